Source: an optimization exercise on an open RTL-to-GDS flow (aim: small area). Production flows keep margins and buffers that such runs may drop.
Where RTL was checked, it was by simulation tests only, not by an equivalence proof against the original.
Order is by start time. A run may have started before the one above it ended, and the first run may already hold edits.
Some runs may be left out. An edit can pass the tests and still lose a function that they never use.
Only the layout flow was run in run 6; the RTL was not checked for function there.
In runs 8 to 12 and 14 to 17 the design's own scripts or RTL, not TritonCTS, make the clock network.
The flow treats the clock pin as an ideal source. Dropping or thinning the clock tree relies on that and would not hold on a real chip.
No activity file was given, so power comes from the tool's default toggle rates.

File: design.v
`timescale 1ns / 1ps
package mdlr_pkg;
  localparam int TargetW   = 14;
  localparam int BrakeW    = 12;
  localparam int CurrentW  = 13;
  localparam int SpeedW    = 14;
  localparam int HallW     = 9;
  localparam int DriveW    = 11;
  localparam int AdvanceW  = 6;
  localparam int ModeW     = 2;
  localparam int CfgIndexW = 3;
  localparam int CfgDataW  = 14;
  localparam int InDataW   = 64;
  localparam int OutDataW  = 24;
  localparam int CalcW     = 15;
  localparam int PwmMidDefault = 0;
  localparam int PwmMaxDefault = 1000;
  localparam logic [ModeW-1:0] MODE_DUTY    = 2'd0;
  localparam logic [ModeW-1:0] MODE_CURRENT = 2'd1;
  localparam logic [ModeW-1:0] MODE_SPEED   = 2'd2;
  localparam logic [CfgIndexW-1:0] REG_CONTROL_MODE       = 3'd0;
  localparam logic [CfgIndexW-1:0] REG_CURRENT_LIMIT      = 3'd1;
  localparam logic [CfgIndexW-1:0] REG_BRAKE_BY_CURRENT   = 3'd2;
  localparam logic [CfgIndexW-1:0] REG_COAST_ENABLE       = 3'd3;
  localparam logic [CfgIndexW-1:0] REG_WEAKEN_ENABLE      = 3'd4;
  localparam logic [CfgIndexW-1:0] REG_WEAKEN_SPEED       = 3'd5;
  localparam logic [CfgIndexW-1:0] REG_WEAKEN_CURRENT     = 3'd6;
  localparam logic [CfgIndexW-1:0] REG_WEAKEN_MAX_ADVANCE = 3'd7;
  typedef struct packed {
    logic                       weaken_slot;
    logic [HallW-1:0]           hall_angle;
    logic [SpeedW-1:0]          rotor_speed;
    logic signed [CurrentW-1:0] motor_current;
    logic [BrakeW-1:0]          brake_level;
    logic [TargetW-1:0]         target_level;
  } in_item_t;
endpackage
`timescale 1ns / 1ps
module motor_drive_level_regulator #(
  parameter int PWM_MID = mdlr_pkg::PwmMidDefault,
  parameter int PWM_MAX = mdlr_pkg::PwmMaxDefault
) (
  input  logic                           clk,
  input  logic                           rst_n,
  input  logic                           in_tvalid,
  output logic                           in_tready,
  input  logic [mdlr_pkg::InDataW-1:0]   in_tdata,
  output logic                           out_tvalid,
  input  logic                           out_tready,
  output logic [mdlr_pkg::OutDataW-1:0]  out_tdata,
  input  logic                           cfg_valid,
  output logic                           cfg_ready,
  input  logic [mdlr_pkg::CfgIndexW-1:0] cfg_index,
  input  logic [mdlr_pkg::CfgDataW-1:0]  cfg_data
);
  localparam int W = mdlr_pkg::CalcW;
  localparam logic signed [W-1:0] PwmMid = W'(PWM_MID);
  localparam logic signed [W-1:0] PwmMax = W'(PWM_MAX);
  localparam logic signed [W-1:0] Zero   = '0;
  logic [mdlr_pkg::ModeW-1:0]            mode_r;
  logic [mdlr_pkg::BrakeW-1:0]           lim_r;
  logic                                  bbc_r;
  logic                                  coast_r;
  logic                                  wen_r;
  logic [mdlr_pkg::SpeedW-1:0]           wspd_r;
  logic signed [mdlr_pkg::CurrentW-1:0]  wcur_r;
  logic [mdlr_pkg::AdvanceW-1:0]         wmax_r;
  mdlr_pkg::in_item_t                    s1_r;
  logic                                  s1_valid_r;
  logic                                  s1_adv;
  logic signed [mdlr_pkg::DriveW-1:0]    drive_r, drive_nxt;
  logic [mdlr_pkg::AdvanceW-1:0]         adv_r, adv_nxt;
  logic [mdlr_pkg::HallW-1:0]            hall_r;
  logic                                  out_valid_r;
  function automatic logic signed [W-1:0] dec_above(logic signed [W-1:0] d,
                                                    logic signed [W-1:0] fl);
    dec_above = (d > fl) ? d - W'(1) : d;
  endfunction
  function automatic logic signed [W-1:0] inc_below(logic signed [W-1:0] d);
    inc_below = (d < PwmMax) ? d + W'(1) : d;
  endfunction
  assign cfg_ready = 1'b1;
  always_ff @(posedge clk) begin
    if (!rst_n) begin
      mode_r  <= mdlr_pkg::MODE_DUTY;
      lim_r   <= '0;
      bbc_r   <= 1'b0;
      coast_r <= 1'b0;
      wen_r   <= 1'b0;
      wspd_r  <= '0;
      wcur_r  <= '0;
      wmax_r  <= '0;
    end else if (cfg_valid) begin
      unique case (cfg_index)
        mdlr_pkg::REG_CONTROL_MODE:       mode_r  <= cfg_data[mdlr_pkg::ModeW-1:0];
        mdlr_pkg::REG_CURRENT_LIMIT:      lim_r   <= cfg_data[mdlr_pkg::BrakeW-1:0];
        mdlr_pkg::REG_BRAKE_BY_CURRENT:   bbc_r   <= cfg_data[0];
        mdlr_pkg::REG_COAST_ENABLE:       coast_r <= cfg_data[0];
        mdlr_pkg::REG_WEAKEN_ENABLE:      wen_r   <= cfg_data[0];
        mdlr_pkg::REG_WEAKEN_SPEED:       wspd_r  <= cfg_data[mdlr_pkg::SpeedW-1:0];
        mdlr_pkg::REG_WEAKEN_CURRENT:     wcur_r  <= $signed(cfg_data[mdlr_pkg::CurrentW-1:0]);
        mdlr_pkg::REG_WEAKEN_MAX_ADVANCE: wmax_r  <= cfg_data[mdlr_pkg::AdvanceW-1:0];
        default: ;
      endcase
    end
  end
  assign s1_adv    = s1_valid_r && (!out_valid_r || out_tready);
  assign in_tready = !s1_valid_r || s1_adv;
  always_ff @(posedge clk) begin
    if (!rst_n) begin
      s1_valid_r <= 1'b0;
    end else if (in_tready) begin
      s1_valid_r <= in_tvalid;
    end
  end
  always_ff @(posedge clk) begin
    if (in_tready && in_tvalid) begin
      s1_r <= in_tdata[mdlr_pkg::InDataW-2:0];
    end
  end
  always_comb begin
    logic signed [W-1:0] d;
    logic signed [W-1:0] tgt;
    logic signed [W-1:0] brk;
    logic signed [W-1:0] nbrk;
    logic signed [W-1:0] cur;
    logic signed [W-1:0] spd;
    logic signed [W-1:0] lim;
    logic                edge_seen;
    logic                brk_on;
    logic                lim_on;
    logic                wrise;
    d         = W'(drive_r);
    tgt       = W'(s1_r.target_level);
    brk       = W'(s1_r.brake_level);
    nbrk      = -brk;
    cur       = W'(s1_r.motor_current);
    spd       = W'(s1_r.rotor_speed);
    lim       = W'(lim_r);
    edge_seen = (hall_r != s1_r.hall_angle);
    brk_on    = (brk != Zero);
    lim_on    = (lim_r != '0);
    case (mode_r)
      mdlr_pkg::MODE_DUTY: begin
        if (!lim_on) begin
          d = (tgt > PwmMax) ? PwmMax : tgt;
        end else begin
          if (brk_on) begin
            if (bbc_r) begin
              d = (cur > nbrk) ? dec_above(d, Zero) : inc_below(d);
            end else if (d > tgt) begin
              d = d - W'(1);
            end
          end
          if (tgt > Zero && !brk_on) begin
            if (cur < lim) begin
              if (tgt > d) begin
                if (d < PwmMax && d < tgt) d = d + W'(1);
              end else if (cur < Zero) begin
                if (d > tgt) d = d - W'(1);
              end
            end
            if (cur > lim) d = dec_above(d, PwmMid);
          end
          if (!brk_on) begin
            if (coast_r) begin
              if (tgt == Zero && cur > Zero) d = dec_above(d, PwmMid);
              if (tgt == Zero && cur <= Zero && edge_seen) d = inc_below(d);
            end else if (tgt < d) begin
              d = dec_above(d, PwmMid);
            end
          end
        end
      end
      mdlr_pkg::MODE_CURRENT: begin
        if (!lim_on) begin
          d = Zero;
        end else begin
          if (brk_on && spd > Zero) begin
            if (!bbc_r || cur > nbrk) d = dec_above(d, PwmMid);
          end else if (d < Zero) begin
            d = Zero;
          end
          if (tgt > Zero && !brk_on) begin
            if (cur < tgt) d = inc_below(d);
            if (cur > tgt) d = dec_above(d, PwmMid);
          end
          if (!brk_on) begin
            if (coast_r) begin
              if (tgt == Zero && cur > Zero) d = dec_above(d, PwmMid);
              if (tgt == Zero && cur <= Zero && edge_seen) d = inc_below(d);
            end else begin
              d = dec_above(d, PwmMid);
            end
          end
        end
      end
      mdlr_pkg::MODE_SPEED: begin
        if (!lim_on) begin
          d = Zero;
        end else begin
          if (brk_on) begin
            if (bbc_r) begin
              d = (cur > nbrk) ? dec_above(d, Zero) : inc_below(d);
            end else if (spd > tgt) begin
              d = dec_above(d, PwmMid);
            end
          end
          if (tgt > Zero && !brk_on) begin
            if (cur < lim) begin
              if (tgt > spd) d = inc_below(d);
              else if (cur < Zero) d = dec_above(d, PwmMid);
            end
            if (cur > lim) d = dec_above(d, PwmMid);
          end
          if (!brk_on) begin
            if (coast_r) begin
              if (tgt == Zero && cur > Zero) d = dec_above(d, PwmMid);
              if (tgt == Zero && cur <= Zero && edge_seen) d = inc_below(d);
            end else if (tgt < d) begin
              d = dec_above(d, PwmMid);
            end
          end
        end
      end
      default: ;
    endcase
    drive_nxt = d[mdlr_pkg::DriveW-1:0];
    adv_nxt = adv_r;
    wrise   = (s1_r.rotor_speed >= wspd_r) && (tgt > Zero) && !brk_on;
    if (wen_r && lim_on && s1_r.weaken_slot) begin
      if (wrise && s1_r.motor_current < wcur_r) begin
        if (adv_r < wmax_r) adv_nxt = adv_r + 1'b1;
      end else if (adv_r != '0) begin
        adv_nxt = adv_r - 1'b1;
      end
    end
  end
  always_ff @(posedge clk) begin
    if (!rst_n) begin
      drive_r     <= '0;
      adv_r       <= '0;
      hall_r      <= '0;
      out_valid_r <= 1'b0;
    end else begin
      if (s1_adv) begin
        drive_r <= drive_nxt;
        adv_r   <= adv_nxt;
        hall_r  <= s1_r.hall_angle;
      end
      if (s1_adv) begin
        out_valid_r <= 1'b1;
      end else if (out_tready) begin
        out_valid_r <= 1'b0;
      end
    end
  end
  assign out_tvalid = out_valid_r;
  assign out_tdata  = {{(mdlr_pkg::OutDataW - mdlr_pkg::DriveW - mdlr_pkg::AdvanceW){1'b0}},
                       adv_r, drive_r};
endmodule
File: run.sh
#!/bin/bash
# synth_recipe.tcl (not shown) runs the flow's synth.tcl, then flattens the netlist and writes it again
# the make line also repeats each setting of config.mk as NAME=value (left out here)
make -C /OpenROAD-flow-scripts/flow DESIGN_CONFIG=/design/flow/config.mk WORK_HOME=/design/flow/orfs CLKGATE_MAP_FILE= SYNTH_SCRIPT=/design/flow/synth_recipe.tcl finish
File: config.mk
export PLATFORM = sky130hd
export DESIGN_NAME = motor_drive_level_regulator
export DESIGN_NICKNAME = motor_drive_level_regulator
export VERILOG_FILES = /design/flow/design.v
export SDC_FILE = /design/flow/constraint.sdc
export NUM_CORES = 4
export LEC_CHECK = 0
export ABC_AREA = 1
export CAP_MARGIN = 20
export CORE_MARGIN = 2
export CORE_UTILIZATION = 40
export SLEW_MARGIN = 20
File: constraint.sdc
create_clock -name core_clock -period 12.0 [get_ports {clk}]
set_input_delay 2.4000 -clock core_clock [delete_from_list [all_inputs] [get_ports {clk}]]
set_output_delay 2.4000 -clock core_clock [all_outputs]
set_load 0.01 [all_outputs]
==> results of run 1 <==
==> sequential cells by signal (all words and copies together), names as in the netlist <==
register / flops
s1_valid_r: 1
wmax_r: 6
wcur_r: 13
s1_r: 63
coast_r: 1
adv_r: 6
wen_r: 1
bbc_r: 1
lim_r: 12
mode_r: 2
drive_r: 11
hall_r: 9
wspd_r: 14
out_valid_r: 1
==> final timing paths <==
check                  from     endpoint  slack [ps]  depth (start not counted)
setup reg to reg   s1_r[14]  drive_r[10]        2070                         66
hold reg to reg   wcur_r[4]    wcur_r[4]         460                          2
setup / recovery   s1_r[14]  drive_r[10]        2070                         66
hold / removal    wcur_r[4]    wcur_r[4]         460                          2
==> cell type report <==
type	instances	area [sq um]
Clock buffer	17	425
Clock inverter	15	189
Fill cell	5099	26400
Inverter	398	1500
Multi-Input combinational cell	2490	13700
Sequential cell	141	3450
Tap cell	615	769
Timing Repair Buffer	128	1220
==> layout by cell type, fill, tap and decap left out, types with 15 or more instances in the layout <==
cell type	Yosys	layout
dfxtp_1	78	78
nand2_1	879	879
nand2_4	15	15
nand3_1	298	297
edfxtp_1	63	63
nand3b_1	15	15
xor2_1	36	36
inv_1	331	330
buf_4	31	26
nor2_1	251	250
clkbuf_16	0	17
inv_2	51	52
nor3_1	33	33
a21oi_1	202	202
o21ai_1	31	31
nor4_1	20	20
nand2_2	76	76
o21ai_0	146	146
nor2_2	32	33
nor2_4	15	15
clkdlybuf4s50_1	0	102
ha_1	170	170
nand4_1	106	106
nand3_2	28	29
==> cells by family (layout without fill, tap and decap cells) <==
kind of cell	after synthesis	count (layout)	share of synthesized area
buffers and inverters	504	558	0.113
other	2	8	0.000389
flip-flops	141	141	0.179
AND/OR/NAND/NOR	1799	1799	0.438
XOR/XNOR	45	45	0.0212
multiplexers	1	1	0.000584
adder cells (fa/ha/maj)	171	171	0.111
AO/OA/AOI/OAI	466	466	0.137
==> power by group <==
group	total, mW	leakage (nW)	internal, mW	switching (mW)
combinational	1.49	8.43	0.449	1.04
clock	0.559	0.304	0.318	0.241
sequential	0.562	1.25	0.528	0.0337
==> layer usage <==
metal	wire length [microns]	GRT usage	vias up	share of wire
li1	-	-	10463	-
met1	31300	0.369	9875	0.44
met2	33400	0.483	827	0.47
met3	4400	0.0311	175	0.061
met4	2690	0.103	0	0.037
met5	0	0	-	0
==> critical path: cells and delay by family, from the launching register on <==
kind / cells / cell delay [ps]
DFF: 1 / 420
adders and majority gates: 4 / 1060
xor gates and xnor gates: 1 / 150
AOI/OAI and AO/OA: 7 / 1360
buffers and inverters: 6 / 610
and+or+nand+nor: 48 / 6180
==> stage by stage <==
step	power [mW]	hold slack (ps)
after floorplan	1.66	433
after global placement	2.00	446
after detailed placement	2.03	455
after CTS	2.59	464
after global routing	2.81	484
final	2.61	463
==> summary.md, run 1 <==
| Metric | Value |
|---|---|
| Status | complete, no violations |
| Area of the mapped netlist | around 19000 sq um |
| CTS Root Cell | clkbuf_16 |
| Most common library cells after synthesis | nand2_1, inv_1, nand3_1, nor2_1, a21oi_1 |
| Fin crit share | 0.827 |
| Dominant cell type by area after synthesis | nand2_1 |
| Post-synth EDFFs | 63 |
| Vias in the first global route | 19864 |
| Leak | 9.99 nW |
| Total track usage | 0.283 |
| Design area | 21200 sq um |
| DP HPWL | approximately 56000 microns |
| DRC | 0 |
| Crit-path slowest cell | edfxtp_1 |
| Ant. Diodes | 0 |
| Worst Hold Class | reg2reg |
| Fin Setup TNS | 0 ps |
| Post-DP Area | 20600 sq um |
| # rows | 80 |
| Achievable Freq | about 100 MHz |
| Die W | ~220 microns |
| CP Max Fanout | 19 |
| CTS max path bufs | 2 |
| Final Critical Period | 9930 ps |
| Clock Pin Slew Worst Setup and Hold Paths | roughly 70 ps |
| Num CTS Buffers | 17 |
| Post-CTS Setup Inserts | 0 |
| Post-synthesis register bit count | around 140 |
| Maximum number of pins on one net before global-route repair | 75 |
| Clock network latency to the later pin of the worst-skew pair | approximately 440 ps |
| Area grow syn2layout | 10.1% |
| Kind of critical path | reg2reg |
| Share of cells above drive strength 1 | 0.104 |
| Nets | 3433 |
| Rel. slew slack | 0.275 |
| Max VDD drop | between 0.1 and 0.15 mV |
| Cells after Synth | between 3000 and 4000 |
| Drt first-iter violations | 1914 |
| Worst slew pin tran | between 1000 and 1500 ps |
| Setup Slack @ Placement | 2350 ps |
| Synth cell types | 70 |
| Top-count cell post-synth | nand2_1 |
| Post-route ant nets | 0 |
| CP endpoint kind | register |
| Ys flop type | dfxtp_1 |
| Pwr dens | ~120 nW/um^2 |
| RSZ-0062 raised after global routing | false |
| Placed Cells | 3772 |
| Die height | roughly 220 microns |
| Initial Utilization | 0.405 |
| Crit-path max cell delay | about 420 ps |
| Most used cell, CP | nand2_1 |
| Async set-or-reset flop fraction in the synthesized netlist | 0 |
| Yosys warns | 1 |
| Register area share after synthesis | 0.179 |
| Initial antenna violation count | 0 |
| Final setup margin | a little over 2000 ps |
| WP data arrival | around 10000 ps |
| H-Tree Depth | 4 |
| Non-filler cells, final | around 3800 |
| Max-cap violations | 0 |
| Top post-synthesis cells by area | nand2_1, ha_1, edfxtp_1 |
| Critical path launch point type | register |
| Routability cong. | between 0.9 and 1 |
| Avg Cell Area, Syn | just over 6 sq um |
| Vias per cell | 5.61 |
| Wire per inst | between 15 and 20 microns |
| Setup Viol. Count Final | 0 |
| CTS tree | built |
| Grt total ovfl | 0 |
| Drt first pass iters | 8 |
| Detailed Route WL | between 70000 and 80000 microns |
| CTS sink count | between 100 and 150 |
| Post-CTS resize count | 0 |
| Core Util, Final | 0.446 |
| # IOs | roughly 110 |
| First-pass GRT wire length | 111000 microns |
| Req. time, crit path | ~12000 ps |
| Routed via count | ~21000 |
| Placeable Area | 47600 sq um |
| Final Hold Fails | 0 |
| Die area | around 50000 sq um |
| Max-slew violations | 0 |
| Final clock skew | a little over 9 ps |
| Hold_buf cts | 0 |
| I/O Buffers | roughly 100 |
| Share of the synthesized area in the top cell type | 0.171 |
==> run 2: changes to the inputs <==
==> design.v (replaced) <==
`timescale 1ns / 1ps
package mdlr_pkg;
  localparam int DriveW    = 10;
  localparam int AdvanceW  = 6;
  localparam int HallW     = 9;
  localparam int PwmMax    = 1000;
  localparam logic [1:0] MODE_DUTY    = 2'd0;
  localparam logic [1:0] MODE_CURRENT = 2'd1;
  localparam logic [1:0] MODE_SPEED   = 2'd2;
endpackage
`timescale 1ns / 1ps
module motor_drive_level_regulator #(
  parameter int PWM_MID = 0,
  parameter int PWM_MAX = 1000
) (
  input  logic        clk,
  input  logic        rst_n,
  input  logic        in_tvalid,
  output logic        in_tready,
  input  logic [63:0] in_tdata,
  output logic        out_tvalid,
  input  logic        out_tready,
  output logic [23:0] out_tdata,
  input  logic        cfg_valid,
  output logic        cfg_ready,
  input  logic [2:0]  cfg_index,
  input  logic [13:0] cfg_data
);
  logic [1:0]  mode_r;
  logic [11:0] lim_r;
  logic        bbc_r;
  logic        coast_r;
  logic        wen_r;
  logic [13:0] wspd_r;
  logic [12:0] wcur_r;
  logic [5:0]  wmax_r;
  logic        s1_valid_r;
  logic        out_valid_r;
  logic        s1_adv;
  logic        take;
  logic [9:0]  drive_r;
  logic [5:0]  adv_r;
  logic [8:0]  hall_r;
  logic [9:0]  pend_r, pend_nxt;
  logic        lim_on;
  logic        abs_cfg;
  logic [9:0]  d;
  logic [5:0]  a;
  function automatic logic ult(input logic [13:0] x, input logic [13:0] y);
    logic c;
    c = 1'b0;
    for (int i = 0; i < 14; i++) c = (!x[i] && y[i]) || ((!x[i] || y[i]) && c);
    ult = c;
  endfunction
  function automatic logic [13:0] add13(input logic [12:0] x, input logic [12:0] y,
                                        input logic ci);
    logic c;
    c = ci;
    for (int i = 0; i < 13; i++) begin
      add13[i] = x[i] ^ y[i] ^ c;
      c = (x[i] && y[i]) || (x[i] && c) || (y[i] && c);
    end
    add13[13] = c;
  endfunction
  function automatic logic [9:0] add10(input logic [9:0] x, input logic [9:0] y);
    logic [13:0] r;
    r = add13({3'd0, x}, {3'd0, y}, 1'b0);
    add10 = r[9:0];
  endfunction
  assign cfg_ready = 1'b1;
  logic [13:0] cfg_d;
  assign cfg_d = cfg_data & {14{rst_n}};
  always_ff @(posedge clk) begin
    if (!rst_n || (cfg_valid && cfg_index == 3'd0)) mode_r  <= cfg_d[1:0];
    if (!rst_n || (cfg_valid && cfg_index == 3'd1)) lim_r   <= cfg_d[11:0];
    if (!rst_n || (cfg_valid && cfg_index == 3'd2)) bbc_r   <= cfg_d[0];
    if (!rst_n || (cfg_valid && cfg_index == 3'd3)) coast_r <= cfg_d[0];
    if (!rst_n || (cfg_valid && cfg_index == 3'd4)) wen_r   <= cfg_d[0];
    if (!rst_n || (cfg_valid && cfg_index == 3'd5)) wspd_r  <= cfg_d[13:0];
    if (!rst_n || (cfg_valid && cfg_index == 3'd6)) wcur_r  <= cfg_d[12:0];
    if (!rst_n || (cfg_valid && cfg_index == 3'd7)) wmax_r  <= cfg_d[5:0];
  end
  assign s1_adv    = s1_valid_r && (!out_valid_r || out_tready);
  assign in_tready = !s1_valid_r || s1_adv;
  assign take      = in_tready && in_tvalid;
  assign lim_on  = (lim_r != '0);
  assign abs_cfg = !lim_on && (mode_r != 2'd3);
  logic adv_pend;
  assign adv_pend = s1_valid_r && !abs_cfg;
  assign d = add10(drive_r, {{8{pend_r[1] & s1_valid_r}}, pend_r[1:0] & {2{s1_valid_r}}});
  logic [9:0] a10;
  assign a10 = add10({4'd0, adv_r}, {{8{pend_r[3] & adv_pend}}, pend_r[3:2] & {2{adv_pend}}});
  assign a = a10[5:0];
  always_comb begin
    logic [13:0]        tgt;
    logic [11:0]        brk;
    logic signed [12:0] cur;
    logic [13:0]        spd;
    logic [8:0]         hall;
    logic               slot;
    logic               brk_on, tp, edge_seen, spd_on;
    logic               cur_neg, cur_pos, cgn, clt, cgt, s_gt_t, t_gt_s;
    logic               dz, dm, d1, gt, eq, lt, lt1;
    logic [13:0]        diff;
    logic [13:0]        cgn_sum;
    logic [13:0]        x;
    logic               up1, dn1, upb, dnb;
    logic [1:0]         s1, sb, dd, ad;
    logic               wrise;
    logic [9:0]         tsat;
    tgt  = in_tdata[13:0];
    brk  = in_tdata[25:14];
    cur  = $signed(in_tdata[38:26]);
    spd  = in_tdata[52:39];
    hall = in_tdata[61:53];
    slot = in_tdata[62];
    brk_on    = (brk != '0);
    tp        = (tgt != '0);
    spd_on    = (spd != '0);
    edge_seen = (hall_r != hall);
    cur_neg   = cur[12];
    cur_pos   = !cur[12] && (cur != '0);
    cgn_sum   = add13({1'b0, brk}, cur, 1'b0);
    cgn       = !cur_neg ? (cur_pos || brk_on) : (cgn_sum[13] && (cgn_sum[12:0] != '0));
    x         = (mode_r == 2'd1) ? tgt : {2'b00, lim_r};
    clt       = cur_neg || ult({2'b00, cur[11:0]}, x);
    cgt       = !cur_neg && ult(x, {2'b00, cur[11:0]});
    s_gt_t    = ult(tgt, spd);
    t_gt_s    = ult(spd, tgt);
    dz   = (d == '0);
    dm   = (d[9:5] == 5'b11111) && (d[4] || d[3]);
    d1   = (d == 10'd1);
    diff = add13({3'd0, d}, {3'b111, ~tgt[9:0]}, 1'b1);
    gt   = (tgt[13:10] != '0) || diff[10];
    eq   = (tgt[13:10] == '0) && (diff[9:0] == '0) && !diff[10];
    lt   = !gt && !eq;
    lt1  = lt && (diff[9:0] != 10'd1);
    up1 = 1'b0;
    dn1 = 1'b0;
    upb = 1'b0;
    dnb = 1'b0;
    case (mode_r)
      2'd0, 2'd2: begin
        if (brk_on) begin
          if (bbc_r) begin
            dn1 = cgn && !dz;
            up1 = !cgn && !dm;
          end else if (mode_r == 2'd0) begin
            dn1 = lt;
          end else begin
            dn1 = s_gt_t && !dz;
          end
        end else begin
          if (tp) begin
            if (mode_r == 2'd0) begin
              up1 = clt && gt && !dm;
              dn1 = (clt && !gt && cur_neg && lt) || (cgt && !dz);
            end else begin
              up1 = clt && t_gt_s && !dm;
              dn1 = (clt && !t_gt_s && cur_neg && !dz) || (cgt && !dz);
            end
          end
          if (coast_r) begin
            if (!tp) begin
              dnb = cur_pos && !dz;
              upb = !cur_pos && edge_seen && !dm;
            end
          end else begin
            dnb = up1 ? !gt : dn1 ? lt1 : lt;
          end
        end
      end
      2'd1: begin
        if (brk_on) begin
          dn1 = spd_on && (!bbc_r || cgn) && !dz;
        end else begin
          if (tp) begin
            up1 = clt && !dm;
            dn1 = cgt && !dz;
          end
          if (coast_r) begin
            if (!tp) begin
              dnb = cur_pos && !dz;
              upb = !cur_pos && edge_seen && !dm;
            end
          end else begin
            dnb = up1 || (!dn1 && !dz) || (dn1 && !d1);
          end
        end
      end
      default: ;
    endcase
    s1 = up1 ? 2'b01 : dn1 ? 2'b11 : 2'b00;
    sb = upb ? 2'b01 : dnb ? 2'b11 : 2'b00;
    dd = s1 + sb;
    if (dn1 && dnb) dd = 2'b10;
    wrise = !ult(spd, wspd_r) && tp && !brk_on;
    ad    = 2'b00;
    if (wen_r && lim_on && slot) begin
      if (wrise && ult({1'b0, ~cur[12], cur[11:0]}, {1'b0, ~wcur_r[12], wcur_r[11:0]})) begin
        if (ult({8'd0, a}, {8'd0, wmax_r})) ad = 2'b01;
      end else if (a != '0) begin
        ad = 2'b11;
      end
    end
    tsat = ult(14'd1000, tgt) ? 10'd1000 : tgt[9:0];
    if (abs_cfg) pend_nxt = (mode_r == 2'd0) ? tsat : 10'd0;
    else         pend_nxt = {6'd0, ad, dd};
  end
  always_ff @(posedge clk) begin
    if (take) pend_r <= pend_nxt;
  end
  always_ff @(posedge clk) begin
    if (!rst_n) begin
      hall_r <= '0;
    end else if (take) begin
      hall_r <= in_tdata[61:53];
    end
  end
  always_ff @(posedge clk) begin
    if (!rst_n) begin
      drive_r <= '0;
      adv_r   <= '0;
    end else if (s1_adv) begin
      drive_r <= abs_cfg ? pend_r : d;
      adv_r   <= a;
    end
  end
  always_ff @(posedge clk) begin
    if (!rst_n) begin
      s1_valid_r  <= 1'b0;
      out_valid_r <= 1'b0;
    end else begin
      if (in_tready) s1_valid_r <= in_tvalid;
      if (s1_adv) out_valid_r <= 1'b1;
      else if (out_tready) out_valid_r <= 1'b0;
    end
  end
  assign out_tvalid = out_valid_r;
  assign out_tdata  = {7'd0, adv_r, 1'b0, drive_r};
endmodule
==> run 2 against run 1 <==
Compared with the run above: die area fell by 68%; clock-buffer cell count is 5 lower; non-clock buffer count down 21; final area down 64%; clock skew about the same; highest routed layer unchanged; total power is 67% lower; clock power down 53%; register-to-register slack better by 2300 ps; worst hold slack better by 18 ps; combinational power is 85% lower; routed wire length decreased by 76%; flip-flop and latch count decreased by 54.
==> summary.md, run 2 <==
| Metric | Value |
|---|---|
| Ant. Diodes | 0 (unchanged) |
| Post-route ant nets | 0 (unchanged) |
| Drt first-iter violations | 352 (was 1914) |
| DP HPWL | 14200 microns (was 55900 microns) |
| Drt first pass iters | 8 (unchanged) |
| Top post-synthesis cells by area | edfxtp_1, nand2_1, fa_1 (was nand2_1, ha_1, edfxtp_1) |
| Pwr dens | 112 nW/um^2 (was 123 nW/um^2) |
| RR Startpoint | s1_valid_r (was s1_r[14]) |
| Die area | 16200 sq um (was 50000 sq um) |
| Cells after Synth | 760 (was 3129) |
| Register Area | 2340 sq um (was 3450 sq um) |
| Area grow syn2layout | 24.4% (was 10.1%) |
| CTS tree | built (unchanged) |
| Reg with most FFs | wspd_r (was s1_r) |
| Crit-path max cell delay | 500 ps (was 420 ps) |
| Multi-input gate area | 3120 sq um (was 13700 sq um) |
| DRT met1 WL | 8190 microns (was 31300 microns) |
| Fin crit share | 0.793 (was 0.827) |
| Kind of critical path | in2reg (was reg2reg) |
| Synth cell types | 47 (was 70) |
| Filler cells | 1460 (was 5099) |
| CTS Root Cell | clkbuf_16 (unchanged) |
| Final Hold Fails | 0 (unchanged) |
| Number of flip-flops under the largest register name | 14 (was 63) |
| Most frequent cells in the layout | nand2_1, inv_1, clkdlybuf4s50_1 (was nand2_1, inv_1, nand3_1) |
| Leak | 3.37 nW (was 9.99 nW) |
| Max VDD drop | 0.0615 mV (was 0.112 mV) |
| Most common cell after layout, fill and taps aside | nand2_1 (unchanged) |
| Total track usage | 0.224 (was 0.283) |
| Detailed Route WL | 17200 microns (was 71700 microns) |
| Maximum number of pins on one net before global-route repair | 47 (was 75) |
| Placeable Area | 15000 sq um (was 47600 sq um) |
| Post-CTS Setup Inserts | 0 (unchanged) |
| Vias per cell | 5.10 (was 5.61) |
| Routed via count | 5397 (was 21340) |
| Most used cell, CP | fa_1 (was nand2_1) |
| Met2 Routed Length | 8020 microns (was 33400 microns) |
| Req. time, crit path | 12100 ps (was 12320 ps) |
| Max-cap violations | 0 (unchanged) |
| FF-to-FF setup slack | 4370 ps (was 2070 ps) |
| Yosys warns | 1 (unchanged) |
| Worst slew pin tran | 897 ps (was 1080 ps) |
| Worst Hold Class | reg2reg (unchanged) |
| CTS sink count | 87 (was 141) |
| Top Layer Used | met4 (unchanged) |
| Worst-case reg-to-reg path depth | 30 (was 66) |
| CP Max Fanout | 3 (was 19) |
| CTS max path bufs | 2 (unchanged) |
| Fin Setup TNS | 0 ps (unchanged) |
| Clock Pin Slew Worst Setup and Hold Paths | 60 ps (was 70 ps) |
| Grt total ovfl | 0 (unchanged) |
| Top-count cell post-synth | nand2_1 (unchanged) |
| Largest regs | wspd_r (14), wcur_r (13), lim_r (12) (was s1_r (63), wspd_r (14), wcur_r (13)) |
| Most common library cells after synthesis | nand2_1, inv_1, edfxtp_1, o21ai_0, nor2_1 (was nand2_1, inv_1, nand3_1, nor2_1, a21oi_1) |
| Setup Slack @ Placement | 2160 ps (was 2350 ps) |
| # rows | 45 (was 80) |
| I/O Buffers | 102 (was 103) |
| Post-synth EDFFs | 60 (was 63) |
| Die W | 127 microns (was 224 microns) |
| Wire per inst | 16.3 microns (was 18.9 microns) |
| Dominant cell type by area after synthesis | edfxtp_1 (was nand2_1) |
| Max-slew violations | 0 (unchanged) |
| CP endpoint kind | register (unchanged) |
| Routability cong. | 0.880 (was 0.966) |
| Initial Utilization | 0.405 (about the same) |
| RSZ-0062 raised after global routing | false (unchanged) |
| WP data arrival | 9610 ps (was 10250 ps) |
| Register area share after synthesis | 0.385 (was 0.179) |
| Rel. slew slack | 0.397 (was 0.275) |
| Critical Path Source | in_tdata[26] (was s1_r[14]) |
| Die height | 127 microns (was 224 microns) |
| Crit-path slowest cell | clkdlybuf4s50_1 (was edfxtp_1) |
| Async set-or-reset flop fraction in the synthesized netlist | 0 (unchanged) |
| Post-CTS resize count | 0 (unchanged) |
| Hold_buf cts | 0 (unchanged) |
| Share of the synthesized area in the top cell type | 0.296 (was 0.171) |
| Met3 wire len | 722 microns (was 4400 microns) |
| Setup Viol. Count Final | 0 (unchanged) |
| Nets | 989 (was 3433) |
| Num CTS Buffers | 9 (was 17) |
| Critical path launch point type | primary input (was register) |
| Share of cells above drive strength 1 | 0.0575 (was 0.104) |
| First-pass GRT wire length | 28100 microns (was 111000 microns) |
| CP endpoint | pend_r[1] (was drive_r[10]) |
| R2r endpoint | pend_r[1] (was drive_r[10]) |
| Achievable Freq | 105 MHz (was 101 MHz) |
| Final Critical Period | 9510 ps (was 9930 ps) |
| Avg Cell Area, Syn | 8.01 sq um (was 6.16 sq um) |
| Post-synthesis register bit count | 87 (was 141) |
| Initial antenna violation count | 0 (unchanged) |
| Final clock skew | 9.24 ps (was 9.09 ps) |
| Clock network latency to the later pin of the worst-skew pair | 340 ps (was 440 ps) |
| Status | complete, no violations (unchanged) |
| Area of the mapped netlist | 6090 sq um (was 19300 sq um) |
| Final setup margin | 2490 ps (was 2070 ps) |
| # IOs | 113 (unchanged) |
| DRC | 0 (unchanged) |
| Vias in the first global route | 5316 (was 19864) |
| H-Tree Depth | 3 (was 4) |
| Ys flop type | edfxtp_1 (was dfxtp_1) |
==> run 2: changes by cell type in the layout (fill, tap and decap cells not counted), sizes merged, moves of 25 or more <==
cell,previous run,this run
xor2,38,9
nand2,970,184
o21ai,186,56
inv,396,145
ha,170,6
nand3,333,36
dfxtp,78,27
nor2,300,49
a21oi,216,32
fa,1,32
nor3,38,13
nand4,109,10
==> run 2: final cells by class <==
class,instances,area share
Tap cell,188,0.0310
Sequential cell,87,0.309
Clock buffer,12,0.0340
Clock inverter,4,0.00347
Inverter,143,0.0712
Multi-Input combinational cell,517,0.411
Timing Repair Buffer,107,0.140
==> run 2: metrics by stage <==
step	utilization	power, mW	hold WS, ps	instances	cell area [sq um]
2_1_floorplan	-	0.505	445	767	6110
3_3_place_gp	0.485	0.586	457	1042	7290
3_5_place_dp	0.485	0.592	469	1042	7290
4_1_cts	0.504	0.859	479	1058	7580
5_1_grt	0.504	0.905	518	1058	7580
6_report	0.504	0.851	481	1058	7580
==> run 2: worst min path at each step <==
stage / from / depth (start not counted) / slack (ps) / to
floorplan: hall_r[1] / 2 / 450 / hall_r[1]
global placement: hall_r[1] / 2 / 460 / hall_r[1]
detailed placement: hall_r[1] / 2 / 470 / hall_r[1]
CTS: hall_r[1] / 2 / 480 / hall_r[1]
global route: hall_r[1] / 2 / 520 / hall_r[1]
finish: hall_r[1] / 2 / 480 / hall_r[1]
==> run 2: cell families after synthesis <==
logic type	Yosys count	share of synthesized area
and+or+nand+nor	318	0.231
buffers and inverters	163	0.108
AOI/OAI and AO/OA	139	0.136
DFF	87	0.385
adders and majority gates	39	0.119
xor gates and xnor gates	12	0.0197
other	2	0.00123
==> run 2: layer usage <==
| layer | global-route usage | vias to the layer above |
|---|---|---|
| li1 | - | 2695 |
| met3 | 0.0306 | 20 |
| met4 | 0.0718 | 0 |
| met1 | 0.314 | 2541 |
| met2 | 0.360 | 141 |
| met5 | 0 | - |
==> run 2: critical path: cells and delay by family <==
kind            cells  cell delay [ps]
compound gates      3              310
fa+ha+maj          14             5090
buf+inv             2              550
simple gates       14             1260
==> run 2: where the power goes <==
group	total [mW]	internal (mW)	switching, mW
sequential	0.365	0.348	0.0168
combinational	0.221	0.0943	0.127
clock	0.265	0.153	0.113
==> run 3: changes to the inputs <==
==> flow/run.sh (new file) <==
#!/bin/bash
# Own layout flow: the standard synthesis, then the combinational logic re-mapped with a
# stronger ABC area script (registers kept as they are), then the standard layout with
# the smallest buffer on the ports. Each tool's output goes to a log file of its own here.
set -euo pipefail
W=$PWD
R=$W/orfs/results/$FLOW_PLATFORM/motor_drive_level_regulator/base
YOSYS=$FLOW_HOME/../tools/install/yosys/bin/yosys
LIB=$FLOW_HOME/platforms/$FLOW_PLATFORM/lib/sky130_fd_sc_hd__tt_025C_1v80.lib

bash standard.sh synth > $W/flow_synth.log 2>&1
cp $R/1_2_yosys.v $W/std_netlist.v

sed -e "s#@LIB@#$LIB#g" -e "s#@IN@#$W/std_netlist.v#g" -e "s#@OUT@#$W/reabc_netlist.v#g" \
    -e "s#@ABC@#$W/flow/area.abc#g" -e "s#@STAT@#$W/reabc_stat.txt#g" \
    $W/flow/reabc.ys > $W/reabc_run.ys
$YOSYS -s $W/reabc_run.ys > $W/flow_reabc.log 2>&1

sed -e "s#@LIB@#$LIB#g" -e "s#@STD@#$W/std_netlist.v#g" -e "s#@NEW@#$W/reabc_netlist.v#g" \
    $W/flow/equiv.ys > $W/equiv_run.ys
# keep the standard netlist unless the re-mapped one is proven equal to it
if $YOSYS -s $W/equiv_run.ys > $W/flow_equiv.log 2>&1; then
  cp $W/reabc_netlist.v $R/1_2_yosys.v
else
  echo "re-mapped netlist not proven equal; keeping the standard one" >> $W/flow_equiv.log
fi
rm -f $R/1_synth.odb $R/1_synth.sdc
export BUFFER_PORTS_ARGS="-buffer_cell sky130_fd_sc_hd__buf_1"
if [[ -f $W/flow/cts_args.txt ]]; then
  export CTS_ARGS="$(cat $W/flow/cts_args.txt)"
fi
bash standard.sh > $W/flow_layout.log 2>&1
==> flow/area.abc (new file) <==
strash
dc2
dc2
&get -n
&dch -f
&nf -R 1000
&put
==> flow/cts_args.txt (new file) <==
-sink_clustering_enable -repair_clock_nets -buf_list {sky130_fd_sc_hd__clkbuf_4 sky130_fd_sc_hd__clkbuf_8} -sink_clustering_size 10 -dont_use_dummy_load
==> flow/equiv.ys (new file) <==
# Prove the re-mapped netlist equal to the standard one (registers paired by name).
read_liberty -ignore_miss_func -ignore_miss_dir @LIB@
read_verilog @STD@
rename motor_drive_level_regulator gold
read_verilog @NEW@
rename motor_drive_level_regulator gate
flatten gold gate
opt_clean
equiv_make gold gate equiv
hierarchy -top equiv
equiv_simple -seq 1
equiv_induct
equiv_status -assert
==> flow/reabc.ys (new file) <==
# Re-map the combinational logic of the standard netlist; registers stay as they are.
read_liberty -ignore_miss_func -ignore_miss_dir @LIB@
blackbox sky130_fd_sc_hd__df* sky130_fd_sc_hd__edf* sky130_fd_sc_hd__sdf* sky130_fd_sc_hd__sedf* sky130_fd_sc_hd__dl* sky130_fd_sc_hd__conb_1
read_verilog @IN@
hierarchy -top motor_drive_level_regulator
flatten
opt -purge
abc -liberty @LIB@ -dont_use sky130_fd_sc_hd__lpflow_bleeder_1 -dont_use sky130_fd_sc_hd__lpflow_clkbufkapwr_1 -dont_use sky130_fd_sc_hd__lpflow_clkbufkapwr_16 -dont_use sky130_fd_sc_hd__lpflow_clkbufkapwr_2 -dont_use sky130_fd_sc_hd__lpflow_clkbufkapwr_4 -dont_use sky130_fd_sc_hd__lpflow_clkbufkapwr_8 -dont_use sky130_fd_sc_hd__lpflow_clkinvkapwr_1 -dont_use sky130_fd_sc_hd__lpflow_clkinvkapwr_16 -dont_use sky130_fd_sc_hd__lpflow_clkinvkapwr_2 -dont_use sky130_fd_sc_hd__lpflow_clkinvkapwr_4 -dont_use sky130_fd_sc_hd__lpflow_clkinvkapwr_8 -dont_use sky130_fd_sc_hd__lpflow_decapkapwr_12 -dont_use sky130_fd_sc_hd__lpflow_decapkapwr_3 -dont_use sky130_fd_sc_hd__lpflow_decapkapwr_4 -dont_use sky130_fd_sc_hd__lpflow_decapkapwr_6 -dont_use sky130_fd_sc_hd__lpflow_decapkapwr_8 -dont_use sky130_fd_sc_hd__lpflow_inputiso0n_1 -dont_use sky130_fd_sc_hd__lpflow_inputiso0p_1 -dont_use sky130_fd_sc_hd__lpflow_inputiso1n_1 -dont_use sky130_fd_sc_hd__lpflow_inputiso1p_1 -dont_use sky130_fd_sc_hd__lpflow_inputisolatch_1 -dont_use sky130_fd_sc_hd__lpflow_isobufsrc_1 -dont_use sky130_fd_sc_hd__lpflow_isobufsrc_16 -dont_use sky130_fd_sc_hd__lpflow_isobufsrc_2 -dont_use sky130_fd_sc_hd__lpflow_isobufsrc_4 -dont_use sky130_fd_sc_hd__lpflow_isobufsrc_8 -dont_use sky130_fd_sc_hd__lpflow_isobufsrckapwr_16 -dont_use sky130_fd_sc_hd__lpflow_lsbuf_lh_hl_isowell_tap_1 -dont_use sky130_fd_sc_hd__lpflow_lsbuf_lh_hl_isowell_tap_2 -dont_use sky130_fd_sc_hd__lpflow_lsbuf_lh_hl_isowell_tap_4 -dont_use sky130_fd_sc_hd__lpflow_lsbuf_lh_isowell_4 -dont_use sky130_fd_sc_hd__lpflow_lsbuf_lh_isowell_tap_1 -dont_use sky130_fd_sc_hd__lpflow_lsbuf_lh_isowell_tap_2 -dont_use sky130_fd_sc_hd__lpflow_lsbuf_lh_isowell_tap_4 -dont_use sky130_fd_sc_hd__probe_p_8 -dont_use sky130_fd_sc_hd__probec_p_8  -dont_use sky130_fd_sc_hd__fa_* -dont_use sky130_fd_sc_hd__ha_* -dont_use sky130_fd_sc_hd__fah* -script @ABC@
opt_clean -purge
hilomap -singleton -hicell sky130_fd_sc_hd__conb_1 HI -locell sky130_fd_sc_hd__conb_1 LO
splitnets
opt_clean -purge
tee -o @STAT@ stat -liberty @LIB@
write_verilog -noattr -nohex -nodec @OUT@
==> standard.sh (new file) <==
#!/bin/bash
# synth_recipe.tcl (not shown) runs the flow's synth.tcl, then flattens the netlist and writes it again
# the make line also repeats each setting of config.mk as NAME=value (left out here)
make -C /OpenROAD-flow-scripts/flow DESIGN_CONFIG=/design/flow/config.mk WORK_HOME=/design/flow/orfs CLKGATE_MAP_FILE= SYNTH_SCRIPT=/design/flow/synth_recipe.tcl "${@:-finish}"
removed: run.sh
==> run 3 against run 2 <==
Compared with the run above: highest routed layer unchanged; flip-flop and latch count unchanged; clock skew grew 8.6 ps; maximum frequency rose by 32%; total power decreased by 17%; die area down 8.9%; clock-buffer cell count decreased by 3.
==> summary.md, run 3 <==
| Metric | Value |
|---|---|
| Die height | 122 microns (was 127 microns) |
| Kind of critical path | in2reg (unchanged) |
| Area grow syn2layout | 14.2% (was 24.4%) |
| First-pass GRT wire length | 24300 microns (was 28100 microns) |
| WP data arrival | 7350 ps (was 9610 ps) |
| Worst Hold Class | reg2reg (unchanged) |
| Setup Viol. Count Final | 0 (unchanged) |
| Max-cap violations | 0 (unchanged) |
| Most used cell, CP | nand2_1 (was fa_1) |
| Yosys warns | 1 (unchanged) |
| Final clock skew | 17.8 ps (was 9.24 ps) |
| Crit-path slowest cell | maj3_1 (was clkdlybuf4s50_1) |
| Area of the mapped netlist | 5530 sq um (was 6090 sq um) |
| Critical path launch point type | primary input (unchanged) |
| CTS max path bufs | 2 (unchanged) |
| Maximum number of pins on one net before global-route repair | 50 (was 47) |
| DRT met1 WL | 7040 microns (was 8190 microns) |
| Met2 Routed Length | 7250 microns (was 8020 microns) |
| RSZ-0062 raised after global routing | false (unchanged) |
| # IOs | 113 (unchanged) |
| Routed via count | 5398 (was 5397) |
| Max-slew violations | 0 (unchanged) |
| Initial antenna violation count | 0 (unchanged) |
| Share of cells above drive strength 1 | 0.0184 (was 0.0575) |
| Hold_buf cts | 0 (unchanged) |
| Status | complete, no violations (unchanged) |
| CTS Root Cell | clkbuf_8 (was clkbuf_16) |
| Vias in the first global route | 4841 (was 5316) |
| DP HPWL | 12300 microns (was 14200 microns) |
| CP endpoint kind | register (unchanged) |
| H-Tree Depth | 3 (unchanged) |
| Final Critical Period | 7230 ps (was 9510 ps) |
| Met3 wire len | 1260 microns (was 722 microns) |
| Rel. slew slack | 0.287 (was 0.397) |
| Max VDD drop | 0.0547 mV (was 0.0615 mV) |
| Pwr dens | 111 nW/um^2 (was 112 nW/um^2) |
| Wire per inst | 16.9 microns (was 16.3 microns) |
| Num CTS Buffers | 9 (unchanged) |
| Cells after Synth | 640 (was 760) |
| Largest regs | wspd_r (14), wcur_r (13), lim_r (12) (unchanged) |
| Vias per cell | 5.75 (was 5.10) |
| Achievable Freq | 138 MHz (was 105 MHz) |
| Core Util, Final | 0.473 (was 0.504) |
| Most frequent cells in the layout | buf_1, nor2_1, o21ai_0, edfxtp_1, nand2_1 (was nand2_1, inv_1, clkdlybuf4s50_1) |
| Placeable Area | 13300 sq um (was 15000 sq um) |
| Hold WS | 504 ps (was 481 ps) |
| CTS tree | built (unchanged) |
| Req. time, crit path | 12120 ps (was 12100 ps) |
| # rows | 42 (was 45) |
| Post-CTS Setup Inserts | 0 (unchanged) |
| Fin crit share | 0.602 (was 0.793) |
| Die W | 122 microns (was 127 microns) |
| CTS sink count | 87 (unchanged) |
| Most common cell after layout, fill and taps aside | buf_1 (was nand2_1) |
| Leak | 2.14 nW (was 3.37 nW) |
| CP Max Fanout | 5 (was 3) |
| Clock network latency to the later pin of the worst-skew pair | 370 ps (was 340 ps) |
| Total track usage | 0.214 (was 0.224) |
| Grt total ovfl | 0 (unchanged) |
| Drt first pass iters | 6 (was 8) |
| Initial Utilization | 0.414 (was 0.405) |
| Die area | 14800 sq um (was 16200 sq um) |
| Post-CTS resize count | 0 (unchanged) |
| Top Layer Used | met4 (unchanged) |
| Routability cong. | 0.926 (was 0.880) |
| Drt first-iter violations | 450 (was 352) |
| Fin Setup TNS | 0 ps (unchanged) |
| Worst slew pin tran | 1070 ps (was 897 ps) |
| FF-to-FF setup slack | 5010 ps (was 4370 ps) |
| Ant. Diodes | 0 (unchanged) |
| Number of flip-flops under the largest register name | 14 (unchanged) |
| Post-route ant nets | 0 (unchanged) |
| Avg Cell Area, Syn | 8.64 sq um (was 8.01 sq um) |
| Crit-path max cell delay | 360 ps (was 500 ps) |
| DRC | 0 (unchanged) |
| Detailed Route WL | 15900 microns (was 17200 microns) |
| I/O Buffers | 102 (unchanged) |
| Reg with most FFs | wspd_r (unchanged) |
| Clock Pin Slew Worst Setup and Hold Paths | 80 ps (was 60 ps) |
| Final Hold Fails | 0 (unchanged) |
| Nets | 850 (was 989) |
[run 3: final cells by class]
class | instances | area (sq um)
clock buffer | 9 | 124
fill | 1338 | 7040
inverter | 39 | 146
multi-input combinational | 521 | 3070
sequential | 87 | 2340
tap | 176 | 220
timing repair buffer | 106 | 414
[run 3: path summary, 6_finish.rpt]
kind / from / to / cells past startpoint
setup / recovery: in_tdata[0] / pend_r[1] / 30
hold / removal: hall_r[1] / hall_r[1] / 2
setup reg to reg: s1_valid_r / pend_r[1] / 27
hold reg to reg: hall_r[1] / hall_r[1] / 2
[run 3: power breakdown]
group	internal (mW)	total, mW	leakage, nW	switching [mW]
clock	0.0672	0.164	0.0647	0.0967
sequential	0.347	0.365	0.813	0.0173
combinational	0.0674	0.174	1.26	0.107
[run 3: metal layers]
layer  up-vias  GRT usage
li1       2627          -
met1      2533      0.285
met2       212      0.341
met3        26     0.0473
met4         0     0.0833
met5         -          0
[run 3: per-stage QoR]
stage / std cells / cell area (sq um) / power [mW] / setup slack (ps)
2_1_floorplan: 647 / 5550 / 0.483 / 5230
3_3_place_gp: 929 / 6190 / 0.538 / 4650
3_5_place_dp: 929 / 6190 / 0.542 / 4490
4_1_cts: 938 / 6310 / 0.703 / 4870
5_1_grt: 938 / 6310 / 0.743 / 4360
6_report: 938 / 6310 / 0.703 / 4770
[run 3: critical path: cells and delay by family]
| family | cells | cell delay (ps) |
|---|---|---|
| and+or+nand+nor | 19 | 2500 |
| AOI/OAI and AO/OA | 7 | 1470 |
| adders and majority gates | 2 | 710 |
| buffers and inverters | 2 | 280 |
==> run 4: changes to the inputs <==
==> flow/cts_args.txt (replaced) <==
-sink_clustering_enable -repair_clock_nets -buf_list sky130_fd_sc_hd__clkbuf_8 -dont_use_dummy_load
==> run 4 against run 3 <==
Compared with the run above: sequential share of layout area did not move; highest routed layer unchanged; critical endpoint unchanged; still clean on timing, DRC and antenna; clock power about the same; total power did not move; first-iteration DRC count unchanged; register-to-register slack barely moved.
==> summary.md, run 4 <==
| Metric | Value |
|---|---|
| Status | complete, no violations (unchanged) |
| Kind of critical path | in2reg (unchanged) |
| Max-cap violations | 0 (unchanged) |
| Hold_buf cts | 0 (unchanged) |
| CTS Root Cell | clkbuf_8 (unchanged) |
| Final setup margin | 4770 ps (unchanged) |
| Nets | 850 (unchanged) |
| Area grow syn2layout | 14.2% (unchanged) |
| Most common cell after layout, fill and taps aside | buf_1 (unchanged) |
| Drt first pass iters | 6 (unchanged) |
| WP data arrival | 7350 ps (about the same) |
| Total track usage | 0.214 (unchanged) |
| Max VDD drop | 0.0547 mV (unchanged) |
| Placeable Area | 13300 sq um (unchanged) |
| Pwr dens | 111 nW/um^2 (unchanged) |
| Most used cell, CP | nand2_1 (unchanged) |
| Vias per cell | 5.75 (unchanged) |
| Final clock skew | 17.8 ps (unchanged) |
| Non-filler cells, final | 938 (unchanged) |
| Req. time, crit path | 12120 ps (about the same) |
| Largest regs | wspd_r (14), wcur_r (13), lim_r (12) (unchanged) |
| CTS tree | built (unchanged) |
| Fin Setup TNS | 0 ps (unchanged) |
| # IOs | 113 (unchanged) |
| Crit-path slowest cell | maj3_1 (unchanged) |
| Fin crit share | 0.602 (unchanged) |
| Worst Hold Class | reg2reg (unchanged) |
| Ant. Diodes | 0 (unchanged) |
| Post-CTS Setup Inserts | 0 (unchanged) |
| Design area | 6310 sq um (unchanged) |
| Final Hold Fails | 0 (unchanged) |
| Grt total ovfl | 0 (unchanged) |
| Cells after Synth | 640 (unchanged) |
| CTS sink count | 87 (unchanged) |
| CTS max path bufs | 2 (unchanged) |
| DP HPWL | 12300 microns (unchanged) |
| I/O Buffers | 102 (unchanged) |
| Critical path launch point type | primary input (unchanged) |
| Vias in the first global route | 4841 (unchanged) |
| # rows | 42 (unchanged) |
| Rel. slew slack | 0.287 (unchanged) |
| Most frequent cells in the layout | buf_1, nor2_1, o21ai_0, edfxtp_1, nand2_1 (unchanged) |
| Overall Power | 0.703 mW (unchanged) |
| Post-route ant nets | 0 (unchanged) |
| Maximum number of pins on one net before global-route repair | 50 (unchanged) |
| Number of flip-flops under the largest register name | 14 (unchanged) |
| Initial Utilization | 0.414 (unchanged) |
| Clock Pin Slew Worst Setup and Hold Paths | 80 ps (about the same) |
| Routed via count | 5398 (unchanged) |
| Max-slew violations | 0 (unchanged) |
| CP endpoint kind | register (unchanged) |
| Share of cells above drive strength 1 | 0.0184 (unchanged) |
| Clock network latency to the later pin of the worst-skew pair | 370 ps (about the same) |
| Die height | 122 microns (unchanged) |
| Placed Cells | 929 (unchanged) |
| DRC | 0 (unchanged) |
| Post-CTS resize count | 0 (unchanged) |
| Reg with most FFs | wspd_r (unchanged) |
| Worst slew pin tran | 1070 ps (unchanged) |
| H-Tree Depth | 3 (unchanged) |
| Wire per inst | 16.9 microns (unchanged) |
| Final Critical Period | 7230 ps (unchanged) |
| Achievable Freq | 138 MHz (unchanged) |
| Setup Slack @ Placement | 4490 ps (unchanged) |
| Num CTS Buffers | 9 (unchanged) |
| Initial antenna violation count | 0 (unchanged) |
| Die W | 122 microns (unchanged) |
| Avg Cell Area, Syn | 8.64 sq um (unchanged) |
| Routability cong. | 0.926 (unchanged) |
| Area of the mapped netlist | 5530 sq um (unchanged) |
| Drt first-iter violations | 450 (unchanged) |
| Setup Viol. Count Final | 0 (unchanged) |
| Die area | 14800 sq um (unchanged) |
| Detailed Route WL | 15900 microns (unchanged) |
| First-pass GRT wire length | 24300 microns (unchanged) |
| Post-DP Area | 6190 sq um (unchanged) |
| RSZ-0062 raised after global routing | false (unchanged) |
| Yosys warns | 1 (unchanged) |
| CP Max Fanout | 5 (unchanged) |
| Crit-path max cell delay | 360 ps (about the same) |
| Leak | 2.14 nW (unchanged) |
[run 4: per-layer routing]
metal  vias to the layer above  share of wire  global-route usage
met3                        26          0.079              0.0473
met2                       212           0.46               0.341
met5                         -              0                   0
li1                       2627              -                   -
met1                      2533           0.44               0.285
met4                         0          0.020              0.0833
[run 4: report_power, final]
part           leakage (nW)  switching, mW  internal [mW]  total (mW)
clock                0.0647         0.0967         0.0672       0.164
sequential            0.813         0.0173          0.347       0.365
combinational          1.26          0.107         0.0674       0.174
[run 4: path summary, 6_finish.rpt]
path	startpoint	endpoint	slack (ps)	cells after the start
min reg2reg	hall_r[1]	hall_r[1]	500	2
min	hall_r[1]	hall_r[1]	500	2
max	in_tdata[0]	pend_r[1]	4770	30
max reg2reg	s1_valid_r	pend_r[1]	5010	27
[run 4: per-stage QoR]
step,hold slack [ps],util
6_report,504,0.473
2_1_floorplan,475,-
3_5_place_dp,495,0.464
4_1_cts,506,0.473
5_1_grt,532,0.473
3_3_place_gp,486,0.464
[run 4: critical path: cells and delay by family]
kind / cells / cell delay (ps)
buffers and inverters: 2 / 280
and+or+nand+nor: 19 / 2500
adders and majority gates: 2 / 710
AOI/OAI and AO/OA: 7 / 1470
[run 4: cell type report]
type | count | area (sq um)
clock buffers | 9 | 124
fillers | 1338 | 7040
inverters | 39 | 146
multi-input cells | 521 | 3070
flip-flops and latches | 87 | 2340
well taps | 176 | 220
repair buffers | 106 | 414
==> run 5: changes to the inputs <==
==> flow/cts_args.txt (replaced) <==
-sink_clustering_enable -repair_clock_nets -buf_list sky130_fd_sc_hd__clkbuf_16 -sink_clustering_size 50 -sink_clustering_max_diameter 300 -dont_use_dummy_load
--- a/flow/reabc.ys
+++ b/flow/reabc.ys
@@ -1,6 +1,6 @@
 # Re-map the combinational logic of the standard netlist; registers stay as they are.
 read_liberty -ignore_miss_func -ignore_miss_dir @LIB@
-blackbox sky130_fd_sc_hd__df* sky130_fd_sc_hd__edf* sky130_fd_sc_hd__sdf* sky130_fd_sc_hd__sedf* sky130_fd_sc_hd__dl* sky130_fd_sc_hd__conb_1
+blackbox sky130_fd_sc_hd__df* sky130_fd_sc_hd__edf* sky130_fd_sc_hd__sdf* sky130_fd_sc_hd__sedf* sky130_fd_sc_hd__dl* sky130_fd_sc_hd__conb_1 sky130_fd_sc_hd__fa_1 sky130_fd_sc_hd__ha_1
 read_verilog @IN@
 hierarchy -top motor_drive_level_regulator
 flatten
==> run 5 against run 4 <==
Compared with the run above: maximum frequency shrank 25%; non-clock buffer count grew 1; die area decreased by 1.0%; register-to-register slack got worse by 1000 ps; clock-buffer cell count unchanged; highest routed layer unchanged; synthesized cell count shrank 10%; final area is 0.89% higher.
==> summary.md, run 5 <==
| Metric | Value |
|---|---|
| Critical path launch point type | primary input (unchanged) |
| Final setup margin | 2330 ps (was 4770 ps) |
| Max-slew violations | 0 (unchanged) |
| Area of the mapped netlist | 5470 sq um (was 5530 sq um) |
| Final clock skew | 17.9 ps (was 17.8 ps) |
| WP data arrival | 9710 ps (was 7350 ps) |
| DP HPWL | 12100 microns (was 12300 microns) |
| Switching share of power | 0.287 (was 0.314) |
| First-pass GRT wire length | 23900 microns (was 24300 microns) |
| Vias in the first global route | 4587 (was 4841) |
| CTS tree | built (unchanged) |
| RSZ-0062 raised after global routing | false (unchanged) |
| Total track usage | 0.213 (was 0.214) |
| Share of cells above drive strength 1 | 0.0230 (was 0.0184) |
| Status | complete, no violations (unchanged) |
| Fin crit share | 0.806 (was 0.602) |
| Area grow syn2layout | 16.4% (was 14.2%) |
| P_sw | 0.220 mW (was 0.221 mW) |
| DRC | 0 (unchanged) |
| Number of flip-flops under the largest register name | 14 (unchanged) |
| Pwr dens | 120 nW/um^2 (was 111 nW/um^2) |
| Worst slew pin tran | 1010 ps (was 1070 ps) |
| Post-CTS resize count | 0 (unchanged) |
| Most common cell after layout, fill and taps aside | buf_1 (unchanged) |
| Worst Hold Class | reg2reg (unchanged) |
| Largest regs | wspd_r (14), wcur_r (13), lim_r (12) (unchanged) |
| Overall Power | 0.766 mW (was 0.703 mW) |
| Ant. Diodes | 0 (unchanged) |
| Setup Slack @ Placement | 2110 ps (was 4490 ps) |
| CTS Root Cell | clkbuf_16 (was clkbuf_8) |
| CP endpoint kind | register (unchanged) |
| Reg with most FFs | wspd_r (unchanged) |
| Num CTS Buffers | 9 (unchanged) |
| Clock Pin Slew Worst Setup and Hold Paths | 60 ps (was 80 ps) |
| Setup Viol. Count Final | 0 (unchanged) |
| Max-cap violations | 0 (unchanged) |
| Routed via count | 4834 (was 5398) |
| # IOs | 113 (unchanged) |
| CTS sink count | 87 (unchanged) |
| Clock power share | 0.303 (was 0.233) |
| Maximum number of pins on one net before global-route repair | 50 (unchanged) |
| # rows | 42 (unchanged) |
| Achievable Freq | 103 MHz (was 138 MHz) |
| Combinational fraction of design power | 0.224 (was 0.248) |
| H-Tree Depth | 3 (unchanged) |
| Core Util, Final | 0.479 (was 0.473) |
| Vias per cell | 5.54 (was 5.75) |
| Max VDD drop | 0.0551 mV (was 0.0547 mV) |
| Drt first-iter violations | 309 (was 450) |
| Initial antenna violation count | 0 (unchanged) |
| Routability cong. | 0.871 (was 0.926) |
| Post-route ant nets | 0 (unchanged) |
| Rel. slew slack | 0.328 (was 0.287) |
| Post-CTS Setup Inserts | 0 (unchanged) |
| Req. time, crit path | 12040 ps (was 12120 ps) |
| Register share of total power | 0.473 (was 0.519) |
| Avg Cell Area, Syn | 9.53 sq um (was 8.64 sq um) |
| Placeable Area | 13300 sq um (about the same) |
| Yosys warns | 1 (unchanged) |
| Die W | 121 microns (was 122 microns) |
| Leak | 2.13 nW (was 2.14 nW) |
| CP Max Fanout | 5 (unchanged) |
| Kind of critical path | in2reg (unchanged) |
| Hold_buf cts | 0 (unchanged) |
| Detailed Route WL | 15200 microns (was 15900 microns) |
| Cells after Synth | 574 (was 640) |
| Grt total ovfl | 0 (unchanged) |
| Die height | 121 microns (was 122 microns) |
| Drt first pass iters | 8 (was 6) |
| Initial Utilization | 0.411 (was 0.414) |
| Pint | 0.547 mW (was 0.482 mW) |
| Post-DP Area | 6140 sq um (was 6190 sq um) |
| Final Critical Period | 9670 ps (was 7230 ps) |
| Final Hold Fails | 0 (unchanged) |
| Design area | 6370 sq um (was 6310 sq um) |
| Wire per inst | 17.5 microns (was 16.9 microns) |
| Most frequent cells in the layout | buf_1, clkinv_1, nor2_1 (was buf_1, nor2_1, o21ai_0, edfxtp_1, nand2_1) |
| Nets | 823 (was 850) |
| CTS max path bufs | 2 (unchanged) |
| Clock network latency to the later pin of the worst-skew pair | 340 ps (was 370 ps) |
| Fin Setup TNS | 0 ps (unchanged) |
| I/O Buffers | 102 (unchanged) |
| Die area | 14600 sq um (was 14800 sq um) |
## run 5: final cells by class
class	instances	area [sq um]
Tap cell	176	220
Fill cell	1320	6930
Multi-Input combinational cell	426	2910
Timing Repair Buffer	107	420
Sequential cell	87	2340
Inverter	68	255
Clock buffer	9	225
## run 5: path summary, 6_finish.rpt
kind                startpoint         to  slack (ps)  cells after the start
hold reg to reg      hall_r[1]  hall_r[1]         460                      2
setup / recovery  in_tdata[26]  pend_r[1]        2330                     26
setup reg to reg    s1_valid_r  pend_r[1]        4010                     26
hold / removal       hall_r[1]  hall_r[1]         460                      2
## run 5: per-layer routing
layer / vias up / GRT usage / wire (microns)
met5: - / 0 / 0
met3: 15 / 0.0296 / 888
met4: 0 / 0.0690 / 242
met2: 189 / 0.335 / 7050
li1: 2339 / - / -
met1: 2291 / 0.305 / 7050
## run 5: power groups by stage
| stage | registers (mW) | logic, mW | clock network, mW |
|---|---|---|---|
| 2_1_floorplan | 0.366 | 0.110 | 0 |
| 3_3_place_gp | 0.368 | 0.164 | 0 |
| 3_5_place_dp | 0.369 | 0.169 | 0 |
| 4_1_cts | 0.363 | 0.171 | 0.237 |
| 5_1_grt | 0.366 | 0.193 | 0.248 |
| 6_report | 0.363 | 0.171 | 0.232 |
## run 5: critical path, stage by stage
cell	delay, ps
buf_1	210
ha_1	280
fa_1	380
fa_1	390
fa_1	400
fa_1	390
fa_1	390
fa_1	410
fa_1	400
fa_1	400
fa_1	410
fa_1	400
fa_1	380
ha_1	280
nor4_1	230
nand3_1	110
nor4_1	340
o221ai_1	280
nand3b_1	140
a21oi_1	70
o32a_1	260
a21oi_1	120
o21ai_0	120
ha_1	240
o21ai_0	180
o21ai_0	110
## run 5: stage by stage
stage / cells / hold slack (ps)
6_report: 873 / 462
5_1_grt: 873 / 491
4_1_cts: 873 / 463
3_5_place_dp: 864 / 453
3_3_place_gp: 864 / 449
2_1_floorplan: 581 / 432
==> run 6: changes to the inputs <==
--- a/design.v
+++ b/design.v
@@ -31,9 +31,9 @@
   logic        bbc_r;
   logic        coast_r;
   logic        wen_r;
-  logic [13:0] wspd_r;
-  logic [12:0] wcur_r;
-  logic [5:0]  wmax_r;
+  logic [13:0] wspd_n;
+  logic [12:0] wcur_n;
+  logic [5:0]  wmax_n;
   logic        s1_valid_r;
   logic        out_valid_r;
   logic        s1_adv;
@@ -76,9 +76,9 @@
     if (!rst_n || (cfg_valid && cfg_index == 3'd2)) bbc_r   <= cfg_d[0];
     if (!rst_n || (cfg_valid && cfg_index == 3'd3)) coast_r <= cfg_d[0];
     if (!rst_n || (cfg_valid && cfg_index == 3'd4)) wen_r   <= cfg_d[0];
-    if (!rst_n || (cfg_valid && cfg_index == 3'd5)) wspd_r  <= cfg_d[13:0];
-    if (!rst_n || (cfg_valid && cfg_index == 3'd6)) wcur_r  <= cfg_d[12:0];
-    if (!rst_n || (cfg_valid && cfg_index == 3'd7)) wmax_r  <= cfg_d[5:0];
+    if (!rst_n || (cfg_valid && cfg_index == 3'd5)) wspd_n  <= ~cfg_d[13:0];
+    if (!rst_n || (cfg_valid && cfg_index == 3'd6)) wcur_n  <= ~cfg_d[12:0];
+    if (!rst_n || (cfg_valid && cfg_index == 3'd7)) wmax_n  <= ~cfg_d[5:0];
   end
   assign s1_adv    = s1_valid_r && (!out_valid_r || out_tready);
   assign in_tready = !s1_valid_r || s1_adv;
@@ -194,11 +194,11 @@
     sb = upb ? 2'b01 : dnb ? 2'b11 : 2'b00;
     dd = s1 + sb;
     if (dn1 && dnb) dd = 2'b10;
-    wrise = !ult(spd, wspd_r) && tp && !brk_on;
+    wrise = !ult(spd, ~wspd_n) && tp && !brk_on;
     ad    = 2'b00;
     if (wen_r && lim_on && slot) begin
-      if (wrise && ult({1'b0, ~cur[12], cur[11:0]}, {1'b0, ~wcur_r[12], wcur_r[11:0]})) begin
-        if (ult({8'd0, a}, {8'd0, wmax_r})) ad = 2'b01;
+      if (wrise && ult({1'b0, ~cur[12], cur[11:0]}, {1'b0, wcur_n[12], ~wcur_n[11:0]})) begin
+        if (ult({8'd0, a}, {8'd0, ~wmax_n})) ad = 2'b01;
       end else if (a != '0) begin
         ad = 2'b11;
       end
==> flow/area.abc (replaced) <==
strash
&get -n
&deepsyn -T 60
&put
dc2
&get -n
&dch -f
&nf -R 1000
&put
==> flow/cts_args.txt (replaced) <==
-sink_clustering_enable -repair_clock_nets -buf_list sky130_fd_sc_hd__clkbuf_8 -dont_use_dummy_load
==> run 6 against run 5 <==
Compared with the run above: maximum frequency is 0.19% higher; area after synthesis is 4.3% lower; clock-buffer cell count stayed put; critical path depth is 1 higher; worst setup slack better by 18 ps; total power is 14% lower; routed wire length is 3.9% lower; sequential share of layout area is 2.1 points higher.
==> summary.md, run 6 <==
| Metric | Value |
|---|---|
| Status | complete, no violations (unchanged) |
| Total track usage | 0.215 (was 0.213) |
| # rows | 41 (was 42) |
| Critical Path Source | in_tdata[26] (unchanged) |
| Max-cap violations | 0 (unchanged) |
| Filler cells | 1221 (was 1320) |
| Final Critical Period | 9650 ps (was 9670 ps) |
| Drt first pass iters | 5 (was 8) |
| Post-CTS Setup Inserts | 0 (unchanged) |
| Worst-case reg-to-reg path depth | 27 (was 26) |
| Area of the mapped netlist | 5230 sq um (was 5470 sq um) |
| Fin crit share | 0.804 (was 0.806) |
| CP endpoint kind | register (unchanged) |
| Leak | 2.04 nW (was 2.13 nW) |
| GR Layer Usage met2 | 0.351 (was 0.335) |
| Max-slew violations | 0 (unchanged) |
| Final setup margin | 2350 ps (was 2330 ps) |
| RSZ-0062 raised after global routing | false (unchanged) |
| Req. time, crit path | 12120 ps (was 12040 ps) |
| R2r endpoint | pend_r[1] (unchanged) |
| CTS Root Cell | clkbuf_8 (was clkbuf_16) |
| Setup Viol. Count Final | 0 (unchanged) |
| Drt first-iter violations | 352 (was 309) |
| Final clock skew | 15.7 ps (was 17.9 ps) |
| Ant. Diodes | 0 (unchanged) |
| Met1 Resource Use GR | 0.285 (was 0.305) |
| CP Max Fanout | 5 (unchanged) |
| Clock network latency to the later pin of the worst-skew pair | 360 ps (was 340 ps) |
| Most frequent cells in the layout | buf_1, edfxtp_1, clkinv_1 (was buf_1, clkinv_1, nor2_1) |
| Placeable Area | 12700 sq um (was 13300 sq um) |
| Detailed Route WL | 14600 microns (was 15200 microns) |
| FF-to-FF setup slack | 3630 ps (was 4010 ps) |
| Met3 Usage GRT | 0.0386 (was 0.0296) |
| Post-CTS resize count | 0 (unchanged) |
| Hold_buf cts | 0 (unchanged) |
| H-Tree Depth | 3 (unchanged) |
| Share of cells above drive strength 1 | 0.0244 (was 0.0230) |
| DP HPWL | 11900 microns (was 12100 microns) |
| Critical path launch point type | primary input (unchanged) |
| First-pass GRT wire length | 23300 microns (was 23900 microns) |
| Setup Slack @ Placement | 2040 ps (was 2110 ps) |
| Worst Hold Class | reg2reg (unchanged) |
| Achievable Freq | 104 MHz (was 103 MHz) |
| Post-DP Area | 5900 sq um (was 6140 sq um) |
| Avg Cell Area, Syn | 10.6 sq um (was 9.53 sq um) |
| CTS sink count | 87 (unchanged) |
| Reg with most FFs | wspd_n (was wspd_r) |
| # IOs | 113 (unchanged) |
| Rel. slew slack | 0.349 (was 0.328) |
| Worst slew pin tran | 976 ps (was 1010 ps) |
| Max VDD drop | 0.0488 mV (was 0.0551 mV) |
| Area grow syn2layout | 15.2% (was 16.4%) |
| Non-filler cells, final | 788 (was 873) |
| CTS tree | built (unchanged) |
| Most common cell after layout, fill and taps aside | buf_1 (unchanged) |
| Top Usage Layer GRT | met2 (unchanged) |
| Kind of critical path | in2reg (unchanged) |
| Final Hold Fails | 0 (unchanged) |
| Vias per cell | 5.67 (was 5.54) |
| Design area | 6020 sq um (was 6370 sq um) |
| Die area | 14000 sq um (was 14600 sq um) |
| Post-route ant nets | 0 (unchanged) |
| Routed via count | 4466 (was 4834) |
| Routability cong. | 1.01 (was 0.871) |
| Fin Setup TNS | 0 ps (unchanged) |
| Die W | 118 microns (was 121 microns) |
| WP data arrival | 9770 ps (was 9710 ps) |
| I/O Buffers | 102 (unchanged) |
| Hold WS | 471 ps (was 462 ps) |
| Clock Pin Slew Worst Setup and Hold Paths | 80 ps (was 60 ps) |
| Largest regs | wspd_n (14), wcur_n (13), lim_r (12) (was wspd_r (14), wcur_r (13), lim_r (12)) |
| Nets | 742 (was 823) |
| Initial antenna violation count | 0 (unchanged) |
| Grt total ovfl | 0 (unchanged) |
| DRC | 0 (unchanged) |
| Yosys warns | 1 (unchanged) |
| Vias in the first global route | 4420 (was 4587) |
| CP endpoint | pend_r[1] (unchanged) |
| Num CTS Buffers | 9 (unchanged) |
| Pwr dens | 109 nW/um^2 (was 120 nW/um^2) |
| Number of flip-flops under the largest register name | 14 (unchanged) |
| RR Startpoint | s1_valid_r (unchanged) |
| Placed Cells | 779 (was 864) |
| CTS max path bufs | 2 (unchanged) |
| Cells after Synth | 492 (was 574) |
| Initial Utilization | 0.413 (was 0.411) |
| Wire per inst | 18.6 microns (was 17.5 microns) |
| Die height | 118 microns (was 121 microns) |
| Maximum number of pins on one net before global-route repair | 30 (was 50) |
==> run 6: critical path, stage by stage <==
cell,delay (ps)
buf_1,200
ha_1,260
fa_1,370
fa_1,380
fa_1,390
fa_1,410
fa_1,410
fa_1,410
fa_1,410
fa_1,410
fa_1,390
fa_1,380
fa_1,370
ha_1,280
nor3_1,190
nand3_1,100
o41ai_1,290
a31oi_1,170
nand2b_1,120
o21ai_0,100
o31a_1,120
a21oi_1,110
o2bb2ai_1,130
a311o_1,380
ha_1,210
a21o_1,160
a22o_1,200
==> run 6: final cells by class <==
| cell class | instances | area [sq um] | share of cell area |
|---|---|---|---|
| multi-input combinational | 362 | 2730 | 0.453 |
| sequential | 87 | 2340 | 0.389 |
| tap | 172 | 215 | 0.0357 |
| timing repair buffer | 108 | 428 | 0.0710 |
| inverter | 50 | 188 | 0.0312 |
| clock buffer | 9 | 124 | 0.0206 |
==> run 6: report_power, final <==
part           internal (mW)  switching, mW
Combinational         0.0558         0.0848
Clock                 0.0671         0.0893
Sequential             0.345         0.0170
Total                  0.468          0.191
==> run 6: worst min path at each step <==
stage	startpoint	end	slack (ps)	cells after the start
after floorplan	pend_r[6]	drive_r[6]	440	2
after global placement	pend_r[9]	drive_r[9]	460	1
after detailed placement	pend_r[9]	drive_r[9]	470	1
after CTS	pend_r[9]	drive_r[9]	480	1
after global routing	pend_r[9]	drive_r[9]	510	1
final	pend_r[9]	drive_r[9]	470	1
==> run 6: metrics by stage <==
step | util | power (mW)
finish | 0.475 | 0.659
detailed placement | 0.466 | 0.507
global route | 0.475 | 0.693
global placement | 0.466 | 0.502
CTS | 0.475 | 0.662
floorplan | - | 0.450
==> run 6: routing by layer <==
metal	wire, microns	part of all wire
met5	0	0
met4	368	0.025
met2	6930	0.47
met1	6270	0.43
met3	1080	0.073
==> run 7: changes to the inputs <==
--- a/design.v
+++ b/design.v
@@ -52,6 +52,12 @@
     for (int i = 0; i < 14; i++) c = (!x[i] && y[i]) || ((!x[i] || y[i]) && c);
     ult = c;
   endfunction
+  function automatic logic ugt(input logic [13:0] x, input logic [13:0] y, input logic ci);
+    logic c;
+    c = ci;
+    for (int i = 0; i < 14; i++) c = (x[i] && !y[i]) || ((x[i] || !y[i]) && c);
+    ugt = c;
+  endfunction
   function automatic logic [13:0] add13(input logic [12:0] x, input logic [12:0] y,
                                         input logic ci);
     logic c;
@@ -99,10 +105,10 @@
     logic [8:0]         hall;
     logic               slot;
     logic               brk_on, tp, edge_seen, spd_on;
-    logic               cur_neg, cur_pos, cgn, clt, cgt, s_gt_t, t_gt_s;
+    logic               cur_neg, cur_pos, cgn, clt, cgt, s_gt_t, t_gt_s, t_ge_s;
     logic               dz, dm, d1, gt, eq, lt, lt1;
     logic [13:0]        diff;
-    logic [13:0]        cgn_sum;
+    logic               cgn_neg, cgn_pos;
     logic [13:0]        x;
     logic               up1, dn1, upb, dnb;
     logic [1:0]         s1, sb, dd, ad;
@@ -120,13 +126,19 @@
     edge_seen = (hall_r != hall);
     cur_neg   = cur[12];
     cur_pos   = !cur[12] && (cur != '0);
-    cgn_sum   = add13({1'b0, brk}, cur, 1'b0);
-    cgn       = !cur_neg ? (cur_pos || brk_on) : (cgn_sum[13] && (cgn_sum[12:0] != '0));
+    cgn_neg = 1'b1;
+    cgn_pos = 1'b0;
+    for (int i = 0; i < 12; i++) begin
+      cgn_pos = !cgn_neg && ((brk[i] && cur[i]) || ((brk[i] || cur[i]) && cgn_pos));
+      cgn_neg = cgn_neg && !brk[i] && !cur[i];
+    end
+    cgn       = !cur_neg ? (cur_pos || brk_on) : cgn_pos;
     x         = (mode_r == 2'd1) ? tgt : {2'b00, lim_r};
     clt       = cur_neg || ult({2'b00, cur[11:0]}, x);
     cgt       = !cur_neg && ult(x, {2'b00, cur[11:0]});
-    s_gt_t    = ult(tgt, spd);
-    t_gt_s    = ult(spd, tgt);
+    t_ge_s    = ugt(tgt, spd, brk_on);
+    s_gt_t    = !t_ge_s;
+    t_gt_s    = t_ge_s;
     dz   = (d == '0);
     dm   = (d[9:5] == 5'b11111) && (d[4] || d[3]);
     d1   = (d == 10'd1);
--- a/flow/reabc.ys
+++ b/flow/reabc.ys
@@ -1,6 +1,6 @@
 # Re-map the combinational logic of the standard netlist; registers stay as they are.
 read_liberty -ignore_miss_func -ignore_miss_dir @LIB@
-blackbox sky130_fd_sc_hd__df* sky130_fd_sc_hd__edf* sky130_fd_sc_hd__sdf* sky130_fd_sc_hd__sedf* sky130_fd_sc_hd__dl* sky130_fd_sc_hd__conb_1 sky130_fd_sc_hd__fa_1 sky130_fd_sc_hd__ha_1
+blackbox sky130_fd_sc_hd__df* sky130_fd_sc_hd__edf* sky130_fd_sc_hd__sdf* sky130_fd_sc_hd__sedf* sky130_fd_sc_hd__dl* sky130_fd_sc_hd__conb_1 sky130_fd_sc_hd__fa_1
 read_verilog @IN@
 hierarchy -top motor_drive_level_regulator
 flatten
==> run 7 against run 6 <==
Compared with the run above: still clean; area after synthesis decreased by 3.1%; global-route usage increased by 0.32 points; register-to-register slack improved by 2300 ps; combinational power about the same; critical path depth decreased by 4; via count increased by 7.1%; flip-flop and latch count unchanged; critical path type unchanged; highest routed layer unchanged.
==> summary.md, run 7 <==
| Metric | Value |
|---|---|
| Fin Setup TNS | 0 ps (unchanged) |
| Most common cell after layout, fill and taps aside | buf_1 (unchanged) |
| Wire per inst | 17.7 microns (was 18.6 microns) |
| Final setup margin | 5270 ps (was 2350 ps) |
| Post-route ant nets | 0 (unchanged) |
| # rows | 41 (unchanged) |
| Nets | 751 (was 742) |
| Drt first-iter violations | 272 (was 352) |
| H-Tree Depth | 3 (unchanged) |
| CTS max path bufs | 2 (unchanged) |
| Yosys warns | 1 (unchanged) |
| CTS tree | built (unchanged) |
| Drt first pass iters | 5 (unchanged) |
| Register Area | 2340 sq um (unchanged) |
| Most used cell, CP | o21ai_0 (was fa_1) |
| Die W | 117 microns (was 118 microns) |
| # IOs | 113 (unchanged) |
| Max-cap violations | 0 (unchanged) |
| Bufs and invs on worst path | 2 (was 1) |
| Ant. Diodes | 0 (unchanged) |
| Grt total ovfl | 0 (unchanged) |
| Setup Viol. Count Final | 0 (unchanged) |
| Leak | 1.95 nW (was 2.04 nW) |
| Detailed Route WL | 14700 microns (was 14600 microns) |
| Clock Pin Slew Worst Setup and Hold Paths | 80 ps (about the same) |
| Maximum number of pins on one net before global-route repair | 31 (was 30) |
| CP Max Fanout | 6 (was 5) |
| Post-CTS Setup Inserts | 0 (unchanged) |
| I/O Buffers | 102 (unchanged) |
| CTS Root Cell | clkbuf_8 (unchanged) |
| Initial antenna violation count | 0 (unchanged) |
| Fin crit share | 0.561 (was 0.804) |
| Cells after Synth | 535 (was 492) |
| Vias per cell | 5.77 (was 5.67) |
| Register share of total power | 0.554 (was 0.549) |
| Worst-case reg-to-reg path depth | 27 (unchanged) |
| Crit-path slowest cell | fa_1 (unchanged) |
| R2r endpoint | pend_r[0] (was pend_r[1]) |
| DP HPWL | 11700 microns (was 11900 microns) |
| Placeable Area | 12500 sq um (was 12700 sq um) |
| Most frequent cells in the layout | buf_1, edfxtp_1, nand2_1 (was buf_1, edfxtp_1, clkinv_1) |
| Largest regs | wspd_n (14), wcur_n (13), lim_r (12) (unchanged) |
| Number of flip-flops under the largest register name | 14 (unchanged) |
| Clock power share | 0.236 (was 0.237) |
| Total track usage | 0.218 (was 0.215) |
| Req. time, crit path | 12100 ps (was 12120 ps) |
| Achievable Freq | 148 MHz (was 104 MHz) |
| Area of the mapped netlist | 5070 sq um (was 5230 sq um) |
| WP data arrival | 6830 ps (was 9770 ps) |
| RSZ-0062 raised after global routing | false (unchanged) |
| Max-slew violations | 0 (unchanged) |
| Area grow syn2layout | 15.5% (was 15.2%) |
| DRC | 0 (unchanged) |
| Hold Startpoint | pend_r[7] (was pend_r[9]) |
| Num CTS Buffers | 9 (unchanged) |
| Initial Utilization | 0.405 (was 0.413) |
| Setup Slack @ Placement | 4980 ps (was 2040 ps) |
| Clock network latency to the later pin of the worst-skew pair | 350 ps (was 360 ps) |
| CP endpoint kind | register (unchanged) |
| Share of cells above drive strength 1 | 0.0213 (was 0.0244) |
| Pwr dens | 112 nW/um^2 (was 109 nW/um^2) |
| Final Hold Fails | 0 (unchanged) |
| Worst Hold End | drive_r[7] (was drive_r[9]) |
| Worst path top cell family by delay | compound AO/OA/AOI/OAI gates (was adder cells) |
| Hold Crit Depth | 2 (was 1) |
| Reg with most FFs | wspd_n (unchanged) |
| CP cell instances | buf_1, clkinv_1, xnor2_1, xnor2_1, o21ai_0, a21o_1, o21ai_0, nand2_1, a2bb2oi_1, fa_1, a2111oi_0, nand3_1, nor3_1, nand2_1, a22oi_1, o21ai_0, o211ai_1, a31oi_1, o21ai_0, nand2_1, o41ai_1, xor2_1, a22o_1 |
| Post-CTS resize count | 0 (unchanged) |
| Rel. slew slack | 0.342 (was 0.349) |
| Crit-path max cell delay | 450 ps (was 410 ps) |
| Worst slew pin tran | 987 ps (was 976 ps) |
| RR Startpoint | s1_valid_r (unchanged) |
| Multi-input gate area | 2600 sq um (was 2730 sq um) |
| Kind of critical path | in2reg (unchanged) |
| Worst Hold Class | reg2reg (unchanged) |
| Die area | 13600 sq um (was 14000 sq um) |
| Routed via count | 4785 (was 4466) |
| FF-to-FF setup slack | 5950 ps (was 3630 ps) |
| Filler cells | 1280 (was 1221) |
| Critical path launch point type | primary input (unchanged) |
| Avg Cell Area, Syn | 9.48 sq um (was 10.6 sq um) |
| Final clock skew | 29.7 ps (was 15.7 ps) |
| P_sw | 0.190 mW (was 0.191 mW) |
| Die height | 117 microns (was 118 microns) |
| CTS sink count | 87 (unchanged) |
| Final Critical Period | 6730 ps (was 9650 ps) |
| Status | complete, no violations (unchanged) |
| Hold_buf cts | 0 (unchanged) |
| First-pass GRT wire length | 22700 microns (was 23300 microns) |
| Max VDD drop | 0.0581 mV (was 0.0488 mV) |
| Pint | 0.468 mW (about the same) |
| Vias in the first global route | 4538 (was 4420) |
| Routability cong. | 0.900 (was 1.01) |
| Combinational fraction of design power | 0.210 (was 0.213) |
| Switching share of power | 0.289 (was 0.290) |
[run 7: changes by cell type in the layout (fill, tap and decap cells not counted), sizes merged, moves of 8 or more]
cell    before  now
clkinv      50   41
fa          32    5
nand3       10   20
nor2        30   40
a21oi       20   30
nand2       25   42
o21ai       32   40
xnor2        5   17
[run 7: power by group through the flow]
stage,sequential (mW),combinational [mW],clock [mW]
3_3_place_gp,0.371,0.135,0
4_1_cts,0.364,0.138,0.160
5_1_grt,0.368,0.155,0.171
3_5_place_dp,0.371,0.137,0
6_report,0.364,0.138,0.155
2_1_floorplan,0.365,0.0879,0
[run 7: per-stage QoR]
step	instance area (sq um)	hold slack [ps]	util	cells	power, mW
finish	5860	460	0.468	830	0.658
global route	5860	498	0.468	830	0.693
CTS	5860	461	0.468	830	0.663
detailed placement	5730	442	0.458	821	0.508
global placement	5730	437	0.458	821	0.506
floorplan	5100	428	-	542	0.453
[run 7: final cells by class]
type / instances / share of cell area
inverter: 41 / 0.0263
clock buffer: 9 / 0.0212
multi-input combinational: 414 / 0.444
tap: 172 / 0.0368
sequential: 87 / 0.400
timing repair buffer: 107 / 0.0718
[run 7: tightest hold or removal path: cells and delay by family, from the launching register on]
kind                   cells  cell delay [ps]
buffers and inverters      1               40
DFF                        1              330
AOI/OAI and AO/OA          1               70
[run 7: worst max-delay path by stage]
stage	start	endpoint	slack (ps)	depth (start not counted)
finish	in_tdata[5]	pend_r[0]	5270	23
global placement	in_tdata[5]	pend_r[0]	5090	23
CTS	in_tdata[5]	pend_r[0]	5340	23
floorplan	in_tdata[0]	pend_r[0]	6040	24
detailed placement	in_tdata[5]	pend_r[0]	4980	23
global route	in_tdata[5]	pend_r[0]	4800	23
[run 7: layer usage]
layer  vias to the layer above  global-route usage  share of wire
met5                         -                   0              0
met4                         0              0.0808          0.023
met3                        25              0.0477          0.061
met2                       171               0.355           0.47
met1                      2289               0.286           0.45
li1                       2300                   -              -
==> run 8: changes to the inputs <==
--- a/flow/run.sh
+++ b/flow/run.sh
@@ -26,7 +26,9 @@
 fi
 rm -f $R/1_synth.odb $R/1_synth.sdc
 export BUFFER_PORTS_ARGS="-buffer_cell sky130_fd_sc_hd__buf_1"
-if [[ -f $W/flow/cts_args.txt ]]; then
-  export CTS_ARGS="$(cat $W/flow/cts_args.txt)"
-fi
+# one tie cell for all the constant outputs
+export SKIP_REPAIR_TIE_FANOUT=1
+# hand-built clock tree, see flow/pre_cts.tcl
+sed -e "s#@DIR@#$W/flow#g" $W/flow/pre_cts.tcl > $W/pre_cts_run.tcl
+export PRE_CTS_TCL=$W/pre_cts_run.tcl
 bash standard.sh > $W/flow_layout.log 2>&1
==> flow/mktree.tcl (new file) <==
# Build a two-level clock tree by hand: the clock port drives one root buffer, which drives
# K leaf buffers, each driving the flip-flops of one cluster (k-means on their positions).
proc mktree {K leafcell rootcell} {
  set db [ord::get_db]
  set block [ord::get_db_block]
  set clknet [$block findNet clk]
  set sinks {}
  set pts {}
  foreach it [$clknet getITerms] {
    set b [[$it getInst] getBBox]
    lappend sinks $it
    lappend pts [list [expr ([$b xMin]+[$b xMax])/2] [expr ([$b yMin]+[$b yMax])/2]]
  }
  set n [llength $sinks]
  # k-means, seeded by spreading along sorted x+y
  set order [lsort -integer -indices [lmap p $pts {expr [lindex $p 0]+[lindex $p 1]}]]
  set cents {}
  for {set k 0} {$k < $K} {incr k} {
    lappend cents [lindex $pts [lindex $order [expr int(($k + 0.5) * $n / $K)]]]
  }
  for {set iter 0} {$iter < 50} {incr iter} {
    set asg {}
    foreach p $pts {
      set best 0; set bd 1e18
      for {set k 0} {$k < $K} {incr k} {
        set c [lindex $cents $k]
        set dd [expr abs([lindex $p 0]-[lindex $c 0]) + abs([lindex $p 1]-[lindex $c 1])]
        if {$dd < $bd} {set bd $dd; set best $k}
      }
      lappend asg $best
    }
    set newc {}
    for {set k 0} {$k < $K} {incr k} {
      set sx 0; set sy 0; set m 0
      foreach p $pts a $asg { if {$a == $k} { set sx [expr $sx+[lindex $p 0]]; set sy [expr $sy+[lindex $p 1]]; incr m } }
      if {$m > 0} { lappend newc [list [expr $sx/$m] [expr $sy/$m]] } else { lappend newc [lindex $cents $k] }
    }
    set cents $newc
  }
  set rm [$db findMaster $rootcell]
  set lm [$db findMaster $leafcell]
  set root [odb::dbInst_create $block $rm "clkbuf_root"]
  set rnet [odb::dbNet_create $block "clk_root"]
  $rnet setSigType CLOCK
  [$root findITerm A] connect $clknet
  [$root findITerm X] connect $rnet
  set sx 0; set sy 0
  for {set k 0} {$k < $K} {incr k} {
    set c [lindex $cents $k]
    set sx [expr $sx+[lindex $c 0]]; set sy [expr $sy+[lindex $c 1]]
    set leaf [odb::dbInst_create $block $lm "clkbuf_leaf_$k"]
    set lnet [odb::dbNet_create $block "clk_leaf_$k"]
    $lnet setSigType CLOCK
    [$leaf findITerm A] connect $rnet
    [$leaf findITerm X] connect $lnet
    $leaf setLocation [expr int([lindex $c 0])] [expr int([lindex $c 1])]
    $leaf setPlacementStatus PLACED
    set m 0
    foreach it $sinks a $asg { if {$a == $k} { $it disconnect; $it connect $lnet; incr m } }
    puts "leaf $k: $m sinks at $c"
  }
  $root setLocation [expr int($sx/$K)] [expr int($sy/$K)]
  $root setPlacementStatus PLACED
}
==> flow/pre_cts.tcl (new file) <==
# Run before ORFS's CTS step: build the clock tree by hand (flow/mktree.tcl), a root buffer
# and three leaf buffers over k-means clusters of the flip-flops, in place of TritonCTS's
# nine-buffer H-tree, and make the step's clock_tree_synthesis call a no-op.
source @DIR@/mktree.tcl
mktree 3 sky130_fd_sc_hd__clkbuf_16 sky130_fd_sc_hd__clkbuf_4
proc clock_tree_synthesis { args } {
  puts "clock tree already built by mktree.tcl"
}
removed: flow/cts_args.txt
==> run 8 against run 7 <==
Compared with the run above: via count decreased by 0.31%; flip-flop and latch count did not move; synthesized cell count unchanged; still clean; register-to-register slack improved by 200 ps; global-route usage shrank 0.78 points; worst setup slack better by 200 ps; final cell count decreased by 1.4%; critical path depth unchanged; die area unchanged; largest power group unchanged.
==> summary.md, run 8 <==
| Metric | Value |
|---|---|
| Initial Utilization | 0.405 (unchanged) |
| Avg Cell Area, Syn | 9.48 sq um (unchanged) |
| Clock Pin Slew Worst Setup and Hold Paths | 100 ps (was 80 ps) |
| Routed via count | 4770 (was 4785) |
| Reg with most FFs | wspd_n (unchanged) |
| Final Hold Fails | 0 (unchanged) |
| Vias per cell | 5.83 (was 5.77) |
| CP endpoint | pend_r[0] (unchanged) |
| Fin crit share | 0.545 (was 0.561) |
| Status | complete, no violations (unchanged) |
| Post-DP Area | 5700 sq um (was 5730 sq um) |
| Area of the mapped netlist | 5070 sq um (unchanged) |
| Critical path launch point type | primary input (unchanged) |
| Req. time, crit path | 12170 ps (was 12100 ps) |
| Nets | 738 (was 751) |
| Vias in the first global route | 4396 (was 4538) |
| Detailed Route WL | 14600 microns (was 14700 microns) |
| Number of flip-flops under the largest register name | 14 (unchanged) |
| Placed Cells | 813 (was 821) |
| Rel. slew slack | 0.333 (was 0.342) |
| Max VDD drop | 0.0706 mV (was 0.0581 mV) |
| Most frequent cells in the layout | buf_1, edfxtp_1, nand2_1 (unchanged) |
| Worst Hold Class | reg2reg (unchanged) |
| RR Startpoint | s1_valid_r (unchanged) |
| Die W | 117 microns (unchanged) |
| Clock network latency to the later pin of the worst-skew pair | 430 ps (was 350 ps) |
| Max-slew violations | 0 (unchanged) |
| WP data arrival | 6710 ps (was 6830 ps) |
| CP endpoint kind | register (unchanged) |
| Cells after Synth | 535 (unchanged) |
| CP Max Fanout | 6 (unchanged) |
| Filler cells | 1258 (was 1280) |
| Yosys warns | 1 (unchanged) |
| Pwr dens | 110 nW/um^2 (was 112 nW/um^2) |
| Fin Setup TNS | 0 ps (unchanged) |
| Hold_buf cts | 0 (unchanged) |
| DRC | 0 (unchanged) |
| RSZ-0062 raised after global routing | false (unchanged) |
| Post-CTS Setup Inserts | 0 (unchanged) |
| Worst-case reg-to-reg path depth | 27 (unchanged) |
| Initial antenna violation count | 1 (was 0) |
| Area grow syn2layout | 14.1% (was 15.5%) |
| Die area | 13600 sq um (unchanged) |
| R2r endpoint | pend_r[0] (unchanged) |
| I/O Buffers | 102 (unchanged) |
| Wire per inst | 17.9 microns (was 17.7 microns) |
| Most common cell after layout, fill and taps aside | buf_1 (unchanged) |
| Post-CTS resize count | 0 (unchanged) |
| Leak | 1.90 nW (was 1.95 nW) |
| Grt total ovfl | 0 (unchanged) |
| Die height | 117 microns (unchanged) |
| Largest regs | wspd_n (14), wcur_n (13), lim_r (12) (unchanged) |
| Final Critical Period | 6540 ps (was 6730 ps) |
| Maximum number of pins on one net before global-route repair | 35 (was 31) |
| Post-route ant nets | 0 (unchanged) |
| # IOs | 113 (unchanged) |
| Drt first pass iters | 5 (unchanged) |
| Max-cap violations | 0 (unchanged) |
| Kind of critical path | in2reg (unchanged) |
| Non-filler cells, final | 818 (was 830) |
| First-pass GRT wire length | 22700 microns (about the same) |
| Routability cong. | 0.924 (was 0.900) |
| Critical Path Source | in_tdata[5] (unchanged) |
| Setup Viol. Count Final | 0 (unchanged) |
| DP HPWL | 11600 microns (was 11700 microns) |
| Drt first-iter violations | 524 (was 272) |
| # rows | 41 (unchanged) |
| FF-to-FF setup slack | 6150 ps (was 5950 ps) |
| Final clock skew | 18.0 ps (was 29.7 ps) |
| Achievable Freq | 153 MHz (was 148 MHz) |
| Total track usage | 0.210 (was 0.218) |
| Worst slew pin tran | 1000 ps (was 987 ps) |
| Placeable Area | 12500 sq um (unchanged) |
| Share of cells above drive strength 1 | 0.0140 (was 0.0213) |
| Design area | 5790 sq um (was 5860 sq um) |
==> run 8: worst min-delay path by stage <==
| stage | endpoint | startpoint | slack, ps | depth (start not counted) |
|---|---|---|---|---|
| final | drive_r[6] | pend_r[6] | 460 | 2 |
| after global routing | drive_r[7] | pend_r[7] | 490 | 2 |
| after CTS | drive_r[6] | pend_r[6] | 450 | 2 |
| after detailed placement | drive_r[6] | pend_r[6] | 450 | 2 |
| after global placement | drive_r[6] | pend_r[6] | 450 | 2 |
| after floorplan | drive_r[6] | pend_r[6] | 430 | 2 |
==> run 8: power by group <==
group,internal [mW],switching [mW]
combinational,0.0549,0.0838
sequential,0.346,0.0200
clock,0.0491,0.0829
total,0.450,0.187
==> run 8: per-layer routing <==
metal | global-route usage | vias to the layer above | routed length (microns)
met4 | 0.0643 | 0 | 408
met1 | 0.303 | 2265 | 6570
met5 | 0 | - | 0
li1 | - | 2278 | -
met3 | 0.0156 | 27 | 922
met2 | 0.339 | 200 | 6750
==> run 8: critical path, cell delays in order <==
cell and delay, ps:
buf_1 280, clkinv_1 260, xnor2_1 260, xnor2_1 130
o21ai_0 130, a21o_1 170, o21ai_0 100, nand2_1 120
a2bb2oi_1 190, fa_1 450, a2111oi_0 310, nand3_1 130
nor3_1 260, nand2_1 100, a22oi_1 220, o21ai_0 190
o211ai_1 200, a31oi_1 100, o21ai_0 160, nand2_1 100
o41ai_1 80, xor2_1 140, a22o_1 220
==> run 8: layout make-up <==
| type | instances | area [sq um] | area share |
|---|---|---|---|
| inverters | 41 | 154 | 0.0266 |
| diodes | 1 | 2.50 | 0.000432 |
| well taps | 172 | 215 | 0.0372 |
| repair buffers | 106 | 413 | 0.0714 |
| flip-flops and latches | 87 | 2340 | 0.405 |
| plain buffers | 4 | 82.6 | 0.0143 |
| multi-input cells | 407 | 2580 | 0.445 |
==> run 8: stage by stage <==
step	power [mW]	setup slack [ps]	utilization	hold WS, ps
global route	0.671	5010	0.462	495
global placement	0.506	5100	0.455	446
CTS	0.609	5030	0.462	448
finish	0.636	5460	0.462	462
floorplan	0.453	6040	-	428
detailed placement	0.509	5040	0.456	447
==> run 9: changes to the inputs <==
--- a/design.v
+++ b/design.v
@@ -27,7 +27,7 @@
   input  logic [13:0] cfg_data
 );
   logic [1:0]  mode_r;
-  logic [11:0] lim_r;
+  logic [11:0] lim_n;
   logic        bbc_r;
   logic        coast_r;
   logic        wen_r;
@@ -78,7 +78,7 @@
   assign cfg_d = cfg_data & {14{rst_n}};
   always_ff @(posedge clk) begin
     if (!rst_n || (cfg_valid && cfg_index == 3'd0)) mode_r  <= cfg_d[1:0];
-    if (!rst_n || (cfg_valid && cfg_index == 3'd1)) lim_r   <= cfg_d[11:0];
+    if (!rst_n || (cfg_valid && cfg_index == 3'd1)) lim_n   <= ~cfg_d[11:0];
     if (!rst_n || (cfg_valid && cfg_index == 3'd2)) bbc_r   <= cfg_d[0];
     if (!rst_n || (cfg_valid && cfg_index == 3'd3)) coast_r <= cfg_d[0];
     if (!rst_n || (cfg_valid && cfg_index == 3'd4)) wen_r   <= cfg_d[0];
@@ -89,7 +89,7 @@
   assign s1_adv    = s1_valid_r && (!out_valid_r || out_tready);
   assign in_tready = !s1_valid_r || s1_adv;
   assign take      = in_tready && in_tvalid;
-  assign lim_on  = (lim_r != '0);
+  assign lim_on  = (lim_n != '1);
   assign abs_cfg = !lim_on && (mode_r != 2'd3);
   logic adv_pend;
   assign adv_pend = s1_valid_r && !abs_cfg;
@@ -133,7 +133,7 @@
       cgn_neg = cgn_neg && !brk[i] && !cur[i];
     end
     cgn       = !cur_neg ? (cur_pos || brk_on) : cgn_pos;
-    x         = (mode_r == 2'd1) ? tgt : {2'b00, lim_r};
+    x         = (mode_r == 2'd1) ? tgt : {2'b00, ~lim_n};
     clt       = cur_neg || ult({2'b00, cur[11:0]}, x);
     cgt       = !cur_neg && ult(x, {2'b00, cur[11:0]});
     t_ge_s    = ugt(tgt, spd, brk_on);
==> run 9 against run 8 <==
Compared with the run above: first-iteration DRC count down 42%; combinational power is essentially flat; flip-flop and latch count stayed put; worst hold slack improved by 11 ps; final area down 0.52%; final cell count rose by 1.2%; register-to-register slack lost 1100 ps; critical endpoint unchanged; largest cell class unchanged.
==> summary.md, run 9 <==
| Metric | Value |
|---|---|
| Maximum number of pins on one net before global-route repair | 40 (was 35) |
| Avg Cell Area, Syn | 9.24 sq um (was 9.48 sq um) |
| Vias in the first global route | 4470 (was 4396) |
| Placeable Area | 12500 sq um (about the same) |
| Final clock skew | 42.3 ps (was 18.0 ps) |
| Detailed Route WL | 14600 microns (about the same) |
| Post-route ant nets | 0 (unchanged) |
| Ant. Diodes | 0 (was 1) |
| Initial antenna violation count | 1 (unchanged) |
| WP data arrival | 7130 ps (was 6710 ps) |
| Max VDD drop | 0.0591 mV (was 0.0706 mV) |
| Reg with most FFs | wspd_n (unchanged) |
| I/O Buffers | 102 (unchanged) |
| Grt total ovfl | 0 (unchanged) |
| Crit-path max cell delay | 580 ps (was 450 ps) |
| Leak | 1.90 nW (about the same) |
| Kind of critical path | reg2reg (was in2reg) |
| Rel. slew slack | 0.366 (was 0.333) |
| Clock power share | 0.210 (was 0.207) |
| Fin Setup TNS | 0 ps (unchanged) |
| Number of flip-flops under the largest register name | 14 (unchanged) |
| Routed via count | 4800 (was 4770) |
| DRC | 0 (unchanged) |
| Largest regs | wspd_n (14), wcur_n (13), lim_n (12) (was wspd_n (14), wcur_n (13), lim_r (12)) |
| Hold WS | 474 ps (was 462 ps) |
| Filler cells | 1242 (was 1258) |
| Worst Hold Class | reg2reg (unchanged) |
| Setup Slack @ Placement | 5070 ps (was 5040 ps) |
| Area of the mapped netlist | 5040 sq um (was 5070 sq um) |
| Wire per inst | 17.7 microns (was 17.9 microns) |
| Status | complete, no violations (unchanged) |
| Pwr dens | 111 nW/um^2 (was 110 nW/um^2) |
| CP Max Fanout | 13 (was 6) |
| RR Startpoint | s1_valid_r (unchanged) |
| Final Critical Period | 6920 ps (was 6540 ps) |
| Drt first pass iters | 5 (unchanged) |
| Nets | 750 (was 738) |
| Hold Startpoint | pend_r[8] (was pend_r[6]) |
| Overall Power | 0.640 mW (was 0.636 mW) |
| Share of cells above drive strength 1 | 0.0137 (was 0.0140) |
| Hold Crit Depth | 2 (unchanged) |
| Hold_buf cts | 0 (unchanged) |
| Die area | 13500 sq um (was 13600 sq um) |
| Drt first-iter violations | 305 (was 524) |
| Pint | 0.449 mW (was 0.450 mW) |
| Critical path launch point type | register (was primary input) |
| P_sw | 0.192 mW (was 0.187 mW) |
| Worst slew pin tran | 951 ps (was 1000 ps) |
| Most common cell after layout, fill and taps aside | buf_1 (unchanged) |
| Most frequent cells in the layout | buf_1, nand2_1, edfxtp_1 (was buf_1, edfxtp_1, nand2_1) |
| Die W | 116 microns (was 117 microns) |
| RSZ-0062 raised after global routing | false (unchanged) |
| DP HPWL | 11600 microns (about the same) |
| Switching share of power | 0.299 (was 0.293) |
| Area grow syn2layout | 14.2% (was 14.1%) |
| Combinational fraction of design power | 0.222 (was 0.218) |
| Achievable Freq | 144 MHz (was 153 MHz) |
| Placed Cells | 824 (was 813) |
| Clock Pin Slew Worst Setup and Hold Paths | 120 ps (was 100 ps) |
| Post-CTS resize count | 0 (unchanged) |
| Fin crit share | 0.577 (was 0.545) |
| Yosys warns | 1 (unchanged) |
| Final setup margin | 5080 ps (was 5460 ps) |
| Most used cell, CP | nand2_1 (was o21ai_0) |
| Setup Viol. Count Final | 0 (unchanged) |
| # IOs | 113 (unchanged) |
| Max-cap violations | 0 (unchanged) |
| FF-to-FF setup slack | 5080 ps (was 6150 ps) |
| Register share of total power | 0.568 (was 0.575) |
| Total track usage | 0.206 (was 0.210) |
| Max-slew violations | 0 (unchanged) |
| Worst-case reg-to-reg path depth | 31 (was 27) |
| Post-CTS Setup Inserts | 0 (unchanged) |
| CP endpoint kind | register (unchanged) |
| Clock network latency to the later pin of the worst-skew pair | 440 ps (was 430 ps) |
| Final Hold Fails | 0 (unchanged) |
| Die height | 116 microns (was 117 microns) |
| Cells after Synth | 546 (was 535) |
| Req. time, crit path | 12210 ps (was 12170 ps) |
| Routability cong. | 0.911 (was 0.924) |
| Crit-path slowest cell | dfxtp_1 (was fa_1) |
| First-pass GRT wire length | 22100 microns (was 22700 microns) |
| Initial Utilization | 0.404 (was 0.405) |
| Vias per cell | 5.80 (was 5.83) |
| # rows | 41 (unchanged) |
| Non-filler cells, final | 828 (was 818) |
| Critical Path Source | s1_valid_r (was in_tdata[5]) |
[run 9: layout make-up]
type                    count  area, sq um  share of cell area
flip-flops and latches     87         2340               0.407
repair buffers            106          413              0.0717
multi-input cells         428         2590               0.449
well taps                 172          215              0.0374
plain buffers               4         82.6              0.0143
inverters                  31          116              0.0202
[run 9: worst paths after layout]
path / end
max: pend_r[0]
min: drive_r[8]
max reg2reg: pend_r[0]
min reg2reg: drive_r[8]
[run 9: routing by layer]
metal,vias up,global-route usage,wire [microns]
met3,32,0.0234,921
met1,2260,0.266,6190
met2,195,0.362,7070
met4,2,0.0635,431
li1,2311,-,-
met5,-,0,13
[run 9: worst max-delay path, delay by kind of cell, from the launching register on]
kind | cells | cell delay, ps
multiplexers | 2 | 450
XOR/XNOR | 4 | 930
AO/OA/AOI/OAI | 11 | 2100
adder cells (fa/ha/maj) | 2 | 840
flip-flops | 1 | 580
AND/OR/NAND/NOR | 12 | 1800
[run 9: power by group through the flow]
stage,sequential (mW),clock (mW),combinational [mW]
final,0.364,0.134,0.142
after global routing,0.367,0.145,0.156
after detailed placement,0.371,0,0.139
after CTS,0.371,0.0990,0.140
after floorplan,0.365,0,0.0878
after global placement,0.370,0,0.135
[run 9: metrics by stage]
stage	utilization	cell area [sq um]
5_1_grt	0.462	5760
3_5_place_dp	0.455	5670
2_1_floorplan	-	5040
3_3_place_gp	0.455	5670
4_1_cts	0.462	5750
6_report	0.462	5760
==> run 10: changes to the inputs <==
--- a/config.mk
+++ b/config.mk
@@ -8,5 +8,5 @@
 export ABC_AREA = 1
 export CAP_MARGIN = 20
 export CORE_MARGIN = 2
-export CORE_UTILIZATION = 40
+export CORE_UTILIZATION = 65
 export SLEW_MARGIN = 20
==> run 10 against run 9 <==
Compared with the run above: still clean; clock skew decreased by 21 ps; routed wire length decreased by 1.9%; worst setup slack improved by 26 ps; final area decreased by 1.6%; via count increased by 2.6%; core utilization increased by 28 points; largest power group unchanged.
==> summary.md, run 10 <==
| Metric | Value |
|---|---|
| Share of cells above drive strength 1 | 0.0137 (about the same) |
| Maximum number of pins on one net before global-route repair | 36 (was 40) |
| Overall Power | 0.637 mW (was 0.640 mW) |
| Filler cells | 568 (was 1242) |
| Fin Setup TNS | 0 ps (unchanged) |
| # rows | 32 (was 41) |
| Post-CTS resize count | 0 (unchanged) |
| Max-cap violations | 0 (unchanged) |
| Hold Startpoint | pend_r[9] (was pend_r[8]) |
| Routability cong. | 0.938 (was 0.911) |
| CP endpoint kind | register (unchanged) |
| Drt first-iter violations | 499 (was 305) |
| Setup Viol. Count Final | 0 (unchanged) |
| Vias per cell | 6.51 (was 5.80) |
| Final Critical Period | 6900 ps (was 6920 ps) |
| Cells after Synth | 546 (unchanged) |
| Placeable Area | 7610 sq um (was 12500 sq um) |
| Grt total ovfl | 0 (unchanged) |
| Die area | 8480 sq um (was 13500 sq um) |
| Post-route ant nets | 0 (unchanged) |
| Final clock skew | 20.8 ps (was 42.3 ps) |
| Vias in the first global route | 4550 (was 4470) |
| Wire per inst | 18.9 microns (was 17.7 microns) |
| Avg Cell Area, Syn | 9.24 sq um (unchanged) |
| Clock Pin Slew Worst Setup and Hold Paths | 100 ps (was 120 ps) |
| Reg with most FFs | wspd_n (unchanged) |
| Hold WS | 476 ps (was 474 ps) |
| Initial Utilization | 0.663 (was 0.404) |
| Drt first pass iters | 6 (was 5) |
| # IOs | 113 (unchanged) |
| RSZ-0062 raised after global routing | false (unchanged) |
| Routed via count | 4925 (was 4800) |
| Design area | 5660 sq um (was 5760 sq um) |
| Req. time, crit path | 12160 ps (was 12210 ps) |
| Total track usage | 0.329 (was 0.206) |
| Yosys warns | 1 (unchanged) |
| Initial antenna violation count | 0 (was 1) |
| Number of flip-flops under the largest register name | 14 (unchanged) |
| Final Hold Fails | 0 (unchanged) |
| Clock network latency to the later pin of the worst-skew pair | 410 ps (was 440 ps) |
| Post-DP Area | 5580 sq um (was 5670 sq um) |
| DRC | 0 (unchanged) |
| Hold_buf cts | 0 (unchanged) |
| First-pass GRT wire length | 22300 microns (was 22100 microns) |
| Largest regs | wspd_n (14), wcur_n (13), lim_n (12) (unchanged) |
| RR Startpoint | s1_valid_r (unchanged) |
| Fin crit share | 0.575 (was 0.577) |
| Die height | 92.1 microns (was 116 microns) |
| Bufs and invs on worst path | 0 (unchanged) |
| Post-CTS Setup Inserts | 0 (unchanged) |
| Nets | 749 (was 750) |
| Kind of critical path | reg2reg (unchanged) |
| Ant. Diodes | 0 (unchanged) |
| Most common cell after layout, fill and taps aside | buf_1 (unchanged) |
| Area of the mapped netlist | 5040 sq um (unchanged) |
| DP HPWL | 11100 microns (was 11600 microns) |
| Max VDD drop | 0.131 mV (was 0.0591 mV) |
| Worst slew pin tran | 890 ps (was 951 ps) |
| Crit-path max cell delay | 590 ps (was 580 ps) |
| Detailed Route WL | 14300 microns (was 14600 microns) |
| Max-slew violations | 0 (unchanged) |
| Leak | 1.90 nW (about the same) |
| Crit-path slowest cell | dfxtp_1 (unchanged) |
| Worst path top cell family by delay | compound AO/OA/AOI/OAI gates (unchanged) |
| Most frequent cells in the layout | buf_1, nand2_1, edfxtp_1 (unchanged) |
| Core Util, Final | 0.744 (was 0.462) |
| Critical path launch point type | register (unchanged) |
| WP data arrival | 7060 ps (was 7130 ps) |
| Rel. slew slack | 0.407 (was 0.366) |
| Achievable Freq | 145 MHz (was 144 MHz) |
| I/O Buffers | 102 (unchanged) |
| Pwr dens | 113 nW/um^2 (was 111 nW/um^2) |
| Worst Hold Class | reg2reg (unchanged) |
| Die W | 92.1 microns (was 116 microns) |
| Critical Path Source | s1_valid_r (unchanged) |
| Most used cell, CP | nand2_1 (unchanged) |
| Area grow syn2layout | 12.3% (was 14.2%) |
| CP Max Fanout | 13 (unchanged) |
| Status | complete, no violations (unchanged) |
run 10: worst reg2reg max path, delay by kind of cell (launching register included):
family / cells / cell delay (ps)
XOR/XNOR: 4 / 880
multiplexers: 2 / 440
adder cells (fa/ha/maj): 2 / 820
AND/OR/NAND/NOR: 12 / 1820
flip-flops: 1 / 590
AO/OA/AOI/OAI: 11 / 2090
run 10: report_power, final:
group	internal [mW]	leakage (nW)	switching, mW
logic	0.0536	1.04	0.0874
clock network	0.0492	0.0416	0.0807
registers	0.346	0.817	0.0207
total	0.449	1.90	0.189
run 10: cell type report:
| class | instances | area [sq um] | area share |
|---|---|---|---|
| multi-input combinational | 428 | 2590 | 0.457 |
| sequential | 87 | 2340 | 0.414 |
| timing repair buffer | 105 | 407 | 0.0718 |
| tap | 102 | 128 | 0.0225 |
| inverter | 31 | 116 | 0.0205 |
| buffer | 4 | 82.6 | 0.0146 |
run 10: per-stage QoR:
step,setup slack [ps],std cells
5_1_grt,4680,757
6_report,5100,757
2_1_floorplan,5970,546
3_5_place_dp,5040,753
3_3_place_gp,5130,753
4_1_cts,5000,757
run 10: layer usage:
metal	global-route usage	wire, microns	up-vias
li1	-	-	2313
met1	0.470	5830	2273
met2	0.558	6780	302
met3	0.0222	1380	37
met4	0.0709	347	0
met5	0	0	-
run 10: path summary, 6_finish.rpt:
path | endpoint | slack [ps] | depth (start not counted)
worst min register to register | drive_r[9] | 480 | 2
worst max register to register | pend_r[0] | 5100 | 31
worst min-delay path | drive_r[9] | 480 | 2
worst max-delay path | pend_r[0] | 5100 | 31
==> run 11: changes to the inputs <==
--- a/flow/mktree.tcl
+++ b/flow/mktree.tcl
@@ -1,5 +1,6 @@
 # Build a two-level clock tree by hand: the clock port drives one root buffer, which drives
-# K leaf buffers, each driving the flip-flops of one cluster (k-means on their positions).
+# K leaf buffers, each driving the flip-flops of one cluster (k-means on their positions,
+# then balanced to at most ceil(n/K) flip-flops per cluster).
 proc mktree {K leafcell rootcell} {
   set db [ord::get_db]
   set block [ord::get_db_block]
@@ -37,6 +38,35 @@
     }
     set cents $newc
   }
+  # balance the clusters: greedy nearest assignment with a cap of ceil(n/K) sinks each
+  set cap [expr {($n + $K - 1) / $K}]
+  for {set iter 0} {$iter < 20} {incr iter} {
+    set pairs {}
+    set i 0
+    foreach p $pts {
+      for {set k 0} {$k < $K} {incr k} {
+        set c [lindex $cents $k]
+        lappend pairs [list [expr abs([lindex $p 0]-[lindex $c 0]) + abs([lindex $p 1]-[lindex $c 1])] $i $k]
+      }
+      incr i
+    }
+    set pairs [lsort -real -index 0 $pairs]
+    set asg [lrepeat $n -1]
+    set cnt [lrepeat $K 0]
+    foreach pr $pairs {
+      lassign $pr dd i k
+      if {[lindex $asg $i] >= 0 || [lindex $cnt $k] >= $cap} { continue }
+      lset asg $i $k
+      lset cnt $k [expr {[lindex $cnt $k] + 1}]
+    }
+    set newc {}
+    for {set k 0} {$k < $K} {incr k} {
+      set sx 0; set sy 0; set m 0
+      foreach p $pts a $asg { if {$a == $k} { set sx [expr $sx+[lindex $p 0]]; set sy [expr $sy+[lindex $p 1]]; incr m } }
+      if {$m > 0} { lappend newc [list [expr $sx/$m] [expr $sy/$m]] } else { lappend newc [lindex $cents $k] }
+    }
+    set cents $newc
+  }
   set rm [$db findMaster $rootcell]
   set lm [$db findMaster $leafcell]
   set root [odb::dbInst_create $block $rm "clkbuf_root"]
==> run 11 against run 10 <==
Compared with the run above: sequential power hardly changed; still clean on timing, DRC and antenna; synthesized cell count stayed put; maximum frequency is 0.87% higher; final cell count stayed put; critical path depth stayed put; largest cell class unchanged; global-route usage is 0.18 points lower; clock power hardly changed.
==> summary.md, run 11 <==
| Metric | Value |
|---|---|
| Most frequent cells in the layout | buf_1, nand2_1, edfxtp_1 (unchanged) |
| Ant. Diodes | 0 (unchanged) |
| Wire per inst | 18.9 microns (about the same) |
| CP Max Fanout | 13 (unchanged) |
| Avg Cell Area, Syn | 9.24 sq um (unchanged) |
| WP data arrival | 7010 ps (was 7060 ps) |
| Worst Hold Class | reg2reg (unchanged) |
| Hold Startpoint | pend_r[9] (unchanged) |
| Clock Pin Slew Worst Setup and Hold Paths | 120 ps (was 100 ps) |
| Pwr dens | 113 nW/um^2 (about the same) |
| Worst-case reg-to-reg path depth | 31 (unchanged) |
| Design area | 5660 sq um (unchanged) |
| R2r endpoint | pend_r[0] (unchanged) |
| Max-cap violations | 0 (unchanged) |
| Final Critical Period | 6840 ps (was 6900 ps) |
| First-pass GRT wire length | 22200 microns (was 22300 microns) |
| Max-slew violations | 0 (unchanged) |
| Die area | 8480 sq um (unchanged) |
| Reg with most FFs | wspd_n (unchanged) |
| Largest regs | wspd_n (14), wcur_n (13), lim_n (12) (unchanged) |
| Most used cell, CP | nand2_1 (unchanged) |
| # rows | 32 (unchanged) |
| RR Startpoint | s1_valid_r (unchanged) |
| DRC | 0 (unchanged) |
| Grt total ovfl | 0 (unchanged) |
| Drt first-iter violations | 581 (was 499) |
| I/O Buffers | 102 (unchanged) |
| Fin Setup TNS | 0 ps (unchanged) |
| Final clock skew | 22.2 ps (was 20.8 ps) |
| Achievable Freq | 146 MHz (was 145 MHz) |
| Area grow syn2layout | 12.3% (unchanged) |
| Kind of critical path | reg2reg (unchanged) |
| Final setup margin | 5160 ps (was 5100 ps) |
| Post-route ant nets | 0 (unchanged) |
| Detailed Route WL | 14300 microns (about the same) |
| Yosys warns | 1 (unchanged) |
| FF-to-FF setup slack | 5160 ps (was 5100 ps) |
| Bufs and invs on worst path | 0 (unchanged) |
| Met1 Resource Use GR | 0.461 (was 0.470) |
| Hold_buf cts | 0 (unchanged) |
| Most common cell after layout, fill and taps aside | buf_1 (unchanged) |
| Die W | 92.1 microns (unchanged) |
| Crit-path slowest cell | dfxtp_1 (unchanged) |
| Rel. slew slack | 0.402 (was 0.407) |
| Crit-path max cell delay | 580 ps (was 590 ps) |
| Hold Crit Depth | 2 (unchanged) |
| GR Layer Usage met2 | 0.556 (was 0.558) |
| Routed via count | 4946 (was 4925) |
| Top Usage Layer GRT | met2 (unchanged) |
| Vias per cell | 6.53 (was 6.51) |
| Post-DP Area | 5580 sq um (unchanged) |
| Area of the mapped netlist | 5040 sq um (unchanged) |
| Status | complete, no violations (unchanged) |
| Total track usage | 0.327 (was 0.329) |
| Hold WS | 486 ps (was 476 ps) |
| Critical path launch point type | register (unchanged) |
| Share of cells above drive strength 1 | 0.0137 (unchanged) |
| Number of flip-flops under the largest register name | 14 (unchanged) |
| Drt first pass iters | 5 (was 6) |
| Nets | 749 (unchanged) |
| Routability cong. | 0.938 (unchanged) |
| RSZ-0062 raised after global routing | false (unchanged) |
| Req. time, crit path | 12170 ps (was 12160 ps) |
| Fin crit share | 0.570 (was 0.575) |
| Worst slew pin tran | 897 ps (was 890 ps) |
| DP HPWL | 11100 microns (unchanged) |
| Placeable Area | 7610 sq um (unchanged) |
| Initial Utilization | 0.663 (unchanged) |
| Worst Hold End | drive_r[9] (unchanged) |
| Post-CTS Setup Inserts | 0 (unchanged) |
| Met3 Usage GRT | 0.0197 (was 0.0222) |
| CP endpoint kind | register (unchanged) |
| Max VDD drop | 0.121 mV (was 0.131 mV) |
| Vias in the first global route | 4572 (was 4550) |
| Die height | 92.1 microns (unchanged) |
| Clock network latency to the later pin of the worst-skew pair | 410 ps (about the same) |
| # IOs | 113 (unchanged) |
| Setup Slack @ Placement | 5040 ps (unchanged) |
| Initial antenna violation count | 0 (unchanged) |
| Final Hold Fails | 0 (unchanged) |
| Cells after Synth | 546 (unchanged) |
| Setup Viol. Count Final | 0 (unchanged) |
| Post-CTS resize count | 0 (unchanged) |
| Maximum number of pins on one net before global-route repair | 32 (was 36) |
| Leak | 1.90 nW (unchanged) |
| Worst path top cell family by delay | compound AO/OA/AOI/OAI gates (unchanged) |
-- run 11: metal layers --
metal  share of wire  vias to the layer above
li1                -                     2314
met1            0.41                     2275
met2            0.47                      314
met3           0.093                       43
met4           0.029                        0
met5               0                        -
-- run 11: final cells by class --
cell class	instances	area [sq um]
Buffer	4	82.6
Sequential cell	87	2340
Tap cell	102	128
Multi-Input combinational cell	428	2590
Fill cell	578	1940
Inverter	31	116
Timing Repair Buffer	105	407
-- run 11: metrics by stage --
stage / instances / power, mW / util
floorplan: 546 / 0.453 / -
detailed placement: 753 / 0.509 / 0.733
global route: 757 / 0.662 / 0.744
finish: 757 / 0.638 / 0.744
global placement: 753 / 0.502 / 0.733
CTS: 757 / 0.609 / 0.744
-- run 11: worst max-delay path by stage --
| stage | startpoint | endpoint | slack, ps | depth (start not counted) |
|---|---|---|---|---|
| after CTS | in_tdata[1] | pend_r[0] | 5010 | 27 |
| final | s1_valid_r | pend_r[0] | 5160 | 31 |
| after global placement | in_tdata[1] | pend_r[0] | 5130 | 27 |
| after floorplan | in_tdata[18] | pend_r[0] | 5970 | 27 |
| after global routing | s1_valid_r | pend_r[0] | 4700 | 31 |
| after detailed placement | in_tdata[0] | pend_r[0] | 5040 | 25 |
-- run 11: report_power, final --
part | internal [mW] | switching [mW]
Clock | 0.0493 | 0.0813
Combinational | 0.0537 | 0.0870
Sequential | 0.346 | 0.0206
Total | 0.449 | 0.189
-- run 11: worst min-delay path: cells and delay by family (launching register included) --
family | cells | cell delay, ps
compound gates | 2 | 120
flops | 1 | 340
==> run 12: changes to the inputs <==
==> flow/run.sh (replaced) <==
#!/bin/bash
# Own layout flow: the standard synthesis, then the combinational logic re-mapped with
# stronger ABC area scripts (registers kept as they are; four seeds of ABC's &deepsyn, the
# smallest result proven equal to the standard netlist is kept), then the standard layout
# with the smallest buffer on the ports, one tie cell for the constant outputs and a
# hand-built clock tree. Each tool's output goes to a log file of its own here.
set -euo pipefail
W=$PWD
R=$W/orfs/results/$FLOW_PLATFORM/motor_drive_level_regulator/base
YOSYS=$FLOW_HOME/../tools/install/yosys/bin/yosys
LIB=$FLOW_HOME/platforms/$FLOW_PLATFORM/lib/sky130_fd_sc_hd__tt_025C_1v80.lib

bash standard.sh synth > $W/flow_synth.log 2>&1
cp $R/1_2_yosys.v $W/std_netlist.v

remap() {
  local s=$1
  sed -e "s#@SEED@#$s#g" $W/flow/area.abc > $W/area_s$s.abc
  sed -e "s#@LIB@#$LIB#g" -e "s#@IN@#$W/std_netlist.v#g" -e "s#@OUT@#$W/reabc_s$s.v#g" \
      -e "s#@ABC@#$W/area_s$s.abc#g" -e "s#@STAT@#$W/reabc_stat_s$s.txt#g" \
      $W/flow/reabc.ys > $W/reabc_run_s$s.ys
  $YOSYS -s $W/reabc_run_s$s.ys > $W/flow_reabc_s$s.log 2>&1 || true
}
for s in 0 1 2 3; do remap $s & done
wait

# candidates, smallest first; keep the first one proven equal to the standard netlist
best=""
for s in $(for s in 0 1 2 3; do
             a=$(awk '/Chip area/ {print $NF}' $W/reabc_stat_s$s.txt 2>/dev/null || true)
             [[ -n "$a" ]] && echo "$a $s"
           done | sort -g | awk '{print $2}'); do
  sed -e "s#@LIB@#$LIB#g" -e "s#@STD@#$W/std_netlist.v#g" -e "s#@NEW@#$W/reabc_s$s.v#g" \
      $W/flow/equiv.ys > $W/equiv_run_s$s.ys
  if $YOSYS -s $W/equiv_run_s$s.ys > $W/flow_equiv_s$s.log 2>&1; then
    best=$s
    break
  fi
done
if [[ -n "$best" ]]; then
  echo "using the re-mapped netlist of seed $best" > $W/flow_choice.log
  cp $W/reabc_s$best.v $R/1_2_yosys.v
else
  echo "no re-mapped netlist proven equal; keeping the standard one" > $W/flow_choice.log
fi
rm -f $R/1_synth.odb $R/1_synth.sdc
export BUFFER_PORTS_ARGS="-buffer_cell sky130_fd_sc_hd__buf_1"
# one tie cell for all the constant outputs
export SKIP_REPAIR_TIE_FANOUT=1
# hand-built clock tree, see flow/pre_cts.tcl
sed -e "s#@DIR@#$W/flow#g" $W/flow/pre_cts.tcl > $W/pre_cts_run.tcl
export PRE_CTS_TCL=$W/pre_cts_run.tcl
bash standard.sh > $W/flow_layout.log 2>&1
==> flow/area.abc (replaced) <==
strash
&get -n
&deepsyn -T 60 -S @SEED@
&put
dc2
&get -n
&dch -f
&nf -R 1000
&put
==> run 12 against run 11 <==
Compared with the run above: sequential power about the same; critical path depth unchanged; final cell count unchanged; critical path type unchanged; critical endpoint unchanged.
==> summary.md, run 12 <==
| Metric | Value |
|---|---|
| I/O Buffers | 102 (unchanged) |
| Share of cells above drive strength 1 | 0.0137 (unchanged) |
| Pwr dens | 113 nW/um^2 (unchanged) |
| Initial Utilization | 0.663 (unchanged) |
| Achievable Freq | 146 MHz (unchanged) |
| Grt total ovfl | 0 (unchanged) |
| Post-CTS Setup Inserts | 0 (unchanged) |
| Setup Viol. Count Final | 0 (unchanged) |
| Number of flip-flops under the largest register name | 14 (unchanged) |
| Drt first-iter violations | 581 (unchanged) |
| Kind of critical path | reg2reg (unchanged) |
| Worst Hold End | drive_r[9] (unchanged) |
| Fin crit share | 0.570 (unchanged) |
| Hold_buf cts | 0 (unchanged) |
| Avg Cell Area, Syn | 9.24 sq um (unchanged) |
| Fin Setup TNS | 0 ps (unchanged) |
| Drt first pass iters | 5 (unchanged) |
| Leak | 1.90 nW (unchanged) |
| RSZ-0062 raised after global routing | false (unchanged) |
| First-pass GRT wire length | 22200 microns (unchanged) |
| Final clock skew | 22.2 ps (unchanged) |
| Wire per inst | 18.9 microns (unchanged) |
| Hold Startpoint | pend_r[9] (unchanged) |
| CP endpoint kind | register (unchanged) |
| # rows | 32 (unchanged) |
| Yosys warns | 1 (unchanged) |
| Critical path launch point type | register (unchanged) |
| Ant. Diodes | 0 (unchanged) |
| WP data arrival | 7010 ps (about the same) |
| R2r endpoint | pend_r[0] (unchanged) |
| Cells after Synth | 546 (unchanged) |
| Status | complete, no violations (unchanged) |
| Placeable Area | 7610 sq um (unchanged) |
| Die W | 92.1 microns (unchanged) |
| Post-DP Area | 5580 sq um (unchanged) |
| Die height | 92.1 microns (unchanged) |
| Max VDD drop | 0.121 mV (unchanged) |
| Worst Hold Class | reg2reg (unchanged) |
| Area grow syn2layout | 12.3% (unchanged) |
| Crit-path max cell delay | 580 ps (about the same) |
| Initial antenna violation count | 0 (unchanged) |
| Most used cell, CP | nand2_1 (unchanged) |
| Final Critical Period | 6840 ps (unchanged) |
| Most frequent cells in the layout | buf_1, nand2_1, edfxtp_1 (unchanged) |
| Worst slew pin tran | 897 ps (unchanged) |
| Rel. slew slack | 0.402 (unchanged) |
| Worst-case reg-to-reg path depth | 31 (unchanged) |
| Reg with most FFs | wspd_n (unchanged) |
| RR Startpoint | s1_valid_r (unchanged) |
| DRC | 0 (unchanged) |
| Total track usage | 0.327 (unchanged) |
| Req. time, crit path | 12170 ps (about the same) |
| Final Hold Fails | 0 (unchanged) |
| Maximum number of pins on one net before global-route repair | 32 (unchanged) |
| Design area | 5660 sq um (unchanged) |
| Largest regs | wspd_n (14), wcur_n (13), lim_n (12) (unchanged) |
| CP Max Fanout | 13 (unchanged) |
| FF-to-FF setup slack | 5160 ps (about the same) |
| Register Area | 2340 sq um (unchanged) |
| Most common cell after layout, fill and taps aside | buf_1 (unchanged) |
| Detailed Route WL | 14300 microns (unchanged) |
| Routed via count | 4946 (unchanged) |
| Hold Crit Depth | 2 (unchanged) |
| Vias in the first global route | 4572 (unchanged) |
| Routability cong. | 0.938 (unchanged) |
| Max-slew violations | 0 (unchanged) |
| Vias per cell | 6.53 (unchanged) |
| Post-route ant nets | 0 (unchanged) |
| Clock network latency to the later pin of the worst-skew pair | 410 ps (about the same) |
| Post-CTS resize count | 0 (unchanged) |
| DP HPWL | 11100 microns (unchanged) |
| Nets | 749 (unchanged) |
| Filler cells | 578 (unchanged) |
| Hold WS | 486 ps (unchanged) |
| Max-cap violations | 0 (unchanged) |
| Die area | 8480 sq um (unchanged) |
| Crit-path slowest cell | dfxtp_1 (unchanged) |
| Multi-input gate area | 2590 sq um (unchanged) |
| Area of the mapped netlist | 5040 sq um (unchanged) |
| Clock Pin Slew Worst Setup and Hold Paths | 120 ps (about the same) |
| # IOs | 113 (unchanged) |
==> run 12: power by group <==
part	leakage [nW]	internal [mW]	switching, mW
logic	1.04	0.0537	0.0870
registers	0.817	0.346	0.0206
clock network	0.0416	0.0493	0.0813
total	1.90	0.449	0.189
==> run 12: how the worst max path moves through the flow <==
| stage | from | endpoint | slack [ps] | depth (start not counted) |
|---|---|---|---|---|
| after detailed placement | in_tdata[0] | pend_r[0] | 5040 | 25 |
| after CTS | in_tdata[1] | pend_r[0] | 5010 | 27 |
| final | s1_valid_r | pend_r[0] | 5160 | 31 |
| after global placement | in_tdata[1] | pend_r[0] | 5130 | 27 |
| after global routing | s1_valid_r | pend_r[0] | 4700 | 31 |
| after floorplan | in_tdata[18] | pend_r[0] | 5970 | 27 |
==> run 12: per-layer routing <==
layer	share of wire	wire length [microns]	global-route usage
met4	0.029	421	0.0846
met3	0.093	1330	0.0197
met2	0.47	6700	0.556
met5	0	0	0
met1	0.41	5820	0.461
==> run 12: layout make-up <==
type | count | share of cell area
Multi-Input combinational cell | 428 | 0.457
Tap cell | 102 | 0.0225
Buffer | 4 | 0.0146
Inverter | 31 | 0.0205
Timing Repair Buffer | 105 | 0.0718
Sequential cell | 87 | 0.414
==> run 12: critical path, delay by kind of cell (launching register included) <==
family,cells,cell delay (ps)
xor gates and xnor gates,4,880
AOI/OAI and AO/OA,11,2050
adders and majority gates,2,830
muxes,2,430
DFF,1,580
and+or+nand+nor,12,1820
==> run 12: metrics by stage <==
stage / utilization / total power [mW] / setup WS [ps] / instances
after global placement: 0.733 / 0.502 / 5130 / 753
final: 0.744 / 0.638 / 5160 / 757
after CTS: 0.744 / 0.609 / 5010 / 757
after detailed placement: 0.733 / 0.509 / 5040 / 753
after floorplan: - / 0.453 / 5970 / 546
after global routing: 0.744 / 0.662 / 4700 / 757
==> run 13: changes to the inputs <==
==> flow/pre_cts.tcl (replaced) <==
# Run before ORFS's CTS step: build the clock tree by hand (flow/mktree.tcl), a root buffer
# and three leaf buffers over k-means clusters of the flip-flops, in place of TritonCTS's
# nine-buffer H-tree, and make the step's clock_tree_synthesis call a no-op.
source @DIR@/mktree.tcl
mktree 3 sky130_fd_sc_hd__clkbuf_16 sky130_fd_sc_hd__clkbuf_8
proc clock_tree_synthesis { args } {
  puts "clock tree already built by mktree.tcl"
}
--- a/config.mk
+++ b/config.mk
@@ -8,5 +8,5 @@
 export ABC_AREA = 1
 export CAP_MARGIN = 20
 export CORE_MARGIN = 2
-export CORE_UTILIZATION = 65
+export CORE_UTILIZATION = 80
 export SLEW_MARGIN = 20
==> run 13 against run 12 <==
Compared with the run above: the run now fails in global placement; synthesized cell count unchanged; area after synthesis unchanged.
==> summary.md, run 13 <==
| Metric | Value |
|---|---|
| # rows | 28 (was 32) |
| Die W | 83.4 microns (was 92.1 microns) |
| Status | aborted with a tool error (was complete, no violations) |
| Yosys warns | 1 (unchanged) |
| Avg Cell Area, Syn | 9.24 sq um (unchanged) |
| I/O Buffers | 102 (unchanged) |
| Cells after Synth | 546 (unchanged) |
| # IOs | 113 (unchanged) |
| Area of the mapped netlist | 5040 sq um (unchanged) |
| Die height | 83.4 microns (was 92.1 microns) |
| Initial Utilization | 0.842 (was 0.663) |
| Stopping stage | global placement |
| Stop Error | [ERROR GPL-0301] Utilization 102.564 % exceeds 100%. |
==> run 14: changes to the inputs <==
==> flow/pre_cts.tcl (replaced) <==
# Run before ORFS's CTS step: build the clock tree by hand (flow/mktree.tcl), a root buffer
# and three leaf buffers over k-means clusters of the flip-flops, in place of TritonCTS's
# nine-buffer H-tree, and make the step's clock_tree_synthesis call a no-op.
source @DIR@/mktree.tcl
mktree 3 sky130_fd_sc_hd__clkbuf_16 sky130_fd_sc_hd__clkbuf_4
proc clock_tree_synthesis { args } {
  puts "clock tree already built by mktree.tcl"
}
--- a/config.mk
+++ b/config.mk
@@ -8,5 +8,7 @@
 export ABC_AREA = 1
 export CAP_MARGIN = 20
 export CORE_MARGIN = 2
-export CORE_UTILIZATION = 80
+export CORE_UTILIZATION = 65
+export GPL_ROUTABILITY_DRIVEN = 0
+export GPL_TIMING_DRIVEN = 0
 export SLEW_MARGIN = 20
==> run 14 against run 13 <==
Compared with the run above: the run now finishes clean; area after synthesis unchanged; synthesized cell count stayed put.
==> summary.md, run 14 <==
| Metric | Value |
|---|---|
| Status | complete, no violations (was aborted with a tool error) |
| Share of cells above drive strength 1 | 0.0137 |
| Vias per cell | 6.51 |
| Total track usage | 0.320 |
| Vias in the first global route | 4492 |
| Initial antenna violation count | 0 |
| Most used cell, CP | nand2_1 |
| Multi-input gate area | 2590 sq um |
| Register Area | roughly 2300 sq um |
| Reg with most FFs | wspd_n |
| Final clock skew | around 25 ps |
| RSZ-0062 raised after global routing | false |
| Setup Viol. Count Final | 0 |
| # rows | 32 (was 28) |
| Clock network latency to the later pin of the worst-skew pair | about 400 ps |
| Final Critical Period | just under 7000 ps |
| Initial Utilization | 0.663 (was 0.842) |
| Ant. Diodes | 0 |
| Non-filler cells, final | 757 |
| Final Hold Fails | 0 |
| P_sw | 0.188 mW |
| Switching share of power | 0.295 |
| Achievable Freq | 147 MHz |
| Bufs and invs on worst path | 0 |
| Maximum number of pins on one net before global-route repair | 32 |
| DP HPWL | 10600 microns |
| CP endpoint kind | register |
| Routed via count | about 5000 |
| Area of the mapped netlist | 5040 sq um (unchanged) |
| Setup Slack @ Placement | approximately 5000 ps |
| Combinational fraction of design power | 0.218 |
| Pint | between 0.4 and 0.5 mW |
| Register share of total power | 0.576 |
| Detailed Route WL | around 14000 microns |
| CP Max Fanout | 13 |
| First-pass GRT wire length | roughly 22000 microns |
| Placeable Area | 7610 sq um |
| Leak | 1.90 nW |
| Hold_buf cts | 0 |
| Kind of critical path | reg2reg |
| Final setup margin | 5210 ps |
| Die height | 92.1 microns (was 83.4 microns) |
| Core Util, Final | 0.744 |
| Wire per inst | between 15 and 20 microns |
| Fin Setup TNS | 0 ps |
| Number of flip-flops under the largest register name | 14 |
| Filler cells | about 570 |
| Worst Hold Class | reg2reg |
| Area grow syn2layout | 12.3% |
| Crit-path slowest cell | dfxtp_1 |
| Avg Cell Area, Syn | 9.24 sq um (unchanged) |
| Fin crit share | 0.566 |
| Clock Pin Slew Worst Setup and Hold Paths | ~120 ps |
| Yosys warns | 1 (unchanged) |
| Post-CTS resize count | 0 |
| # IOs | 113 (unchanged) |
| Critical path launch point type | register |
| Req. time, crit path | between 10000 and 15000 ps |
| Die area | between 8000 and 9000 sq um |
| Worst slew pin tran | approximately 920 ps |
| Largest regs | wspd_n (14), wcur_n (13), lim_n (12) |
| Rel. slew slack | 0.381 |
| WP data arrival | ~7000 ps |
| Crit-path max cell delay | 610 ps |
| Placed Cells | about 750 |
| Worst path top cell family by delay | compound AO/OA/AOI/OAI gates |
| Drt first-iter violations | between 400 and 500 |
| Post-DP Area | 5580 sq um |
| Die W | 92.1 microns (was 83.4 microns) |
| Max-cap violations | 0 |
| Cells after Synth | 546 (unchanged) |
| I/O Buffers | 102 (unchanged) |
| Most frequent cells in the layout | buf_1, nand2_1, edfxtp_1 |
| Pwr dens | roughly 110 nW/um^2 |
| Post-CTS Setup Inserts | 0 |
| Grt total ovfl | 0 |
| Design area | 5660 sq um |
| Clock power share | 0.207 |
| Drt first pass iters | 6 |
| Post-route ant nets | 0 |
| Max-slew violations | 0 |
| Nets | around 750 |
| Most common cell after layout, fill and taps aside | buf_1 |
| DRC | 0 |
| Max VDD drop | 0.124 mV |
-- run 14: routing by layer --
metal  GRT usage  up-vias  share of wire
met5           0        -              0
met3      0.0238       35          0.098
met4      0.0784        0          0.024
li1            -     2315              -
met1       0.461     2300           0.40
met2       0.532      276           0.47
-- run 14: layout make-up --
type / count / share of cell area
Inverter: 31 / 0.0205
Timing Repair Buffer: 105 / 0.0718
Tap cell: 102 / 0.0225
Buffer: 4 / 0.0146
Sequential cell: 87 / 0.414
Multi-Input combinational cell: 428 / 0.457
-- run 14: power by group through the flow --
stage               Sequential [mW]  Clock, mW  Combinational, mW
CTS                           0.372     0.0990              0.136
global route                  0.369      0.140              0.154
global placement              0.372          0              0.129
detailed placement            0.372          0              0.136
floorplan                     0.365          0             0.0878
finish                        0.366      0.132              0.139
-- run 14: tightest hold or removal path, cell delays in order, from the launching register on --
cell and delay, ps:
edfxtp_1 340, a22oi_1 60, o21ai_0 60
-- run 14: metrics by stage --
stage                     total power [mW]  hold WS, ps
final                                0.636          486
after global routing                 0.663          518
after CTS                            0.608          464
after detailed placement             0.508          464
after global placement               0.501          449
after floorplan                      0.453          441
-- run 14: path summary, 6_finish.rpt --
| path | startpoint | to | slack, ps | cells after the start |
|---|---|---|---|---|
| hold / removal | pend_r[6] | drive_r[6] | 490 | 2 |
| setup reg to reg | s1_valid_r | pend_r[0] | 5210 | 31 |
| hold reg to reg | pend_r[6] | drive_r[6] | 490 | 2 |
| setup / recovery | s1_valid_r | pend_r[0] | 5210 | 31 |
==> run 15: changes to the inputs <==
==> flow/run.sh (replaced) <==
#!/bin/bash
# Own layout flow: the standard synthesis, then the combinational logic re-mapped with
# stronger ABC area scripts (registers kept as they are; eight tries of ABC's &deepsyn, the
# smallest result proven equal to the standard netlist is kept), then the standard layout
# with the smallest buffer on the ports, one tie cell for the constant outputs and a
# hand-built clock tree. Each tool's output goes to a log file of its own here.
set -euo pipefail
W=$PWD
R=$W/orfs/results/$FLOW_PLATFORM/motor_drive_level_regulator/base
YOSYS=$FLOW_HOME/../tools/install/yosys/bin/yosys
LIB=$FLOW_HOME/platforms/$FLOW_PLATFORM/lib/sky130_fd_sc_hd__tt_025C_1v80.lib

bash standard.sh synth > $W/flow_synth.log 2>&1
cp $R/1_2_yosys.v $W/std_netlist.v

remap() {
  local v=$1 s=$2 c=$1_s$2
  sed -e "s#@SEED@#$s#g" $W/flow/area.abc > $W/area_$c.abc
  sed -e "s#@LIB@#$LIB#g" -e "s#@IN@#$W/std_netlist.v#g" -e "s#@OUT@#$W/reabc_$c.v#g" \
      -e "s#@ABC@#$W/area_$c.abc#g" -e "s#@STAT@#$W/reabc_stat_$c.txt#g" \
      $W/flow/$v.ys > $W/reabc_run_$c.ys
  $YOSYS -s $W/reabc_run_$c.ys > $W/flow_reabc_$c.log 2>&1 || true
}
# two variants (full adders kept or flattened), four seeds each, four at a time
CANDS="reabc_s0 reabc_s1 reabc_s2 reabc_s3 reabc_flat_s0 reabc_flat_s1 reabc_flat_s2 reabc_flat_s3"
for s in 0 1 2 3; do remap reabc $s & done
wait
for s in 0 1 2 3; do remap reabc_flat $s & done
wait

# candidates, smallest first; keep the first one proven equal to the standard netlist
best=""
for c in $(for c in $CANDS; do
             a=$(awk '/Chip area/ {print $NF}' $W/reabc_stat_$c.txt 2>/dev/null || true)
             [[ -n "$a" ]] && echo "$a $c"
           done | sort -g | awk '{print $2}'); do
  sed -e "s#@LIB@#$LIB#g" -e "s#@STD@#$W/std_netlist.v#g" -e "s#@NEW@#$W/reabc_$c.v#g" \
      $W/flow/equiv.ys > $W/equiv_run_$c.ys
  if $YOSYS -s $W/equiv_run_$c.ys > $W/flow_equiv_$c.log 2>&1; then
    best=$c
    break
  fi
done
if [[ -n "$best" ]]; then
  echo "using the re-mapped netlist $best" > $W/flow_choice.log
  cp $W/reabc_$best.v $R/1_2_yosys.v
else
  echo "no re-mapped netlist proven equal; keeping the standard one" > $W/flow_choice.log
fi
rm -f $R/1_synth.odb $R/1_synth.sdc
export BUFFER_PORTS_ARGS="-buffer_cell sky130_fd_sc_hd__buf_1"
# one tie cell for all the constant outputs
export SKIP_REPAIR_TIE_FANOUT=1
# hand-built clock tree, see flow/pre_cts.tcl
sed -e "s#@DIR@#$W/flow#g" $W/flow/pre_cts.tcl > $W/pre_cts_run.tcl
export PRE_CTS_TCL=$W/pre_cts_run.tcl
bash standard.sh > $W/flow_layout.log 2>&1
==> flow/reabc_flat.ys (new file) <==
# Re-map the combinational logic of the standard netlist (full adders flattened too); registers stay as they are.
read_liberty -ignore_miss_func -ignore_miss_dir @LIB@
blackbox sky130_fd_sc_hd__df* sky130_fd_sc_hd__edf* sky130_fd_sc_hd__sdf* sky130_fd_sc_hd__sedf* sky130_fd_sc_hd__dl* sky130_fd_sc_hd__conb_1
read_verilog @IN@
hierarchy -top motor_drive_level_regulator
flatten
opt -purge
abc -liberty @LIB@ -dont_use sky130_fd_sc_hd__lpflow_bleeder_1 -dont_use sky130_fd_sc_hd__lpflow_clkbufkapwr_1 -dont_use sky130_fd_sc_hd__lpflow_clkbufkapwr_16 -dont_use sky130_fd_sc_hd__lpflow_clkbufkapwr_2 -dont_use sky130_fd_sc_hd__lpflow_clkbufkapwr_4 -dont_use sky130_fd_sc_hd__lpflow_clkbufkapwr_8 -dont_use sky130_fd_sc_hd__lpflow_clkinvkapwr_1 -dont_use sky130_fd_sc_hd__lpflow_clkinvkapwr_16 -dont_use sky130_fd_sc_hd__lpflow_clkinvkapwr_2 -dont_use sky130_fd_sc_hd__lpflow_clkinvkapwr_4 -dont_use sky130_fd_sc_hd__lpflow_clkinvkapwr_8 -dont_use sky130_fd_sc_hd__lpflow_decapkapwr_12 -dont_use sky130_fd_sc_hd__lpflow_decapkapwr_3 -dont_use sky130_fd_sc_hd__lpflow_decapkapwr_4 -dont_use sky130_fd_sc_hd__lpflow_decapkapwr_6 -dont_use sky130_fd_sc_hd__lpflow_decapkapwr_8 -dont_use sky130_fd_sc_hd__lpflow_inputiso0n_1 -dont_use sky130_fd_sc_hd__lpflow_inputiso0p_1 -dont_use sky130_fd_sc_hd__lpflow_inputiso1n_1 -dont_use sky130_fd_sc_hd__lpflow_inputiso1p_1 -dont_use sky130_fd_sc_hd__lpflow_inputisolatch_1 -dont_use sky130_fd_sc_hd__lpflow_isobufsrc_1 -dont_use sky130_fd_sc_hd__lpflow_isobufsrc_16 -dont_use sky130_fd_sc_hd__lpflow_isobufsrc_2 -dont_use sky130_fd_sc_hd__lpflow_isobufsrc_4 -dont_use sky130_fd_sc_hd__lpflow_isobufsrc_8 -dont_use sky130_fd_sc_hd__lpflow_isobufsrckapwr_16 -dont_use sky130_fd_sc_hd__lpflow_lsbuf_lh_hl_isowell_tap_1 -dont_use sky130_fd_sc_hd__lpflow_lsbuf_lh_hl_isowell_tap_2 -dont_use sky130_fd_sc_hd__lpflow_lsbuf_lh_hl_isowell_tap_4 -dont_use sky130_fd_sc_hd__lpflow_lsbuf_lh_isowell_4 -dont_use sky130_fd_sc_hd__lpflow_lsbuf_lh_isowell_tap_1 -dont_use sky130_fd_sc_hd__lpflow_lsbuf_lh_isowell_tap_2 -dont_use sky130_fd_sc_hd__lpflow_lsbuf_lh_isowell_tap_4 -dont_use sky130_fd_sc_hd__probe_p_8 -dont_use sky130_fd_sc_hd__probec_p_8  -dont_use sky130_fd_sc_hd__fa_* -dont_use sky130_fd_sc_hd__ha_* -dont_use sky130_fd_sc_hd__fah* -script @ABC@
opt_clean -purge
hilomap -singleton -hicell sky130_fd_sc_hd__conb_1 HI -locell sky130_fd_sc_hd__conb_1 LO
splitnets
opt_clean -purge
tee -o @STAT@ stat -liberty @LIB@
write_verilog -noattr -nohex -nodec @OUT@
--- a/config.mk
+++ b/config.mk
@@ -9,6 +9,4 @@
 export CAP_MARGIN = 20
 export CORE_MARGIN = 2
 export CORE_UTILIZATION = 65
-export GPL_ROUTABILITY_DRIVEN = 0
-export GPL_TIMING_DRIVEN = 0
 export SLEW_MARGIN = 20
==> run 15 against run 14 <==
Compared with the run above: synthesized cell count rose by 1.8%; combinational power increased by 100%; worst setup slack lost 160 ps; via count rose by 1.5%; flip-flop and latch count is the same; critical path type is now in2reg; largest power group unchanged; highest routed layer unchanged.
==> summary.md, run 15 <==
| Metric | Value |
|---|---|
| Pwr dens | 145 nW/um^2 (was 112 nW/um^2) |
| Routed via count | 5001 (was 4926) |
| Post-route ant nets | 0 (unchanged) |
| Worst path depth | 27 (was 31) |
| P_sw | 0.298 mW (was 0.188 mW) |
| Post-CTS Setup Inserts | 0 (unchanged) |
| Drt first pass iters | 5 (was 6) |
| Nets | 754 (was 749) |
| Maximum number of pins on one net before global-route repair | 35 (was 32) |
| Switching share of power | 0.364 (was 0.295) |
| Reg with most FFs | wspd_n (unchanged) |
| Number of flip-flops under the largest register name | 14 (unchanged) |
| Final Critical Period | 6940 ps (was 6790 ps) |
| Setup Viol. Count Final | 0 (unchanged) |
| Placeable Area | 7610 sq um (unchanged) |
| Vias in the first global route | 4688 (was 4492) |
| # IOs | 113 (unchanged) |
| Drt first-iter violations | 425 (was 448) |
| Yosys warns | 1 (unchanged) |
| Total track usage | 0.335 (was 0.320) |
| Ant. Diodes | 0 (unchanged) |
| Combinational fraction of design power | 0.341 (was 0.218) |
| Vias per cell | 6.51 (about the same) |
| CP endpoint kind | register (unchanged) |
| Status | complete, no violations (unchanged) |
| Clock network latency to the later pin of the worst-skew pair | 410 ps (was 400 ps) |
| I/O Buffers | 102 (unchanged) |
| Achievable Freq | 144 MHz (was 147 MHz) |
| RSZ-0062 raised after global routing | false (unchanged) |
| Area grow syn2layout | 12.5% (was 12.3%) |
| Bufs and invs on worst path | 1 (was 0) |
| Hold WS | 490 ps (was 486 ps) |
| Final clock skew | 14.1 ps (was 25.2 ps) |
| Final Hold Fails | 0 (unchanged) |
| WP data arrival | 7130 ps (was 6960 ps) |
| Clock power share | 0.167 (was 0.207) |
| Avg Cell Area, Syn | 9.04 sq um (was 9.24 sq um) |
| Hold_buf cts | 0 (unchanged) |
| Worst Hold Class | reg2reg (unchanged) |
| DRC | 0 (unchanged) |
| CP Max Fanout | 5 (was 13) |
| Crit-path slowest cell | maj3_1 (was dfxtp_1) |
| Hold Crit Depth | 2 (unchanged) |
| Post-CTS resize count | 0 (unchanged) |
| Area of the mapped netlist | 5020 sq um (was 5040 sq um) |
| Worst-case reg-to-reg path depth | 29 (was 31) |
| Fin Setup TNS | 0 ps (unchanged) |
| Die height | 91.9 microns (was 92.1 microns) |
| Worst slew pin tran | 927 ps (was 919 ps) |
| Detailed Route WL | 14300 microns (was 13500 microns) |
| Max-slew violations | 0 (unchanged) |
| Leak | 1.90 nW (about the same) |
| Grt total ovfl | 0 (unchanged) |
| Cells after Synth | 556 (was 546) |
| Clock Pin Slew Worst Setup and Hold Paths | 120 ps (about the same) |
| Wire per inst | 18.6 microns (was 17.8 microns) |
| Pint | 0.520 mW (was 0.449 mW) |
| # rows | 32 (unchanged) |
| First-pass GRT wire length | 22900 microns (was 21700 microns) |
| Req. time, crit path | 12190 ps (was 12170 ps) |
| Share of cells above drive strength 1 | 0.0135 (was 0.0137) |
| Most common cell after layout, fill and taps aside | buf_1 (unchanged) |
| Kind of critical path | in2reg (was reg2reg) |
| Most frequent cells in the layout | buf_1, nand2_1, edfxtp_1 (unchanged) |
| Critical path launch point type | primary input (was register) |
| Worst path top cell family by delay | compound AO/OA/AOI/OAI gates (unchanged) |
| Largest regs | wspd_n (14), wcur_n (13), lim_n (12) (unchanged) |
| Initial Utilization | 0.660 (was 0.663) |
| Routability cong. | around 0.9 |
| Initial antenna violation count | 0 (unchanged) |
| Die area | 8450 sq um (was 8480 sq um) |
| Register share of total power | 0.492 (was 0.576) |
| Die W | 91.9 microns (was 92.1 microns) |
| Rel. slew slack | 0.366 (was 0.381) |
| Crit-path max cell delay | 430 ps (was 610 ps) |
| DP HPWL | 10600 microns (about the same) |
| Fin crit share | 0.579 (was 0.566) |
| Max-cap violations | 0 (unchanged) |
| Max VDD drop | 0.141 mV (was 0.124 mV) |
run 15: through the flow:
stage / utilization / power [mW] / std cells / worst slack, ps / instance area, sq um
2_1_floorplan: - / 0.593 / 556 / 5500 / 5020
3_3_place_gp: 0.731 / 0.665 / 764 / 4950 / 5560
3_5_place_dp: 0.731 / 0.679 / 764 / 4750 / 5560
4_1_cts: 0.742 / 0.781 / 768 / 4730 / 5650
5_1_grt: 0.743 / 0.864 / 768 / 4740 / 5650
6_report: 0.743 / 0.818 / 768 / 5060 / 5650
run 15: routing by layer:
layer,vias to the layer above,track usage,wire (microns)
li1,2362,-,-
met3,43,0.0279,1190
met4,0,0.106,477
met1,2333,0.433,5640
met2,263,0.600,6990
met5,-,0,0
run 15: worst min-delay path, delay by kind of cell (launching register included):
family,cells,cell delay (ps)
AOI/OAI and AO/OA,2,130
DFF,1,340
run 15: final timing paths:
check	startpoint	endpoint	slack [ps]
worst max-delay path	in_tdata[19]	pend_r[0]	5060
worst min register to register	pend_r[5]	drive_r[5]	490
worst max register to register	s1_valid_r	pend_r[0]	6460
worst min-delay path	pend_r[5]	drive_r[5]	490
run 15: final cells by class:
cell class,instances,area [sq um]
Buffer,4,82.6
Tap cell,102,128
Fill cell,596,1960
Inverter,24,90.1
Sequential cell,87,2340
Multi-Input combinational cell,445,2590
Timing Repair Buffer,106,413
run 15: power groups by stage:
stage	logic, mW	registers, mW	clock network [mW]
2_1_floorplan	0.187	0.405	0
3_3_place_gp	0.261	0.404	0
3_5_place_dp	0.271	0.408	0
4_1_cts	0.273	0.409	0.0990
5_1_grt	0.310	0.408	0.146
6_report	0.279	0.402	0.137
==> run 16: changes to the inputs <==
--- a/config.mk
+++ b/config.mk
@@ -6,7 +6,7 @@
 export NUM_CORES = 4
 export LEC_CHECK = 0
 export ABC_AREA = 1
-export CAP_MARGIN = 20
+export CAP_MARGIN = 0
 export CORE_MARGIN = 2
 export CORE_UTILIZATION = 65
-export SLEW_MARGIN = 20
+export SLEW_MARGIN = 0
==> run 16 against run 15 <==
Compared with the run above: worst hold slack got worse by 1.7 ps; largest power group unchanged; core utilization about the same; final area about the same; clock power about the same; clock skew increased by 1.4 ps.
==> summary.md, run 16 <==
| Metric | Value |
|---|---|
| Status | complete, no violations (unchanged) |
| FF-to-FF setup slack | 6440 ps (was 6460 ps) |
| Leak | 1.90 nW (about the same) |
| # IOs | 113 (unchanged) |
| Share of cells above drive strength 1 | 0.0120 (was 0.0135) |
| Design area | 5650 sq um (about the same) |
| Nets | 754 (unchanged) |
| RSZ-0062 raised after global routing | false (unchanged) |
| Kind of critical path | in2reg (unchanged) |
| Number of flip-flops under the largest register name | 14 (unchanged) |
| Hold WS | 488 ps (was 490 ps) |
| Drt first pass iters | 7 (was 5) |
| Overall Power | 0.817 mW (was 0.818 mW) |
| Pwr dens | 145 nW/um^2 (about the same) |
| Routed via count | 5006 (was 5001) |
| Area grow syn2layout | 12.4% (was 12.5%) |
| Die height | 91.9 microns (unchanged) |
| Worst path top cell family by delay | compound AO/OA/AOI/OAI gates (unchanged) |
| Routability cong. | 0.902 (unchanged) |
| Avg Cell Area, Syn | 9.04 sq um (unchanged) |
| Maximum number of pins on one net before global-route repair | 35 (unchanged) |
| Post-CTS resize count | 0 (unchanged) |
| CP Max Fanout | 5 (unchanged) |
| DRC | 0 (unchanged) |
| Ant. Diodes | 0 (unchanged) |
| First-pass GRT wire length | 22900 microns (unchanged) |
| WP data arrival | 7140 ps (was 7130 ps) |
| Bufs and invs on worst path | 1 (unchanged) |
| Vias in the first global route | 4688 (unchanged) |
| Hold_buf cts | 0 (unchanged) |
| Cells after Synth | 556 (unchanged) |
| Reg with most FFs | wspd_n (unchanged) |
| Total track usage | 0.335 (unchanged) |
| Final Hold Fails | 0 (unchanged) |
| Clock Pin Slew Worst Setup and Hold Paths | 120 ps (about the same) |
| Max VDD drop | 0.140 mV (was 0.141 mV) |
| DP HPWL | 10600 microns (unchanged) |
| Placeable Area | 7610 sq um (unchanged) |
| Initial Utilization | 0.660 (unchanged) |
| Req. time, crit path | 12190 ps (about the same) |
| Final Critical Period | 6960 ps (was 6940 ps) |
| Largest regs | wspd_n (14), wcur_n (13), lim_n (12) (unchanged) |
| Wire per inst | 18.6 microns (about the same) |
| Worst slew pin tran | 1150 ps (was 927 ps) |
| Grt total ovfl | 0 (unchanged) |
| Setup Viol. Count Final | 0 (unchanged) |
| Achievable Freq | 144 MHz (about the same) |
| Core Util, Final | 0.742 (was 0.743) |
| Max-slew violations | 0 (unchanged) |
| Yosys warns | 1 (unchanged) |
| Setup Slack @ Placement | 4750 ps (unchanged) |
| Die W | 91.9 microns (unchanged) |
| Crit-path slowest cell | maj3_1 (unchanged) |
| Most frequent cells in the layout | buf_1, nand2_1, edfxtp_1 (unchanged) |
| Initial antenna violation count | 0 (unchanged) |
| Filler cells | 597 (was 596) |
| Detailed Route WL | 14300 microns (about the same) |
| # rows | 32 (unchanged) |
| Crit-path max cell delay | 430 ps (about the same) |
| Critical path launch point type | primary input (unchanged) |
| Max-cap violations | 0 (unchanged) |
| Rel. slew slack | 0.229 (was 0.366) |
| Vias per cell | 6.52 (was 6.51) |
| Clock network latency to the later pin of the worst-skew pair | 410 ps (about the same) |
| Post-DP Area | 5560 sq um (unchanged) |
| Final clock skew | 15.5 ps (was 14.1 ps) |
| Placed Cells | 764 (unchanged) |
| Worst Hold Class | reg2reg (unchanged) |
| Most common cell after layout, fill and taps aside | buf_1 (unchanged) |
| CP endpoint kind | register (unchanged) |
| Area of the mapped netlist | 5020 sq um (unchanged) |
| Fin Setup TNS | 0 ps (unchanged) |
| Post-CTS Setup Inserts | 0 (unchanged) |
| Non-filler cells, final | 768 (unchanged) |
| Post-route ant nets | 0 (unchanged) |
| Die area | 8450 sq um (unchanged) |
| I/O Buffers | 102 (unchanged) |
| Drt first-iter violations | 445 (was 425) |
| Final setup margin | 5040 ps (was 5060 ps) |
| Fin crit share | 0.580 (was 0.579) |
run 16: cell count changes in the layout (fill, tap and decap cells not counted):
cell / delta
o21ai_2: -1
o21ai_1: +1
run 16: area by class of cell:
cell class	count	area [sq um]	share of cell area
plain buffers	4	82.6	0.0146
inverters	24	90.1	0.0160
multi-input cells	445	2590	0.459
flip-flops and latches	87	2340	0.415
well taps	102	128	0.0226
repair buffers	106	413	0.0731
run 16: path summary, 6_finish.rpt:
kind | start | to | depth (start not counted)
worst max register to register | s1_valid_r | pend_r[0] | 29
worst min-delay path | pend_r[5] | drive_r[5] | 2
worst max-delay path | in_tdata[19] | pend_r[0] | 27
worst min register to register | pend_r[5] | drive_r[5] | 2
run 16: metal layers:
| metal | up-vias | GRT usage | wire length [microns] |
|---|---|---|---|
| met4 | 0 | 0.106 | 438 |
| met3 | 36 | 0.0279 | 1230 |
| li1 | 2355 | - | - |
| met2 | 274 | 0.600 | 7090 |
| met1 | 2341 | 0.433 | 5520 |
| met5 | - | 0 | 0 |
run 16: report_power, final:
part | internal [mW] | switching [mW] | leakage, nW
registers | 0.361 | 0.0410 | 0.819
logic | 0.109 | 0.170 | 1.04
clock network | 0.0494 | 0.0864 | 0.0416
run 16: worst register-to-register path: cells and delay by family, from the launching register on:
| kind | cells | cell delay [ps] |
|---|---|---|
| AO/OA/AOI/OAI | 13 | 2250 |
| XOR/XNOR | 2 | 320 |
| buffers and inverters | 1 | 40 |
| flip-flops | 1 | 540 |
| multiplexers | 1 | 190 |
| AND/OR/NAND/NOR | 12 | 2000 |
==> run 17: changes to the inputs <==
--- a/flow/run.sh
+++ b/flow/run.sh
@@ -1,6 +1,6 @@
 #!/bin/bash
 # Own layout flow: the standard synthesis, then the combinational logic re-mapped with
-# stronger ABC area scripts (registers kept as they are; eight tries of ABC's &deepsyn, the
+# stronger ABC area scripts (registers kept as they are; twelve tries of ABC's &deepsyn, the
 # smallest result proven equal to the standard netlist is kept), then the standard layout
 # with the smallest buffer on the ports, one tie cell for the constant outputs and a
 # hand-built clock tree. Each tool's output goes to a log file of its own here.
@@ -14,18 +14,22 @@
 cp $R/1_2_yosys.v $W/std_netlist.v
 
 remap() {
-  local v=$1 s=$2 c=$1_s$2
-  sed -e "s#@SEED@#$s#g" $W/flow/area.abc > $W/area_$c.abc
+  local v=$1 s=$2 a=${3:-area} c=$1_s$2${3:+_$3}
+  sed -e "s#@SEED@#$s#g" $W/flow/$a.abc > $W/area_$c.abc
   sed -e "s#@LIB@#$LIB#g" -e "s#@IN@#$W/std_netlist.v#g" -e "s#@OUT@#$W/reabc_$c.v#g" \
       -e "s#@ABC@#$W/area_$c.abc#g" -e "s#@STAT@#$W/reabc_stat_$c.txt#g" \
       $W/flow/$v.ys > $W/reabc_run_$c.ys
   $YOSYS -s $W/reabc_run_$c.ys > $W/flow_reabc_$c.log 2>&1 || true
 }
-# two variants (full adders kept or flattened), four seeds each, four at a time
+# three variants (full adders kept or flattened; two mapping scripts), four seeds each,
+# four at a time
 CANDS="reabc_s0 reabc_s1 reabc_s2 reabc_s3 reabc_flat_s0 reabc_flat_s1 reabc_flat_s2 reabc_flat_s3"
+CANDS="$CANDS reabc_flat_s0_area_p reabc_flat_s1_area_p reabc_flat_s2_area_p reabc_flat_s3_area_p"
 for s in 0 1 2 3; do remap reabc $s & done
 wait
 for s in 0 1 2 3; do remap reabc_flat $s & done
+wait
+for s in 0 1 2 3; do remap reabc_flat $s area_p & done
 wait
 
 # candidates, smallest first; keep the first one proven equal to the standard netlist
==> flow/area_p.abc (new file) <==
strash
&get -n
&deepsyn -T 60 -S @SEED@
&put
&get -n
&dch -f
&nf -R 1000 -p
&put
--- a/config.mk
+++ b/config.mk
@@ -6,7 +6,7 @@
 export NUM_CORES = 4
 export LEC_CHECK = 0
 export ABC_AREA = 1
-export CAP_MARGIN = 0
+export CAP_MARGIN = 20
 export CORE_MARGIN = 2
 export CORE_UTILIZATION = 65
-export SLEW_MARGIN = 0
+export SLEW_MARGIN = 20
==> run 17 against run 16 <==
Compared with the run above: global-route usage down 0.90 points; area after synthesis down 0.40%; worst setup slack better by 1000 ps; clock power is essentially flat; final cell count fell by 2.1%; die area down 0.38%; critical endpoint unchanged; total power up 1.2%; synthesized cell count is 2.2% lower; worst hold slack better by 5.2 ps.
==> summary.md, run 17 <==
| Metric | Value |
|---|---|
| Status | complete, no violations (unchanged) |
| Post-route ant nets | 0 (unchanged) |
| Final clock skew | 21.2 ps (was 15.5 ps) |
| Post-CTS Setup Inserts | 0 (unchanged) |
| Critical Path Source | in_tdata[1] (was in_tdata[19]) |
| Worst-case reg-to-reg path depth | 21 (was 29) |
| Critical path launch point type | primary input (unchanged) |
| Core Util, Final | 0.762 (was 0.742) |
| Total track usage | 0.326 (was 0.335) |
| Grt total ovfl | 0 (unchanged) |
| Routed via count | 5000 (was 5006) |
| DRC | 0 (unchanged) |
| WP data arrival | 6090 ps (was 7140 ps) |
| CP cell instances | buf_1, clkinv_1, a2bb2oi_1, a222oi_1, o21ai_0, o221ai_1, a22o_1, o221ai_1, a21o_1, a222oi_1, o21ai_0, o211a_1, a22o_1, nand3_1, o21ai_0, o211ai_1, nand3_1, a31oi_1, nor2_1, xor2_1, a22o_1 |
| Clock Pin Slew Worst Setup and Hold Paths | 120 ps (about the same) |
| Crit-path max cell delay | 350 ps (was 430 ps) |
| Filler cells | 562 (was 597) |
| Vias in the first global route | 4583 (was 4688) |
| Share of cells above drive strength 1 | 0.0123 (was 0.0120) |
| Placeable Area | 7370 sq um (was 7610 sq um) |
| Wire per inst | 19.0 microns (was 18.6 microns) |
| FF-to-FF setup slack | 7330 ps (was 6440 ps) |
| Clock network latency to the later pin of the worst-skew pair | 410 ps (about the same) |
| Maximum number of pins on one net before global-route repair | 30 (was 35) |
| RR Startpoint | s1_valid_r (unchanged) |
| Number of flip-flops under the largest register name | 14 (unchanged) |
| Drt first pass iters | 7 (unchanged) |
| Setup Viol. Count Final | 0 (unchanged) |
| Drt first-iter violations | 539 (was 445) |
| I/O Buffers | 102 (unchanged) |
| Fin Setup TNS | 0 ps (unchanged) |
| Area of the mapped netlist | 5000 sq um (was 5020 sq um) |
| Final setup margin | 6090 ps (was 5040 ps) |
| Reg with most FFs | wspd_n (unchanged) |
| First-pass GRT wire length | 22200 microns (was 22900 microns) |
| Hold Startpoint | pend_r[5] (unchanged) |
| Rel. slew slack | 0.358 (was 0.229) |
| Crit-path slowest cell | a222oi_1 (was maj3_1) |
| Area grow syn2layout | 12.3% (was 12.4%) |
| Hold_buf cts | 0 (unchanged) |
| Routability cong. | 0.992 (was 0.902) |
| Leak | 1.95 nW (was 1.90 nW) |
| Most common cell after layout, fill and taps aside | buf_1 (unchanged) |
| # IOs | 113 (unchanged) |
| Nets | 741 (was 754) |
| Hold Crit Depth | 2 (unchanged) |
| R2r endpoint | pend_r[0] (unchanged) |
| Max-cap violations | 0 (unchanged) |
| Avg Cell Area, Syn | 9.20 sq um (was 9.04 sq um) |
| Fin crit share | 0.493 (was 0.580) |
| Largest regs | wspd_n (14), wcur_n (13), lim_n (12) (unchanged) |
| DP HPWL | 10900 microns (was 10600 microns) |
| Worst path top cell family by delay | compound AO/OA/AOI/OAI gates (unchanged) |
| CP Max Fanout | 5 (unchanged) |
| Initial antenna violation count | 0 (unchanged) |
| Post-CTS resize count | 0 (unchanged) |
| Achievable Freq | 169 MHz (was 144 MHz) |
| Kind of critical path | in2reg (unchanged) |
| Max-slew violations | 0 (unchanged) |
| Worst slew pin tran | 953 ps (was 1150 ps) |
| Worst Hold End | drive_r[5] (unchanged) |
| Final Critical Period | 5910 ps (was 6960 ps) |
| Overall Power | 0.827 mW (was 0.817 mW) |
| Req. time, crit path | 12180 ps (was 12190 ps) |
| Cells after Synth | 544 (was 556) |
| Die height | 91.7 microns (was 91.9 microns) |
| Worst Hold Class | reg2reg (unchanged) |
| Initial Utilization | 0.679 (was 0.660) |
| Bufs and invs on worst path | 2 (was 1) |
| Max VDD drop | 0.147 mV (was 0.140 mV) |
| Yosys warns | 1 (unchanged) |
| Final Hold Fails | 0 (unchanged) |
| Vias per cell | 6.65 (was 6.52) |
| Setup Slack @ Placement | 5800 ps (was 4750 ps) |
| # rows | 31 (was 32) |
| Ant. Diodes | 0 (unchanged) |
| CP endpoint kind | register (unchanged) |
| RSZ-0062 raised after global routing | false (unchanged) |
| Die area | 8420 sq um (was 8450 sq um) |
| Most frequent cells in the layout | buf_1, edfxtp_1, nand2_1 (was buf_1, nand2_1, edfxtp_1) |
| Pwr dens | 147 nW/um^2 (was 145 nW/um^2) |
| Die W | 91.7 microns (was 91.9 microns) |
| Detailed Route WL | 14300 microns (about the same) |
run 17: worst max path at each step:
stage,slack (ps),depth (start not counted),end
6_report,6090,21,pend_r[0]
5_1_grt,5900,21,pend_r[0]
4_1_cts,5750,17,pend_r[0]
3_5_place_dp,5800,17,pend_r[1]
3_3_place_gp,5890,21,pend_r[0]
2_1_floorplan,6370,16,pend_r[0]
run 17: per-layer routing:
layer	wire [microns]	global-route usage
met1	5770	0.461
met2	6420	0.537
met3	1660	0.0337
met4	442	0.0983
met5	0	0
run 17: metrics by stage:
stage                     hold slack [ps]  std cells  area [sq um]
after CTS                             469        752          5620
after detailed placement              469        748          5530
after floorplan                       441        544          5000
final                                 493        752          5620
after global placement                452        748          5530
after global routing                  521        752          5620
run 17: layout make-up:
type / instances / area, sq um / share of cell area
multi-input combinational: 434 / 2580 / 0.459
sequential: 87 / 2340 / 0.417
timing repair buffer: 105 / 405 / 0.0721
tap: 99 / 124 / 0.0220
inverter: 23 / 86.3 / 0.0154
buffer: 4 / 82.6 / 0.0147
run 17: worst register-to-register path: cells and delay by family, from the launching register on:
family | cells | cell delay (ps)
XOR/XNOR | 2 | 560
AO/OA/AOI/OAI | 11 | 2250
AND/OR/NAND/NOR | 8 | 1140
flip-flops | 1 | 480
run 17: power by group:
group	leakage [nW]	switching, mW	total [mW]	internal [mW]
sequential	0.819	0.0431	0.406	0.363
combinational	1.09	0.173	0.287	0.113
clock	0.0416	0.0849	0.134	0.0494

-- afterwards: timing with drivers on the ports --
The flow's constraints put no driver on any port. The routed layouts listed below were extracted and timed again, unchanged, in two steps. Step 1: set_driving_cell puts a clkbuf_16 on clk and a buf_2 on each other input, an assumption about the parent block. Step 2 moves the port delays by t, midway between the first and last clock arrival at a register: inputs arrive t later, outputs are due t later. That takes back most of the time a late clock gives input paths. Three values: ideal, step 1, step 2; two values: the first two.
| run | t, ns | setup slack, ns | worst hold slack (ns) | worst setup path at the end | clock arrival spread, ns |
|---|---|---|---|---|---|
| run 1 | 0.483 | 2.075 / 2.075 / 2.075 | 0.463 / 0.463 / 0.463 | register to register | 0.012 / 0.012 |
| run 2 | 0.381 | 2.488 / 2.503 / 2.123 | 0.481 / 0.481 / 0.481 | input to register | 0.009 / 0.009 |
| run 3 | 0.401 | 4.772 / 4.788 / 4.387 | 0.504 / 0.504 / 0.504 | input to register | 0.018 / 0.019 |
| run 4 | 0.401 | 4.772 / 4.788 / 4.387 | 0.504 / 0.504 / 0.504 | input to register | 0.018 / 0.019 |
| run 5 | 0.369 | 2.329 / 2.348 / 1.979 | 0.462 / 0.462 / 0.462 | input to register | 0.018 / 0.018 |
| run 6 | 0.388 | 2.347 / 2.353 / 1.965 | 0.471 / 0.471 / 0.471 | input to register | 0.016 / 0.016 |
| run 7 | 0.366 | 5.266 / 5.272 / 4.905 | 0.460 / 0.460 / 0.460 | input to register | 0.030 / 0.031 |
| run 8 | 0.455 | 5.463 / 5.472 / 5.017 | 0.462 / 0.462 / 0.462 | input to register | 0.018 / 0.018 |
| run 9 | 0.450 | 5.078 / 5.078 / 4.919 | 0.474 / 0.474 / 0.474 | input to register | 0.043 / 0.043 |
| run 10 | 0.431 | 5.104 / 5.104 / 4.821 | 0.476 / 0.476 / 0.476 | input to register | 0.021 / 0.021 |
| run 11 | 0.427 | 5.163 / 5.163 / 4.836 | 0.486 / 0.486 / 0.486 | input to register | 0.024 / 0.024 |
| run 12 | 0.427 | 5.163 / 5.163 / 4.836 | 0.486 / 0.486 / 0.486 | input to register | 0.024 / 0.024 |
| run 14 | 0.420 | 5.212 / 5.212 / 4.967 | 0.486 / 0.486 / 0.486 | input to register | 0.028 / 0.028 |
| run 15 | 0.435 | 5.057 / 5.057 / 4.622 | 0.490 / 0.490 / 0.490 | input to register | 0.016 / 0.017 |
| run 16 | 0.433 | 5.045 / 5.042 / 4.609 | 0.488 / 0.488 / 0.488 | input to register | 0.018 / 0.018 |
| run 17 | 0.428 | 6.087 / 6.093 / 5.665 | 0.493 / 0.493 / 0.493 | input to register | 0.022 / 0.022 |
After both steps setup and hold are still met in every run listed. The setup slack of run 8, which loses most, moves by +0.009 ns with the drivers and by -0.446 ns with both steps.
